What follows belongs to an exercise in optimizing a design on an open flow for small area; a production flow would make more cautious choices. RTL that was checked went through simulation tests only; none was proved equivalent to the original. Runs are listed by start time; runs that overlapped did not see each other's results, and the first one shown may already differ from the original design. The series may have gaps, and a smaller design here may also do less where the tests do not look. Function not checked in runs 3, 4, 6 and 7: the RTL went through the layout flow alone. Power figures rest on the tool's default switching activity, not on a simulated workload.

`design.v`:
```
package risc_pkg;
  localparam int DATA_W = 32;
  localparam int ADDR_W = 5;
  typedef logic [ADDR_W-1:0] reg_addr_t;
  localparam reg_addr_t R0 = '0;
  typedef enum logic [1:0] {
    MD_ALU = 2'd0,
    MD_MEM = 2'd1,
    MD_SLT = 2'd2
  } md_sel_t;
endpackage
module risc_scoreboard #(
  parameter int ADDR_W = 5,
  parameter int CNT_W  = 2
) (
  input  logic              i_clk,
  input  logic              i_reset,
  input  logic              i_issue,
  input  logic [ADDR_W-1:0] i_issue_da,
  input  logic              i_retire,
  input  logic [ADDR_W-1:0] i_retire_da,
  input  logic [ADDR_W-1:0] i_aa,
  input  logic [ADDR_W-1:0] i_ba,
  output logic              o_hazard_a,
  output logic              o_hazard_b,
  output logic              o_ovf
);
  localparam int              NREG    = 1 << ADDR_W;
  localparam logic [CNT_W-1:0] CNT_MAX = '1;
  localparam logic [CNT_W-1:0] CNT_ONE = CNT_W'(1);
  logic [CNT_W-1:0] r_pend [NREG];
  logic             r_ovf;
  logic [CNT_W-1:0] w_pend_nxt [NREG];
  logic             w_ovf_set;
  logic             w_issue_ok;
  logic             w_retire_ok;
  logic [CNT_W-1:0] w_pend_a;
  logic [CNT_W-1:0] w_pend_b;
  logic             w_ret_hit_a;
  logic             w_ret_hit_b;
  assign w_issue_ok  = i_issue  && (i_issue_da  != ADDR_W'(risc_pkg::R0));
  assign w_retire_ok = i_retire && (i_retire_da != ADDR_W'(risc_pkg::R0));
  always_comb begin
    w_ovf_set = 1'b0;
    for (int r = 0; r < NREG; r++) begin
      w_pend_nxt[r] = r_pend[r];
      if (w_issue_ok && (i_issue_da == ADDR_W'(r)) &&
          !(w_retire_ok && (i_retire_da == ADDR_W'(r)))) begin
        if (r_pend[r] == CNT_MAX) begin
          w_ovf_set = 1'b1;
        end else begin
          w_pend_nxt[r] = r_pend[r] + CNT_ONE;
        end
      end else if (w_retire_ok && (i_retire_da == ADDR_W'(r)) &&
                   !(w_issue_ok && (i_issue_da == ADDR_W'(r)))) begin
        if (r_pend[r] != '0) begin
          w_pend_nxt[r] = r_pend[r] - CNT_ONE;
        end
      end
    end
  end
  always_ff @(posedge i_clk) begin
    if (i_reset) begin
      for (int r = 0; r < NREG; r++) begin
        r_pend[r] <= '0;
      end
      r_ovf <= 1'b0;
    end else begin
      for (int r = 0; r < NREG; r++) begin
        r_pend[r] <= w_pend_nxt[r];
      end
      if (w_ovf_set) begin
        r_ovf <= 1'b1;
      end
    end
  end
  assign w_pend_a    = r_pend[i_aa];
  assign w_pend_b    = r_pend[i_ba];
  assign w_ret_hit_a = w_retire_ok && (i_retire_da == i_aa);
  assign w_ret_hit_b = w_retire_ok && (i_retire_da == i_ba);
  assign o_hazard_a = !i_reset && (i_aa != ADDR_W'(risc_pkg::R0)) &&
                      (w_ret_hit_a ? (w_pend_a > CNT_ONE) : (w_pend_a != '0));
  assign o_hazard_b = !i_reset && (i_ba != ADDR_W'(risc_pkg::R0)) &&
                      (w_ret_hit_b ? (w_pend_b > CNT_ONE) : (w_pend_b != '0));
  assign o_ovf      = r_ovf;
endmodule
module risc_regfile #(
  parameter int DATA_W = 32,
  parameter int ADDR_W = 5,
  parameter int CNT_W  = 2
) (
  input  logic              clk,
  input  logic              reset,
  input  logic              WB_RW,
  input  logic [ADDR_W-1:0] WB_DA,
  input  logic [DATA_W-1:0] WB_Bus_D,
  input  logic [ADDR_W-1:0] DOF_AA,
  input  logic [ADDR_W-1:0] DOF_BA,
  input  logic              DOF_Issue,
  input  logic [ADDR_W-1:0] DOF_Issue_DA,
  output logic [DATA_W-1:0] DOF_Bus_A,
  output logic [DATA_W-1:0] DOF_Bus_B,
  output logic              DOF_Hazard_A,
  output logic              DOF_Hazard_B,
  output logic              SB_Ovf
);
  localparam int NREG = 1 << ADDR_W;
  logic [DATA_W-1:0] r_mem [NREG];
  logic              w_wr_en;
  logic [DATA_W-1:0] w_bus_a;
  logic [DATA_W-1:0] w_bus_b;
  assign w_wr_en = WB_RW && (WB_DA != ADDR_W'(risc_pkg::R0));
  always_ff @(posedge clk) begin
    if (reset) begin
      for (int r = 0; r < NREG; r++) begin
        r_mem[r] <= '0;
      end
    end else if (w_wr_en) begin
      r_mem[WB_DA] <= WB_Bus_D;
    end
  end
  always_comb begin
    w_bus_a = '0;
    w_bus_b = '0;
    if (!reset && (DOF_AA != ADDR_W'(risc_pkg::R0))) begin
      w_bus_a = (w_wr_en && (WB_DA == DOF_AA)) ? WB_Bus_D : r_mem[DOF_AA];
    end
    if (!reset && (DOF_BA != ADDR_W'(risc_pkg::R0))) begin
      w_bus_b = (w_wr_en && (WB_DA == DOF_BA)) ? WB_Bus_D : r_mem[DOF_BA];
    end
  end
  assign DOF_Bus_A = w_bus_a;
  assign DOF_Bus_B = w_bus_b;
  risc_scoreboard #(
    .ADDR_W (ADDR_W),
    .CNT_W  (CNT_W)
  ) u_scoreboard (
    .i_clk       (clk),
    .i_reset     (reset),
    .i_issue     (DOF_Issue),
    .i_issue_da  (DOF_Issue_DA),
    .i_retire    (WB_RW),
    .i_retire_da (WB_DA),
    .i_aa        (DOF_AA),
    .i_ba        (DOF_BA),
    .o_hazard_a  (DOF_Hazard_A),
    .o_hazard_b  (DOF_Hazard_B),
    .o_ovf       (SB_Ovf)
  );
endmodule
```
`config.mk`:
```
export PLATFORM = sky130hd
export DESIGN_NAME = risc_regfile
export DESIGN_NICKNAME = risc_regfile
export VERILOG_FILES = /design/flow/design.v
export SDC_FILE = /design/flow/constraint.sdc
export NUM_CORES = 4
export LEC_CHECK = 0
export CAP_MARGIN = 20
export CORE_MARGIN = 2
export CORE_UTILIZATION = 40
export SLEW_MARGIN = 20
```
`run.sh`:
```
#!/bin/bash
# synth_recipe.tcl (not shown) runs the flow's synth.tcl, then flattens the netlist and writes it again
# the make line also repeats each setting of config.mk as NAME=value (left out here)
make -C /OpenROAD-flow-scripts/flow DESIGN_CONFIG=/design/flow/config.mk WORK_HOME=/design/flow/orfs CLKGATE_MAP_FILE= SYNTH_SCRIPT=/design/flow/synth_recipe.tcl finish
```
`constraint.sdc`:
```
create_clock -name core_clock -period 7.5 [get_ports {clk}]
set_input_delay 1.5000 -clock core_clock [delete_from_list [all_inputs] [get_ports {clk}]]
set_output_delay 1.5000 -clock core_clock [all_outputs]
set_load 0.01 [all_outputs]
```
==> reports/qor.yml, run 1 <==
flow_run:
  maxCapViolCount: 0
critical_path:
  crit_slowest_cell: "clkdlybuf4s50_1"
  crit_chain: "clkdlybuf4s50_1, xnor2_1, nand2_1, o31ai_1, nor2_4, a222oi_1, inv_1, clkdlybuf4s50_1"
  cp_top_family: "buffers and inverters"
  crit_buf_inv: 3
  max_stage_delay_ns: 1.06
  worstPathRequired_ns: 6.00
  crit_path_frequent_cell: "clkdlybuf4s50_1"
  start_kind: "input port"
  path_class: "input port to output pin"
  critical_path.max_fanout: 23
  cp-end-kind: "output pin"
  cp.arrival_ns: 5.44
timing:
  fin_crit_sh_pct: 92.5
  relSlewSlack_pct: 22.3
  drv_slew: 0
  finalCriticalPeriod_ns: 6.94
  tightest_slew_ns: 1.16
  setup_viol: 0
  hold_ws_ns: 0.531
  hold_viol: 0
  rsz0062_at_grt: "no"
  fin_skew_ns: 0.0186
  clock.fmax_mhz: 144
  setup-tns-final_ns: 0
finish:
  final_cell_mix: "and2_1 (1,027), edfxtp_1 (1,024), mux4_2 (639)"
  synthToLayoutAreaGrowth_pct: 12.6
  utilization_pct: 45.2
  final_common_cell: "and2_1"
  nNetsFinal: 4108
  final_area_um2: 67500
  layout-drive-gt1-share_pct: 25.3
  fillCellCount: 12900
clocking:
  clkLatencyLatePin_ns: 0.75
  cts_resized: 0
  holdBufCountCts: 0
  h-tree-depth: 3
  numClockSinks: 1087
  clock_path_buffers: 3
  post-cts-setup-buffer-count: 0
  path_clk_slew_ns: 0.06
  root_buffer: "clkbuf_16"
  cts_tree: "done"
  cts_buffers: 115
floorplanning:
  io_pins: 123
  dieWidth_um: 391
  initial_utilization_pct: 40.2
  rows: 142
  coreArea_um2: 149000
  fp.dieH_um: 391
  die-area_um2: 153000
grt:
  grt_usage_pct: 28.4
  grt_max_degree: 104
  grt_pass1_wl_um: 301000
  antenna_found_initial: 22
  grt_pass1_vias: 37600
  grt-ovfl-total: 0
logic_synthesis:
  synth-async-reset-ratio_pct: 0
  syn_area_um2: 60000
  yosysSeqAreaShare_pct: 53.4
  yosysWarnings: 4
  synth.avg_cell_area_um2: 14.7
  synth_cell_types: 77
  yosys.area.top_type_share_pct: 51.2
  ys_ff_latch: 1087
  ys.flop_type: "edfxtp_1"
  yosysTopAreaCell: "edfxtp_1"
  synth-edff-count: 1024
  syn_inst: 4073
  synth_area_leaders: "edfxtp_1 (51%), mux4_2 (24%), and2_1 (11%), dfxtp_1 (2.1%), clkbuf_1 (1.9%)"
min_path:
  hp-class: "register to register"
drt:
  wl_per_cell_um: 35.4
  drc: 0
  drtPass1Iterations: 9
  detail_route.vias_per_cell: 6.36
  via_count: 39300
  ant_nets: 0
  drtIter0Drc: 6344
  wl_um: 219000
place:
  place.gp.congestion: 0.942
  io_buffers: 122
  place_area_um2: 63600
  dp_hpwl_um: 123000
run_status:
  status: "complete, no violations"
power:
  power_switching_mw: 3.77
  ir_drop_v: 0.000196
  p_seq_share_pct: 47.5
  power_density_nw_per_um2: 222
  comb_power_share_pct: 12.7
  p_leak_nw: 22.5
  p_int_mw: 11.2
  swShare_pct: 25.2
  power_mw: 15.0
  clockPowerShare_pct: 39.9
[state kept, by name (all words and copies together) (netlist names)]
| signal | count |
|---|---|
| r_mem | 1024 |
| u_scoreboard.r_pend | 62 |
| u_scoreboard.r_ovf | 1 |
[worst reg2reg max path: cells and delay by family, from the launching register on]
kind	cells	cell delay, ns
compound gates	4	0.71
simple gates	2	0.36
flops	1	0.50
[metal layers]
layer,global-route usage (%),wire (um)
met1,38.1,80300
met4,13.1,10500
met5,0,43
met3,5.79,25000
met2,44.6,103000
[cell usage after synthesis (23+ instances only)]
| master | count |
|---|---|
| nor3_1 | 26 |
| edfxtp_1 | 1024 |
| a222oi_1 | 31 |
| dfxtp_1 | 63 |
| o21ai_0 | 92 |
| a221o_1 | 32 |
| buf_1 | 28 |
| buf_2 | 75 |
| nor2_1 | 91 |
| clkbuf_1 | 298 |
| nand3_1 | 40 |
| or2_2 | 27 |
| mux2i_1 | 23 |
| mux4_2 | 639 |
| a21oi_1 | 68 |
| o21a_1 | 24 |
| and2_1 | 1027 |
| inv_1 | 64 |
| nand2_1 | 136 |
[worst paths after layout]
| kind | start | endpoint | slack, ns | cells past startpoint |
|---|---|---|---|---|
| setup / recovery | WB_DA[3] | DOF_Bus_A[11] | 0.56 | 8 |
| setup reg to reg | u_scoreboard.r_pend[14][0] | u_scoreboard.r_ovf | 5.85 | 6 |
| hold / removal | u_scoreboard.r_pend[26][1] | u_scoreboard.r_pend[26][0] | 0.53 | 2 |
| hold reg to reg | u_scoreboard.r_pend[26][1] | u_scoreboard.r_pend[26][0] | 0.53 | 2 |
[metrics by stage]
stage,setup slack [ns],cells
final,0.563,6172
after detailed placement,0.618,5947
after global routing,0.319,6160
after CTS,0.607,6155
after floorplan,2.44,4104
after global placement,0.721,5945
[cell families (layout without fill, tap and decap cells)]
logic type             Yosys count  in the layout  share of synthesized area (%)
AND/OR/NAND/NOR               1467           1467                           14.5
flip-flops                    1087           1087                           53.4
multiplexers                   673            673                           24.6
buffers and inverters          481            520                           3.33
AO/OA/AOI/OAI                  350            350                           4.07
XOR/XNOR                        14             14                          0.204
other                            1             45                        0.00625
[power by group through the flow]
stage               registers, mW  clock network [mW]  logic [mW]
finish                       7.12                5.98        1.90
global route                 7.15                6.23        1.95
CTS                          7.11                6.01        1.89
detailed placement           7.24                   0        1.88
global placement             7.22                   0        1.88
floorplan                    7.18                   0        1.16
[area by class of cell]
cell class,count,area [um2],area share [%]
Multi-Input combinational cell,2536,26500,39.2
Clock inverter,69,841,1.24
Clock buffer,139,2990,4.43
Tap cell,2016,2520,3.73
Antenna cell,13,32.5,0.0482
Inverter,64,240,0.356
Sequential cell,1087,32000,47.4
Timing Repair Buffer,248,2460,3.64
==> run 2: changes to the inputs <==
==> design.v (replaced) <==
package risc_pkg;
  localparam int DATA_W = 32;
  localparam int ADDR_W = 5;
  typedef logic [ADDR_W-1:0] reg_addr_t;
  localparam reg_addr_t R0 = '0;
  typedef enum logic [1:0] {
    MD_ALU = 2'd0,
    MD_MEM = 2'd1,
    MD_SLT = 2'd2
  } md_sel_t;
endpackage
module risc_scoreboard (
  input  logic i_reset,
  input  logic i_inc,
  input  logic i_dec,
  input  logic i_hi,
  input  logic i_lo,
  output logic o_hi,
  output logic o_lo
);
  always_comb begin
    if (i_reset) begin
      o_hi = 1'b0;
      o_lo = 1'b0;
    end else if (i_inc) begin
      o_hi = i_hi || i_lo;
      o_lo = i_hi || !i_lo;
    end else if (i_dec) begin
      o_hi = i_hi && i_lo;
      o_lo = i_hi && !i_lo;
    end else begin
      o_hi = i_hi;
      o_lo = i_lo;
    end
  end
endmodule
module risc_regfile #(
  parameter int DATA_W = 32,
  parameter int ADDR_W = 5,
  parameter int CNT_W  = 2
) (
  input  logic              clk,
  input  logic              reset,
  input  logic              WB_RW,
  input  logic [ADDR_W-1:0] WB_DA,
  input  logic [DATA_W-1:0] WB_Bus_D,
  input  logic [ADDR_W-1:0] DOF_AA,
  input  logic [ADDR_W-1:0] DOF_BA,
  input  logic              DOF_Issue,
  input  logic [ADDR_W-1:0] DOF_Issue_DA,
  output logic [DATA_W-1:0] DOF_Bus_A,
  output logic [DATA_W-1:0] DOF_Bus_B,
  output logic              DOF_Hazard_A,
  output logic              DOF_Hazard_B,
  output logic              SB_Ovf
);
  localparam int NREG = 1 << ADDR_W;
  logic [DATA_W-1:0] r_mem [1:NREG-1];
  logic [NREG-1:1]   r_pend_hi;    
  logic [NREG-1:1]   r_pend_lo;    
  logic              r_ovf;
  logic              w_wr_en;
  logic              w_issue_ok;
  logic              w_same;        
  logic [NREG-1:1]   w_wr_dec;      
  logic [NREG-1:1]   w_inc;         
  logic [NREG-1:1]   w_dec;         
  logic [NREG-1:0]   w_sel_a;       
  logic [NREG-1:0]   w_sel_b;
  logic              w_hit_a;       
  logic              w_hit_b;
  logic [DATA_W-1:0] w_wdata;
  logic [NREG-1:1]   w_pend_hi_nxt;
  logic [NREG-1:1]   w_pend_lo_nxt;
  logic              w_wr_hi;       
  logic              w_ovf_set;
  logic              w_haz_a_hi, w_haz_a_lo;
  logic              w_haz_b_hi, w_haz_b_lo;
  assign w_wr_en    = WB_RW && (WB_DA != ADDR_W'(risc_pkg::R0));
  assign w_issue_ok = DOF_Issue && (DOF_Issue_DA != ADDR_W'(risc_pkg::R0));
  assign w_same     = w_wr_en && w_issue_ok && (WB_DA == DOF_Issue_DA);
  assign w_hit_a    = w_wr_en && (WB_DA == DOF_AA);
  assign w_hit_b    = w_wr_en && (WB_DA == DOF_BA);
  assign w_wdata    = reset ? '0 : WB_Bus_D;
  assign w_sel_a[0] = !reset && w_hit_a;
  assign w_sel_b[0] = !reset && w_hit_b;
  for (genvar r = 1; r < NREG; r++) begin : g_reg
    assign w_wr_dec[r] = w_wr_en && (WB_DA == ADDR_W'(r));
    assign w_inc[r]    = !reset && !w_same && w_issue_ok && (DOF_Issue_DA == ADDR_W'(r));
    assign w_dec[r]    = !reset && !w_same && w_wr_dec[r];
    assign w_sel_a[r]  = !reset && !w_hit_a && (DOF_AA == ADDR_W'(r));
    assign w_sel_b[r]  = !reset && !w_hit_b && (DOF_BA == ADDR_W'(r));
    always_ff @(posedge clk) begin
      if (reset || w_wr_dec[r]) begin
        r_mem[r] <= w_wdata;
      end
    end
    risc_scoreboard u_cnt (
      .i_reset (reset),
      .i_inc   (w_inc[r]),
      .i_dec   (w_dec[r]),
      .i_hi    (r_pend_hi[r]),
      .i_lo    (r_pend_lo[r]),
      .o_hi    (w_pend_hi_nxt[r]),
      .o_lo    (w_pend_lo_nxt[r])
    );
  end
  always_ff @(posedge clk) begin
    r_pend_hi <= w_pend_hi_nxt;
    r_pend_lo <= w_pend_lo_nxt;
  end
  always_ff @(posedge clk) begin
    if (reset) begin
      r_ovf <= 1'b0;
    end else if (w_ovf_set) begin
      r_ovf <= 1'b1;
    end
  end
  for (genvar b = 0; b < DATA_W; b++) begin : g_bit
    logic [NREG-1:0] w_col;
    assign w_col[0] = WB_Bus_D[b];
    for (genvar r = 1; r < NREG; r++) begin : g_col
      assign w_col[r] = r_mem[r][b];
    end
    rf_aomux #(.N(NREG)) u_mux_a (.i_d(w_col), .i_s(w_sel_a), .o_y(DOF_Bus_A[b]));
    rf_aomux #(.N(NREG)) u_mux_b (.i_d(w_col), .i_s(w_sel_b), .o_y(DOF_Bus_B[b]));
  end
  rf_aomux #(.N(NREG-1)) u_wr_hi (.i_d(r_pend_hi), .i_s(w_wr_dec), .o_y(w_wr_hi));
  rf_aomux #(.N(NREG)) u_haz_a_hi (.i_d({r_pend_hi, w_wr_hi}), .i_s(w_sel_a), .o_y(w_haz_a_hi));
  rf_aomux #(.N(NREG)) u_haz_b_hi (.i_d({r_pend_hi, w_wr_hi}), .i_s(w_sel_b), .o_y(w_haz_b_hi));
  rf_aomux #(.N(NREG-1)) u_haz_a_lo (.i_d(r_pend_lo), .i_s(w_sel_a[NREG-1:1]), .o_y(w_haz_a_lo));
  rf_aomux #(.N(NREG-1)) u_haz_b_lo (.i_d(r_pend_lo), .i_s(w_sel_b[NREG-1:1]), .o_y(w_haz_b_lo));
  assign DOF_Hazard_A = w_haz_a_hi || w_haz_a_lo;
  assign DOF_Hazard_B = w_haz_b_hi || w_haz_b_lo;
  assign w_ovf_set = |(w_inc & r_pend_hi & r_pend_lo);
  assign SB_Ovf    = r_ovf;
endmodule
module rf_aomux #(
  parameter int N = 32
) (
  input  logic [N-1:0] i_d,
  input  logic [N-1:0] i_s,
  output logic         o_y
);
  localparam int NG = N / 3;
  localparam int NR = N - 3 * NG;
  logic [NG-1:0] w_n;
  for (genvar g = 0; g < NG; g++) begin : g_3
    rf_aoi222 u_aoi (
      .i_a0(i_d[3*g]),   .i_s0(i_s[3*g]),
      .i_a1(i_d[3*g+1]), .i_s1(i_s[3*g+1]),
      .i_a2(i_d[3*g+2]), .i_s2(i_s[3*g+2]),
      .o_yn(w_n[g])
    );
  end
  if (NR == 0) begin : g_r0
    assign o_y = !(&w_n);
  end else begin : g_r
    assign o_y = !(&w_n) || |(i_d[N-1:3*NG] & i_s[N-1:3*NG]);
  end
endmodule
module rf_aoi222 (
  input  logic i_a0, i_s0, i_a1, i_s1, i_a2, i_s2,
  output logic o_yn
);
  assign o_yn = !((i_a0 && i_s0) || (i_a1 && i_s1) || (i_a2 && i_s2));
endmodule
--- a/config.mk
+++ b/config.mk
@@ -9,3 +9,4 @@
 export CORE_MARGIN = 2
 export CORE_UTILIZATION = 40
 export SLEW_MARGIN = 20
+export SYNTH_HIERARCHICAL = 1
==> reports/qor.yml, run 2 <==
finish:
  final_cell_mix: "edfxtp_1 (992), a222oi_1 (690), nand4_1 (144)"  # was and2_1 (1,027), edfxtp_1 (1,024), mux4_2 (639)
  fillCellCount: 9230  # was 12,900
  fin_cells: 4717  # was 6,172
  final_area_um2: 52900  # was 67,500 um2
  nNetsFinal: 3213  # was 4,108
  synthToLayoutAreaGrowth_pct: 19.7  # was 12.6%
  largest_reg_flops: 992  # was 1,024
  regMostFlops: "r_mem"  # unchanged
  final_common_cell: "edfxtp_1"  # was and2_1
  utilization_pct: 48.4  # was 45.2%
  top_regs: "r_mem: 992 flops, r_pend_hi: 31 flops, r_pend_lo: 31 flops"  # was r_mem: 1024 flops, u_scoreboard.r_pend: 62 flops, u_scoreboard.r_ovf: 1 flops
  layout-drive-gt1-share_pct: 15.2  # was 25.3%
critical_path:
  cp-end-kind: "output pin"  # unchanged
  max_stage_delay_ns: 0.77  # was 1.06 ns
  reg2reg_from: "r_pend_hi[27]"  # was u_scoreboard.r_pend[14][0]
  crit_slowest_cell: "nor2_4"  # was clkdlybuf4s50_1
  regToRegEndpoint: "r_ovf"  # was u_scoreboard.r_ovf
  critical_path.max_fanout: 16  # was 23
  reg2regPathDepth: 6  # unchanged
  cp_top_family: "simple AND/OR/NAND/NOR gates"  # was buffers and inverters
  start_kind: "input port"  # unchanged
  cp.arrival_ns: 5.83  # was 5.44 ns
  worstPathRequired_ns: 6.00  # about the same
  ff2ff_setup_slack_ns: 5.94  # was 5.85 ns
  path_class: "input port to output pin"  # unchanged
  crit_chain: "clkdlybuf4s50_1, or4_4, o21a_4, a311oi_2, nand2_1, buf_4, nor2_4, buf_4, a222oi_1, nand4_1, or4_4, clkdlybuf4s50_1"  # was clkdlybuf4s50_1, xnor2_1, nand2_1, o31ai_1, nor2_4, a222oi_1, inv_1, clkdlybuf4s50_1
  crit_buf_inv: 4  # was 3
flow_run:
  maxCapViolCount: 0  # unchanged
clocking:
  clock_path_buffers: 3  # unchanged
  post-cts-setup-buffer-count: 0  # unchanged
  holdBufCountCts: 0  # unchanged
  numClockSinks: 1055  # was 1,087
  path_clk_slew_ns: 0.06  # about the same
  root_buffer: "clkbuf_16"  # unchanged
  clkLatencyLatePin_ns: 0.68  # was 0.75 ns
  h-tree-depth: 3  # unchanged
  cts_buffers: 105  # was 115
  cts_resized: 0  # unchanged
  cts_tree: "done"  # unchanged
floorplanning:
  die-area_um2: 113000  # was 153,000 um2
  initial_utilization_pct: 40.4  # was 40.2%
  coreArea_um2: 109000  # was 149,000 um2
  fp.dieH_um: 336  # was 391 um
  dieWidth_um: 336  # was 391 um
  rows: 121  # was 142
  io_pins: 123  # unchanged
logic_synthesis:
  syn_area_um2: 44200  # was 60,000 um2
  synth_area_leaders: "edfxtp_1 (67%), a222oi_1 (16%), dfxtp_1 (2.9%), nand4_1 (2.0%), or4_4 (1.7%)"  # was edfxtp_1 (51%), mux4_2 (24%), and2_1 (11%), dfxtp_1 (2.1%), clkbuf_1 (1.9%)
  synthTopCellsByCount: "edfxtp_1 (992), a222oi_1 (690), nor2_1 (196)"  # was and2_1 (1,027), edfxtp_1 (1,024), mux4_2 (639)
  ys.flop_type: "edfxtp_1"  # unchanged
  synth-edff-count: 992  # was 1,024
  yosysSeqAreaShare_pct: 70.2  # was 53.4%
  yosysTopAreaCell: "edfxtp_1"  # unchanged
  yosysWarnings: 9  # was 4
  yosys.area.top_type_share_pct: 67.4  # was 51.2%
  synth.avg_cell_area_um2: 15.7  # was 14.7 um2
  syn_inst: 2814  # was 4,073
  synth-async-reset-ratio_pct: 0  # unchanged
  synth_cell_types: 49  # was 77
  synth.most_common_cell: "edfxtp_1"  # was and2_1
  ys_ff_latch: 1055  # was 1,087
place:
  dp_hpwl_um: 109000  # was 123,000 um
  place_area_um2: 49500  # was 63,600 um2
  dp_cells: 4525  # was 5,947
  io_buffers: 122  # unchanged
  place.gp.congestion: 0.984  # was 0.942
  pre_cts_ws_ns: 0.360  # was 0.618 ns
timing:
  rsz0062_at_grt: "no"  # unchanged
  fin_skew_ns: 0.0203  # was 0.0186 ns
  fin_crit_sh_pct: 97.7  # was 92.5%
  tightest_slew_ns: 1.23  # was 1.16 ns
  setup_viol: 0  # unchanged
  hold_viol: 0  # unchanged
  setup-tns-final_ns: 0  # unchanged
  fin_ws_ns: 0.171  # was 0.563 ns
  finalCriticalPeriod_ns: 7.33  # was 6.94 ns
  drv_slew: 0  # unchanged
  clock.fmax_mhz: 136  # was 144 MHz
  relSlewSlack_pct: 18.3  # was 22.3%
power:
  ir_drop_v: 0.000204  # was 0.000196 V
  clockPowerShare_pct: 38.7  # was 39.9%
  power_switching_mw: 3.27  # was 3.77 mW
  p_seq_share_pct: 53.8  # was 47.5%
  p_int_mw: 10.2  # was 11.2 mW
  power_density_nw_per_um2: 254  # was 222 nW/um2
  comb_power_share_pct: 7.5  # was 12.7%
  swShare_pct: 24.3  # was 25.2%
  p_leak_nw: 17.1  # was 22.5 nW
grt:
  grt-ovfl-total: 0  # unchanged
  antenna_found_initial: 6  # was 22
  grt_pass1_wl_um: 266000  # was 301,000 um
  grt_usage_pct: 33.5  # was 28.4%
  grt_max_degree: 64  # was 104
  grt_pass1_vias: 35100  # was 37,600
drt:
  drc: 0  # unchanged
  via_count: 36700  # was 39,300
  drtIter0Drc: 9912  # was 6,344
  wl_um: 195000  # was 219,000 um
  wl_per_cell_um: 41.4  # was 35.4 um
  detail_route.vias_per_cell: 7.78  # was 6.36
  drtPass1Iterations: 13  # was 9
  ant_nets: 0  # unchanged
run_status:
  status: "complete, no violations"  # unchanged
min_path:
  hp-start: "r_pend_lo[2]"  # was u_scoreboard.r_pend[26][1]
  hold_depth: 2  # unchanged
  whs_endpoint: "r_pend_hi[2]"  # was u_scoreboard.r_pend[26][0]
  hp-class: "register to register"  # unchanged
## run 2: cell count changes after synthesis, moves of 69 or more
cell and delta:
buf_2 -69, o21ai_0 -87, and2_1 -1024, clkbuf_1 -274
mux4_2 -639, a222oi_1 +659, nand4_1 +133, nor2_1 +105
## run 2: worst max path at each step
stage	startpoint	to	slack (ns)	depth (start not counted)
after floorplan	WB_DA[3]	DOF_Hazard_A	1.46	10
after global placement	WB_DA[1]	DOF_Hazard_A	0.32	12
after detailed placement	WB_DA[0]	DOF_Bus_A[14]	0.36	11
after CTS	WB_DA[0]	DOF_Bus_A[14]	0.33	11
after global routing	WB_DA[1]	DOF_Hazard_B	0.19	12
final	WB_DA[0]	DOF_Bus_B[27]	0.17	12
## run 2: cells by family (layout without fill, tap and decap cells)
family / Yosys count / count (layout) / synth area share (%)
other: 0 / 1 / 0
buffers and inverters: 55 / 481 / 0.501
AOI/OAI and AO/OA: 917 / 917 / 19.2
and+or+nand+nor: 773 / 773 / 9.74
DFF: 1055 / 1055 / 70.2
xor gates and xnor gates: 14 / 14 / 0.277
## run 2: per-module statistics from Yosys, one instance, submodules excluded, excerpt
module           area [um2]  cells inside  times used
rf_aoi222              10.0             1         690
risc_regfile          33300          1503           1
risc_scoreboard        47.5             9          31
## run 2: tightest hold or removal path, stage by stage (launching register included)
cell,delay (ns)
dfxtp_1,0.36
a21oi_1,0.13
nor3_1,0.06
## run 2: cell type report
type                    instances  area (um2)  area share (%)
clock buffers                 131        2760            5.21
diodes                          1        2.50         0.00473
repair buffers                272        2980            5.63
multi-input cells            1704       13600            25.8
inverters                      19        71.3           0.135
well taps                    1476        1850            3.49
clock inverters                59         572            1.08
flip-flops and latches       1055       31000            58.7
## run 2: power groups by stage
stage | logic [mW] | clock network (mW) | registers, mW
6_report | 1.01 | 5.20 | 7.23
5_1_grt | 1.02 | 5.43 | 7.27
4_1_cts | 0.966 | 5.19 | 7.22
3_5_place_dp | 0.959 | 0 | 7.34
3_3_place_gp | 0.949 | 0 | 7.30
2_1_floorplan | 0.402 | 0 | 7.26
## run 2: metrics by stage
stage	hold slack, ns	power (mW)
after global routing	0.620	13.7
after CTS	0.587	13.4
after floorplan	0.528	7.66
after detailed placement	0.581	8.30
final	0.600	13.4
after global placement	0.563	8.24
## run 2: routing by layer
layer	vias to the layer above	track usage [%]	routed length, um
li1	13900	-	-
met1	17900	44.2	65900
met2	4065	48.0	81000
met3	766	12.5	35700
met4	6	17.5	12400
met5	-	0	28
==> run 3: changes to the inputs <==
--- a/design.v
+++ b/design.v
@@ -11,21 +11,22 @@
 endpackage
 module risc_scoreboard (
   input  logic i_reset,
-  input  logic i_inc,
-  input  logic i_dec,
+  input  logic i_up,
+  input  logic i_dn,
   input  logic i_hi,
   input  logic i_lo,
   output logic o_hi,
-  output logic o_lo
+  output logic o_lo,
+  output logic o_sat_up_n    
 );
   always_comb begin
     if (i_reset) begin
       o_hi = 1'b0;
       o_lo = 1'b0;
-    end else if (i_inc) begin
+    end else if (i_up) begin
       o_hi = i_hi || i_lo;
       o_lo = i_hi || !i_lo;
-    end else if (i_dec) begin
+    end else if (i_dn) begin
       o_hi = i_hi && i_lo;
       o_lo = i_hi && !i_lo;
     end else begin
@@ -33,6 +34,7 @@
       o_lo = i_lo;
     end
   end
+  assign o_sat_up_n = !(i_up && i_hi && i_lo);
 endmodule
 module risc_regfile #(
   parameter int DATA_W = 32,
@@ -62,18 +64,18 @@
   logic              w_wr_en;
   logic              w_issue_ok;
   logic              w_same;        
-  logic [NREG-1:1]   w_wr_dec;      
-  logic [NREG-1:1]   w_inc;         
-  logic [NREG-1:1]   w_dec;         
+  logic              w_hit_a;       
+  logic              w_hit_b;
+  logic [NREG-1:1]   w_wr_sel;      
+  logic [NREG-1:1]   w_up_sel;      
+  logic [NREG-1:1]   w_dn_sel;      
   logic [NREG-1:0]   w_sel_a;       
   logic [NREG-1:0]   w_sel_b;
-  logic              w_hit_a;       
-  logic              w_hit_b;
   logic [DATA_W-1:0] w_wdata;
   logic [NREG-1:1]   w_pend_hi_nxt;
   logic [NREG-1:1]   w_pend_lo_nxt;
+  logic [NREG-1:1]   w_sat_up_n;    
   logic              w_wr_hi;       
-  logic              w_ovf_set;
   logic              w_haz_a_hi, w_haz_a_lo;
   logic              w_haz_b_hi, w_haz_b_lo;
   assign w_wr_en    = WB_RW && (WB_DA != ADDR_W'(risc_pkg::R0));
@@ -84,25 +86,37 @@
   assign w_wdata    = reset ? '0 : WB_Bus_D;
   assign w_sel_a[0] = !reset && w_hit_a;
   assign w_sel_b[0] = !reset && w_hit_b;
+  logic [3:0] w_wr_lo_n, w_up_lo_n, w_a_lo_n, w_b_lo_n;
+  logic [7:0] w_wr_hi_n, w_dn_hi_n, w_up_hi_n, w_a_hi_n, w_b_hi_n;
+  rf_pre_lo u_pre_wr_lo (.i_a(WB_DA[1:0]),        .i_force(reset), .o_n(w_wr_lo_n));
+  rf_pre_lo u_pre_up_lo (.i_a(DOF_Issue_DA[1:0]), .i_force(1'b0),  .o_n(w_up_lo_n));
+  rf_pre_lo u_pre_a_lo  (.i_a(DOF_AA[1:0]),       .i_force(1'b0),  .o_n(w_a_lo_n));
+  rf_pre_lo u_pre_b_lo  (.i_a(DOF_BA[1:0]),       .i_force(1'b0),  .o_n(w_b_lo_n));
+  rf_pre_hi u_pre_wr_hi (.i_a(WB_DA[4:2]),        .i_en(WB_RW),                          .i_force(reset), .o_n(w_wr_hi_n));
+  rf_pre_hi u_pre_dn_hi (.i_a(WB_DA[4:2]),        .i_en(WB_RW && !w_same && !reset),     .i_force(1'b0),  .o_n(w_dn_hi_n));
+  rf_pre_hi u_pre_up_hi (.i_a(DOF_Issue_DA[4:2]), .i_en(DOF_Issue && !w_same && !reset), .i_force(1'b0),  .o_n(w_up_hi_n));
+  rf_pre_hi u_pre_a_hi  (.i_a(DOF_AA[4:2]),       .i_en(!reset && !w_hit_a),             .i_force(1'b0),  .o_n(w_a_hi_n));
+  rf_pre_hi u_pre_b_hi  (.i_a(DOF_BA[4:2]),       .i_en(!reset && !w_hit_b),             .i_force(1'b0),  .o_n(w_b_hi_n));
+  rf_dec u_dec_wr (.i_lo_n(w_wr_lo_n), .i_hi_n(w_wr_hi_n), .o_sel(w_wr_sel));
+  rf_dec u_dec_dn (.i_lo_n(w_wr_lo_n), .i_hi_n(w_dn_hi_n), .o_sel(w_dn_sel));
+  rf_dec u_dec_up (.i_lo_n(w_up_lo_n), .i_hi_n(w_up_hi_n), .o_sel(w_up_sel));
+  rf_dec u_dec_a  (.i_lo_n(w_a_lo_n),  .i_hi_n(w_a_hi_n),  .o_sel(w_sel_a[NREG-1:1]));
+  rf_dec u_dec_b  (.i_lo_n(w_b_lo_n),  .i_hi_n(w_b_hi_n),  .o_sel(w_sel_b[NREG-1:1]));
   for (genvar r = 1; r < NREG; r++) begin : g_reg
-    assign w_wr_dec[r] = w_wr_en && (WB_DA == ADDR_W'(r));
-    assign w_inc[r]    = !reset && !w_same && w_issue_ok && (DOF_Issue_DA == ADDR_W'(r));
-    assign w_dec[r]    = !reset && !w_same && w_wr_dec[r];
-    assign w_sel_a[r]  = !reset && !w_hit_a && (DOF_AA == ADDR_W'(r));
-    assign w_sel_b[r]  = !reset && !w_hit_b && (DOF_BA == ADDR_W'(r));
     always_ff @(posedge clk) begin
-      if (reset || w_wr_dec[r]) begin
+      if (w_wr_sel[r]) begin
         r_mem[r] <= w_wdata;
       end
     end
     risc_scoreboard u_cnt (
-      .i_reset (reset),
-      .i_inc   (w_inc[r]),
-      .i_dec   (w_dec[r]),
-      .i_hi    (r_pend_hi[r]),
-      .i_lo    (r_pend_lo[r]),
-      .o_hi    (w_pend_hi_nxt[r]),
-      .o_lo    (w_pend_lo_nxt[r])
+      .i_reset  (reset),
+      .i_up     (w_up_sel[r]),
+      .i_dn     (w_dn_sel[r]),
+      .i_hi     (r_pend_hi[r]),
+      .i_lo     (r_pend_lo[r]),
+      .o_hi     (w_pend_hi_nxt[r]),
+      .o_lo     (w_pend_lo_nxt[r]),
+      .o_sat_up_n (w_sat_up_n[r])
     );
   end
   always_ff @(posedge clk) begin
@@ -110,30 +124,60 @@
     r_pend_lo <= w_pend_lo_nxt;
   end
   always_ff @(posedge clk) begin
-    if (reset) begin
-      r_ovf <= 1'b0;
-    end else if (w_ovf_set) begin
-      r_ovf <= 1'b1;
-    end
-  end
+    r_ovf <= !reset && (r_ovf || !(&w_sat_up_n));
+  end
+  assign SB_Ovf = r_ovf;
   for (genvar b = 0; b < DATA_W; b++) begin : g_bit
     logic [NREG-1:0] w_col;
-    assign w_col[0] = WB_Bus_D[b];
+    assign w_col[0] = w_wdata[b];
     for (genvar r = 1; r < NREG; r++) begin : g_col
       assign w_col[r] = r_mem[r][b];
     end
     rf_aomux #(.N(NREG)) u_mux_a (.i_d(w_col), .i_s(w_sel_a), .o_y(DOF_Bus_A[b]));
     rf_aomux #(.N(NREG)) u_mux_b (.i_d(w_col), .i_s(w_sel_b), .o_y(DOF_Bus_B[b]));
   end
-  rf_aomux #(.N(NREG-1)) u_wr_hi (.i_d(r_pend_hi), .i_s(w_wr_dec), .o_y(w_wr_hi));
+  rf_aomux #(.N(NREG-1)) u_wr_hi (.i_d(r_pend_hi), .i_s(w_wr_sel), .o_y(w_wr_hi));
   rf_aomux #(.N(NREG)) u_haz_a_hi (.i_d({r_pend_hi, w_wr_hi}), .i_s(w_sel_a), .o_y(w_haz_a_hi));
   rf_aomux #(.N(NREG)) u_haz_b_hi (.i_d({r_pend_hi, w_wr_hi}), .i_s(w_sel_b), .o_y(w_haz_b_hi));
   rf_aomux #(.N(NREG-1)) u_haz_a_lo (.i_d(r_pend_lo), .i_s(w_sel_a[NREG-1:1]), .o_y(w_haz_a_lo));
   rf_aomux #(.N(NREG-1)) u_haz_b_lo (.i_d(r_pend_lo), .i_s(w_sel_b[NREG-1:1]), .o_y(w_haz_b_lo));
   assign DOF_Hazard_A = w_haz_a_hi || w_haz_a_lo;
   assign DOF_Hazard_B = w_haz_b_hi || w_haz_b_lo;
-  assign w_ovf_set = |(w_inc & r_pend_hi & r_pend_lo);
-  assign SB_Ovf    = r_ovf;
+endmodule
+module rf_pre_lo (
+  input  logic [1:0] i_a,
+  input  logic       i_force,
+  output logic [3:0] o_n
+);
+  for (genvar j = 0; j < 4; j++) begin : g_j
+    assign o_n[j] = !(i_force || (i_a == 2'(j)));
+  end
+endmodule
+module rf_pre_hi (
+  input  logic [2:0] i_a,
+  input  logic       i_en,
+  input  logic       i_force,
+  output logic [7:0] o_n
+);
+  for (genvar k = 0; k < 8; k++) begin : g_k
+    assign o_n[k] = !(i_force || (i_en && (i_a == 3'(k))));
+  end
+endmodule
+module rf_dec (
+  input  logic [3:0]  i_lo_n,
+  input  logic [7:0]  i_hi_n,
+  output logic [31:1] o_sel
+);
+  for (genvar r = 1; r < 32; r++) begin : g_sel
+    rf_nor2 u_nor (.i_a(i_lo_n[r % 4]), .i_b(i_hi_n[r / 4]), .o_y(o_sel[r]));
+  end
+endmodule
+module rf_nor2 (
+  input  logic i_a,
+  input  logic i_b,
+  output logic o_y
+);
+  assign o_y = !(i_a || i_b);
 endmodule
 module rf_aomux #(
   parameter int N = 32
--- a/config.mk
+++ b/config.mk
@@ -7,6 +7,7 @@
 export LEC_CHECK = 0
 export CAP_MARGIN = 20
 export CORE_MARGIN = 2
-export CORE_UTILIZATION = 40
+export CORE_UTILIZATION = 60
+export CTS_BUF_LIST = sky130_fd_sc_hd__clkbuf_4 sky130_fd_sc_hd__clkbuf_8
 export SLEW_MARGIN = 20
 export SYNTH_HIERARCHICAL = 1
==> reports/qor.yml, run 3 <==
critical_path:
  crit_buf_inv: 5  # was 4
  crit_chain: "clkdlybuf4s50_1, buf_4, xnor2_1, nand3_1, or4_4, nor2b_1, nor2b_2, a31oi_1, buf_4, nor2_4, buf_6, a222oi_1, nand4_1, or4_4, clkdlybuf4s50_1"  # was clkdlybuf4s50_1, or4_4, o21a_4, a311oi_2, nand2_1, buf_4, nor2_4, buf_4, a222oi_1, nand4_1, or4_4, clkdlybuf4s50_1
  crit_slowest_cell: "or4_4"  # was nor2_4
  path_class: "input port to output pin"  # unchanged
  worstPathRequired_ns: 6.00  # about the same
  cp.arrival_ns: 6.03  # was 5.83 ns
  critical_path.max_fanout: 16  # unchanged
  start_kind: "input port"  # unchanged
  max_stage_delay_ns: 0.56  # was 0.77 ns
  cp_top_family: "simple AND/OR/NAND/NOR gates"  # unchanged
  ff2ff_setup_slack_ns: 6.00  # was 5.94 ns
  cp-end-kind: "output pin"  # unchanged
timing:
  fin_skew_ns: 0.0173  # was 0.0203 ns
  relSlewSlack_pct: 6.22  # was 18.3%
  tightest_slew_ns: 1.41  # was 1.23 ns
  hold_viol: 0  # unchanged
  fin_ws_ns: -0.0300  # was 0.171 ns
  setup_viol: 2  # was 0
  rsz0062_at_grt: "yes"  # was no
  finalCriticalPeriod_ns: 7.53  # was 7.33 ns
  fin_crit_sh_pct: 100  # was 97.7%
  drv_slew: 0  # unchanged
  clock.fmax_mhz: 133  # was 136 MHz
logic_synthesis:
  ys.flop_type: "edfxtp_1"  # unchanged
  yosysSeqAreaShare_pct: 71.1  # was 70.2%
  synth.avg_cell_area_um2: 16.0  # was 15.7 um2
  synth.most_common_cell: "edfxtp_1"  # unchanged
  synth-edff-count: 992  # unchanged
  synth_area_leaders: "edfxtp_1 (68%), a222oi_1 (16%), dfxtp_1 (2.9%), nand4_1 (2.1%), or4_4 (1.7%)"  # was edfxtp_1 (67%), a222oi_1 (16%), dfxtp_1 (2.9%), nand4_1 (2.0%), or4_4 (1.7%)
  synth-async-reset-ratio_pct: 0  # unchanged
  yosys.area.top_type_share_pct: 68.2  # was 67.4%
  synth_xor_area_share_pct: 0.281  # was 0.277%
  syn_area_um2: 43700  # was 44,200 um2
  synthTopCellsByCount: "edfxtp_1 (992), a222oi_1 (690), nor2_1 (193)"  # was edfxtp_1 (992), a222oi_1 (690), nor2_1 (196)
  synth_cell_types: 32  # was 49
  ys_ff_latch: 1055  # unchanged
  synth.area.mux_share_pct: 0  # unchanged
  synth_comb_area_leader: "compound AO/OA/AOI/OAI gates"  # unchanged
  synthSimpleGateAreaFrac_pct: 8.99  # was 9.74%
  syn_inst: 2724  # was 2,814
  synth-adder-area-share_pct: 0  # unchanged
  synth-compound-area-share_pct: 19.2  # about the same
  yosysTopAreaCell: "edfxtp_1"  # unchanged
  yosysWarnings: 9  # unchanged
drt:
  route.met3.wl_um: 35800  # was 35,700 um
  wl_um: 183000  # was 195,000 um
  drc: 0  # unchanged
  ant_nets: 0  # unchanged
  wl_per_cell_um: 42.5  # was 41.4 um
  drt-met1-wl_um: 57100  # was 65,900 um
  top_layer: "met5"  # unchanged
  via_count: 37200  # was 36,700
  drtPass1Iterations: 22  # was 13
  detail_route.vias_per_cell: 8.61  # was 7.78
  wl_met2_um: 77100  # was 81,000 um
  drtIter0Drc: 10400  # was 9,912
floorplanning:
  dieWidth_um: 274  # was 336 um
  coreArea_um2: 71700  # was 109,000 um2
  die-area_um2: 74900  # was 113,000 um2
  rows: 98  # was 121
  io_pins: 123  # unchanged
  fp.dieH_um: 274  # was 336 um
  initial_utilization_pct: 60.9  # was 40.4%
clocking:
  path_clk_slew_ns: 0.06  # about the same
  clock_path_buffers: 3  # unchanged
  clkLatencyLatePin_ns: 0.85  # was 0.68 ns
  cts_buffers: 168  # was 105
  h-tree-depth: 4  # was 3
  numClockSinks: 1055  # unchanged
  root_buffer: "clkbuf_8"  # was clkbuf_16
  holdBufCountCts: 0  # unchanged
  cts_tree: "done"  # unchanged
grt:
  grt_max_degree: 54  # was 64
  grt_pass1_vias: 36000  # was 35,100
  grt-ovfl-total: 0  # unchanged
  grt_pass1_wl_um: 250000  # was 266,000 um
  grt_usage_pct: 47.8  # was 33.5%
  antenna_found_initial: 4  # was 6
finish:
  final_common_cell: "edfxtp_1"  # unchanged
  top_regs: "r_mem: 992 flops, r_pend_hi: 31 flops, r_pend_lo: 31 flops"  # unchanged
  synthToLayoutAreaGrowth_pct: 20.5  # was 19.7%
  nNetsFinal: 3290  # was 3,213
  largest_reg_flops: 992  # unchanged
  final_cell_mix: "edfxtp_1 (992), a222oi_1 (690), clkbuf_8 (173)"  # was edfxtp_1 (992), a222oi_1 (690), nand4_1 (144)
  fin_cells: 4318  # was 4,717
  layout-drive-gt1-share_pct: 21.4  # was 15.2%
  fillCellCount: 4575  # was 9,230
  regMostFlops: "r_mem"  # unchanged
run_status:
  so_faults: "negative setup slack"
  status: "complete, but fails checks"  # was complete, no violations
power:
  ir_drop_v: 0.000242  # was 0.000204 V
  power_density_nw_per_um2: 276  # was 254 nW/um2
  power_mw: 14.5  # was 13.4 mW
  p_leak_nw: 16.6  # was 17.1 nW
place:
  pre_cts_ws_ns: 0.119  # was 0.360 ns
  io_buffers: 122  # unchanged
  dp_cells: 3986  # was 4,525
  dp_hpwl_um: 104000  # was 109,000 um
  place.gp.congestion: 0.948  # was 0.984
min_path:
  hp-class: "register to register"  # unchanged
flow_run:
  maxCapViolCount: 0  # unchanged
run 3: worst min-delay path, cell delays in order (launching register included):
cell,delay (ns)
dfxtp_1,0.37
nor2_1,0.11
nor3_1,0.06
run 3: final timing paths:
path                       from            end  cells after the start
hold / removal     r_pend_lo[3]   r_pend_hi[3]                      2
hold reg to reg    r_pend_lo[3]   r_pend_hi[3]                      2
setup reg to reg  r_pend_lo[15]          r_ovf                      4
setup / recovery       WB_DA[1]  DOF_Bus_B[28]                     15
run 3: kinds of logic (layout without fill, tap and decap cells):
family | after synthesis | count (layout)
and+or+nand+nor | 694 | 698
buffers and inverters | 49 | 672
DFF | 1055 | 1055
xor gates and xnor gates | 14 | 14
other | 1 | 18
AOI/OAI and AO/OA | 911 | 911
run 3: final cells by class:
| class | instances | area, um2 | share of cell area (%) |
|---|---|---|---|
| well taps | 950 | 1190 | 2.26 |
| flip-flops and latches | 1055 | 31000 | 59.0 |
| diodes | 2 | 5.00 | 0.00952 |
| clock inverters | 79 | 647 | 1.23 |
| repair buffers | 330 | 3400 | 6.46 |
| clock buffers | 223 | 2760 | 5.24 |
| inverters | 40 | 150 | 0.286 |
| multi-input cells | 1639 | 13400 | 25.5 |
run 3: power breakdown:
group          switching [mW]  internal [mW]
sequential              0.325           7.07
clock                    2.35           2.69
combinational            1.45          0.636
total                    4.13           10.4
run 3: routing by layer:
metal | up-vias | global-route usage (%)
li1 | 14000 | -
met1 | 17800 | 59.8
met2 | 4386 | 68.1
met3 | 978 | 21.4
met4 | 6 | 29.3
met5 | - | 1.03
run 3: through the flow:
step	instance area (um2)	TNS, ns	hold WS [ns]	util (%)
finish	52600	-0.0454	0.585	73.3
global route	52600	-0.133	0.618	73.3
CTS	52100	0	0.561	72.6
detailed placement	48700	0	0.556	67.9
global placement	48600	0	0.545	67.8
floorplan	43700	0	0.512	-
run 3: Yosys stat by module, one instance, submodules excluded, excerpt:
module           area, um2  cells  flip-flops and latches  copies in the design
rf_pre_lo             27.5      6                       0                     4
risc_regfile         31600   1138                    1055                     1
rf_aoi222             10.0      1                       0                   690
rf_nor2               3.75      1                       0                   155
risc_scoreboard       51.3     10                       0                    31
rf_pre_hi             78.8     13                       0                     5
run 3: repair_timing:
item / CTS / global route
setup buffers: 0 / 12
setup endpoints to repair: 0 / 35
gates resized for setup: 0 / 10
==> run 4: changes to the inputs <==
==> flow/run.sh (new file) <==
#!/bin/bash
# Standard layout with two changes:
#  - ports are buffered with the plain buffer sky130_fd_sc_hd__buf_1
#    (instead of the delay buffer buffer_ports picks by default);
#  - clock tree from clkbuf_4/clkbuf_8 without dummy loads.
# Each tool's full output stays in the ORFS logs under orfs/logs; the make
# output is written to standard.log here.
set -e
export BUFFER_PORTS_ARGS="-buffer_cell sky130_fd_sc_hd__buf_1"
export CTS_ARGS="-sink_clustering_enable -repair_clock_nets -dont_use_dummy_load -buf_list {sky130_fd_sc_hd__clkbuf_4 sky130_fd_sc_hd__clkbuf_8}"
bash standard.sh > standard.log 2>&1
==> standard.sh (new file) <==
#!/bin/bash
# synth_recipe.tcl (not shown) runs the flow's synth.tcl, then flattens the netlist and writes it again
# the make line also repeats each setting of config.mk as NAME=value (left out here)
make -C /OpenROAD-flow-scripts/flow DESIGN_CONFIG=/design/flow/config.mk WORK_HOME=/design/flow/orfs CLKGATE_MAP_FILE= SYNTH_SCRIPT=/design/flow/synth_recipe.tcl "${@:-finish}"
--- a/config.mk
+++ b/config.mk
@@ -7,7 +7,6 @@
 export LEC_CHECK = 0
 export CAP_MARGIN = 20
 export CORE_MARGIN = 2
-export CORE_UTILIZATION = 60
-export CTS_BUF_LIST = sky130_fd_sc_hd__clkbuf_4 sky130_fd_sc_hd__clkbuf_8
+export CORE_UTILIZATION = 50
 export SLEW_MARGIN = 20
 export SYNTH_HIERARCHICAL = 1
removed: run.sh
==> reports/qor.yml, run 4 <==
critical_path:
  start_kind: "input port"  # unchanged
  cp.arrival_ns: 5.62  # was 6.03 ns
  worstPathRequired_ns: 6.00  # about the same
  path_class: "input port to output pin"  # unchanged
  cp-end-kind: "output pin"  # unchanged
  critical_path.max_fanout: 23  # was 16
timing:
  setup-tns-final_ns: 0  # was -0.0454 ns
  hold_viol: 0  # unchanged
  setup_viol: 0  # was 2
  rsz0062_at_grt: "no"  # was yes
  finalCriticalPeriod_ns: 7.12  # was 7.53 ns
  fin_skew_ns: 0.0596  # was 0.0173 ns
  relSlewSlack_pct: 20.4  # was 6.22%
  clock.fmax_mhz: 141  # was 133 MHz
  drv_slew: 0  # unchanged
  tightest_slew_ns: 1.19  # was 1.41 ns
  fin_crit_sh_pct: 94.9  # was 100%
clocking:
  numClockSinks: 1055  # unchanged
  clock_path_buffers: 3  # unchanged
  holdBufCountCts: 0  # unchanged
  post-cts-setup-buffer-count: 0  # unchanged
  cts_buffers: 170  # was 168
  root_buffer: "clkbuf_8"  # unchanged
  h-tree-depth: 4  # unchanged
  clkLatencyLatePin_ns: 0.83  # was 0.85 ns
  path_clk_slew_ns: 0.05  # was 0.06 ns
  cts_resized: 0  # unchanged
  cts_tree: "done"  # unchanged
logic_synthesis:
  syn_inst: 2724  # unchanged
  yosysWarnings: 9  # unchanged
  synth-async-reset-ratio_pct: 0  # unchanged
  synth.avg_cell_area_um2: 16.0  # unchanged
  synth-edff-count: 992  # unchanged
  synth_area_leaders: "edfxtp_1 (68%), a222oi_1 (16%), dfxtp_1 (2.9%), nand4_1 (2.1%), or4_4 (1.7%)"  # unchanged
  synth_cell_types: 32  # unchanged
  yosys.area.top_type_share_pct: 68.2  # unchanged
  ys.flop_type: "edfxtp_1"  # unchanged
  ys_ff_latch: 1055  # unchanged
  synthTopCellsByCount: "edfxtp_1 (992), a222oi_1 (690), nor2_1 (193)"  # unchanged
  synth.most_common_cell: "edfxtp_1"  # unchanged
  yosysTopAreaCell: "edfxtp_1"  # unchanged
  yosysSeqAreaShare_pct: 71.1  # unchanged
  syn_area_um2: 43700  # unchanged
floorplanning:
  initial_utilization_pct: 50.4  # was 60.9%
  die-area_um2: 89700  # was 74,900 um2
  rows: 108  # was 98
  coreArea_um2: 86600  # was 71,700 um2
  io_pins: 123  # unchanged
  fp.dieH_um: 299  # was 274 um
  dieWidth_um: 299  # was 274 um
drt:
  drc: 0  # unchanged
  via_count: 34900  # was 37,200
  ant_nets: 0  # unchanged
  detail_route.vias_per_cell: 8.03  # was 8.61
  drtIter0Drc: 8707  # was 10,400
  drtPass1Iterations: 14  # was 22
  wl_per_cell_um: 39.7  # was 42.5 um
  wl_um: 173000  # was 183,000 um
finish:
  final_common_cell: "edfxtp_1"  # unchanged
  nNetsFinal: 3254  # was 3,290
  utilization_pct: 58.0  # was 73.3%
  largest_reg_flops: 992  # unchanged
  final_cell_mix: "edfxtp_1 (992), a222oi_1 (690), clkbuf_8 (170)"  # was edfxtp_1 (992), a222oi_1 (690), clkbuf_8 (173)
  layout-drive-gt1-share_pct: 18.4  # was 21.4%
  top_regs: "r_mem: 992 flops, r_pend_hi: 31 flops, r_pend_lo: 31 flops"  # unchanged
  synthToLayoutAreaGrowth_pct: 15.0  # was 20.5%
  final_area_um2: 50200  # was 52,600 um2
  regMostFlops: "r_mem"  # unchanged
flow_run:
  maxCapViolCount: 0  # unchanged
place:
  io_buffers: 122  # unchanged
  place_area_um2: 47700  # was 48,700 um2
  place.gp.congestion: 1.01  # was 0.948
  dp_hpwl_um: 105000  # was 104,000 um
grt:
  grt_usage_pct: 37.6  # was 47.8%
  antenna_found_initial: 2  # was 4
  grt_pass1_vias: 33500  # was 36,000
  grt_pass1_wl_um: 239000  # was 250,000 um
  grt_max_degree: 42  # was 54
  grt-ovfl-total: 0  # unchanged
power:
  ir_drop_v: 0.000192  # was 0.000242 V
  power_density_nw_per_um2: 264  # was 276 nW/um2
  p_leak_nw: 15.3  # was 16.6 nW
min_path:
  hp-class: "register to register"  # unchanged
run_status:
  status: "complete, no violations"  # was complete, but fails checks
## run 4: cell counts after synthesis
No cell type changed its count.
## run 4: where the power goes
group	switching [mW]	leakage, nW	total (mW)	internal [mW]
Combinational	1.31	4.62	1.87	0.558
Sequential	0.307	9.46	7.38	7.07
Clock	2.03	1.22	4.01	1.99
## run 4: metrics by stage
stage               cells  worst slack, ns  hold slack, ns  power (mW)
floorplan            2739            0.998           0.512        8.34
global placement     4173            0.569           0.541        9.18
detailed placement   4173            0.514           0.553        9.26
CTS                  4343            0.499           0.565        13.2
global route         4353            0.295           0.592        13.6
finish               4353            0.384           0.561        13.3
## run 4: critical path, cell delays in order
cell      delay [ns]
buf_1           0.21
or4_1           0.58
o21ai_2         0.16
or4_1           0.23
nor2b_1         0.35
nor2b_2         0.28
a31oi_1         0.11
buf_4           0.20
nor2_4          0.73
buf_4           0.38
a222oi_1        0.14
nand4_1         0.32
or4_4           0.23
buf_1           0.17
## run 4: worst paths after layout
path,cells after the start,to,slack (ns),start
worst min-delay path,2,r_pend_hi[4],0.56,r_pend_lo[4]
worst min register to register,2,r_pend_hi[4],0.56,r_pend_lo[4]
worst max register to register,4,r_ovf,5.95,r_pend_hi[7]
worst max-delay path,14,DOF_Bus_B[31],0.38,WB_DA[1]
## run 4: per-module statistics from Yosys, one instance, submodules excluded, excerpt
module           cells inside  flops+latches
risc_regfile             1138           1055
rf_pre_hi                  13              0
risc_scoreboard            10              0
rf_pre_lo                   6              0
rf_aoi222                   1              0
rf_nor2                     1              0
## run 4: routing by layer
layer  up-vias  share of wire (%)  GRT usage, %
met4         0                6.8          23.4
met3       542                 14          9.07
met5         -                  0             0
li1      13800                  -             -
met1     17300                 35          49.4
met2      3251                 44          56.5
## run 4: cell families (layout without fill, tap and decap cells)
family / after synthesis / count (layout) / share of synthesized area [%]
XOR/XNOR: 14 / 14 / 0.281
other: 1 / 18 / 0.00859
AO/OA/AOI/OAI: 911 / 911 / 19.2
buffers and inverters: 49 / 506 / 0.421
AND/OR/NAND/NOR: 694 / 694 / 8.99
flip-flops: 1055 / 1055 / 71.1
## run 4: area by class of cell
| type | count | area (um2) |
|---|---|---|
| Tap cell | 1155 | 1450 |
| Fill cell | 6731 | 36400 |
| Timing Repair Buffer | 296 | 1890 |
| Clock buffer | 170 | 2340 |
| Sequential cell | 1055 | 31000 |
| Antenna cell | 2 | 5.00 |
| Multi-Input combinational cell | 1635 | 13300 |
| Inverter | 40 | 150 |
==> run 5: changes to the inputs <==
--- a/design.v
+++ b/design.v
@@ -17,6 +17,7 @@
   input  logic i_lo,
   output logic o_hi,
   output logic o_lo,
+  output logic o_nz,         
   output logic o_sat_up_n    
 );
   always_comb begin
@@ -34,6 +35,7 @@
       o_lo = i_lo;
     end
   end
+  assign o_nz       = i_hi || i_lo;
   assign o_sat_up_n = !(i_up && i_hi && i_lo);
 endmodule
 module risc_regfile #(
@@ -76,8 +78,7 @@
   logic [NREG-1:1]   w_pend_lo_nxt;
   logic [NREG-1:1]   w_sat_up_n;    
   logic              w_wr_hi;       
-  logic              w_haz_a_hi, w_haz_a_lo;
-  logic              w_haz_b_hi, w_haz_b_lo;
+  logic [NREG-1:1]   w_pend_nz;     
   assign w_wr_en    = WB_RW && (WB_DA != ADDR_W'(risc_pkg::R0));
   assign w_issue_ok = DOF_Issue && (DOF_Issue_DA != ADDR_W'(risc_pkg::R0));
   assign w_same     = w_wr_en && w_issue_ok && (WB_DA == DOF_Issue_DA);
@@ -116,6 +117,7 @@
       .i_lo     (r_pend_lo[r]),
       .o_hi     (w_pend_hi_nxt[r]),
       .o_lo     (w_pend_lo_nxt[r]),
+      .o_nz     (w_pend_nz[r]),
       .o_sat_up_n (w_sat_up_n[r])
     );
   end
@@ -137,12 +139,8 @@
     rf_aomux #(.N(NREG)) u_mux_b (.i_d(w_col), .i_s(w_sel_b), .o_y(DOF_Bus_B[b]));
   end
   rf_aomux #(.N(NREG-1)) u_wr_hi (.i_d(r_pend_hi), .i_s(w_wr_sel), .o_y(w_wr_hi));
-  rf_aomux #(.N(NREG)) u_haz_a_hi (.i_d({r_pend_hi, w_wr_hi}), .i_s(w_sel_a), .o_y(w_haz_a_hi));
-  rf_aomux #(.N(NREG)) u_haz_b_hi (.i_d({r_pend_hi, w_wr_hi}), .i_s(w_sel_b), .o_y(w_haz_b_hi));
-  rf_aomux #(.N(NREG-1)) u_haz_a_lo (.i_d(r_pend_lo), .i_s(w_sel_a[NREG-1:1]), .o_y(w_haz_a_lo));
-  rf_aomux #(.N(NREG-1)) u_haz_b_lo (.i_d(r_pend_lo), .i_s(w_sel_b[NREG-1:1]), .o_y(w_haz_b_lo));
-  assign DOF_Hazard_A = w_haz_a_hi || w_haz_a_lo;
-  assign DOF_Hazard_B = w_haz_b_hi || w_haz_b_lo;
+  rf_aomux #(.N(NREG)) u_haz_a (.i_d({w_pend_nz, w_wr_hi}), .i_s(w_sel_a), .o_y(DOF_Hazard_A));
+  rf_aomux #(.N(NREG)) u_haz_b (.i_d({w_pend_nz, w_wr_hi}), .i_s(w_sel_b), .o_y(DOF_Hazard_B));
 endmodule
 module rf_pre_lo (
   input  logic [1:0] i_a,
@@ -199,8 +197,18 @@
   end
   if (NR == 0) begin : g_r0
     assign o_y = !(&w_n);
-  end else begin : g_r
-    assign o_y = !(&w_n) || |(i_d[N-1:3*NG] & i_s[N-1:3*NG]);
+  end else if (NR == 1) begin : g_r1
+    logic w_t;
+    assign w_t = !(&w_n);
+    rf_ao21 u_last (.i_a0(i_d[N-1]), .i_s0(i_s[N-1]), .i_c(w_t), .o_y(o_y));
+  end else begin : g_r2
+    logic w_t;
+    assign w_t = !(&w_n);
+    rf_ao221 u_last (
+      .i_a0(i_d[N-2]), .i_s0(i_s[N-2]),
+      .i_a1(i_d[N-1]), .i_s1(i_s[N-1]),
+      .i_c(w_t), .o_y(o_y)
+    );
   end
 endmodule
 module rf_aoi222 (
@@ -209,3 +217,15 @@
 );
   assign o_yn = !((i_a0 && i_s0) || (i_a1 && i_s1) || (i_a2 && i_s2));
 endmodule
+module rf_ao21 (
+  input  logic i_a0, i_s0, i_c,
+  output logic o_y
+);
+  assign o_y = (i_a0 && i_s0) || i_c;
+endmodule
+module rf_ao221 (
+  input  logic i_a0, i_s0, i_a1, i_s1, i_c,
+  output logic o_y
+);
+  assign o_y = (i_a0 && i_s0) || (i_a1 && i_s1) || i_c;
+endmodule
==> flow/run.sh (replaced) <==
#!/bin/bash
# Standard layout with two changes:
#  - ports are buffered with the plain buffer sky130_fd_sc_hd__buf_1
#    (instead of the delay buffer buffer_ports picks by default);
#  - clock tree from clkbuf_8 in clusters of up to 16 sinks, without dummy loads.
# Each tool's full output stays in the ORFS logs under orfs/logs; the make
# output is written to standard.log here.
set -e
export BUFFER_PORTS_ARGS="-buffer_cell sky130_fd_sc_hd__buf_1"
export CTS_ARGS="-sink_clustering_enable -repair_clock_nets -dont_use_dummy_load -buf_list {sky130_fd_sc_hd__clkbuf_8} -sink_clustering_size 16 -sink_clustering_max_diameter 60"
bash standard.sh > standard.log 2>&1
==> reports/qor.yml, run 5 <==
grt:
  grt_max_degree: 35  # was 42
  grt-ovfl-total: 0  # unchanged
  grt_usage_pct: 36.6  # was 37.6%
  antenna_found_initial: 15  # was 2
  grt_pass1_vias: 32900  # was 33,500
  grt_pass1_wl_um: 234000  # was 239,000 um
timing:
  fin_skew_ns: 0.0550  # was 0.0596 ns
  fin_crit_sh_pct: 97.6  # was 94.9%
  setup-tns-final_ns: 0  # unchanged
  rsz0062_at_grt: "no"  # unchanged
  hold_ws_ns: 0.514  # was 0.561 ns
  drv_slew: 0  # unchanged
  relSlewSlack_pct: 19.5  # was 20.4%
  clock.fmax_mhz: 137  # was 141 MHz
  tightest_slew_ns: 1.21  # was 1.19 ns
  setup_viol: 0  # unchanged
  finalCriticalPeriod_ns: 7.32  # was 7.12 ns
  hold_viol: 0  # unchanged
clocking:
  post-cts-setup-buffer-count: 0  # unchanged
  holdBufCountCts: 0  # unchanged
  numClockSinks: 1055  # unchanged
  cts_resized: 0  # unchanged
  clock_path_buffers: 3  # unchanged
  clkLatencyLatePin_ns: 0.73  # was 0.83 ns
  path_clk_slew_ns: 0.10  # was 0.05 ns
  h-tree-depth: 3  # was 4
  root_buffer: "clkbuf_8"  # unchanged
  cts_tree: "done"  # unchanged
  cts_buffers: 84  # was 170
critical_path:
  reg2reg_from: "r_pend_hi[3]"  # was r_pend_hi[7]
  critical_path.max_fanout: 28  # was 23
  worstPathRequired_ns: 6.00  # about the same
  reg2regPathDepth: 4  # unchanged
  start_kind: "input port"  # unchanged
  path_class: "input port to output pin"  # unchanged
  ff2ff_setup_slack_ns: 5.62  # was 5.95 ns
  cp.arrival_ns: 5.82  # was 5.62 ns
  regToRegEndpoint: "r_ovf"  # unchanged
  cp-end-kind: "output pin"  # unchanged
power:
  p_int_mw: 8.59  # was 9.61 mW
  power_density_nw_per_um2: 247  # was 264 nW/um2
  swShare_pct: 28.6  # was 27.5%
  clockPowerShare_pct: 23.5  # was 30.3%
  power_mw: 12.0  # was 13.3 mW
  p_leak_nw: 14.7  # was 15.3 nW
  comb_power_share_pct: 15.5  # was 14.1%
  p_seq_share_pct: 61.0  # was 55.7%
  power_switching_mw: 3.45  # was 3.64 mW
  ir_drop_v: 0.000167  # was 0.000192 V
flow_run:
  maxCapViolCount: 0  # unchanged
finish:
  layout-drive-gt1-share_pct: 14.0  # was 18.4%
  utilization_pct: 57.0  # was 58.0%
  final_common_cell: "edfxtp_1"  # unchanged
  final_area_um2: 48700  # was 50,200 um2
  top_regs: "r_mem: 992 flops, r_pend_hi: 31 flops, r_pend_lo: 31 flops"  # unchanged
  largest_reg_flops: 992  # unchanged
  synthToLayoutAreaGrowth_pct: 12.6  # was 15.0%
  regMostFlops: "r_mem"  # unchanged
  nNetsFinal: 3173  # was 3,254
  fillCellCount: 6825  # was 6,731
  final_cell_mix: "edfxtp_1 (992), a222oi_1 (670), buf_4 (158)"  # was edfxtp_1 (992), a222oi_1 (690), clkbuf_8 (170)
logic_synthesis:
  synthSimpleGateAreaFrac_pct: 8.22  # was 8.99%
  ys_ff_latch: 1055  # unchanged
  yosysSeqAreaShare_pct: 71.8  # was 71.1%
  synth.area.mux_share_pct: 0  # unchanged
  synth_comb_area_leader: "compound AO/OA/AOI/OAI gates"  # unchanged
  synth_area_leaders: "edfxtp_1 (69%), a222oi_1 (16%), dfxtp_1 (2.9%), nand4_1 (2.0%), nor2_1 (1.7%)"  # was edfxtp_1 (68%), a222oi_1 (16%), dfxtp_1 (2.9%), nand4_1 (2.1%), or4_4 (1.7%)
  synth-compound-area-share_pct: 19.0  # was 19.2%
  yosys.area.top_type_share_pct: 68.9  # was 68.2%
  synth-adder-area-share_pct: 0  # unchanged
  syn_area_um2: 43300  # was 43,700 um2
  synth_xor_area_share_pct: 0.283  # was 0.281%
  synth.most_common_cell: "edfxtp_1"  # unchanged
  yosysWarnings: 9  # unchanged
  synth-async-reset-ratio_pct: 0  # unchanged
  synth_cell_types: 30  # was 32
  ys.flop_type: "edfxtp_1"  # unchanged
  yosysTopAreaCell: "edfxtp_1"  # unchanged
  synthTopCellsByCount: "edfxtp_1 (992), a222oi_1 (670), nor2_1 (193)"  # was edfxtp_1 (992), a222oi_1 (690), nor2_1 (193)
  synth-edff-count: 992  # unchanged
  syn_inst: 2726  # was 2,724
  synth.avg_cell_area_um2: 15.9  # was 16.0 um2
floorplanning:
  coreArea_um2: 85400  # was 86,600 um2
  fp.dieH_um: 298  # was 299 um
  initial_utilization_pct: 50.6  # was 50.4%
  die-area_um2: 88900  # was 89,700 um2
  io_pins: 123  # unchanged
  dieWidth_um: 298  # was 299 um
  rows: 107  # was 108
place:
  place.gp.congestion: 0.956  # was 1.01
  place_area_um2: 47500  # was 47,700 um2
  dp_hpwl_um: 101000  # was 105,000 um
  io_buffers: 122  # unchanged
min_path:
  hold_depth: 2  # unchanged
  whs_endpoint: "r_pend_lo[4]"  # was r_pend_hi[4]
  hp-class: "register to register"  # unchanged
  hp-start: "r_pend_hi[4]"  # was r_pend_lo[4]
drt:
  ant_nets: 0  # unchanged
  drtIter0Drc: 8397  # was 8,707
  drtPass1Iterations: 14  # unchanged
  wl_um: 168000  # was 173,000 um
  detail_route.vias_per_cell: 8.01  # was 8.03
  drc: 0  # unchanged
  via_count: 34200  # was 34,900
  wl_per_cell_um: 39.3  # was 39.7 um
run_status:
  status: "complete, no violations"  # unchanged
## run 5: changes by cell type after synthesis, moves of 20 or more
cell and change:
a22o_1 -66, or3_1 +67, or4_4 -66, a221o_1 +66, a222oi_1 -20, inv_1 +31
## run 5: layout make-up
class	count	area, um2	area share (%)
Clock buffer	84	1160	2.37
Timing Repair Buffer	299	2020	4.15
Tap cell	1144	1430	2.94
Multi-Input combinational cell	1606	12700	26.2
Inverter	71	267	0.547
Antenna cell	17	42.5	0.0873
Sequential cell	1055	31000	63.7
## run 5: logic make-up after synthesis
logic type | count (synthesis)
buf+inv | 80
simple gates | 687
xor+xnor | 14
compound gates | 889
flops | 1055
other cells | 1
## run 5: critical path: stages
cell      delay [ns]
buf_1           0.33
or4_1           0.21
o21ai_2         0.07
nor4_1          0.49
nor2_1          0.18
nor2b_2         0.22
a31oi_1         0.28
buf_4           0.24
nor2_4          0.18
buf_4           0.26
a222oi_1        0.36
nand4_1         0.49
or3_1           0.54
a221o_1         0.28
buf_1           0.14
## run 5: modules after synthesis (local to each module, per instance), a selection
module	flip-flops and latches	copies in the design
risc_regfile	1055	1
rf_pre_hi	0	5
rf_pre_lo	0	4
rf_ao221	0	66
rf_aoi222	0	670
rf_ao21	0	1
## run 5: worst max path at each step
stage | endpoint | cells past startpoint | startpoint
2_1_floorplan | DOF_Hazard_A | 11 | WB_DA[1]
3_3_place_gp | DOF_Bus_A[13] | 14 | WB_DA[1]
3_5_place_dp | DOF_Bus_A[1] | 14 | WB_DA[1]
4_1_cts | DOF_Bus_A[1] | 14 | WB_DA[1]
5_1_grt | DOF_Bus_A[30] | 14 | WB_DA[1]
6_report | DOF_Bus_B[15] | 15 | WB_DA[1]
## run 5: metrics by stage
| stage | instances | setup WS [ns] |
|---|---|---|
| floorplan | 2741 | 1.06 |
| global placement | 4173 | 0.382 |
| detailed placement | 4174 | 0.335 |
| CTS | 4258 | 0.329 |
| global route | 4266 | 0.0685 |
| finish | 4276 | 0.179 |
## run 5: metal layers
layer | GRT usage, % | vias up | wire (um)
li1 | - | 13500 | -
met1 | 48.6 | 17100 | 59000
met2 | 56.8 | 3127 | 76000
met3 | 11.6 | 501 | 26400
met4 | 13.0 | 4 | 6550
met5 | 1.41 | - | 29
## run 5: power by group through the flow
| stage | clock (mW) | combinational [mW] | sequential, mW |
|---|---|---|---|
| after global placement | 0 | 1.74 | 7.42 |
| after detailed placement | 0 | 1.77 | 7.46 |
| after global routing | 3.02 | 1.90 | 7.40 |
| after CTS | 2.82 | 1.78 | 7.33 |
| final | 2.83 | 1.86 | 7.35 |
| after floorplan | 0 | 0.897 | 7.39 |
==> run 6: changes to the inputs <==
--- a/design.v
+++ b/design.v
@@ -84,25 +84,30 @@
   assign w_same     = w_wr_en && w_issue_ok && (WB_DA == DOF_Issue_DA);
   assign w_hit_a    = w_wr_en && (WB_DA == DOF_AA);
   assign w_hit_b    = w_wr_en && (WB_DA == DOF_BA);
-  assign w_wdata    = reset ? '0 : WB_Bus_D;
+  for (genvar b = 0; b < DATA_W; b++) begin : g_wdata
+    rf_and2 u_and (.i_a(WB_Bus_D[b]), .i_b(!reset), .o_y(w_wdata[b]));
+  end
   assign w_sel_a[0] = !reset && w_hit_a;
   assign w_sel_b[0] = !reset && w_hit_b;
-  logic [3:0] w_wr_lo_n, w_up_lo_n, w_a_lo_n, w_b_lo_n;
-  logic [7:0] w_wr_hi_n, w_dn_hi_n, w_up_hi_n, w_a_hi_n, w_b_hi_n;
-  rf_pre_lo u_pre_wr_lo (.i_a(WB_DA[1:0]),        .i_force(reset), .o_n(w_wr_lo_n));
-  rf_pre_lo u_pre_up_lo (.i_a(DOF_Issue_DA[1:0]), .i_force(1'b0),  .o_n(w_up_lo_n));
-  rf_pre_lo u_pre_a_lo  (.i_a(DOF_AA[1:0]),       .i_force(1'b0),  .o_n(w_a_lo_n));
-  rf_pre_lo u_pre_b_lo  (.i_a(DOF_BA[1:0]),       .i_force(1'b0),  .o_n(w_b_lo_n));
-  rf_pre_hi u_pre_wr_hi (.i_a(WB_DA[4:2]),        .i_en(WB_RW),                          .i_force(reset), .o_n(w_wr_hi_n));
-  rf_pre_hi u_pre_dn_hi (.i_a(WB_DA[4:2]),        .i_en(WB_RW && !w_same && !reset),     .i_force(1'b0),  .o_n(w_dn_hi_n));
-  rf_pre_hi u_pre_up_hi (.i_a(DOF_Issue_DA[4:2]), .i_en(DOF_Issue && !w_same && !reset), .i_force(1'b0),  .o_n(w_up_hi_n));
-  rf_pre_hi u_pre_a_hi  (.i_a(DOF_AA[4:2]),       .i_en(!reset && !w_hit_a),             .i_force(1'b0),  .o_n(w_a_hi_n));
-  rf_pre_hi u_pre_b_hi  (.i_a(DOF_BA[4:2]),       .i_en(!reset && !w_hit_b),             .i_force(1'b0),  .o_n(w_b_hi_n));
-  rf_dec u_dec_wr (.i_lo_n(w_wr_lo_n), .i_hi_n(w_wr_hi_n), .o_sel(w_wr_sel));
-  rf_dec u_dec_dn (.i_lo_n(w_wr_lo_n), .i_hi_n(w_dn_hi_n), .o_sel(w_dn_sel));
-  rf_dec u_dec_up (.i_lo_n(w_up_lo_n), .i_hi_n(w_up_hi_n), .o_sel(w_up_sel));
-  rf_dec u_dec_a  (.i_lo_n(w_a_lo_n),  .i_hi_n(w_a_hi_n),  .o_sel(w_sel_a[NREG-1:1]));
-  rf_dec u_dec_b  (.i_lo_n(w_b_lo_n),  .i_hi_n(w_b_hi_n),  .o_sel(w_sel_b[NREG-1:1]));
+  logic [3:0] w_wr_lo, w_a_lo, w_b_lo;
+  logic [7:0] w_wrp_hi, w_a_hi, w_b_hi;
+  logic [3:0] w_dn_lo_n, w_up_lo_n;
+  logic [7:0] w_dn_hi_n, w_up_hi_n;
+  rf_pre_lo   u_pre_wr_lo (.i_a(WB_DA[1:0]),        .i_force(reset), .o_p(w_wr_lo));
+  rf_pre_lo   u_pre_a_lo  (.i_a(DOF_AA[1:0]),       .i_force(1'b0),  .o_p(w_a_lo));
+  rf_pre_lo   u_pre_b_lo  (.i_a(DOF_BA[1:0]),       .i_force(1'b0),  .o_p(w_b_lo));
+  rf_pre_hi   u_pre_wr_hi (.i_a(WB_DA[4:2]),        .i_en(WB_RW),                          .i_force(reset), .o_p(w_wrp_hi));
+  rf_pre_hi   u_pre_a_hi  (.i_a(DOF_AA[4:2]),       .i_en(!reset && !w_hit_a),             .i_force(1'b0),  .o_p(w_a_hi));
+  rf_pre_hi   u_pre_b_hi  (.i_a(DOF_BA[4:2]),       .i_en(!reset && !w_hit_b),             .i_force(1'b0),  .o_p(w_b_hi));
+  rf_pre_lo_n u_pre_dn_lo (.i_a(WB_DA[1:0]),        .o_n(w_dn_lo_n));
+  rf_pre_lo_n u_pre_up_lo (.i_a(DOF_Issue_DA[1:0]), .o_n(w_up_lo_n));
+  rf_pre_hi_n u_pre_dn_hi (.i_a(WB_DA[4:2]),        .i_en(WB_RW && !w_same && !reset),     .o_n(w_dn_hi_n));
+  rf_pre_hi_n u_pre_up_hi (.i_a(DOF_Issue_DA[4:2]), .i_en(DOF_Issue && !w_same && !reset), .o_n(w_up_hi_n));
+  rf_dec_and u_dec_wr (.i_lo(w_wr_lo), .i_hi(w_wrp_hi), .o_sel(w_wr_sel));
+  rf_dec_and u_dec_a  (.i_lo(w_a_lo),  .i_hi(w_a_hi),  .o_sel(w_sel_a[NREG-1:1]));
+  rf_dec_and u_dec_b  (.i_lo(w_b_lo),  .i_hi(w_b_hi),  .o_sel(w_sel_b[NREG-1:1]));
+  rf_dec_nor u_dec_dn (.i_lo_n(w_dn_lo_n), .i_hi_n(w_dn_hi_n), .o_sel(w_dn_sel));
+  rf_dec_nor u_dec_up (.i_lo_n(w_up_lo_n), .i_hi_n(w_up_hi_n), .o_sel(w_up_sel));
   for (genvar r = 1; r < NREG; r++) begin : g_reg
     always_ff @(posedge clk) begin
       if (w_wr_sel[r]) begin
@@ -145,23 +150,49 @@
 module rf_pre_lo (
   input  logic [1:0] i_a,
   input  logic       i_force,
-  output logic [3:0] o_n
+  output logic [3:0] o_p
 );
   for (genvar j = 0; j < 4; j++) begin : g_j
-    assign o_n[j] = !(i_force || (i_a == 2'(j)));
+    assign o_p[j] = i_force || (i_a == 2'(j));
   end
 endmodule
 module rf_pre_hi (
   input  logic [2:0] i_a,
   input  logic       i_en,
   input  logic       i_force,
+  output logic [7:0] o_p
+);
+  for (genvar k = 0; k < 8; k++) begin : g_k
+    assign o_p[k] = i_force || (i_en && (i_a == 3'(k)));
+  end
+endmodule
+module rf_pre_lo_n (
+  input  logic [1:0] i_a,
+  output logic [3:0] o_n
+);
+  for (genvar j = 0; j < 4; j++) begin : g_j
+    assign o_n[j] = !(i_a == 2'(j));
+  end
+endmodule
+module rf_pre_hi_n (
+  input  logic [2:0] i_a,
+  input  logic       i_en,
   output logic [7:0] o_n
 );
   for (genvar k = 0; k < 8; k++) begin : g_k
-    assign o_n[k] = !(i_force || (i_en && (i_a == 3'(k))));
-  end
-endmodule
-module rf_dec (
+    assign o_n[k] = !(i_en && (i_a == 3'(k)));
+  end
+endmodule
+module rf_dec_and (
+  input  logic [3:0]  i_lo,
+  input  logic [7:0]  i_hi,
+  output logic [31:1] o_sel
+);
+  for (genvar r = 1; r < 32; r++) begin : g_sel
+    rf_and2 u_and (.i_a(i_lo[r % 4]), .i_b(i_hi[r / 4]), .o_y(o_sel[r]));
+  end
+endmodule
+module rf_dec_nor (
   input  logic [3:0]  i_lo_n,
   input  logic [7:0]  i_hi_n,
   output logic [31:1] o_sel
@@ -169,6 +200,13 @@
   for (genvar r = 1; r < 32; r++) begin : g_sel
     rf_nor2 u_nor (.i_a(i_lo_n[r % 4]), .i_b(i_hi_n[r / 4]), .o_y(o_sel[r]));
   end
+endmodule
+module rf_and2 (
+  input  logic i_a,
+  input  logic i_b,
+  output logic o_y
+);
+  assign o_y = i_a && i_b;
 endmodule
 module rf_nor2 (
   input  logic i_a,
==> reports/qor.yml, run 6 <==
floorplanning:
  initial_utilization_pct: 50.3  # was 50.6%
  rows: 108  # was 107
  fp.dieH_um: 299  # was 298 um
  dieWidth_um: 299  # was 298 um
  io_pins: 123  # unchanged
  die-area_um2: 89600  # was 88,900 um2
  coreArea_um2: 86600  # was 85,400 um2
timing:
  tightest_slew_ns: 1.12  # was 1.21 ns
  fin_crit_sh_pct: 99.2  # was 97.6%
  drv_slew: 0  # unchanged
  fin_ws_ns: 0.0601  # was 0.179 ns
  clock.fmax_mhz: 134  # was 137 MHz
  setup-tns-final_ns: 0  # unchanged
  hold_viol: 0  # unchanged
  finalCriticalPeriod_ns: 7.44  # was 7.32 ns
  setup_viol: 0  # unchanged
  fin_skew_ns: 0.0519  # was 0.0550 ns
  relSlewSlack_pct: 25.2  # was 19.5%
  rsz0062_at_grt: "no"  # unchanged
drt:
  via_count: 35800  # was 34,200
  drc: 0  # unchanged
  route.met3.wl_um: 32000  # was 26,400 um
  wl_um: 186000  # was 168,000 um
  drtIter0Drc: 9529  # was 8,397
  wl_per_cell_um: 43.4  # was 39.3 um
  detail_route.vias_per_cell: 8.32  # was 8.01
  ant_nets: 0  # unchanged
  drtPass1Iterations: 12  # was 14
  wl_met2_um: 79000  # was 76,000 um
  top_layer: "met5"  # unchanged
  drt-met1-wl_um: 63400  # was 59,000 um
logic_synthesis:
  yosys.area.top_type_share_pct: 68.3  # was 68.9%
  ys_ff_latch: 1055  # unchanged
  synthTopCellsByCount: "edfxtp_1 (992), a222oi_1 (670), nand4_1 (143)"  # was edfxtp_1 (992), a222oi_1 (670), nor2_1 (193)
  synth.most_common_cell: "edfxtp_1"  # unchanged
  synth.avg_cell_area_um2: 16.1  # was 15.9 um2
  ys.flop_type: "edfxtp_1"  # unchanged
  synth-async-reset-ratio_pct: 0  # unchanged
  synth-edff-count: 992  # unchanged
  syn_area_um2: 43600  # was 43,300 um2
  syn_inst: 2712  # was 2,726
  yosysTopAreaCell: "edfxtp_1"  # unchanged
  synth_cell_types: 35  # was 30
  yosysSeqAreaShare_pct: 71.2  # was 71.8%
  yosysWarnings: 9  # unchanged
  synth_area_leaders: "edfxtp_1 (68%), a222oi_1 (15%), dfxtp_1 (2.9%), nand4_1 (2.1%), and2_1 (1.8%)"  # was edfxtp_1 (69%), a222oi_1 (16%), dfxtp_1 (2.9%), nand4_1 (2.0%), nor2_1 (1.7%)
grt:
  grt_pass1_vias: 34300  # was 32,900
  grt_pass1_wl_um: 256000  # was 234,000 um
  grt-ovfl-total: 0  # unchanged
  grt_usage_pct: 40.6  # was 36.6%
  grt_max_degree: 52  # was 35
  antenna_found_initial: 15  # unchanged
finish:
  largest_reg_flops: 992  # unchanged
  layout-drive-gt1-share_pct: 12.5  # was 14.0%
  regMostFlops: "r_mem"  # unchanged
  top_regs: "r_mem: 992 flops, r_pend_hi: 31 flops, r_pend_lo: 31 flops"  # unchanged
  synthToLayoutAreaGrowth_pct: 11.5  # was 12.6%
  final_area_um2: 48600  # was 48,700 um2
  nNetsFinal: 3190  # was 3,173
  final_common_cell: "edfxtp_1"  # unchanged
  final_cell_mix: "edfxtp_1 (992), a222oi_1 (670), buf_4 (183)"  # was edfxtp_1 (992), a222oi_1 (670), buf_4 (158)
place:
  place.gp.congestion: 0.964  # was 0.956
  place_area_um2: 47400  # was 47,500 um2
  pre_cts_ws_ns: 0.373  # was 0.335 ns
  dp_hpwl_um: 111000  # was 101,000 um
  io_buffers: 122  # unchanged
critical_path:
  critical_path.max_fanout: 23  # was 28
  path_class: "input port to output pin"  # unchanged
  cp-end-kind: "output pin"  # unchanged
  worstPathRequired_ns: 6.00  # about the same
  start_kind: "input port"  # unchanged
  cp.arrival_ns: 5.94  # was 5.82 ns
clocking:
  cts_resized: 0  # unchanged
  clock_path_buffers: 3  # unchanged
  h-tree-depth: 3  # unchanged
  cts_tree: "done"  # unchanged
  holdBufCountCts: 0  # unchanged
  cts_buffers: 89  # was 84
  post-cts-setup-buffer-count: 0  # unchanged
  path_clk_slew_ns: 0.08  # was 0.10 ns
  numClockSinks: 1055  # unchanged
  clkLatencyLatePin_ns: 0.76  # was 0.73 ns
  root_buffer: "clkbuf_8"  # unchanged
min_path:
  hp-class: "register to register"  # unchanged
flow_run:
  maxCapViolCount: 0  # unchanged
power:
  power_density_nw_per_um2: 247  # about the same
  ir_drop_v: 0.000206  # was 0.000167 V
  p_leak_nw: 14.7  # about the same
run_status:
  status: "complete, no violations"  # unchanged
run 6: cells by family after synthesis:
group	after synthesis	synth area share (%)
flops	1055	71.2
simple gates	697	8.96
buf+inv	76	0.654
compound gates	869	18.9
other cells	1	0.00860
xor+xnor	14	0.281
run 6: final cells by class:
class                      instances  area, um2
tap                             1155       1450
sequential                      1055      31000
fill                            6899      38000
inverter                          73        274
antenna                           11       27.5
timing repair buffer             325       2230
multi-input combinational       1590      12400
clock buffer                      89       1220
run 6: worst paths after layout:
kind                 from            end  slack, ns  depth (start not counted)
min reg2reg  r_pend_hi[1]   r_pend_lo[1]       0.52                          2
min          r_pend_hi[1]   r_pend_lo[1]       0.52                          2
max reg2reg  r_pend_hi[4]          r_ovf       6.25                          4
max             DOF_AA[4]  DOF_Bus_A[27]       0.06                         14
run 6: where the power goes:
| part | internal (mW) | switching (mW) | leakage [nW] |
|---|---|---|---|
| clock | 1.06 | 1.85 | 0.640 |
| sequential | 7.04 | 0.278 | 9.45 |
| combinational | 0.493 | 1.30 | 4.65 |
run 6: per-layer routing:
layer | vias to the layer above | global-route usage [%]
met2 | 3772 | 59.1
met1 | 17600 | 51.4
met5 | - | 0.582
li1 | 13600 | -
met4 | 16 | 22.7
met3 | 809 | 17.1
run 6: metrics by stage:
| stage | cells | hold slack [ns] | total power [mW] | util [%] |
|---|---|---|---|---|
| 2_1_floorplan | 2721 | 0.494 | 8.15 | - |
| 3_3_place_gp | 4198 | 0.522 | 9.07 | 54.7 |
| 3_5_place_dp | 4198 | 0.541 | 9.11 | 54.7 |
| 4_1_cts | 4287 | 0.514 | 11.9 | 56.1 |
| 5_1_grt | 4288 | 0.535 | 12.3 | 56.1 |
| 6_report | 4298 | 0.524 | 12.0 | 56.1 |
run 6: per-module statistics from Yosys, one instance, submodules excluded, excerpt:
module / cells / times used / flops+latches
rf_and2: 1 / 125 / 0
rf_ao21: 1 / 1 / 0
rf_ao221: 1 / 66 / 0
rf_aoi222: 1 / 670 / 0
rf_nor2: 1 / 62 / 0
rf_pre_hi: 13 / 3 / 0
rf_pre_hi_n: 8 / 2 / 0
rf_pre_lo: 5 / 3 / 0
rf_pre_lo_n: 4 / 2 / 0
risc_regfile: 1101 / 1 / 1055
risc_scoreboard: 11 / 31 / 0
run 6: worst max-delay path, stage by stage:
cell and delay [ns]:
buf_1 0.42, xnor2_1 0.18, nand3_1 0.10, nor4_1 0.56
nor2_1 0.21, nor2b_4 0.19, a31o_1 0.26, and2_1 0.17
buf_4 0.30, a222oi_1 0.63, nand4_1 0.46, or3_1 0.48
a221o_1 0.27, buf_1 0.13
==> run 7: changes to the inputs <==
--- a/design.v
+++ b/design.v
@@ -69,10 +69,13 @@
   logic              w_hit_a;       
   logic              w_hit_b;
   logic [NREG-1:1]   w_wr_sel;      
+  logic [NREG-1:1]   w_wr_sel_h;    
   logic [NREG-1:1]   w_up_sel;      
   logic [NREG-1:1]   w_dn_sel;      
   logic [NREG-1:0]   w_sel_a;       
   logic [NREG-1:0]   w_sel_b;
+  logic [NREG-1:0]   w_sel_a_h;     
+  logic [NREG-1:0]   w_sel_b_h;
   logic [DATA_W-1:0] w_wdata;
   logic [NREG-1:1]   w_pend_hi_nxt;
   logic [NREG-1:1]   w_pend_lo_nxt;
@@ -89,6 +92,8 @@
   end
   assign w_sel_a[0] = !reset && w_hit_a;
   assign w_sel_b[0] = !reset && w_hit_b;
+  assign w_sel_a_h[0] = w_sel_a[0];
+  assign w_sel_b_h[0] = w_sel_b[0];
   logic [3:0] w_wr_lo, w_a_lo, w_b_lo;
   logic [7:0] w_wrp_hi, w_a_hi, w_b_hi;
   logic [3:0] w_dn_lo_n, w_up_lo_n;
@@ -106,12 +111,18 @@
   rf_dec_and u_dec_wr (.i_lo(w_wr_lo), .i_hi(w_wrp_hi), .o_sel(w_wr_sel));
   rf_dec_and u_dec_a  (.i_lo(w_a_lo),  .i_hi(w_a_hi),  .o_sel(w_sel_a[NREG-1:1]));
   rf_dec_and u_dec_b  (.i_lo(w_b_lo),  .i_hi(w_b_hi),  .o_sel(w_sel_b[NREG-1:1]));
+  rf_dec_and u_dec_wr_h (.i_lo(w_wr_lo), .i_hi(w_wrp_hi), .o_sel(w_wr_sel_h));
+  rf_dec_and u_dec_a_h  (.i_lo(w_a_lo),  .i_hi(w_a_hi),  .o_sel(w_sel_a_h[NREG-1:1]));
+  rf_dec_and u_dec_b_h  (.i_lo(w_b_lo),  .i_hi(w_b_hi),  .o_sel(w_sel_b_h[NREG-1:1]));
   rf_dec_nor u_dec_dn (.i_lo_n(w_dn_lo_n), .i_hi_n(w_dn_hi_n), .o_sel(w_dn_sel));
   rf_dec_nor u_dec_up (.i_lo_n(w_up_lo_n), .i_hi_n(w_up_hi_n), .o_sel(w_up_sel));
   for (genvar r = 1; r < NREG; r++) begin : g_reg
     always_ff @(posedge clk) begin
       if (w_wr_sel[r]) begin
-        r_mem[r] <= w_wdata;
+        r_mem[r][DATA_W/2-1:0] <= w_wdata[DATA_W/2-1:0];
+      end
+      if (w_wr_sel_h[r]) begin
+        r_mem[r][DATA_W-1:DATA_W/2] <= w_wdata[DATA_W-1:DATA_W/2];
       end
     end
     risc_scoreboard u_cnt (
@@ -140,8 +151,8 @@
     for (genvar r = 1; r < NREG; r++) begin : g_col
       assign w_col[r] = r_mem[r][b];
     end
-    rf_aomux #(.N(NREG)) u_mux_a (.i_d(w_col), .i_s(w_sel_a), .o_y(DOF_Bus_A[b]));
-    rf_aomux #(.N(NREG)) u_mux_b (.i_d(w_col), .i_s(w_sel_b), .o_y(DOF_Bus_B[b]));
+    rf_aomux #(.N(NREG)) u_mux_a (.i_d(w_col), .i_s(b < DATA_W/2 ? w_sel_a : w_sel_a_h), .o_y(DOF_Bus_A[b]));
+    rf_aomux #(.N(NREG)) u_mux_b (.i_d(w_col), .i_s(b < DATA_W/2 ? w_sel_b : w_sel_b_h), .o_y(DOF_Bus_B[b]));
   end
   rf_aomux #(.N(NREG-1)) u_wr_hi (.i_d(r_pend_hi), .i_s(w_wr_sel), .o_y(w_wr_hi));
   rf_aomux #(.N(NREG)) u_haz_a (.i_d({w_pend_nz, w_wr_hi}), .i_s(w_sel_a), .o_y(DOF_Hazard_A));
==> reports/qor.yml, run 7 <==
run_status:
  status: "complete, no violations"  # unchanged
finish:
  fillCellCount: 7153  # was 6,899
  synthToLayoutAreaGrowth_pct: 8.66  # was 11.5%
  final_area_um2: 48000  # was 48,600 um2
  largest_reg_flops: 992  # unchanged
  multi_input_area_um2: 12900  # was 12,400 um2
  regMostFlops: "r_mem"  # unchanged
  regArea_um2: 31000  # unchanged
  nNetsFinal: 3165  # was 3,190
  final_common_cell: "edfxtp_1"  # unchanged
  final_cell_mix: "edfxtp_1 (992), a222oi_1 (670), and2_1 (214)"  # was edfxtp_1 (992), a222oi_1 (670), buf_4 (183)
  top_regs: "r_mem: 992 flops, r_pend_hi: 31 flops, r_pend_lo: 31 flops"  # unchanged
  layout-drive-gt1-share_pct: 7.47  # was 12.5%
logic_synthesis:
  synthTopCellsByCount: "edfxtp_1 (992), a222oi_1 (670), and2_1 (220)"  # was edfxtp_1 (992), a222oi_1 (670), nand4_1 (143)
  yosysTopAreaCell: "edfxtp_1"  # unchanged
  ys.flop_type: "edfxtp_1"  # unchanged
  ys_ff_latch: 1055  # unchanged
  syn_area_um2: 44200  # was 43,600 um2
  synth-edff-count: 992  # unchanged
  yosys.area.top_type_share_pct: 67.4  # was 68.3%
  synth-async-reset-ratio_pct: 0  # unchanged
  syn_inst: 2805  # was 2,712
  synth_area_leaders: "edfxtp_1 (67%), a222oi_1 (15%), and2_1 (3.1%), dfxtp_1 (2.9%), nand4_1 (2.0%)"  # was edfxtp_1 (68%), a222oi_1 (15%), dfxtp_1 (2.9%), nand4_1 (2.1%), and2_1 (1.8%)
  synth_cell_types: 35  # unchanged
  synth.avg_cell_area_um2: 15.7  # was 16.1 um2
  yosysSeqAreaShare_pct: 70.3  # was 71.2%
  synth.most_common_cell: "edfxtp_1"  # unchanged
  yosysWarnings: 9  # unchanged
clocking:
  path_clk_slew_ns: 0.09  # was 0.08 ns
  clkLatencyLatePin_ns: 0.74  # was 0.76 ns
  holdBufCountCts: 0  # unchanged
  cts_buffers: 88  # was 89
  h-tree-depth: 3  # unchanged
  numClockSinks: 1055  # unchanged
  cts_tree: "done"  # unchanged
  clock_path_buffers: 3  # unchanged
  post-cts-setup-buffer-count: 0  # unchanged
  root_buffer: "clkbuf_8"  # unchanged
  cts_resized: 0  # unchanged
timing:
  relSlewSlack_pct: 12.9  # was 25.2%
  finalCriticalPeriod_ns: 7.40  # was 7.44 ns
  fin_skew_ns: 0.0507  # was 0.0519 ns
  setup_viol: 0  # unchanged
  clock.fmax_mhz: 135  # was 134 MHz
  hold_viol: 0  # unchanged
  setup-tns-final_ns: 0  # unchanged
  tightest_slew_ns: 1.31  # was 1.12 ns
  fin_crit_sh_pct: 98.6  # was 99.2%
  rsz0062_at_grt: "no"  # unchanged
  drv_slew: 0  # unchanged
flow_run:
  maxCapViolCount: 0  # unchanged
drt:
  drtIter0Drc: 8879  # was 9,529
  ant_nets: 0  # unchanged
  wl_per_cell_um: 39.4  # was 43.4 um
  drtPass1Iterations: 17  # was 12
  detail_route.vias_per_cell: 8.02  # was 8.32
  drc: 0  # unchanged
  wl_um: 169000  # was 186,000 um
  via_count: 34300  # was 35,800
power:
  power_density_nw_per_um2: 246  # was 247 nW/um2
  swShare_pct: 27.7  # was 28.6%
  p_int_mw: 8.52  # was 8.59 mW
  p_leak_nw: 14.3  # was 14.7 nW
  power_switching_mw: 3.27  # was 3.43 mW
  p_seq_share_pct: 62.1  # was 60.9%
  ir_drop_v: 0.000147  # was 0.000206 V
  comb_power_share_pct: 13.5  # was 14.9%
  clockPowerShare_pct: 24.4  # was 24.2%
min_path:
  hp-class: "register to register"  # unchanged
  hp-start: "r_pend_lo[12]"  # was r_pend_hi[1]
  whs_endpoint: "r_pend_hi[12]"  # was r_pend_lo[1]
  hold_depth: 2  # unchanged
critical_path:
  path_class: "input port to output pin"  # unchanged
  regToRegEndpoint: "r_ovf"  # unchanged
  reg2regPathDepth: 4  # unchanged
  cp.arrival_ns: 5.90  # was 5.94 ns
  worstPathRequired_ns: 6.00  # about the same
  start_kind: "input port"  # unchanged
  reg2reg_from: "r_pend_hi[15]"  # was r_pend_hi[4]
  ff2ff_setup_slack_ns: 6.12  # was 6.25 ns
  cp-end-kind: "output pin"  # unchanged
  critical_path.max_fanout: 17  # was 23
place:
  place.gp.congestion: 0.929  # was 0.964
  place_area_um2: 46800  # was 47,400 um2
  dp_hpwl_um: 105000  # was 111,000 um
  io_buffers: 122  # unchanged
grt:
  grt_max_degree: 62  # was 52
  antenna_found_initial: 19  # was 15
  grt_pass1_wl_um: 234000  # was 256,000 um
  grt_pass1_vias: 33200  # was 34,300
  grt-ovfl-total: 0  # unchanged
  grt_usage_pct: 36.2  # was 40.6%
floorplanning:
  rows: 109  # was 108
  die-area_um2: 90700  # was 89,600 um2
  initial_utilization_pct: 50.2  # was 50.3%
  fp.dieH_um: 301  # was 299 um
  dieWidth_um: 301  # was 299 um
  coreArea_um2: 88000  # was 86,600 um2
  io_pins: 123  # unchanged
==> run 7: cell types whose count changed after synthesis, sizes merged <==
cell  delta
and2    +93
==> run 7: cell families after synthesis <==
family                    synth area share, %
DFF                                      70.3
xor gates and xnor gates                0.278
other                                 0.00849
buffers and inverters                   0.646
and+or+nand+nor                          10.2
AOI/OAI and AO/OA                        18.6
==> run 7: layout make-up <==
class | count | share of cell area, %
sequential | 1055 | 64.7
multi-input combinational | 1683 | 26.8
tap | 1165 | 3.04
clock buffer | 88 | 2.52
timing repair buffer | 208 | 2.32
inverter | 73 | 0.571
antenna | 5 | 0.0261
==> run 7: worst max-delay path by stage <==
stage | start | end | slack (ns) | cells past startpoint
after floorplan | reset | DOF_Hazard_A | 1.76 | 11
after global placement | WB_DA[2] | DOF_Bus_B[11] | 0.43 | 13
after detailed placement | WB_DA[3] | DOF_Bus_B[13] | 0.35 | 13
after CTS | WB_DA[3] | DOF_Bus_B[13] | 0.35 | 13
after global routing | WB_DA[2] | DOF_Bus_A[11] | 0.06 | 13
final | DOF_AA[4] | DOF_Bus_A[11] | 0.10 | 13
==> run 7: power by group through the flow <==
| stage | combinational, mW | clock (mW) | sequential, mW |
|---|---|---|---|
| after floorplan | 0.822 | 0 | 7.34 |
| after detailed placement | 1.51 | 0 | 7.44 |
| after global placement | 1.49 | 0 | 7.40 |
| after CTS | 1.51 | 2.90 | 7.30 |
| final | 1.60 | 2.87 | 7.32 |
| after global routing | 1.61 | 3.10 | 7.37 |
==> run 7: worst max-delay path, cell delays in order <==
cell and delay (ns):
buf_1 0.44, xnor2_1 0.19, nand3_1 0.09, nor4_1 0.35
nor2_1 0.24, nor2b_4 0.20, a31o_1 0.33, and2_1 0.58
a222oi_1 0.55, nand4_1 0.48, or3_1 0.53, a221o_1 0.29
buf_1 0.13
==> run 7: through the flow <==
| step | worst slack (ns) | instances | total power [mW] | hold WS, ns | utilization [%] |
|---|---|---|---|---|---|
| 3_3_place_gp | 0.434 | 4183 | 8.89 | 0.524 | 53.1 |
| 3_5_place_dp | 0.355 | 4183 | 8.95 | 0.547 | 53.1 |
| 6_report | 0.101 | 4277 | 11.8 | 0.527 | 54.6 |
| 4_1_cts | 0.345 | 4271 | 11.7 | 0.541 | 54.5 |
| 5_1_grt | 0.0551 | 4274 | 12.1 | 0.591 | 54.6 |
| 2_1_floorplan | 1.76 | 2814 | 8.16 | 0.494 | - |
==> run 7: routing by layer <==
| metal | vias up | wire (um) | global-route usage, % | share of wire (%) |
|---|---|---|---|---|
| met2 | 3060 | 78300 | 58.0 | 46 |
| met4 | 10 | 10600 | 20.1 | 6.3 |
| met1 | 17100 | 56700 | 45.3 | 34 |
| met5 | - | 61 | 0 | 0.036 |
| li1 | 13600 | - | - | - |
| met3 | 542 | 23000 | 8.95 | 14 |
==> run 7: per-module statistics from Yosys (local to each module, per instance), excerpt <==
module / flops+latches / cells inside / times used / cell area [um2]
rf_pre_lo_n: 0 / 4 / 2 / 22.5
rf_ao221: 0 / 1 / 66 / 10.0
rf_ao21: 0 / 1 / 1 / 7.51
rf_pre_hi: 0 / 13 / 3 / 106
rf_aoi222: 0 / 1 / 670 / 10.0
rf_pre_hi_n: 0 / 8 / 2 / 76.3
risc_regfile: 1055 / 1101 / 1 / 31400
rf_pre_lo: 0 / 5 / 3 / 35.0
rf_nor2: 0 / 1 / 62 / 3.75
rf_and2: 0 / 1 / 218 / 6.26
risc_scoreboard: 0 / 11 / 31 / 55.1
==> run 8: changes to the inputs <==
--- a/design.v
+++ b/design.v
@@ -65,11 +65,17 @@
   logic              r_ovf;
   logic              w_wr_en;
   logic              w_issue_ok;
-  logic              w_same;        
+  logic              w_en_a;        
+  logic              w_en_b;
+  logic              w_en_dn;       
+  logic              w_en_up;       
   logic              w_hit_a;       
   logic              w_hit_b;
   logic [NREG-1:1]   w_wr_sel;      
   logic [NREG-1:1]   w_wr_sel_h;    
+  logic [NREG-1:1]   w_wr_hold;     
+  logic [NREG-1:1]   w_wr_hold_h;   
+  logic [DATA_W-1:0] w_mem_nxt [1:NREG-1];
   logic [NREG-1:1]   w_up_sel;      
   logic [NREG-1:1]   w_dn_sel;      
   logic [NREG-1:0]   w_sel_a;       
@@ -84,7 +90,6 @@
   logic [NREG-1:1]   w_pend_nz;     
   assign w_wr_en    = WB_RW && (WB_DA != ADDR_W'(risc_pkg::R0));
   assign w_issue_ok = DOF_Issue && (DOF_Issue_DA != ADDR_W'(risc_pkg::R0));
-  assign w_same     = w_wr_en && w_issue_ok && (WB_DA == DOF_Issue_DA);
   assign w_hit_a    = w_wr_en && (WB_DA == DOF_AA);
   assign w_hit_b    = w_wr_en && (WB_DA == DOF_BA);
   for (genvar b = 0; b < DATA_W; b++) begin : g_wdata
@@ -94,6 +99,10 @@
   assign w_sel_b[0] = !reset && w_hit_b;
   assign w_sel_a_h[0] = w_sel_a[0];
   assign w_sel_b_h[0] = w_sel_b[0];
+  rf_miss   u_en_a  (.i_reset(reset), .i_rw(WB_RW), .i_a(WB_DA), .i_b(DOF_AA), .o_en(w_en_a));
+  rf_miss   u_en_b  (.i_reset(reset), .i_rw(WB_RW), .i_a(WB_DA), .i_b(DOF_BA), .o_en(w_en_b));
+  rf_cnt_en u_en_dn (.i_reset(reset), .i_v(WB_RW), .i_u(DOF_Issue), .i_a(WB_DA), .i_b(DOF_Issue_DA), .o_en(w_en_dn));
+  rf_cnt_en u_en_up (.i_reset(reset), .i_v(DOF_Issue), .i_u(WB_RW), .i_a(WB_DA), .i_b(DOF_Issue_DA), .o_en(w_en_up));
   logic [3:0] w_wr_lo, w_a_lo, w_b_lo;
   logic [7:0] w_wrp_hi, w_a_hi, w_b_hi;
   logic [3:0] w_dn_lo_n, w_up_lo_n;
@@ -102,29 +111,35 @@
   rf_pre_lo   u_pre_a_lo  (.i_a(DOF_AA[1:0]),       .i_force(1'b0),  .o_p(w_a_lo));
   rf_pre_lo   u_pre_b_lo  (.i_a(DOF_BA[1:0]),       .i_force(1'b0),  .o_p(w_b_lo));
   rf_pre_hi   u_pre_wr_hi (.i_a(WB_DA[4:2]),        .i_en(WB_RW),                          .i_force(reset), .o_p(w_wrp_hi));
-  rf_pre_hi   u_pre_a_hi  (.i_a(DOF_AA[4:2]),       .i_en(!reset && !w_hit_a),             .i_force(1'b0),  .o_p(w_a_hi));
-  rf_pre_hi   u_pre_b_hi  (.i_a(DOF_BA[4:2]),       .i_en(!reset && !w_hit_b),             .i_force(1'b0),  .o_p(w_b_hi));
+  rf_pre_hi   u_pre_a_hi  (.i_a(DOF_AA[4:2]),       .i_en(w_en_a), .i_force(1'b0),  .o_p(w_a_hi));
+  rf_pre_hi   u_pre_b_hi  (.i_a(DOF_BA[4:2]),       .i_en(w_en_b), .i_force(1'b0),  .o_p(w_b_hi));
   rf_pre_lo_n u_pre_dn_lo (.i_a(WB_DA[1:0]),        .o_n(w_dn_lo_n));
   rf_pre_lo_n u_pre_up_lo (.i_a(DOF_Issue_DA[1:0]), .o_n(w_up_lo_n));
-  rf_pre_hi_n u_pre_dn_hi (.i_a(WB_DA[4:2]),        .i_en(WB_RW && !w_same && !reset),     .o_n(w_dn_hi_n));
-  rf_pre_hi_n u_pre_up_hi (.i_a(DOF_Issue_DA[4:2]), .i_en(DOF_Issue && !w_same && !reset), .o_n(w_up_hi_n));
+  rf_pre_hi_n u_pre_dn_hi (.i_a(WB_DA[4:2]),        .i_en(w_en_dn),.o_n(w_dn_hi_n));
+  rf_pre_hi_n u_pre_up_hi (.i_a(DOF_Issue_DA[4:2]), .i_en(w_en_up),.o_n(w_up_hi_n));
   rf_dec_and u_dec_wr (.i_lo(w_wr_lo), .i_hi(w_wrp_hi), .o_sel(w_wr_sel));
   rf_dec_and u_dec_a  (.i_lo(w_a_lo),  .i_hi(w_a_hi),  .o_sel(w_sel_a[NREG-1:1]));
   rf_dec_and u_dec_b  (.i_lo(w_b_lo),  .i_hi(w_b_hi),  .o_sel(w_sel_b[NREG-1:1]));
   rf_dec_and u_dec_wr_h (.i_lo(w_wr_lo), .i_hi(w_wrp_hi), .o_sel(w_wr_sel_h));
+  rf_dec_nand u_hold    (.i_lo(w_wr_lo), .i_hi(w_wrp_hi), .o_sel_n(w_wr_hold));
+  rf_dec_nand u_hold_h  (.i_lo(w_wr_lo), .i_hi(w_wrp_hi), .o_sel_n(w_wr_hold_h));
   rf_dec_and u_dec_a_h  (.i_lo(w_a_lo),  .i_hi(w_a_hi),  .o_sel(w_sel_a_h[NREG-1:1]));
   rf_dec_and u_dec_b_h  (.i_lo(w_b_lo),  .i_hi(w_b_hi),  .o_sel(w_sel_b_h[NREG-1:1]));
   rf_dec_nor u_dec_dn (.i_lo_n(w_dn_lo_n), .i_hi_n(w_dn_hi_n), .o_sel(w_dn_sel));
   rf_dec_nor u_dec_up (.i_lo_n(w_up_lo_n), .i_hi_n(w_up_hi_n), .o_sel(w_up_sel));
   for (genvar r = 1; r < NREG; r++) begin : g_reg
-    always_ff @(posedge clk) begin
-      if (w_wr_sel[r]) begin
-        r_mem[r][DATA_W/2-1:0] <= w_wdata[DATA_W/2-1:0];
-      end
-      if (w_wr_sel_h[r]) begin
-        r_mem[r][DATA_W-1:DATA_W/2] <= w_wdata[DATA_W-1:DATA_W/2];
+    for (genvar b = 0; b < DATA_W; b++) begin : g_hold
+      if (b < DATA_W / 2) begin : g_lo
+        rf_hold u_hold (.i_en(w_wr_sel[r]), .i_en_n(w_wr_hold[r]), .i_d(w_wdata[b]),
+                        .i_q(r_mem[r][b]), .o_y(w_mem_nxt[r][b]));
+      end else begin : g_hi
+        rf_hold u_hold (.i_en(w_wr_sel_h[r]), .i_en_n(w_wr_hold_h[r]), .i_d(w_wdata[b]),
+                        .i_q(r_mem[r][b]), .o_y(w_mem_nxt[r][b]));
       end
     end
+    always_ff @(posedge clk) begin
+      r_mem[r] <= w_mem_nxt[r];
+    end
     risc_scoreboard u_cnt (
       .i_reset  (reset),
       .i_up     (w_up_sel[r]),
@@ -158,6 +173,25 @@
   rf_aomux #(.N(NREG)) u_haz_a (.i_d({w_pend_nz, w_wr_hi}), .i_s(w_sel_a), .o_y(DOF_Hazard_A));
   rf_aomux #(.N(NREG)) u_haz_b (.i_d({w_pend_nz, w_wr_hi}), .i_s(w_sel_b), .o_y(DOF_Hazard_B));
 endmodule
+module rf_miss (
+  input  logic       i_reset,
+  input  logic       i_rw,
+  input  logic [4:0] i_a,
+  input  logic [4:0] i_b,
+  output logic       o_en
+);
+  assign o_en = !(i_reset || (i_rw && (i_a == i_b)));
+endmodule
+module rf_cnt_en (
+  input  logic       i_reset,
+  input  logic       i_v,
+  input  logic       i_u,
+  input  logic [4:0] i_a,
+  input  logic [4:0] i_b,
+  output logic       o_en
+);
+  assign o_en = i_v && !i_reset && !(i_u && (i_a == i_b));
+endmodule
 module rf_pre_lo (
   input  logic [1:0] i_a,
   input  logic       i_force,
@@ -212,6 +246,31 @@
     rf_nor2 u_nor (.i_a(i_lo_n[r % 4]), .i_b(i_hi_n[r / 4]), .o_y(o_sel[r]));
   end
 endmodule
+module rf_dec_nand (
+  input  logic [3:0]  i_lo,
+  input  logic [7:0]  i_hi,
+  output logic [31:1] o_sel_n
+);
+  for (genvar r = 1; r < 32; r++) begin : g_sel
+    rf_nand2 u_nand (.i_a(i_lo[r % 4]), .i_b(i_hi[r / 4]), .o_y(o_sel_n[r]));
+  end
+endmodule
+module rf_nand2 (
+  input  logic i_a,
+  input  logic i_b,
+  output logic o_y
+);
+  assign o_y = !(i_a && i_b);
+endmodule
+module rf_hold (
+  input  logic i_en,
+  input  logic i_en_n,
+  input  logic i_d,
+  input  logic i_q,
+  output logic o_y
+);
+  assign o_y = (i_en && i_d) || (i_en_n && i_q);
+endmodule
 module rf_and2 (
   input  logic i_a,
   input  logic i_b,
--- a/config.mk
+++ b/config.mk
@@ -8,5 +8,6 @@
 export CAP_MARGIN = 20
 export CORE_MARGIN = 2
 export CORE_UTILIZATION = 50
+export SETUP_SLACK_MARGIN = 0.15
 export SLEW_MARGIN = 20
 export SYNTH_HIERARCHICAL = 1
==> reports/qor.yml, run 8 <==
clocking:
  h-tree-depth: 3  # unchanged
  clkLatencyLatePin_ns: 0.78  # was 0.74 ns
  root_buffer: "clkbuf_8"  # unchanged
  cts_resized: 0  # unchanged
  post-cts-setup-buffer-count: 0  # unchanged
  cts_tree: "done"  # unchanged
  holdBufCountCts: 0  # unchanged
  numClockSinks: 1055  # unchanged
  cts_buffers: 86  # was 88
  path_clk_slew_ns: 0.06  # was 0.09 ns
  clock_path_buffers: 3  # unchanged
logic_synthesis:
  synthTopCellsByCount: "dfxtp_1 (1,055), a22o_1 (992), a222oi_1 (670)"  # was edfxtp_1 (992), a222oi_1 (670), and2_1 (220)
  synth-adder-area-share_pct: 0  # unchanged
  yosys.area.top_type_share_pct: 48.8  # was 67.4%
  syn_area_um2: 43300  # was 44,200 um2
  synth.area.mux_share_pct: 0  # unchanged
  synth_cell_types: 35  # unchanged
  synth_xor_area_share_pct: 0.607  # was 0.278%
  yosysWarnings: 11  # was 9
  synth-compound-area-share_pct: 39.1  # was 18.6%
  ys.flop_type: "dfxtp_1"  # was edfxtp_1
  syn_inst: 3872  # was 2,805
  yosysTopAreaCell: "dfxtp_1"  # was edfxtp_1
  synthSimpleGateAreaFrac_pct: 10.8  # was 10.2%
  ys_ff_latch: 1055  # unchanged
  synth-edff-count: 0  # was 992
  synth_area_leaders: "dfxtp_1 (49%), a22o_1 (20%), a222oi_1 (15%), and2_1 (3.2%), nand4_1 (2.1%)"  # was edfxtp_1 (67%), a222oi_1 (15%), and2_1 (3.1%), dfxtp_1 (2.9%), nand4_1 (2.0%)
  synth.avg_cell_area_um2: 11.2  # was 15.7 um2
  synth.most_common_cell: "dfxtp_1"  # was edfxtp_1
  yosysSeqAreaShare_pct: 48.8  # was 70.3%
  synth_comb_area_leader: "compound AO/OA/AOI/OAI gates"  # unchanged
  synth-async-reset-ratio_pct: 0  # unchanged
finish:
  final_common_cell: "dfxtp_1"  # was edfxtp_1
  utilization_pct: 55.6  # was 54.6%
  largest_reg_flops: 992  # unchanged
  layout-drive-gt1-share_pct: 7.10  # was 7.47%
  nNetsFinal: 4282  # was 3,165
  final_area_um2: 47600  # was 48,000 um2
  final_cell_mix: "dfxtp_1 (1,055), a22o_1 (992), a222oi_1 (670)"  # was edfxtp_1 (992), a222oi_1 (670), and2_1 (214)
  synthToLayoutAreaGrowth_pct: 9.84  # was 8.66%
  regMostFlops: "r_mem"  # unchanged
  top_regs: "r_mem: 992 flops, r_pend_hi: 31 flops, r_pend_lo: 31 flops"  # unchanged
grt:
  grt_pass1_vias: 40000  # was 33,200
  grt-ovfl-total: 0  # unchanged
  grt_max_degree: 61  # was 62
  grt_usage_pct: 43.3  # was 36.2%
  grt_pass1_wl_um: 287000  # was 234,000 um
  antenna_found_initial: 22  # was 19
timing:
  setup_viol: 0  # unchanged
  fin_ws_ns: 0.217  # was 0.101 ns
  fin_crit_sh_pct: 97.1  # was 98.6%
  fin_skew_ns: 0.0708  # was 0.0507 ns
  drv_slew: 0  # unchanged
  tightest_slew_ns: 1.20  # was 1.31 ns
  hold_viol: 0  # unchanged
  clock.fmax_mhz: 137  # was 135 MHz
  setup-tns-final_ns: 0  # unchanged
  relSlewSlack_pct: 20.1  # was 12.9%
  rsz0062_at_grt: "no"  # unchanged
  finalCriticalPeriod_ns: 7.28  # was 7.40 ns
place:
  place.gp.congestion: 1.00  # was 0.929
  io_buffers: 122  # unchanged
  dp_hpwl_um: 131000  # was 105,000 um
  pre_cts_ws_ns: 0.439  # was 0.355 ns
  place_area_um2: 46300  # was 46,800 um2
drt:
  drtPass1Iterations: 17  # unchanged
  drtIter0Drc: 10400  # was 8,879
  wl_per_cell_um: 37.7  # was 39.4 um
  route.met3.wl_um: 28000  # was 23,000 um
  drc: 0  # unchanged
  top_layer: "met5"  # unchanged
  wl_um: 203000  # was 169,000 um
  via_count: 44000  # was 34,300
  drt-met1-wl_um: 74100  # was 56,700 um
  ant_nets: 0  # unchanged
  wl_met2_um: 84000  # was 78,300 um
  detail_route.vias_per_cell: 8.17  # was 8.02
floorplanning:
  rows: 107  # was 109
  io_pins: 123  # unchanged
  fp.dieH_um: 298  # was 301 um
  coreArea_um2: 85500  # was 88,000 um2
  die-area_um2: 89000  # was 90,700 um2
  dieWidth_um: 298  # was 301 um
  initial_utilization_pct: 50.6  # was 50.2%
critical_path:
  critical_path.max_fanout: 17  # unchanged
  path_class: "input port to output pin"  # unchanged
  worstPathRequired_ns: 6.00  # about the same
  cp-end-kind: "output pin"  # unchanged
  cp.arrival_ns: 5.78  # was 5.90 ns
  start_kind: "input port"  # unchanged
power:
  power_density_nw_per_um2: 265  # was 246 nW/um2
  ir_drop_v: 0.000158  # was 0.000147 V
  p_leak_nw: 18.0  # was 14.3 nW
flow_run:
  maxCapViolCount: 0  # unchanged
min_path:
  hp-class: "register to register"  # unchanged
run_status:
  status: "complete, no violations"  # unchanged
-- run 8: changes by cell type in the layout (fill, tap and decap cells not counted), sizes merged, moves of 16 or more --
cell	previous run	this run
a22o	0	992
dfxtp	63	1055
edfxtp	992	0
nand2	69	131
buf	208	258
xor2	4	20
-- run 8: layer usage --
layer	up-vias	global-route usage, %
li1	18000	-
met1	21200	55.7
met2	3921	63.7
met3	825	12.0
met4	8	27.6
met5	-	0.595
-- run 8: path summary, 6_finish.rpt --
path / slack (ns) / depth (start not counted) / endpoint / startpoint
max: 0.22 / 13 / DOF_Bus_A[12] / WB_DA[1]
min: 0.50 / 1 / r_mem[22][9] / r_mem[22][9]
max reg2reg: 5.81 / 4 / r_ovf / r_pend_hi[17]
min reg2reg: 0.50 / 1 / r_mem[22][9] / r_mem[22][9]
-- run 8: per-stage QoR --
stage / power (mW) / hold WS (ns) / std cells
finish: 12.6 / 0.503 / 5380
global route: 12.9 / 0.510 / 5376
CTS: 12.4 / 0.500 / 5367
detailed placement: 9.57 / 0.476 / 5281
global placement: 9.56 / 0.476 / 5281
floorplan: 8.28 / 0.461 / 3881
-- run 8: logic make-up after synthesis --
logic type             count (synthesis)
other                                  1
XOR/XNOR                              30
AND/OR/NAND/NOR                      845
buffers and inverters                 77
flip-flops                          1055
AO/OA/AOI/OAI                       1864
-- run 8: layout make-up --
cell class	instances	area, um2
clock buffer	86	1180
sequential	1055	21100
tap	1144	1430
antenna	12	30.0
timing repair buffer	260	1530
inverter	74	278
fill	7582	38000
multi-input combinational	2749	22000
-- run 8: report_power, final --
part,internal [mW],switching [mW],total (mW)
clock,1.03,1.91,2.93
sequential,6.23,0.533,6.76
combinational,1.03,1.89,2.92
-- run 8: critical path: stages --
cell      delay, ns
buf_1          0.31
buf_4          0.28
xor2_1         0.09
nor4_1         0.23
a31oi_1        0.23
nor2b_4        0.24
a31o_1         0.34
and2_1         0.51
a222oi_1       0.88
nand4_1        0.24
or3_1          0.38
a221o_1        0.28
buf_1          0.25
-- run 8: modules after synthesis, one instance, submodules excluded, excerpt --
module	times used	cells inside	cell area [um2]	flip-flops and latches
rf_miss	2	7	56.3	0
rf_ao221	66	1	10.0	0
rf_pre_lo	3	5	35.0	0
rf_cnt_en	2	8	62.6	0
rf_aoi222	670	1	10.0	0
rf_ao21	1	1	7.51	0
rf_and2	218	1	6.26	0
risc_regfile	1	1084	21300	1055
rf_pre_hi	3	13	106	0
rf_hold	992	1	8.76	0
rf_nor2	62	1	3.75	0
risc_scoreboard	31	11	55.1	0
rf_pre_hi_n	2	8	76.3	0
rf_nand2	62	1	3.75	0
==> run 9: changes to the inputs <==
--- a/design.v
+++ b/design.v
@@ -65,10 +65,7 @@
   logic              r_ovf;
   logic              w_wr_en;
   logic              w_issue_ok;
-  logic              w_en_a;        
-  logic              w_en_b;
-  logic              w_en_dn;       
-  logic              w_en_up;       
+  logic              w_same;        
   logic              w_hit_a;       
   logic              w_hit_b;
   logic [NREG-1:1]   w_wr_sel;      
@@ -90,6 +87,7 @@
   logic [NREG-1:1]   w_pend_nz;     
   assign w_wr_en    = WB_RW && (WB_DA != ADDR_W'(risc_pkg::R0));
   assign w_issue_ok = DOF_Issue && (DOF_Issue_DA != ADDR_W'(risc_pkg::R0));
+  assign w_same     = w_wr_en && w_issue_ok && (WB_DA == DOF_Issue_DA);
   assign w_hit_a    = w_wr_en && (WB_DA == DOF_AA);
   assign w_hit_b    = w_wr_en && (WB_DA == DOF_BA);
   for (genvar b = 0; b < DATA_W; b++) begin : g_wdata
@@ -99,10 +97,6 @@
   assign w_sel_b[0] = !reset && w_hit_b;
   assign w_sel_a_h[0] = w_sel_a[0];
   assign w_sel_b_h[0] = w_sel_b[0];
-  rf_miss   u_en_a  (.i_reset(reset), .i_rw(WB_RW), .i_a(WB_DA), .i_b(DOF_AA), .o_en(w_en_a));
-  rf_miss   u_en_b  (.i_reset(reset), .i_rw(WB_RW), .i_a(WB_DA), .i_b(DOF_BA), .o_en(w_en_b));
-  rf_cnt_en u_en_dn (.i_reset(reset), .i_v(WB_RW), .i_u(DOF_Issue), .i_a(WB_DA), .i_b(DOF_Issue_DA), .o_en(w_en_dn));
-  rf_cnt_en u_en_up (.i_reset(reset), .i_v(DOF_Issue), .i_u(WB_RW), .i_a(WB_DA), .i_b(DOF_Issue_DA), .o_en(w_en_up));
   logic [3:0] w_wr_lo, w_a_lo, w_b_lo;
   logic [7:0] w_wrp_hi, w_a_hi, w_b_hi;
   logic [3:0] w_dn_lo_n, w_up_lo_n;
@@ -111,12 +105,12 @@
   rf_pre_lo   u_pre_a_lo  (.i_a(DOF_AA[1:0]),       .i_force(1'b0),  .o_p(w_a_lo));
   rf_pre_lo   u_pre_b_lo  (.i_a(DOF_BA[1:0]),       .i_force(1'b0),  .o_p(w_b_lo));
   rf_pre_hi   u_pre_wr_hi (.i_a(WB_DA[4:2]),        .i_en(WB_RW),                          .i_force(reset), .o_p(w_wrp_hi));
-  rf_pre_hi   u_pre_a_hi  (.i_a(DOF_AA[4:2]),       .i_en(w_en_a), .i_force(1'b0),  .o_p(w_a_hi));
-  rf_pre_hi   u_pre_b_hi  (.i_a(DOF_BA[4:2]),       .i_en(w_en_b), .i_force(1'b0),  .o_p(w_b_hi));
+  rf_pre_hi   u_pre_a_hi  (.i_a(DOF_AA[4:2]),       .i_en(!reset && !w_hit_a),             .i_force(1'b0),  .o_p(w_a_hi));
+  rf_pre_hi   u_pre_b_hi  (.i_a(DOF_BA[4:2]),       .i_en(!reset && !w_hit_b),             .i_force(1'b0),  .o_p(w_b_hi));
   rf_pre_lo_n u_pre_dn_lo (.i_a(WB_DA[1:0]),        .o_n(w_dn_lo_n));
   rf_pre_lo_n u_pre_up_lo (.i_a(DOF_Issue_DA[1:0]), .o_n(w_up_lo_n));
-  rf_pre_hi_n u_pre_dn_hi (.i_a(WB_DA[4:2]),        .i_en(w_en_dn),.o_n(w_dn_hi_n));
-  rf_pre_hi_n u_pre_up_hi (.i_a(DOF_Issue_DA[4:2]), .i_en(w_en_up),.o_n(w_up_hi_n));
+  rf_pre_hi_n u_pre_dn_hi (.i_a(WB_DA[4:2]),        .i_en(WB_RW && !w_same && !reset),     .o_n(w_dn_hi_n));
+  rf_pre_hi_n u_pre_up_hi (.i_a(DOF_Issue_DA[4:2]), .i_en(DOF_Issue && !w_same && !reset), .o_n(w_up_hi_n));
   rf_dec_and u_dec_wr (.i_lo(w_wr_lo), .i_hi(w_wrp_hi), .o_sel(w_wr_sel));
   rf_dec_and u_dec_a  (.i_lo(w_a_lo),  .i_hi(w_a_hi),  .o_sel(w_sel_a[NREG-1:1]));
   rf_dec_and u_dec_b  (.i_lo(w_b_lo),  .i_hi(w_b_hi),  .o_sel(w_sel_b[NREG-1:1]));
@@ -173,25 +167,6 @@
   rf_aomux #(.N(NREG)) u_haz_a (.i_d({w_pend_nz, w_wr_hi}), .i_s(w_sel_a), .o_y(DOF_Hazard_A));
   rf_aomux #(.N(NREG)) u_haz_b (.i_d({w_pend_nz, w_wr_hi}), .i_s(w_sel_b), .o_y(DOF_Hazard_B));
 endmodule
-module rf_miss (
-  input  logic       i_reset,
-  input  logic       i_rw,
-  input  logic [4:0] i_a,
-  input  logic [4:0] i_b,
-  output logic       o_en
-);
-  assign o_en = !(i_reset || (i_rw && (i_a == i_b)));
-endmodule
-module rf_cnt_en (
-  input  logic       i_reset,
-  input  logic       i_v,
-  input  logic       i_u,
-  input  logic [4:0] i_a,
-  input  logic [4:0] i_b,
-  output logic       o_en
-);
-  assign o_en = i_v && !i_reset && !(i_u && (i_a == i_b));
-endmodule
 module rf_pre_lo (
   input  logic [1:0] i_a,
   input  logic       i_force,
==> reports/qor.yml, run 9 <==
run_status:
  status: "complete, no violations"  # unchanged
critical_path:
  cp.arrival_ns: 5.78  # about the same
  max_stage_delay_ns: 1.00  # was 0.88 ns
  crit_chain: "clkbuf_2, or4_1, o21ai_2, nor4_1, nor2_1, nor2b_4, a31o_1, and2_1, a222oi_1, nand2_1, or3_1, a221o_1, buf_1"  # was buf_1, buf_4, xor2_1, nor4_1, a31oi_1, nor2b_4, a31o_1, and2_1, a222oi_1, nand4_1, or3_1, a221o_1, buf_1
  path_class: "input port to output pin"  # unchanged
  start_kind: "input port"  # unchanged
  critical_path.max_fanout: 17  # unchanged
  worstPathRequired_ns: 6.00  # about the same
  cp-end-kind: "output pin"  # unchanged
  crit_slowest_cell: "and2_1"  # was a222oi_1
  crit_buf_inv: 2  # was 3
  cp_top_family: "simple AND/OR/NAND/NOR gates"  # was compound AO/OA/AOI/OAI gates
logic_synthesis:
  synth-edff-count: 0  # unchanged
  syn_inst: 3859  # was 3,872
  syn_area_um2: 43200  # was 43,300 um2
  yosys.area.top_type_share_pct: 48.9  # was 48.8%
  synth-async-reset-ratio_pct: 0  # unchanged
  synth_cell_types: 35  # unchanged
  synth_area_leaders: "dfxtp_1 (49%), a22o_1 (20%), a222oi_1 (16%), and2_1 (3.2%), nand4_1 (2.1%)"  # was dfxtp_1 (49%), a22o_1 (20%), a222oi_1 (15%), and2_1 (3.2%), nand4_1 (2.1%)
  synth.avg_cell_area_um2: 11.2  # about the same
  synthTopCellsByCount: "dfxtp_1 (1,055), a22o_1 (992), a222oi_1 (670)"  # unchanged
  ys.flop_type: "dfxtp_1"  # unchanged
  yosysSeqAreaShare_pct: 48.9  # was 48.8%
  yosysTopAreaCell: "dfxtp_1"  # unchanged
  ys_ff_latch: 1055  # unchanged
  yosysWarnings: 11  # unchanged
  synth.most_common_cell: "dfxtp_1"  # unchanged
finish:
  fillCellCount: 7719  # was 7,582
  final_cell_mix: "dfxtp_1 (1,055), a22o_1 (992), a222oi_1 (670)"  # unchanged
  top_regs: "r_mem: 992 flops, r_pend_hi: 31 flops, r_pend_lo: 31 flops"  # unchanged
  nNetsFinal: 4265  # was 4,282
  layout-drive-gt1-share_pct: 7.13  # was 7.10%
  final_common_cell: "dfxtp_1"  # unchanged
  regArea_um2: 21100  # unchanged
  largest_reg_flops: 992  # unchanged
  synthToLayoutAreaGrowth_pct: 9.76  # was 9.84%
  regMostFlops: "r_mem"  # unchanged
  multi_input_area_um2: 21900  # was 22,000 um2
drt:
  ant_nets: 0  # unchanged
  drc: 0  # unchanged
  wl_um: 203000  # about the same
  wl_per_cell_um: 37.8  # was 37.7 um
  detail_route.vias_per_cell: 8.10  # was 8.17
  via_count: 43400  # was 44,000
  drtPass1Iterations: 15  # was 17
  drtIter0Drc: 9841  # was 10,400
flow_run:
  maxCapViolCount: 0  # unchanged
grt:
  grt_pass1_vias: 39500  # was 40,000
  grt_max_degree: 66  # was 61
  antenna_found_initial: 11  # was 22
  grt_pass1_wl_um: 288000  # was 287,000 um
  grt-ovfl-total: 0  # unchanged
  grt_usage_pct: 43.5  # was 43.3%
timing:
  fin_skew_ns: 0.0523  # was 0.0708 ns
  rsz0062_at_grt: "no"  # unchanged
  clock.fmax_mhz: 137  # about the same
  setup_viol: 0  # unchanged
  drv_slew: 0  # unchanged
  fin_crit_sh_pct: 97.1  # about the same
  setup-tns-final_ns: 0  # unchanged
  hold_viol: 0  # unchanged
  relSlewSlack_pct: 17.7  # was 20.1%
  tightest_slew_ns: 1.24  # was 1.20 ns
  finalCriticalPeriod_ns: 7.28  # about the same
  hold_ws_ns: 0.504  # was 0.503 ns
clocking:
  numClockSinks: 1055  # unchanged
  path_clk_slew_ns: 0.08  # was 0.06 ns
  cts_tree: "done"  # unchanged
  clkLatencyLatePin_ns: 0.78  # about the same
  holdBufCountCts: 0  # unchanged
  root_buffer: "clkbuf_8"  # unchanged
  post-cts-setup-buffer-count: 0  # unchanged
  cts_buffers: 89  # was 86
  cts_resized: 0  # unchanged
  h-tree-depth: 3  # unchanged
  clock_path_buffers: 3  # unchanged
min_path:
  hp-class: "register to register"  # unchanged
power:
  ir_drop_v: 0.000157  # was 0.000158 V
  p_leak_nw: 17.9  # was 18.0 nW
  power_density_nw_per_um2: 268  # was 265 nW/um2
place:
  place.gp.congestion: 1.04  # was 1.00
  io_buffers: 122  # unchanged
  dp_hpwl_um: 133000  # was 131,000 um
floorplanning:
  rows: 107  # unchanged
  fp.dieH_um: 298  # about the same
  coreArea_um2: 85400  # was 85,500 um2
  io_pins: 123  # unchanged
  initial_utilization_pct: 50.5  # was 50.6%
  dieWidth_um: 298  # about the same
  die-area_um2: 88700  # was 89,000 um2
==> run 9: area by class of cell <==
| cell class | count | share of cell area (%) |
|---|---|---|
| Tap cell | 1144 | 3.02 |
| Sequential cell | 1055 | 44.6 |
| Inverter | 73 | 0.578 |
| Timing Repair Buffer | 253 | 3.07 |
| Clock buffer | 89 | 2.59 |
| Antenna cell | 7 | 0.0370 |
| Multi-Input combinational cell | 2737 | 46.1 |
==> run 9: worst paths after layout <==
path / start / end / slack (ns) / cells after the start
worst max-delay path: WB_DA[3] / DOF_Bus_A[0] / 0.22 / 13
worst min register to register: r_mem[9][23] / r_mem[9][23] / 0.50 / 1
worst min-delay path: r_mem[9][23] / r_mem[9][23] / 0.50 / 1
worst max register to register: r_pend_hi[4] / r_ovf / 5.94 / 4
==> run 9: report_power, final <==
part,total [mW],leakage (nW),switching (mW),internal [mW]
Sequential,6.76,8.74,0.530,6.23
Clock,2.98,0.640,1.92,1.06
Combinational,2.94,8.51,1.91,1.03
==> run 9: routing by layer <==
layer,track usage (%),up-vias,wire [um]
met3,12.6,690,27500
met1,57.4,21100,75900
met5,0.108,-,141
met4,27.6,12,15800
li1,-,17900,-
met2,62.2,3661,83200
==> run 9: kinds of logic after synthesis <==
family          count (synthesis)  share of synthesized area (%)
compound gates               1861                           39.2
xor+xnor                       14                          0.284
simple gates                  852                           10.9
other cells                     1                        0.00869
buf+inv                        76                          0.661
flops                        1055                           48.9
==> run 9: modules after synthesis (local to each module, per instance), a selection <==
module	times used	cells inside	flip-flops and latches	area (um2)
rf_pre_lo_n	2	4	0	22.5
rf_ao221	66	1	0	10.0
rf_pre_lo	3	5	0	35.0
rf_aoi222	670	1	0	10.0
rf_hold	992	1	0	8.76
rf_ao21	1	1	0	7.51
rf_pre_hi_n	2	8	0	76.3
rf_and2	218	1	0	6.26
rf_nand2	62	1	0	3.75
rf_nor2	62	1	0	3.75
==> run 9: per-stage QoR <==
stage	worst slack, ns	total power, mW	std cells	util (%)	instance area (um2)
2_1_floorplan	1.64	8.28	3868	-	43200
3_3_place_gp	0.427	9.59	5261	54.0	46100
3_5_place_dp	0.377	9.61	5261	54.0	46100
4_1_cts	0.364	12.5	5350	55.4	47300
5_1_grt	0.150	13.0	5354	55.5	47400
6_report	0.217	12.7	5358	55.5	47400
==> run 10: changes to the inputs <==
--- a/config.mk
+++ b/config.mk
@@ -7,7 +7,7 @@
 export LEC_CHECK = 0
 export CAP_MARGIN = 20
 export CORE_MARGIN = 2
-export CORE_UTILIZATION = 50
-export SETUP_SLACK_MARGIN = 0.15
+export CORE_UTILIZATION = 55
+export SETUP_SLACK_MARGIN = 0.3
 export SLEW_MARGIN = 20
 export SYNTH_HIERARCHICAL = 1
==> reports/qor.yml, run 10 <==
timing:
  fin_skew_ns: 0.0347  # was 0.0523 ns
  drv_slew: 0  # unchanged
  setup_viol: 0  # unchanged
  finalCriticalPeriod_ns: 7.33  # was 7.28 ns
  clock.fmax_mhz: 136  # was 137 MHz
  relSlewSlack_pct: 19.8  # was 17.7%
  rsz0062_at_grt: "yes"  # was no
  hold_viol: 0  # unchanged
  setup-tns-final_ns: 0  # unchanged
  fin_crit_sh_pct: 97.8  # was 97.1%
  tightest_slew_ns: 1.20  # was 1.24 ns
logic_synthesis:
  syn_area_um2: 43200  # unchanged
  synth.avg_cell_area_um2: 11.2  # unchanged
  synth_area_leaders: "dfxtp_1 (49%), a22o_1 (20%), a222oi_1 (16%), and2_1 (3.2%), nand4_1 (2.1%)"  # unchanged
  synthTopCellsByCount: "dfxtp_1 (1,055), a22o_1 (992), a222oi_1 (670)"  # unchanged
  synth_cell_types: 35  # unchanged
  synth-edff-count: 0  # unchanged
  yosysSeqAreaShare_pct: 48.9  # unchanged
  yosys.area.top_type_share_pct: 48.9  # unchanged
  yosysTopAreaCell: "dfxtp_1"  # unchanged
  synth.most_common_cell: "dfxtp_1"  # unchanged
  ys_ff_latch: 1055  # unchanged
  synth-async-reset-ratio_pct: 0  # unchanged
  syn_inst: 3859  # unchanged
  ys.flop_type: "dfxtp_1"  # unchanged
  yosysWarnings: 11  # unchanged
floorplanning:
  fp.dieH_um: 284  # was 298 um
  rows: 102  # was 107
  dieWidth_um: 284  # was 298 um
  die-area_um2: 80700  # was 88,700 um2
  initial_utilization_pct: 55.6  # was 50.5%
  coreArea_um2: 77600  # was 85,400 um2
  io_pins: 123  # unchanged
drt:
  drtPass1Iterations: 15  # unchanged
  ant_nets: 0  # unchanged
  wl_um: 196000  # was 203,000 um
  drtIter0Drc: 11400  # was 9,841
  detail_route.vias_per_cell: 8.35  # was 8.10
  wl_per_cell_um: 37.3  # was 37.8 um
  via_count: 43900  # was 43,400
  drc: 0  # unchanged
critical_path:
  path_class: "input port to output pin"  # unchanged
  regToRegEndpoint: "r_ovf"  # unchanged
  worstPathRequired_ns: 6.00  # about the same
  critical_path.max_fanout: 17  # unchanged
  cp-end-kind: "output pin"  # unchanged
  start_kind: "input port"  # unchanged
  startpoint: "WB_DA[4]"  # was WB_DA[3]
  reg2regPathDepth: 4  # unchanged
  ff2ff_setup_slack_ns: 5.91  # was 5.94 ns
  cp.arrival_ns: 5.83  # was 5.78 ns
  reg2reg_from: "r_pend_hi[5]"  # was r_pend_hi[4]
clocking:
  h-tree-depth: 3  # unchanged
  numClockSinks: 1055  # unchanged
  root_buffer: "clkbuf_8"  # unchanged
  cts_tree: "done"  # unchanged
  path_clk_slew_ns: 0.08  # about the same
  cts_buffers: 85  # was 89
  clkLatencyLatePin_ns: 0.71  # was 0.78 ns
  clock_path_buffers: 3  # unchanged
grt:
  grt_pass1_wl_um: 279000  # was 288,000 um
  grt_max_degree: 66  # unchanged
  grt.met3_usage_pct: 13.2  # was 12.6%
  met2_usage_pct: 66.4  # was 62.2%
  grt-ovfl-total: 0  # unchanged
  antenna_found_initial: 16  # was 11
  grt_use_met1_pct: 58.8  # was 57.4%
  top_usage_layer: "met2"  # unchanged
  grt_pass1_vias: 39500  # about the same
  grt_usage_pct: 45.9  # was 43.5%
place:
  place.gp.congestion: 1.02  # was 1.04
  io_buffers: 122  # unchanged
  dp_hpwl_um: 128000  # was 133,000 um
  place_area_um2: 46100  # about the same
power:
  p_leak_nw: 17.9  # about the same
  ir_drop_v: 0.000175  # was 0.000157 V
  power_density_nw_per_um2: 266  # was 268 nW/um2
finish:
  final_area_um2: 47300  # was 47,400 um2
  regMostFlops: "r_mem"  # unchanged
  layout-drive-gt1-share_pct: 7.31  # was 7.13%
  nNetsFinal: 4273  # was 4,265
  final_cell_mix: "dfxtp_1 (1,055), a22o_1 (992), a222oi_1 (670)"  # unchanged
  final_common_cell: "dfxtp_1"  # unchanged
  largest_reg_flops: 992  # unchanged
  top_regs: "r_mem: 992 flops, r_pend_hi: 31 flops, r_pend_lo: 31 flops"  # unchanged
  synthToLayoutAreaGrowth_pct: 9.50  # was 9.76%
  utilization_pct: 60.9  # was 55.5%
flow_run:
  maxCapViolCount: 0  # unchanged
min_path:
  whs_endpoint: "r_mem[3][9]"  # was r_mem[9][23]
  hp-class: "register to register"  # unchanged
  hold_depth: 1  # unchanged
  hp-start: "r_mem[3][9]"  # was r_mem[9][23]
run_status:
  status: "complete, no violations"  # unchanged
[run 10: layer usage]
metal  share of wire (%)  up-vias
li1                    -    17900
met1                  35    21100
met2                  41     4039
met3                  14      866
met4                 8.9       20
met5               0.078        -
[run 10: cell families (layout without fill, tap and decap cells)]
kind of cell	Yosys count	in the layout	share of synthesized area (%)
AOI/OAI and AO/OA	1861	1861	39.2
DFF	1055	1055	48.9
and+or+nand+nor	852	852	10.9
buffers and inverters	76	423	0.661
xor gates and xnor gates	14	14	0.284
other	1	17	0.00869
[run 10: power by group]
part | internal, mW | leakage [nW] | total (mW) | switching (mW)
Sequential | 6.23 | 8.74 | 6.76 | 0.533
Combinational | 1.03 | 8.56 | 2.90 | 1.87
Clock | 1.02 | 0.611 | 2.89 | 1.88
Total | 8.27 | 17.9 | 12.6 | 4.29
[run 10: area by class of cell]
class	instances	area (um2)
Inverter	73	274
Antenna cell	7	17.5
Multi-Input combinational cell	2737	21800
Timing Repair Buffer	265	1540
Clock buffer	85	1170
Tap cell	1040	1300
Fill cell	6700	30300
Sequential cell	1055	21100
[run 10: worst max path at each step]
stage | to | slack (ns) | cells past startpoint
5_1_grt | DOF_Bus_A[8] | 0.26 | 14
3_5_place_dp | DOF_Bus_B[11] | 0.31 | 14
4_1_cts | DOF_Bus_B[11] | 0.30 | 14
2_1_floorplan | DOF_Hazard_A | 1.64 | 10
6_report | DOF_Bus_A[8] | 0.17 | 14
3_3_place_gp | DOF_Bus_A[8] | 0.32 | 13
[run 10: what timing repair did]
item | 4_1_cts | 5_1_grt
hold buffers | 0 | 0
setup buffers | 0 | 0
endpoints found under the setup margin | 0 | 55
gates resized for setup | 0 | 14
[run 10: worst max-delay path, cell delays in order]
cell and delay, ns:
buf_1 0.18, buf_4 0.23, xnor2_1 0.13, nand3_1 0.11
nor4_2 0.36, nor2_1 0.18, nor2b_4 0.18, a31o_1 0.36
and2_1 0.49, a222oi_1 0.62, nand4_1 0.52, or3_1 0.54
a221o_1 0.28, buf_1 0.13
[run 10: Yosys stat by module (local to each module, per instance), a selection]
| module | area (um2) | copies in the design | cells inside |
|---|---|---|---|
| rf_ao21 | 7.51 | 1 | 1 |
| rf_nor2 | 3.75 | 62 | 1 |
| rf_ao221 | 10.0 | 66 | 1 |
| risc_regfile | 21400 | 1 | 1101 |
| rf_pre_hi | 106 | 3 | 13 |
| rf_pre_lo_n | 22.5 | 2 | 4 |
| rf_and2 | 6.26 | 218 | 1 |
| rf_pre_hi_n | 76.3 | 2 | 8 |
| rf_nand2 | 3.75 | 62 | 1 |
| rf_pre_lo | 35.0 | 3 | 5 |
| rf_hold | 8.76 | 992 | 1 |
[run 10: per-stage QoR]
stage          worst slack [ns]  std cells  hold WS [ns]  total power, mW
6_report                  0.165       5262         0.504             12.6
5_1_grt                   0.259       5260         0.512             12.8
4_1_cts                   0.304       5255         0.504             12.3
3_5_place_dp              0.306       5170         0.476             9.53
3_3_place_gp              0.316       5170         0.475             9.51
2_1_floorplan              1.64       3868         0.461             8.28
==> run 11: changes to the inputs <==
--- a/config.mk
+++ b/config.mk
@@ -7,7 +7,7 @@
 export LEC_CHECK = 0
 export CAP_MARGIN = 20
 export CORE_MARGIN = 2
-export CORE_UTILIZATION = 55
-export SETUP_SLACK_MARGIN = 0.3
+export CORE_UTILIZATION = 60
+export SETUP_SLACK_MARGIN = 0.35
 export SLEW_MARGIN = 20
 export SYNTH_HIERARCHICAL = 1
==> reports/qor.yml, run 11 <==
run_status:
  status: "complete, no violations"  # unchanged
logic_synthesis:
  yosys.area.top_type_share_pct: 48.9  # unchanged
  synth-async-reset-ratio_pct: 0  # unchanged
  ys.flop_type: "dfxtp_1"  # unchanged
  syn_inst: 3859  # unchanged
  syn_area_um2: 43200  # unchanged
  synth.most_common_cell: "dfxtp_1"  # unchanged
  synth_cell_types: 35  # unchanged
  yosysTopAreaCell: "dfxtp_1"  # unchanged
  yosysSeqAreaShare_pct: 48.9  # unchanged
  yosysWarnings: 11  # unchanged
  synth.avg_cell_area_um2: 11.2  # unchanged
  synth-edff-count: 0  # unchanged
  ys_ff_latch: 1055  # unchanged
  synth_area_leaders: "dfxtp_1 (49%), a22o_1 (20%), a222oi_1 (16%), and2_1 (3.2%), nand4_1 (2.1%)"  # unchanged
  synthTopCellsByCount: "dfxtp_1 (1,055), a22o_1 (992), a222oi_1 (670)"  # unchanged
grt:
  grt_pass1_wl_um: 272000  # was 279,000 um
  grt_pass1_vias: 39300  # was 39,500
  antenna_found_initial: 13  # was 16
  grt_usage_pct: 48.7  # was 45.9%
  grt_max_degree: 66  # unchanged
  grt-ovfl-total: 0  # unchanged
drt:
  drc: 0  # unchanged
  drtIter0Drc: 12400  # was 11,400
  via_count: 44400  # was 43,900
  drt-met1-wl_um: 66700  # was 69,300 um
  wl_per_cell_um: 37.2  # was 37.3 um
  drtPass1Iterations: 22  # was 15
  ant_nets: 0  # unchanged
  wl_met2_um: 76400  # was 80,900 um
  route.met3.wl_um: 30100  # was 28,400 um
  top_layer: "met5"  # unchanged
  detail_route.vias_per_cell: 8.65  # was 8.35
  wl_um: 191000  # was 196,000 um
finish:
  final_cell_mix: "dfxtp_1 (1,055), a22o_1 (992), a222oi_1 (670)"  # unchanged
  synthToLayoutAreaGrowth_pct: 8.43  # was 9.50%
  top_regs: "r_mem: 992 flops, r_pend_hi: 31 flops, r_pend_lo: 31 flops"  # unchanged
  final_common_cell: "dfxtp_1"  # unchanged
  regMostFlops: "r_mem"  # unchanged
  layout-drive-gt1-share_pct: 6.18  # was 7.31%
  largest_reg_flops: 992  # unchanged
  nNetsFinal: 4232  # was 4,273
  fin_cells: 5128  # was 5,262
critical_path:
  ff2ff_setup_slack_ns: 5.98  # was 5.91 ns
  critical_path.max_fanout: 17  # unchanged
  cp-end-kind: "output pin"  # unchanged
  max_stage_delay_ns: 0.89  # was 0.62 ns
  crit_chain: "clkbuf_2, or4_1, o21ai_2, nor4_1, nor2_1, nor2b_4, a31o_1, and2_1, a222oi_1, nand4_1, or3_1, a221o_1, buf_1"  # was buf_1, buf_4, xnor2_1, nand3_1, nor4_2, nor2_1, nor2b_4, a31o_1, and2_1, a222oi_1, nand4_1, or3_1, a221o_1, buf_1
  crit_slowest_cell: "and2_1"  # was a222oi_1
  path_class: "input port to output pin"  # unchanged
  reg2reg_from: "r_pend_hi[8]"  # was r_pend_hi[5]
  regToRegEndpoint: "r_ovf"  # unchanged
  reg2regPathDepth: 4  # unchanged
  cp.arrival_ns: 5.83  # about the same
  worstPathRequired_ns: 6.00  # about the same
  start_kind: "input port"  # unchanged
min_path:
  whs_endpoint: "r_mem[17][23]"  # was r_mem[3][9]
  hold_depth: 1  # unchanged
  hp-start: "r_mem[17][23]"  # was r_mem[3][9]
  hp-class: "register to register"  # unchanged
power:
  power_density_nw_per_um2: 266  # about the same
  power_switching_mw: 4.25  # was 4.29 mW
  clockPowerShare_pct: 22.8  # was 23.0%
  p_leak_nw: 17.7  # was 17.9 nW
  swShare_pct: 34.1  # about the same
  p_int_mw: 8.21  # was 8.27 mW
  ir_drop_v: 0.000186  # was 0.000175 V
  comb_power_share_pct: 22.9  # was 23.1%
  power_mw: 12.5  # was 12.6 mW
  p_seq_share_pct: 54.3  # was 53.9%
timing:
  rsz0062_at_grt: "no"  # was yes
  fin_crit_sh_pct: 97.7  # was 97.8%
  hold_ws_ns: 0.505  # was 0.504 ns
  drv_slew: 0  # unchanged
  fin_skew_ns: 0.0364  # was 0.0347 ns
  hold_viol: 0  # unchanged
  finalCriticalPeriod_ns: 7.33  # about the same
  clock.fmax_mhz: 136  # about the same
  tightest_slew_ns: 1.19  # was 1.20 ns
  setup_viol: 0  # unchanged
  relSlewSlack_pct: 20.7  # was 19.8%
  setup-tns-final_ns: 0  # unchanged
floorplanning:
  dieWidth_um: 272  # was 284 um
  coreArea_um2: 71400  # was 77,600 um2
  die-area_um2: 74100  # was 80,700 um2
  rows: 98  # was 102
  fp.dieH_um: 272  # was 284 um
  io_pins: 123  # unchanged
  initial_utilization_pct: 60.5  # was 55.6%
flow_run:
  maxCapViolCount: 0  # unchanged
clocking:
  root_buffer: "clkbuf_8"  # unchanged
  clkLatencyLatePin_ns: 0.75  # was 0.71 ns
  cts_tree: "done"  # unchanged
  numClockSinks: 1055  # unchanged
  path_clk_slew_ns: 0.06  # was 0.08 ns
  h-tree-depth: 3  # unchanged
  post-cts-setup-buffer-count: 0  # unchanged
  clock_path_buffers: 3  # unchanged
  cts_buffers: 82  # was 85
place:
  io_buffers: 122  # unchanged
  dp_hpwl_um: 123000  # was 128,000 um
  place.gp.congestion: 1.04  # was 1.02
  dp_cells: 5042  # was 5,170
-- run 11: metrics by stage --
| stage | worst slack (ns) | cell area (um2) | utilization (%) |
|---|---|---|---|
| 5_1_grt | 0.347 | 46800 | 65.6 |
| 6_report | 0.173 | 46800 | 65.6 |
| 3_3_place_gp | 0.438 | 45600 | 64.0 |
| 2_1_floorplan | 1.64 | 43200 | - |
| 3_5_place_dp | 0.413 | 45600 | 64.0 |
| 4_1_cts | 0.407 | 46800 | 65.5 |
-- run 11: per-module statistics from Yosys (local to each module, per instance), excerpt --
module | flops+latches | cells inside | cell area [um2] | times used
rf_and2 | 0 | 1 | 6.26 | 218
rf_ao21 | 0 | 1 | 7.51 | 1
rf_ao221 | 0 | 1 | 10.0 | 66
rf_aoi222 | 0 | 1 | 10.0 | 670
rf_hold | 0 | 1 | 8.76 | 992
rf_nand2 | 0 | 1 | 3.75 | 62
rf_nor2 | 0 | 1 | 3.75 | 62
rf_pre_hi | 0 | 13 | 106 | 3
rf_pre_hi_n | 0 | 8 | 76.3 | 2
rf_pre_lo | 0 | 5 | 35.0 | 3
rf_pre_lo_n | 0 | 4 | 22.5 | 2
risc_regfile | 1055 | 1101 | 21400 | 1
risc_scoreboard | 0 | 11 | 55.1 | 31
-- run 11: layer usage --
layer	up-vias	global-route usage (%)
met5	-	0.770
met4	14	33.3
met3	928	16.5
met2	4469	68.5
met1	21100	62.8
li1	17800	-
-- run 11: power groups by stage --
stage	Combinational (mW)	Clock, mW	Sequential (mW)
floorplan	1.57	0	6.70
global placement	2.61	0	6.85
detailed placement	2.64	0	6.85
CTS	2.65	2.81	6.73
global route	2.86	3.01	6.83
finish	2.86	2.84	6.77
-- run 11: logic make-up (layout without fill, tap and decap cells) --
group,Yosys count,in the layout,share of synthesized area (%)
DFF,1055,1055,48.9
xor gates and xnor gates,14,14,0.284
other,1,14,0.00869
and+or+nand+nor,852,852,10.9
AOI/OAI and AO/OA,1861,1861,39.2
buffers and inverters,76,382,0.661
-- run 11: cell type report --
class	count	area (um2)
sequential	1055	21100
tap	950	1190
inverter	73	274
antenna	4	10.0
multi-input combinational	2737	21800
clock buffer	82	1130
timing repair buffer	227	1250
fill	5883	24600
-- run 11: worst max-delay path: cells and delay by family --
family / cells / cell delay [ns]
simple gates: 7 / 2.84
buf+inv: 2 / 0.36
compound gates: 4 / 1.13
-- run 11: worst max path at each step --
stage / from / depth (start not counted) / slack, ns / endpoint
floorplan: reset / 10 / 1.64 / DOF_Hazard_A
global placement: WB_DA[4] / 14 / 0.44 / DOF_Bus_B[0]
detailed placement: WB_DA[4] / 14 / 0.41 / DOF_Bus_B[0]
CTS: WB_DA[4] / 14 / 0.41 / DOF_Bus_B[0]
global route: WB_DA[4] / 13 / 0.35 / DOF_Bus_B[0]
finish: WB_DA[4] / 13 / 0.17 / DOF_Bus_B[0]
-- run 11: repair_timing --
action	4_1_cts	5_1_grt
hold buffers	0	0
resized for setup	0	15
setup endpoints to repair	0	32

==> re-timing with driven ports <==
Ports are ideal in the flow. The routed layouts listed here were re-timed in OpenROAD.
Step 1 assumes that a clkbuf_16 drives the clock port and a buf_2 every other input.
Step 2, shift: input delay + t, output delay - t, t = (earliest + latest rising clock arrival at the registers) / 2. This alone moves slack from input paths to output paths.
Slacks: no drivers / after step 1 / after step 2; pairs: no drivers / after step 1.
run | shift t [ns] | setup WS [ns] | hold slack, ns | worst setup path after step 2 | worst slew at a driven data input, ns
run 1 | 0.827 | 0.563 / 0.522 / 0.522 | 0.531 / 0.531 / 0.531 | input to output | 0.17
run 2 | 0.762 | 0.171 / 0.139 / 0.139 | 0.600 / 0.600 / 0.600 | input to output | 0.19
run 3 | 0.901 | -0.030 / -0.054 / -0.054 | 0.585 / 0.585 / 0.585 | input to output | 0.08
run 4 | 0.881 | 0.384 / 0.361 / 0.361 | 0.561 / 0.561 / 0.561 | input to output | 0.06
run 5 | 0.787 | 0.179 / 0.157 / 0.157 | 0.514 / 0.514 / 0.514 | input to output | 0.06
run 6 | 0.814 | 0.060 / 0.020 / 0.020 | 0.524 / 0.524 / 0.524 | input to output | 0.05
run 7 | 0.782 | 0.101 / 0.075 / 0.075 | 0.527 / 0.527 / 0.527 | input to output | 0.10
run 8 | 0.826 | 0.217 / 0.193 / 0.193 | 0.503 / 0.503 / 0.503 | input to output | 0.17
run 9 | 0.842 | 0.217 / 0.113 / 0.113 | 0.504 / 0.504 / 0.504 | input to output | 0.18
run 10 | 0.788 | 0.165 / 0.048 / 0.048 | 0.504 / 0.504 / 0.504 | input to output | 0.16
run 11 | 0.810 | 0.173 / 0.144 / 0.144 | 0.505 / 0.505 / 0.505 | input to output | 0.16
The setup slack of run 10, which loses most, moves by -0.117 ns with the drivers and by -0.117 ns with both steps.
